What follows belongs to an exercise in optimizing a design on an open flow for small area, a short achievable clock period and few clock cycles per item; a production flow would make more cautious choices. At most, simulation tests tie the RTL to the original design; equivalence was not proved. The runs stand in the order in which they began. Some may have run side by side, so a run need not build on the results above it, and the first need not be the original design. Some runs may be left out. An edit can pass the tests and still lose a function that they never use. Function not checked in runs 2 and 3: the RTL went through the layout flow alone. The clock cells of runs 9 to 24 and 26 to 33 come from the design's own scripts or RTL, not from TritonCTS. The clock port is modelled as an ideal driver, which makes a skipped or thinned clock tree look cheaper than it is; a real chip needs a root buffer or a tree. No activity file was given, so power comes from the tool's default toggle rates.

==> design/flow/design.v <==
`default_nettype none
package pool_buffer_pkg;
    typedef logic [32-1:0] pixel_t;
    typedef pixel_t [4-1:0] pixel_vec_t;
    typedef struct packed {
        pixel_vec_t top_left;
        pixel_vec_t top_right;
        pixel_vec_t bot_left;
        pixel_vec_t bot_right;
    } window_t;
    typedef struct packed {
        window_t                 window;
        logic [$clog2(((6 / 2) * (4 / 2)))-1:0] window_idx;
        logic                    last;
    } window_beat_t;
    typedef struct packed {
        logic [1:0]              bank_sel;
        logic [$clog2(((6 / 2) * (4 / 2)))-1:0] addr;
        pixel_vec_t              data;
    } bank_wr_t;
    typedef enum logic {
        ST_FILL,
        ST_DRAIN
    } buf_state_e;
endpackage
`default_nettype wire
`timescale 1ns/1ps
`default_nettype none
module pool_buffer_top (
    input  wire                           clk,
    input  wire                           rst_n,
    input  wire                           in_valid,
    input  wire pool_buffer_pkg::pixel_vec_t in_data,
    output logic                          in_ready,
    output logic                          out_valid,
    input  wire                           out_ready,
    output pool_buffer_pkg::window_beat_t out_beat
);
    localparam int DEPTH = 6 + 1;
    logic [$clog2(4)-1:0]     row;
    logic [$clog2(6)-1:0]     col;
    logic                        br_pos;
    logic                        row_last;
    logic                        col_last;
    logic                        accept;
    pool_buffer_pkg::pixel_vec_t hist [DEPTH];
    assign br_pos   = row[0] && col[0];
    assign row_last = (32'(row) == 4 - 1);
    assign col_last = (32'(col) == 6 - 1);
    assign in_ready  = !br_pos || out_ready;
    assign accept    = in_valid && in_ready;
    assign out_valid = in_valid && br_pos;
    always_comb begin
        out_beat.window.top_left  = hist[0];
        out_beat.window.top_right = hist[1];
        out_beat.window.bot_left  = hist[DEPTH-1];
        out_beat.window.bot_right = in_data;
        out_beat.window_idx       = $clog2(((6 / 2) * (4 / 2)))'((32'(row) >> 1) * (6 / 2) + (32'(col) >> 1));
        out_beat.last             = row_last && col_last;
    end
    always_ff @(posedge clk) begin
        if (accept) begin
            for (int k = 0; k < DEPTH - 1; k++) begin
                hist[k] <= hist[k+1];
            end
            hist[DEPTH-1] <= in_data;
        end
    end
    always_ff @(posedge clk or negedge rst_n) begin
        if (!rst_n) begin
            row <= '0;
            col <= '0;
        end else if (accept) begin
            if (col_last) begin
                col <= '0;
                if (row_last) begin
                    row <= '0;
                end else begin
                    row <= row + 1'b1;
                end
            end else begin
                col <= col + 1'b1;
            end
        end
    end
endmodule
`default_nettype wire
==> design/flow/run.sh <==
#!/bin/bash
# synth_recipe.tcl (not shown) runs the flow's synth.tcl, then flattens the netlist and writes it again
# the make line also repeats each setting of config.mk as NAME=value (left out here)
make -C /OpenROAD-flow-scripts/flow DESIGN_CONFIG=/design/flow/config.mk WORK_HOME=/design/flow/orfs CLKGATE_MAP_FILE= SYNTH_SCRIPT=/design/flow/synth_recipe.tcl finish
==> design/flow/config.mk <==
export PLATFORM = sky130hd
export DESIGN_NAME = pool_buffer_top
export DESIGN_NICKNAME = pool_buffer_top
export VERILOG_FILES = /design/flow/design.v
export SDC_FILE = /design/flow/constraint.sdc
export NUM_CORES = 4
export LEC_CHECK = 0
export CAP_MARGIN = 20
export CORE_MARGIN = 2
export CORE_UTILIZATION = 45
export PLACE_DENSITY = 0.6
export SLEW_MARGIN = 20
==> design/flow/constraint.sdc <==
create_clock -name core_clock -period 4.0 [get_ports {clk}]
set_input_delay 0.8000 -clock core_clock [delete_from_list [all_inputs] [get_ports {clk}]]
set_output_delay 0.8000 -clock core_clock [all_outputs]
set_load 0.01 [all_outputs]
==> qor.txt, run 1 <==
IO buf count: 649
LEAKAGE: 12.9 nW
die area: 64,600 µm²
nets: 1,828
critical path class: reg -> out
RSZ-0062 raised after global routing: false
postcts setup bufs: 0
Final GP Congestion: 0.779
commonest non-fill, non-tap cell in the layout: edfxtp_1
CTS H-tree depth: 3
sequential standard cell area: 27,000 µm²
mux contribution to synthesized area: 0.133%
Worst Tran Pin Value: 565 ps
Synth Register Bits: 901
crit path launch type: flip-flop
Final Setup Violations: 0
pin count of the biggest net entering global routing: 107
root buffer cell: clkbuf_16
CTS Buf Count: 89
Core Box Area: 61,800 µm²
vias in the first global route: 11,500
status: finished clean
GRT Resource Usage Total: 14.9%
Synth Instances: 1,051
WL per Instance: 19.3 µm
initial drt markers: 712
Rel. slew slack: 62.4%
Setup WS pre-CTS: 1040 ps
initial antenna violation count: 1
simple-gate share of the synthesized area: 0.298%
die height: 254 µm
Via Count: 11,600
worst path arrival time: 2300 ps
Die Wd: 254 µm
CP max FO: 4
post-synthesis adder-cell area fraction: 0.160%
post-DP HPWL: 34,200 µm
# Max-Cap Violations: 0
DP Cell Count: 2,439
fill cell total of the finished layout: 4,302
Detail Route Antenna Nets: 0
final worst-path setup slack: 896 ps
power density over the cells: 603 nW/µm²
footprint of the multi-input gates: 186 µm²
setup slack, reg-to-reg: 1890 ps
clock sink count: 901
post-synthesis xor/xnor area fraction: 0%
largest family of logic cells by synthesized area: buffers and inverters
Routed WL: 50,200 µm
minimum clock period: 3100 ps
clk slew on worst S/H paths: 60 ps
# rows: 91
vias per cell: 4.45
final cell count without fillers: 2,600
commonest cells after routing, fill and taps aside: edfxtp_1, clkdlybuf4s50_1, clkbuf_16, clkinv_1, buf_4
post-synth net total: 1,186
unique cell type count in the Yosys netlist: 19
CP required: 3200 ps
drt first pass iters: 4
DRC violations left: 0
maximum clock insertion buffer count: 3
synthesized area: 28,200 µm²
final hold vios: 0
CP endpoint kind: primary output
worst reg2reg endpoint: hist[4][40]
worst-case reg-to-reg path depth: 4
Seq/Total Area, Yosys: 95.9%
crit path from: row[1]
Final Max Slew Viols: 0
r2r startpoint: row[0]
Syn-to-layout area delta: 34.6%
Hold Slack: 397 ps
skew final: 29.0 ps
VDD IR-drop max: 0.000364 V
global-route wire length before repair: 70,700 µm
fin crit share: 77.6%
layout cell share with drive strength beyond 1: 9.36%
TNS Setup: 0 ps
Critical Path End: out_beat[2]
Syn. warnings: 2
complex-gate fraction of the synthesized area: 0.0622%
hold buffer count at CTS: 0
clock network latency to the later pin of the worst-skew pair: 620 ps
FMAX: 322 MHz
grt ovf: 0
post-cts resize count: 0
Avg Cell Area, Syn: 26.8 µm²
TritonCTS clock tree: done
initial core utilization: 45.6%
IO Count: 650
HP Class: reg -> reg
[cell families after synthesis]
kind of cell	Yosys count
compound gates	3
fa+ha+maj	3
buf+inv	128
flops	901
mux	3
simple gates	13
[registers in the layout, indices dropped and copies added (netlist names)]
signal	cells
col	3
row	2
hist	896
[synthesized netlist by cell type]
cell type | instances | area share (%)
dfrtp_1 | 5 | 0.44
nand2b_1 | 2 | 0.044
buf_4 | 128 | 3.4
and3_2 | 1 | 0.027
and2_1 | 1 | 0.022
mux2_2 | 2 | 0.080
ha_1 | 2 | 0.089
and2b_4 | 1 | 0.036
nand2_1 | 1 | 0.013
fa_1 | 1 | 0.071
nor3_2 | 1 | 0.036
edfxtp_1 | 896 | 95
nand3b_1 | 1 | 0.027
nor2_1 | 3 | 0.040
or2_4 | 1 | 0.031
mux2_4 | 1 | 0.053
o21ai_0 | 2 | 0.036
nand2_2 | 1 | 0.022
o21a_1 | 1 | 0.027
[through the flow]
step | utilization, % | power [W] | instance area, µm²
floorplan | - | 0.0138 | 28200
global placement | 56.8 | 0.0151 | 35100
detailed placement | 56.8 | 0.0152 | 35100
CTS | 61.3 | 0.0232 | 37900
global route | 61.4 | 0.0237 | 37900
finish | 61.4 | 0.0229 | 37900
[power by group]
group	switching, W	internal (W)	total [W]
combinational	0.00118	0.00118	0.00236
clock	0.00330	0.00462	0.00792
sequential	0.000482	0.0121	0.0126
total	0.00496	0.0179	0.0229
[how the worst min path moves through the flow]
stage	from	endpoint	slack (ps)	cells past startpoint
5_1_grt	rst_n	col[0]	400	1
3_5_place_dp	hist[2][115]	hist[1][115]	400	0
6_report	hist[2][116]	hist[1][116]	400	0
2_1_floorplan	hist[2][0]	hist[1][0]	400	0
4_1_cts	rst_n	col[0]	370	1
3_3_place_gp	hist[4][34]	hist[3][34]	400	0
[worst max-delay path: stages, from the launching register on]
cell and delay (ps):
dfrtp_1 430, ha_1 230, fa_1 480, clkdlybuf4s50_1 550
[per-layer routing]
metal	part of all wire, %	wire, µm	vias up	global-route usage [%]
li1	-	-	5348	-
met1	38	19300	5759	17.8
met2	53	26600	378	25.7
met3	6.0	3000	85	4.13
met4	2.6	1290	0	5.85
met5	0	0	-	0
[area by class of cell]
| cell class | instances | area share, % |
|---|---|---|
| multi-input cells | 22 | 0.492 |
| repair buffers | 679 | 18.1 |
| clock inverters | 55 | 1.28 |
| flip-flops and latches | 901 | 71.3 |
| clock buffers | 105 | 6.14 |
| diodes | 1 | 0.00660 |
| well taps | 837 | 2.76 |
Testbench counts, summed over its fixed seeds: cycles 1,536, frames 64.
==> inputs of run 2 (changes only) <==
--- a/design/flow/design.v
+++ b/design/flow/design.v
@@ -38,17 +38,19 @@
 );
     localparam int DEPTH = 6 + 1;
-    logic [$clog2(4)-1:0]     row;
-    logic [$clog2(6)-1:0]     col;
-    logic                        br_pos;
-    logic                        row_last;
-    logic                        col_last;
+    localparam logic [$clog2(((6 / 2) * (4 / 2)))-1:0] WIN_LAST = $clog2(((6 / 2) * (4 / 2)))'(((6 / 2) * (4 / 2)) - 1);
+    logic [$clog2(((6 / 2) * (4 / 2)))-1:0]     win;
+    logic                        r0;
+    logic                        c0;
+    logic                        br_q;
+    logic                        last_q;
+    logic                        win_row_end;
     logic                        accept;
+    logic [$clog2(((6 / 2) * (4 / 2)))-1:0]     win_next;
+    logic                        r0_next;
+    logic                        c0_next;
     pool_buffer_pkg::pixel_vec_t hist [DEPTH];
-    assign br_pos   = row[0] && col[0];
-    assign row_last = (32'(row) == 4 - 1);
-    assign col_last = (32'(col) == 6 - 1);
-    assign in_ready  = !br_pos || out_ready;
+    assign in_ready  = !br_q || out_ready;
     assign accept    = in_valid && in_ready;
-    assign out_valid = in_valid && br_pos;
+    assign out_valid = in_valid && br_q;
     always_comb begin
         out_beat.window.top_left  = hist[0];
@@ -56,6 +58,6 @@
         out_beat.window.bot_left  = hist[DEPTH-1];
         out_beat.window.bot_right = in_data;
-        out_beat.window_idx       = $clog2(((6 / 2) * (4 / 2)))'((32'(row) >> 1) * (6 / 2) + (32'(col) >> 1));
-        out_beat.last             = row_last && col_last;
+        out_beat.window_idx       = win;
+        out_beat.last             = last_q;
     end
     always_ff @(posedge clk) begin
@@ -67,19 +69,34 @@
         end
     end
+    assign win_row_end = (32'(win) % (6 / 2)) == (6 / 2) - 1;
+    always_comb begin
+        win_next = win;
+        r0_next  = r0;
+        c0_next  = !c0;
+        if (c0) begin
+            if (!win_row_end) begin
+                win_next = win + 1'b1;
+            end else if (!r0) begin
+                r0_next  = 1'b1;
+                win_next = win - $clog2(((6 / 2) * (4 / 2)))'((6 / 2) - 1);
+            end else begin
+                r0_next  = 1'b0;
+                win_next = (win == WIN_LAST) ? '0 : win + 1'b1;
+            end
+        end
+    end
     always_ff @(posedge clk or negedge rst_n) begin
         if (!rst_n) begin
-            row <= '0;
-            col <= '0;
+            win    <= '0;
+            r0     <= 1'b0;
+            c0     <= 1'b0;
+            br_q   <= 1'b0;
+            last_q <= 1'b0;
         end else if (accept) begin
-            if (col_last) begin
-                col <= '0;
-                if (row_last) begin
-                    row <= '0;
-                end else begin
-                    row <= row + 1'b1;
-                end
-            end else begin
-                col <= col + 1'b1;
-            end
+            win    <= win_next;
+            r0     <= r0_next;
+            c0     <= c0_next;
+            br_q   <= r0_next && c0_next;
+            last_q <= (win_next == WIN_LAST);
         end
     end
==> run 2 against run 1 <==
- still clean on timing, DRC and antenna
- via count increased by 2.8%
- setup slack better by 160 ps
- clock-buffer cell count fell by 4
- final cell count grew 1.8%
- clock skew shrank 10 ps
- combinational power rose by 22%
- register-to-register slack worse by 830 ps
- worst hold slack improved by 13 ps
- critical path type is now reg -> reg
==> qor.txt, run 2 <==
most instantiated library cell after synthesis: edfxtp_1
Final Setup Violations: 0
DRC violations left: 0
initial core utilization: 45.3%
initial antenna violation count: 0
final hold vios: 0
ys async rst share: 0.775%
IO buf count: 649
root buffer cell: clkbuf_16
CP required: 4530 ps
post-synth top area share: 94.4%
power density over the cells: 636 nW/µm²
pin count of the biggest net entering global routing: 185
vias per cell: 4.49
Via Count: 11,900
IO Count: 650
status: finished clean
RSZ-0062 raised after global routing: false
VDD IR-drop max: 0.000422 V
final cell count without fillers: 2,647
LEAKAGE: 13.1 nW
Syn. warnings: 2
Post-synth EDFFs: 896
crit path launch type: flip-flop
Hold Slack: 410 ps
postcts setup bufs: 0
grt ovf: 0
Final Max Slew Viols: 0
Seq/Total Area, Yosys: 95.1%
clock sink count: 903
hold buffer count at CTS: 0
final worst-path setup slack: 1060 ps
CTS Buf Count: 91
clk slew on worst S/H paths: 60 ps
main flop type after synthesis: edfxtp_1
initial drt markers: 823
post-DP HPWL: 34,300 µm
global-route wire length before repair: 75,100 µm
commonest non-fill, non-tap cell in the layout: edfxtp_1
FMAX: 340 MHz
Detail Route Antenna Nets: 0
commonest cells after routing, fill and taps aside: edfxtp_1, clkdlybuf4s50_1, clkbuf_16, clkinv_1, buf_4
skew final: 18.6 ps
fin crit share: 73.6%
# diodes: 0
# Max-Cap Violations: 0
Avg Cell Area, Syn: 26.0 µm²
Layout Utilization: 61.1%
Final GP Congestion: 0.835
Die Wd: 256 µm
WL per Instance: 19.3 µm
layout cell share with drive strength beyond 1: 9.16%
synth top area cells: edfxtp_1, buf_4, dfrtp_1, ha_1, nand2_1
# rows: 92
Largest register FFs: 896
Syn-to-layout area delta: 34.7%
Worst Tran Pin Value: 1100 ps
die area: 65,300 µm²
maximum clock insertion buffer count: 3
cell taking the most area after synthesis: edfxtp_1
Setup WS pre-CTS: 707 ps
drt first pass iters: 6
synthesized area: 28,500 µm²
biggest regs: hist x896, win x3
Rel. slew slack: 26.8%
nets: 1,869
clock network latency to the later pin of the worst-skew pair: 620 ps
post-synth net total: 1,235
Most flops, register: hist
CP endpoint kind: flip-flop
Routed WL: 51,100 µm
CTS H-tree depth: 3
die height: 256 µm
TritonCTS clock tree: done
worst path arrival time: 3470 ps
critical path class: reg -> reg
GRT Resource Usage Total: 15.4%
Core Box Area: 62,900 µm²
Synth Register Bits: 903
Synth Instances: 1,094
minimum clock period: 2940 ps
post-cts resize count: 0
vias in the first global route: 12,000
CP max FO: 9
unique cell type count in the Yosys netlist: 35
Synth top cells by count: edfxtp_1, buf_4, ha_1
DP Cell Count: 2,481
HP Class: reg -> reg
==> run 2: cell count changes in the layout (fill, tap and decap cells not counted), sizes merged, moves of 3 or more <==
cell / before / now
clkinv: 39 / 43
a21oi: 0 / 3
nand2: 2 / 8
ha: 2 / 9
inv: 4 / 7
bufinv: 7 / 13
clkbuf: 105 / 101
o21ai: 2 / 6
xnor2: 0 / 3
mux2: 3 / 0
buf: 30 / 22
==> run 2: stage by stage <==
stage | area [µm²] | setup TNS, ps | total power (W)
after floorplan | 28500 | -9855190 | 0.0148
final | 38400 | 0 | 0.0244
after global placement | 35300 | 0 | 0.0161
after global routing | 38400 | 0 | 0.0254
after CTS | 38400 | 0 | 0.0247
after detailed placement | 35300 | 0 | 0.0162
==> run 2: logic make-up after synthesis <==
logic type	after synthesis	synth area share, %
and+or+nand+nor	24	0.448
DFF	903	95.1
adders and majority gates	9	0.395
xor gates and xnor gates	3	0.0922
AOI/OAI and AO/OA	20	0.531
buffers and inverters	135	3.48
==> run 2: final timing paths <==
check / start / depth (start not counted) / endpoint / slack (ps)
max in group asynchronous: rst_n / 1 / last_q / 3310
worst max-delay path: win[0] / 12 / last_q / 1060
min in group asynchronous: rst_n / 1 / win[1] / 440
worst min-delay path: hist[5][100] / 0 / hist[4][100] / 410
worst max register to register: win[0] / 12 / last_q / 1060
worst min register to register: hist[5][100] / 0 / hist[4][100] / 410
==> run 2: cell type report <==
| type | count | area [µm²] |
|---|---|---|
| fillers | 4461 | 24500 |
| flip-flops and latches | 903 | 27100 |
| multi-input cells | 56 | 433 |
| repair buffers | 671 | 6740 |
| well taps | 846 | 1060 |
| clock buffers | 101 | 2360 |
| inverters | 5 | 22.5 |
| clock inverters | 65 | 684 |
==> run 2: report_power, final <==
part	switching, W	internal (W)	leakage (nW)
Combinational	0.00149	0.00140	2.88
Sequential	0.000592	0.0124	8.79
Clock	0.00340	0.00509	1.48
==> run 2: critical path, cell delays in order, from the launching register on <==
cell	delay, ps
dfrtp_1	530
inv_2	90
ha_1	260
a21oi_2	150
xnor2_1	160
inv_1	60
ha_1	280
nand2_1	80
nor3_1	40
o21ai_0	520
a211oi_1	150
o221a_2	340
o31ai_2	200
==> run 2: metal layers <==
metal  share of wire, %  vias up  GRT usage (%)
li1                   -     5495              -
met1                 39     5932           18.3
met2                 53      385           26.9
met3                5.5       84           4.12
met4                2.8        0           5.65
met5                  0        -              0
==> inputs of run 3 (changes only) <==
==> design/flow/flow/run.sh (new file) <==
#!/bin/bash
set -euo pipefail
bash standard.sh "BUFFER_PORTS_ARGS=-buffer_cell sky130_fd_sc_hd__buf_2" finish > flow_make.log 2>&1
==> design/flow/standard.sh (new file) <==
#!/bin/bash
# synth_recipe.tcl (not shown) runs the flow's synth.tcl, then flattens the netlist and writes it again
# the make line also repeats each setting of config.mk as NAME=value (left out here)
make -C /OpenROAD-flow-scripts/flow DESIGN_CONFIG=/design/flow/config.mk WORK_HOME=/design/flow/orfs CLKGATE_MAP_FILE= SYNTH_SCRIPT=/design/flow/synth_recipe.tcl "${@:-finish}"
removed: design/flow/run.sh
==> run 3 against run 2 <==
- still clean on timing, DRC and antenna
- area after synthesis is the same
- clock skew down 3.1 ps
- sequential power is essentially flat
- clock-buffer cell count grew 4
- synthesized cell count did not move
- largest power group unchanged
==> qor.txt, run 3 <==
status: finished clean
power share of the combinational group: 9.1%
switching share of power: 23.2%
Most flops, register: hist
CTS Buf Count: 89
die height: 256 µm
pin count of the biggest net entering global routing: 163
LEAKAGE: 13.1 nW
Core Box Area: 62,900 µm²
RSZ-0062 raised after global routing: false
Final Max Slew Viols: 0
nets: 1,871
TritonCTS clock tree: done
layout cell share with drive strength beyond 1: 45.3%
biggest regs: hist x896, win x3
unique cell type count in the Yosys netlist: 35
clk slew on worst S/H paths: 60 ps
commonest cells after routing, fill and taps aside: edfxtp_1, buf_2, clkbuf_16, clkinv_2, buf_4
VDD IR-drop max: 0.000491 V
HP Class: in -> reg
CP required: 4530 ps
Worst Tran Pin Value: 861 ps
commonest non-fill, non-tap cell in the layout: edfxtp_1
complex-gate fraction of the synthesized area: 0.531%
Avg Cell Area, Syn: 26.0 µm²
Routed WL: 47,700 µm
post-synth top area share: 94.4%
Pint: 0.0179 W
vias in the first global route: 11,900
TNS Setup: 0 ps
minimum clock period: 2920 ps
# Max-Cap Violations: 0
Synth Register Bits: 903
skew final: 15.5 ps
die area: 65,300 µm²
mux contribution to synthesized area: 0%
sw power: 0.00539 W
CP endpoint kind: flip-flop
post-synthesis adder-cell area fraction: 0.395%
vias per cell: 4.53
IO Count: 650
worst-case reg-to-reg path depth: 12
CTS H-tree depth: 3
Largest register FFs: 896
critical path class: reg -> reg
clock sink count: 903
register share of total power: 56.1%
Synth top cells by count: edfxtp_1, buf_4, ha_1
Synth Instances: 1,094
Die Wd: 256 µm
Final Setup Violations: 0
post-DP HPWL: 32,000 µm
Setup WS pre-CTS: 1140 ps
post-synthesis xor/xnor area fraction: 0.0922%
# rows: 92
global-route wire length before repair: 70,800 µm
DR top layer: met4
Detail Route Antenna Nets: 0
Syn. warnings: 2
root buffer cell: clkbuf_16
ys async rst share: 0.775%
drt first pass iters: 4
main flop type after synthesis: edfxtp_1
fin crit share: 73.0%
Via Count: 12,000
crit path launch type: flip-flop
simple-gate share of the synthesized area: 0.448%
Seq/Total Area, Yosys: 95.1%
largest family of logic cells by synthesized area: buffers and inverters
grt ovf: 0
fill cell total of the finished layout: 4,770
worst hold path depth: 1
synth top area cells: edfxtp_1, buf_4, dfrtp_1, ha_1, nand2_1
IO buf count: 649
initial antenna violation count: 0
cell taking the most area after synthesis: edfxtp_1
post-synth net total: 1,235
Post-synth EDFFs: 896
power density over the cells: 664 nW/µm²
CP max FO: 9
Syn-to-layout area delta: 22.9%
maximum clock insertion buffer count: 3
final worst-path setup slack: 1080 ps
Final GP Congestion: 0.845
synthesized area: 28,500 µm²
Clk pwr share: 34.8%
WL per Instance: 18.0 µm
initial drt markers: 818
placed cell areas: 32,100 µm²
postcts setup bufs: 0
Rel. slew slack: 42.6%
DRC violations left: 0
Routed met1 length: 18,900 µm
clock network latency to the later pin of the worst-skew pair: 610 ps
final hold vios: 0
most instantiated library cell after synthesis: edfxtp_1
initial core utilization: 45.3%
worst path arrival time: 3440 ps
met3 wire length: 2510 µm
FMAX: 343 MHz
routed length on met2: 25,100 µm
GRT Resource Usage Total: 14.2%
post-route cell area: 35,000 µm²
run 3: per-stage QoR:
stage               hold WS (ps)  utilization, %  std cells  power [W]
floorplan                    400               -       1094     0.0148
global placement             400            51.0       2484     0.0153
detailed placement           405            51.0       2484     0.0154
CTS                          314            55.7       2651     0.0236
global route                 319            55.7       2651     0.0242
finish                       366            55.7       2652     0.0233
run 3: worst paths after layout:
kind / startpoint / end / slack, ps
setup / recovery: win[0] / last_q / 1080
hold reg to reg: hist[4][53] / hist[3][53] / 400
setup reg to reg: win[0] / last_q / 1080
max in group asynchronous: rst_n / win[1] / 3280
min in group asynchronous: rst_n / win[0] / 540
hold / removal: in_data[33] / hist[6][33] / 370
run 3: cell families after synthesis:
logic type                 count (synthesis)
AOI/OAI and AO/OA                         20
xor gates and xnor gates                   3
DFF                                      903
and+or+nand+nor                           24
adders and majority gates                  9
buffers and inverters                    135
run 3: power groups by stage:
stage	combinational (W)	clock, W	sequential (W)
2_1_floorplan	0.000868	0	0.0139
3_3_place_gp	0.00209	0	0.0132
3_5_place_dp	0.00215	0	0.0133
4_1_cts	0.00215	0.00836	0.0131
5_1_grt	0.00230	0.00872	0.0132
6_report	0.00212	0.00809	0.0130
run 3: layout make-up:
| type | instances | area [µm²] | share of cell area, % |
|---|---|---|---|
| repair buffers | 675 | 3500 | 9.99 |
| clock inverters | 61 | 578 | 1.65 |
| diodes | 1 | 2.50 | 0.00715 |
| multi-input cells | 56 | 433 | 1.24 |
| flip-flops and latches | 903 | 27100 | 77.4 |
| well taps | 846 | 1060 | 3.02 |
| inverters | 5 | 22.5 | 0.0643 |
| clock buffers | 105 | 2330 | 6.66 |
run 3: worst max-delay path: stages, from the launching register on:
cell and delay, ps:
dfrtp_1 530, inv_2 80, ha_1 250, a21oi_2 140, xnor2_1 160, inv_1 80
ha_1 210, and3b_1 210, a21oi_1 50, o41a_1 180, or4_4 520, a31o_1 230
o31ai_2 180
run 3: timing repair:
item,in CTS,in global routing
gates resized for setup,0,0
setup endpoints to repair,0,0
hold buffers,1,0
hold endpoints to repair,7,0
run 3: layer usage:
| metal | global-route usage, % | vias to the layer above |
|---|---|---|
| li1 | - | 5498 |
| met1 | 17.7 | 6024 |
| met2 | 24.3 | 392 |
| met3 | 3.54 | 92 |
| met4 | 4.91 | 0 |
| met5 | 0 | - |
==> inputs of run 4 (changes only) <==
--- a/design/flow/design.v
+++ b/design/flow/design.v
@@ -44,5 +44,4 @@
     logic                        br_q;
     logic                        last_q;
-    logic                        win_row_end;
     logic                        accept;
     logic [$clog2(((6 / 2) * (4 / 2)))-1:0]     win_next;
@@ -69,5 +68,4 @@
         end
     end
-    assign win_row_end = (32'(win) % (6 / 2)) == (6 / 2) - 1;
     always_comb begin
         win_next = win;
@@ -75,12 +73,14 @@
         c0_next  = !c0;
         if (c0) begin
-            if (!win_row_end) begin
-                win_next = win + 1'b1;
-            end else if (!r0) begin
-                r0_next  = 1'b1;
-                win_next = win - $clog2(((6 / 2) * (4 / 2)))'((6 / 2) - 1);
-            end else begin
-                r0_next  = 1'b0;
-                win_next = (win == WIN_LAST) ? '0 : win + 1'b1;
+            case (win)
+                3'd0:    win_next = 3'd1;
+                3'd1:    win_next = 3'd2;
+                3'd2:    win_next = r0 ? 3'd3 : 3'd0;
+                3'd3:    win_next = 3'd4;
+                3'd4:    win_next = 3'd5;
+                default: win_next = r0 ? 3'd0 : 3'd3;
+            endcase
+            if (win == 3'd2 || win == 3'd5) begin
+                r0_next = !r0;
             end
         end
==> run 4 against run 3 <==
- combinational power decreased by 17%
- sequential power about the same
- critical path depth decreased by 11
- global-route usage decreased by 0.41 points
- maximum frequency increased by 35%
- non-clock buffer count decreased by 7
- utilization increased by 0.22 points
- sequential share of layout area increased by 0.83 points
- worst hold slack improved by 4.3 ps
- first-iteration DRC count decreased by 10%
- clock power decreased by 3.3%
- critical endpoint is now out_beat[294]
- highest routed layer is now met5
==> qor.txt, run 4 <==
Synth top cells by count: edfxtp_1, buf_4, dfrtp_1
Largest register FFs: 896
Pint: 0.0173 W
delay-heaviest family, CP: flip-flops
Final GP Congestion: 0.838
HP Class: in -> reg
Avg Cell Area, Syn: 26.6 µm²
Layout Utilization: 55.9%
cell taking the most area after synthesis: edfxtp_1
global-route wire length before repair: 66,500 µm
Seq/Total Area, Yosys: 95.7%
post-synth top area share: 95.1%
FMAX: 464 MHz
ys async rst share: 0.775%
fin crit share: 53.9%
Buf/Inv on CP: 1
clock sink count: 903
commonest non-fill, non-tap cell in the layout: edfxtp_1
maximum clock insertion buffer count: 3
biggest regs: hist x896, win x3
status: finished clean
WL per Instance: 18.2 µm
IO Count: 650
CP required: 3200 ps
RSZ-0062 raised after global routing: false
sequential standard cell area: 27,100 µm²
Syn. warnings: 2
skew final: 18.7 ps
CP max FO: 2
post-route cell area: 34,600 µm²
Synth Register Bits: 903
Via Count: 11,700
clock network latency to the later pin of the worst-skew pair: 610 ps
Crit-path slowest cell: edfxtp_1
root buffer cell: clkbuf_16
sw power: 0.00499 W
TNS Setup: 0 ps
Syn-to-layout area delta: 22.4%
VDD IR-drop max: 0.000365 V
most instantiated library cell after synthesis: edfxtp_1
# diodes: 0
Synth Instances: 1,062
GRT Resource Usage Total: 13.8%
IO buf count: 649
LEAKAGE: 12.9 nW
Hold Slack: 370 ps
initial antenna violation count: 2
switching share of power: 22.4%
TritonCTS clock tree: done
layout cell share with drive strength beyond 1: 44.9%
CTS H-tree depth: 3
CP endpoint kind: primary output
post-synth net total: 1,194
setup slack, reg-to-reg: 1940 ps
Detail Route Antenna Nets: 0
critical path class: reg -> out
fill cell total of the finished layout: 4,742
clk slew on worst S/H paths: 60 ps
Tot Pwr: 0.0223 W
synth top area cells: edfxtp_1, buf_4, dfrtp_1, o2111ai_1, xnor2_1
Worst Tran Pin Value: 762 ps
initial core utilization: 45.7%
drt first pass iters: 4
Most flops, register: hist
unique cell type count in the Yosys netlist: 20
DRC violations left: 0
Max stage delay on crit path: 530 ps
final hold vios: 0
register share of total power: 57.0%
placed cell areas: 31,900 µm²
Routed WL: 47,100 µm
CTS Buf Count: 89
vias in the first global route: 11,300
power share of the combinational group: 7.9%
crit-path cells: buf_2
worst-case reg-to-reg path depth: 5
initial drt markers: 734
# Max-Cap Violations: 0
die area: 64,900 µm²
worst hold path depth: 1
vias per cell: 4.51
Rel. slew slack: 49.2%
# rows: 91
worst reg2reg endpoint: hist[0][42]
crit path launch type: flip-flop
minimum clock period: 2150 ps
Final Max Slew Viols: 0
hold endpoint: hist[6][103]
synthesized area: 28,300 µm²
Post-synth EDFFs: 896
Final Setup Violations: 0
Core Box Area: 61,900 µm²
Hold Crit Start: in_data[103]
main flop type after synthesis: edfxtp_1
post-DP HPWL: 31,500 µm
Clk pwr share: 35.1%
nets: 1,821
r2r startpoint: br_q
grt ovf: 0
pin count of the biggest net entering global routing: 137
Die Wd: 255 µm
die height: 255 µm
footprint of the multi-input gates: 213 µm²
commonest cells after routing, fill and taps aside: edfxtp_1, buf_2, clkbuf_16, clkinv_1, clkbuf_1
worst path arrival time: 1350 ps
power density over the cells: 644 nW/µm²
## run 4: worst max path at each step
stage / start / end / slack [ps] / cells after the start
after floorplan: out_ready / hist[0][0] / -11030 / 4
after global placement: out_ready / hist[0][11] / 1440 / 6
after global routing: hist[1][34] / out_beat[294] / 1780 / 1
after CTS: hist[1][34] / out_beat[294] / 1790 / 1
after detailed placement: out_ready / hist[3][11] / 1400 / 6
final: hist[1][34] / out_beat[294] / 1850 / 1
## run 4: what timing repair did
item / CTS / global route
setup buffers: 0 / 0
gates resized for setup: 0 / 0
endpoints found under the setup margin: 0 / 0
hold buffers: 1 / 0
endpoints found under the hold margin: 7 / 0
## run 4: layout make-up
type	instances	area share, %
sequential	903	78.2
timing repair buffer	668	10.2
clock buffer	110	6.72
tap	837	3.02
clock inverter	49	1.25
multi-input combinational	25	0.614
inverter	2	0.0325
## run 4: metrics by stage
step	instances	setup WS (ps)
floorplan	1062	-11030
global placement	2434	1440
detailed placement	2434	1400
CTS	2594	1790
global route	2594	1780
finish	2594	1850
## run 4: power groups by stage
stage | Combinational [W] | Sequential, W | Clock (W)
after floorplan | 0.000690 | 0.0137 | 0
after global placement | 0.00177 | 0.0129 | 0
after detailed placement | 0.00180 | 0.0129 | 0
after CTS | 0.00180 | 0.0127 | 0.00809
after global routing | 0.00192 | 0.0128 | 0.00843
final | 0.00176 | 0.0127 | 0.00782
## run 4: layer usage
metal	vias to the layer above	global-route usage [%]	wire length [µm]	part of all wire, %
li1	5354	-	-	-
met4	4	5.53	1350	2.9
met3	99	3.75	3170	6.7
met2	418	22.7	24100	51
met1	5821	17.4	18500	39
met5	-	0	23	0.049
## run 4: logic make-up after synthesis
logic type / synth area share, %
mux: 0.0796
buf+inv: 3.56
compound gates: 0.257
simple gates: 0.270
flops: 95.7
xor+xnor: 0.0929
Testbench counts for the RTL of run 4, summed over its fixed seeds: cycles 1,536, frames 64.
==> inputs of run 5 (changes only) <==
--- a/design/flow/config.mk
+++ b/design/flow/config.mk
@@ -10,3 +10,4 @@
 export CORE_UTILIZATION = 45
 export PLACE_DENSITY = 0.6
+export SETUP_SLACK_MARGIN = 2.0
 export SLEW_MARGIN = 20
==> run 5 against run 4 <==
- still clean on timing, DRC and antenna
- final cell count up 7.1%
- worst hold slack is essentially flat
- synthesized cell count unchanged
- area after synthesis unchanged
- clock-buffer cell count unchanged
- wire length increased by 2.8%
- total power is 1.8% higher
- clock power about the same
- via count grew 5.6%
- maximum frequency increased by 0.68%
- setup slack improved by 15 ps
==> qor.txt, run 5 <==
TNS Setup: 0 ps
vias per cell: 4.45
post-DP HPWL: 31,500 µm
IO Count: 650
Crit-path slowest cell: edfxtp_1
Most flops, register: hist
Synth Register Bits: 903
Die Wd: 255 µm
GRT Resource Usage Total: 14.0%
clock sink count: 903
delay-heaviest family, CP: flip-flops
DRC violations left: 0
DP Cell Count: 2,434
worst path arrival time: 1340 ps
Largest register FFs: 896
Worst Tran Pin Value: 743 ps
drt first pass iters: 5
final worst-path setup slack: 1860 ps
# rows: 91
CTS H-tree depth: 3
CP required: 3200 ps
cell taking the most area after synthesis: edfxtp_1
LEAKAGE: 13.8 nW
HP Class: in -> reg
Synth Instances: 1,062
Buf/Inv on CP: 1
ys async rst share: 0.775%
fill cell total of the finished layout: 4,565
commonest cells after routing, fill and taps aside: edfxtp_1, buf_2, buf_4, clkbuf_16, buf_6
most instantiated library cell after synthesis: edfxtp_1
WL per Instance: 17.4 µm
TritonCTS clock tree: done
post-synth net total: 1,194
# Max-Cap Violations: 0
global-route wire length before repair: 67,900 µm
Max stage delay on crit path: 540 ps
CP max FO: 2
IO buf count: 649
VDD IR-drop max: 0.000372 V
Layout Utilization: 58.5%
status: finished clean
commonest non-fill, non-tap cell in the layout: edfxtp_1
footprint of the multi-input gates: 213 µm²
Final GP Congestion: 0.838
Final Setup Violations: 0
initial antenna violation count: 2
pin count of the biggest net entering global routing: 137
die area: 64,900 µm²
Syn-to-layout area delta: 28.1%
critical path class: reg -> out
root buffer cell: clkbuf_16
main flop type after synthesis: edfxtp_1
grt ovf: 0
final cell count without fillers: 2,778
die height: 255 µm
sequential standard cell area: 27,100 µm²
Tot Pwr: 0.0227 W
Routed WL: 48,400 µm
Core Box Area: 61,900 µm²
crit-path cells: buf_6
fin crit share: 53.5%
Rel. slew slack: 50.4%
CTS Buf Count: 89
vias in the first global route: 11,800
FMAX: 467 MHz
Syn. warnings: 2
Synth top cells by count: edfxtp_1, buf_4, dfrtp_1
initial core utilization: 45.7%
clk slew on worst S/H paths: 60 ps
minimum clock period: 2140 ps
Via Count: 12,400
unique cell type count in the Yosys netlist: 20
maximum clock insertion buffer count: 3
power density over the cells: 626 nW/µm²
nets: 2,005
Avg Cell Area, Syn: 26.6 µm²
CP endpoint kind: primary output
post-synth top area share: 95.1%
initial drt markers: 744
crit path launch type: flip-flop
final hold vios: 0
synthesized area: 28,300 µm²
layout cell share with drive strength beyond 1: 50.3%
Post-synth EDFFs: 896
Setup WS pre-CTS: 1400 ps
RSZ-0062 raised after global routing: true
synth top area cells: edfxtp_1, buf_4, dfrtp_1, o2111ai_1, xnor2_1
Detail Route Antenna Nets: 0
biggest regs: hist x896, win x3
Final Max Slew Viols: 0
clock network latency to the later pin of the worst-skew pair: 610 ps
skew final: 17.4 ps
Seq/Total Area, Yosys: 95.7%
# diodes: 0
run 5: cell counts after synthesis:
No cell type changed its count.
run 5: path summary, 6_finish.rpt:
| path | depth (start not counted) | endpoint | slack, ps | start |
|---|---|---|---|---|
| max reg2reg | 6 | hist[0][42] | 2070 | br_q |
| min | 1 | hist[6][103] | 370 | in_data[103] |
| max in group asynchronous | 2 | win[0] | 3250 | rst_n |
| min in group asynchronous | 2 | br_q | 580 | rst_n |
| min reg2reg | 0 | hist[3][57] | 400 | hist[4][57] |
| max | 1 | out_beat[294] | 1860 | hist[1][34] |
run 5: per-stage QoR:
stage               area, µm²  hold slack (ps)
finish                  36200              370
global route            36200              324
CTS                     35800              319
detailed placement      31900              405
global placement        31900              400
floorplan               28300              400
run 5: timing repair:
item	in CTS	in global routing
pin swaps	0	0
cloned	0	0
hold buffers	1	0
endpoints found under the setup margin	600	232
setup buffers	134	50
hold endpoints to repair	7	0
gates resized for setup	33	20
run 5: final cells by class:
class                   instances  share of cell area (%)
clock buffers                 110                    6.42
clock inverters                49                    1.19
inverters                       2                  0.0311
multi-input cells              25                   0.587
flip-flops and latches        903                    74.8
well taps                     837                    2.89
repair buffers                852                    14.1
run 5: cells by family (layout without fill, tap and decap cells):
| kind of cell | Yosys count | after routing | share of synthesized area, % |
|---|---|---|---|
| DFF | 903 | 903 | 95.7 |
| xor gates and xnor gates | 3 | 3 | 0.0929 |
| and+or+nand+nor | 11 | 11 | 0.270 |
| buffers and inverters | 134 | 1013 | 3.56 |
| AOI/OAI and AO/OA | 9 | 9 | 0.257 |
| muxes | 2 | 2 | 0.0796 |
run 5: layer usage:
| metal | vias up | GRT usage, % | part of all wire (%) |
|---|---|---|---|
| met3 | 101 | 3.63 | 6.4 |
| met2 | 423 | 23.5 | 52 |
| li1 | 5721 | - | - |
| met1 | 6105 | 17.5 | 39 |
| met4 | 4 | 5.65 | 2.9 |
| met5 | - | 0 | 0.047 |
run 5: power breakdown:
part | switching, W | internal [W] | total [W] | leakage (nW)
registers | 0.000459 | 0.0122 | 0.0127 | 8.77
clock network | 0.00330 | 0.00453 | 0.00783 | 1.34
logic | 0.00132 | 0.000888 | 0.00221 | 3.72
total | 0.00508 | 0.0176 | 0.0227 | 13.8
==> inputs of run 6 (changes only) <==
--- a/design/flow/config.mk
+++ b/design/flow/config.mk
@@ -8,6 +8,5 @@
 export CAP_MARGIN = 20
 export CORE_MARGIN = 2
-export CORE_UTILIZATION = 45
-export PLACE_DENSITY = 0.6
-export SETUP_SLACK_MARGIN = 2.0
+export CORE_UTILIZATION = 70
+export PLACE_DENSITY = 0.8
 export SLEW_MARGIN = 20
==> run 6 against run 5 <==
- non-clock buffer count shrank 182
- maximum frequency shrank 3.0%
- flip-flop and latch count is the same
- synthesized cell count is the same
- utilization grew 27 points
- total power shrank 1.0%
- sequential power is essentially flat
- critical path depth grew 4
- sequential share of layout area grew 4.5 points
- clock skew grew 0.71 ps
==> qor.txt, run 6 <==
Seq/Total Area, Yosys: 95.7%
most instantiated library cell after synthesis: edfxtp_1
status: finished clean
Synth Instances: 1,062
nets: 1,814
post-DP HPWL: 37,300 µm
clock network latency to the later pin of the worst-skew pair: 600 ps
die height: 205 µm
final cell count without fillers: 2,272
IO Count: 650
commonest non-fill, non-tap cell in the layout: edfxtp_1
pin count of the biggest net entering global routing: 106
maximum clock insertion buffer count: 3
die area: 42,000 µm²
Syn. warnings: 2
synth top area cells: edfxtp_1, buf_4, dfrtp_1, o2111ai_1, xnor2_1
cell taking the most area after synthesis: edfxtp_1
Core Box Area: 39,800 µm²
DRC violations left: 0
Most flops, register: hist
HP Class: in -> async
LEAKAGE: 12.8 nW
commonest cells after routing, fill and taps aside: edfxtp_1, buf_2, clkbuf_16, clkinv_1, clkbuf_1
critical path class: reg -> reg
VDD IR-drop max: 0.000487 V
WL per Instance: 27.7 µm
Synth top cells by count: edfxtp_1, buf_4, dfrtp_1
RSZ-0062 raised after global routing: false
power density over the cells: 658 nW/µm²
postcts setup bufs: 0
fill cell total of the finished layout: 1,560
post-cts resize count: 0
CP required: 4220 ps
root buffer cell: clkbuf_16
ys async rst share: 0.775%
grt ovf: 0
drt first pass iters: 5
post-synth top area share: 95.1%
sequential standard cell area: 27,100 µm²
Hold Slack: 27.3 ps
synthesized area: 28,300 µm²
final worst-path setup slack: 1790 ps
worst path arrival time: 2430 ps
Avg Cell Area, Syn: 26.6 µm²
final hold vios: 0
clock sink count: 903
clk slew on worst S/H paths: 70 ps
Largest register FFs: 896
Final GP Congestion: 0.858
initial antenna violation count: 7
vias in the first global route: 12,800
Post-synth EDFFs: 896
unique cell type count in the Yosys netlist: 20
initial core utilization: 71.0%
minimum clock period: 2210 ps
hold buffer count at CTS: 0
IO buf count: 649
Synth Register Bits: 903
CTS Buf Count: 80
CTS H-tree depth: 3
CP endpoint kind: flip-flop
Via Count: 12,900
DP Cell Count: 2,125
Final Setup Violations: 0
Setup WS pre-CTS: 1330 ps
# Max-Cap Violations: 0
Detail Route Antenna Nets: 0
Layout Utilization: 85.8%
post-synth net total: 1,194
vias per cell: 5.66
footprint of the multi-input gates: 213 µm²
Routed WL: 63,000 µm
Worst Tran Pin Value: 626 ps
initial drt markers: 1,346
FMAX: 453 MHz
TritonCTS clock tree: done
Final Max Slew Viols: 0
CP max FO: 36
layout cell share with drive strength beyond 1: 45.1%
biggest regs: hist x896, win x3
skew final: 18.1 ps
global-route wire length before repair: 87,500 µm
crit path launch type: flip-flop
Rel. slew slack: 58.2%
GRT Resource Usage Total: 29.9%
main flop type after synthesis: edfxtp_1
fin crit share: 55.1%
Syn-to-layout area delta: 20.8%
# rows: 73
Die Wd: 205 µm
## run 6: stage by stage
step	power, W	setup TNS (ps)	area (µm²)
2_1_floorplan	0.0144	-9880570	28300
3_3_place_gp	0.0146	0	31500
3_5_place_dp	0.0148	0	31500
4_1_cts	0.0226	0	34100
5_1_grt	0.0231	0	34200
6_report	0.0225	0	34200
## run 6: cell families (layout without fill, tap and decap cells)
group | Yosys count | in the layout | synth area share, %
flip-flops | 903 | 903 | 95.7
multiplexers | 2 | 2 | 0.0796
AO/OA/AOI/OAI | 9 | 9 | 0.257
other | 0 | 3 | 0
XOR/XNOR | 3 | 3 | 0.0929
AND/OR/NAND/NOR | 11 | 11 | 0.270
buffers and inverters | 134 | 816 | 3.56
## run 6: path summary, 6_finish.rpt
check | from | endpoint | slack [ps] | depth (start not counted)
max | br_q | hist[4][14] | 1790 | 5
min reg2reg | hist[3][54] | hist[2][54] | 410 | 0
min | rst_n | win[1] | 30 | 1
max reg2reg | br_q | hist[4][14] | 1790 | 5
max in group asynchronous | rst_n | br_q | 3800 | 1
min in group core_clock | in_data[120] | hist[6][120] | 390 | 1
## run 6: cell type report
type	instances	share of cell area, %
Sequential cell	903	79.3
Timing Repair Buffer	670	10.5
Clock buffer	102	6.44
Tap cell	525	1.92
Clock inverter	42	1.18
Multi-Input combinational cell	25	0.623
Inverter	2	0.0330
Antenna cell	3	0.0220
## run 6: power breakdown
part | internal, W | leakage (nW) | total (W) | switching, W
sequential | 0.0122 | 8.77 | 0.0129 | 0.000658
combinational | 0.000598 | 2.79 | 0.00191 | 0.00131
clock | 0.00441 | 1.27 | 0.00769 | 0.00328
## run 6: per-layer routing
| layer | track usage [%] | share of wire [%] | up-vias |
|---|---|---|---|
| met2 | 52.0 | 54 | 880 |
| met1 | 35.8 | 33 | 6472 |
| li1 | - | - | 5324 |
| met5 | 0 | 0.054 | - |
| met4 | 14.0 | 4.5 | 6 |
| met3 | 7.06 | 8.4 | 169 |
## run 6: critical path: stages (launching register included)
cell and delay, ps:
dfrtp_1 420, nand2b_4 140, nand2_4 90, clkinvlp_4 440, buf_12 280, buf_4 460
==> inputs of run 7 (changes only) <==
--- a/design/flow/config.mk
+++ b/design/flow/config.mk
@@ -9,4 +9,6 @@
 export CORE_MARGIN = 2
 export CORE_UTILIZATION = 70
+export CTS_CLUSTER_DIAMETER = 50
+export CTS_CLUSTER_SIZE = 25
 export PLACE_DENSITY = 0.8
 export SLEW_MARGIN = 20
==> run 7 against run 6 <==
- still clean
- via count down 4.9%
- final cell count down 2.3%
- worst hold slack better by 340 ps
- total power down 9.4%
- non-clock buffer count up 1
- setup slack better by 60 ps
- clock power down 26%
- combinational power about the same
- sequential share of layout area up 2.2 points
- synthesized cell count unchanged
- global-route usage down 3.2 points
==> qor.txt, run 7 <==
clk slew on worst S/H paths: 90 ps
ys async rst share: 0.775%
crit path from: win[1]
main flop type after synthesis: edfxtp_1
FMAX: 466 MHz
register share of total power: 62.8%
skew final: 34.0 ps
Synth Register Bits: 903
Most flops, register: hist
drt first pass iters: 5
Via Count: 12,200
GRT Resource Usage Total: 26.7%
WL per Instance: 25.6 µm
biggest regs: hist x896, win x3
Synth top cells by count: edfxtp_1, buf_4, dfrtp_1
Detail Route Antenna Nets: 0
crit path launch type: flip-flop
initial drt markers: 1,208
initial antenna violation count: 4
DP Cell Count: 2,125
CP max FO: 8
Syn. warnings: 2
Worst Tran Pin Value: 582 ps
RSZ-0062 raised after global routing: false
# Max-Cap Violations: 0
Synth Instances: 1,062
sequential standard cell area: 27,100 µm²
clock network latency to the later pin of the worst-skew pair: 620 ps
critical path class: reg -> out
sw power: 0.00484 W
synth top area cells: edfxtp_1, buf_4, dfrtp_1, o2111ai_1, xnor2_1
vias per cell: 5.51
final cell count without fillers: 2,219
crit-path cells: buf_2
DRC violations left: 0
final hold vios: 0
root buffer cell: clkbuf_16
Syn-to-layout area delta: 17.5%
fin crit share: 53.6%
footprint of the multi-input gates: 213 µm²
met2 Usage GRT: 47.2%
switching share of power: 23.8%
Setup WS pre-CTS: 1330 ps
met3 usage in global routing: 6.59%
r2r startpoint: br_q
CTS H-tree depth: 2
Max stage delay on crit path: 500 ps
grt ovf: 0
setup slack, reg-to-reg: 1870 ps
cell taking the most area after synthesis: edfxtp_1
Buf/Inv on CP: 1
Pint: 0.0155 W
Rel. slew slack: 61.1%
die area: 42,000 µm²
fill cell total of the finished layout: 1,756
IO Count: 650
Post-synth EDFFs: 896
post-DP HPWL: 37,300 µm
worst path arrival time: 1350 ps
CP required: 3200 ps
power density over the cells: 612 nW/µm²
TritonCTS clock tree: done
pin count of the biggest net entering global routing: 106
Hold Crit Start: in_data[24]
final worst-path setup slack: 1850 ps
Die Wd: 205 µm
Final Setup Violations: 0
Final GP Congestion: 0.858
minimum clock period: 2150 ps
most instantiated library cell after synthesis: edfxtp_1
Core Box Area: 39,800 µm²
status: finished clean
commonest cells after routing, fill and taps aside: edfxtp_1, buf_2, clkbuf_16, buf_12, inv_6
nets: 1,785
CTS Buf Count: 50
unique cell type count in the Yosys netlist: 20
# rows: 73
Clk pwr share: 28.0%
clock sink count: 903
global-route wire length before repair: 78,300 µm
met1 usage: 31.7%
Largest register FFs: 896
postcts setup bufs: 0
die height: 205 µm
Seq/Total Area, Yosys: 95.7%
CP endpoint kind: primary output
Avg Cell Area, Syn: 26.6 µm²
post-synth net total: 1,194
VDD IR-drop max: 0.000604 V
layout cell share with drive strength beyond 1: 44.8%
IO buf count: 649
synthesized area: 28,300 µm²
Crit-path slowest cell: dfrtp_1
power share of the combinational group: 9.2%
Final Max Slew Viols: 0
post-cts resize count: 0
Most Crowded Layer GR: met2
Tot Pwr: 0.0204 W
maximum clock insertion buffer count: 3
delay-heaviest family, CP: flip-flops
Hold Slack: 364 ps
HP Class: in -> reg
commonest non-fill, non-tap cell in the layout: edfxtp_1
vias in the first global route: 12,000
post-synth top area share: 95.1%
Routed WL: 56,800 µm
initial core utilization: 71.0%
LEAKAGE: 12.4 nW
## run 7: cell counts after synthesis
Identical to the previous run, type by type.
## run 7: logic make-up (layout without fill, tap and decap cells)
family	count (synthesis)	after routing	share of synthesized area [%]
flip-flops	903	903	95.7
AO/OA/AOI/OAI	9	9	0.257
multiplexers	2	2	0.0796
XOR/XNOR	3	3	0.0929
AND/OR/NAND/NOR	11	11	0.270
other	0	3	0
buffers and inverters	134	763	3.56
## run 7: cell type report
class	instances	area share, %
Inverter	2	0.0339
Multi-Input combinational cell	25	0.640
Timing Repair Buffer	671	10.8
Sequential cell	903	81.5
Tap cell	525	1.98
Clock inverter	35	1.14
Antenna cell	3	0.0226
Clock buffer	55	3.89
## run 7: layer usage
layer / vias to the layer above / wire, µm / part of all wire (%)
met4: 2 / 2240 / 3.9
met2: 718 / 30700 / 54
li1: 5244 / - / -
met3: 125 / 4420 / 7.8
met1: 6131 / 19400 / 34
met5: - / 11 / 0.019
## run 7: through the flow
step                 TNS, ps  util, %  instance area, µm²
finish                     0     83.4               33200
CTS                        0     83.4               33200
detailed placement         0     79.2               31500
global route               0     83.4               33200
floorplan           -9880570        -               28300
global placement           0     79.2               31500
## run 7: worst paths after layout
path,endpoint,cells after the start
min,hist[6][24],1
min in group asynchronous,c0,2
max,out_beat[2],1
max reg2reg,hist[3][44],5
max in group asynchronous,last_q,2
min reg2reg,hist[1][74],0
## run 7: power by group through the flow
stage / sequential (W) / combinational (W) / clock [W]
3_3_place_gp: 0.0128 / 0.00178 / 0
4_1_cts: 0.0128 / 0.00189 / 0.00580
5_1_grt: 0.0129 / 0.00200 / 0.00608
6_report: 0.0128 / 0.00188 / 0.00569
3_5_place_dp: 0.0130 / 0.00185 / 0
2_1_floorplan: 0.0137 / 0.000690 / 0
## run 7: what timing repair did
action                                  4_1_cts  5_1_grt
hold buffers                                  1        0
endpoints found under the setup margin        0        0
endpoints found under the hold margin         4        0
==> inputs of run 8 (changes only) <==
--- a/design/flow/config.mk
+++ b/design/flow/config.mk
@@ -12,3 +12,4 @@
 export CTS_CLUSTER_SIZE = 25
 export PLACE_DENSITY = 0.8
+export SETUP_SLACK_MARGIN = 2.2
 export SLEW_MARGIN = 20
==> run 8 against run 7 <==
- the run now fails in 4_1_cts
- area after synthesis unchanged
- synthesized cell count did not move
==> qor.txt, run 8 <==
Die Wd: 205 µm
Error: [ERROR DPL-0033] detailed placement checks failed during check placement.
Final GP Congestion: 0.858
# rows: 73
Synth Instances: 1,062
initial core utilization: 71.0%
status: stopped before the end
Post-synth EDFFs: 896
CTS Buf Count: 50
Synth Register Bits: 903
Syn. warnings: 2
most instantiated library cell after synthesis: edfxtp_1
Synth top cells by count: edfxtp_1, buf_4, dfrtp_1
DP Cell Count: 2,125
post-DP HPWL: 37,300 µm
synthesized area: 28,300 µm²
post-synthesis adder-cell area fraction: 0%
postcts setup bufs: 205
stopping stage: 4_1_cts
simple-gate share of the synthesized area: 0.270%
maximum clock insertion buffer count: 3
main flop type after synthesis: edfxtp_1
Avg Cell Area, Syn: 26.6 µm²
post-synthesis xor/xnor area fraction: 0.0929%
post-synth net total: 1,194
post-synth top area share: 95.1%
IO buf count: 649
synth top area cells: edfxtp_1, buf_4, dfrtp_1, o2111ai_1, xnor2_1
largest family of logic cells by synthesized area: buffers and inverters
ys async rst share: 0.775%
mux contribution to synthesized area: 0.0796%
unique cell type count in the Yosys netlist: 20
die height: 205 µm
hold buffer count at CTS: 1
clock sink count: 903
cell taking the most area after synthesis: edfxtp_1
complex-gate fraction of the synthesized area: 0.257%
Seq/Total Area, Yosys: 95.7%
CTS H-tree depth: 2
post-cts resize count: 440
root buffer cell: clkbuf_16
IO Count: 650
-- run 8: logic make-up after synthesis --
logic type      count (synthesis)
compound gates                  9
xor+xnor                        3
buf+inv                       134
flops                         903
mux                             2
simple gates                   11
-- run 8: through the flow --
| stage | total power, W | hold WS [ps] | setup slack (ps) | cell area, µm² |
|---|---|---|---|---|
| 3_3_place_gp | 0.0146 | 400 | 1370 | 31500 |
| 2_1_floorplan | 0.0144 | 400 | -11030 | 28300 |
| 3_5_place_dp | 0.0148 | 405 | 1330 | 31500 |
-- run 8: power by group through the flow --
stage / logic, W / registers, W / clock network, W
3_5_place_dp: 0.00185 / 0.0130 / 0
3_3_place_gp: 0.00178 / 0.0128 / 0
2_1_floorplan: 0.000690 / 0.0137 / 0
-- run 8: worst min-delay path by stage --
stage | from | to | slack [ps]
after floorplan | hist[2][0] | hist[1][0] | 400
after global placement | hist[2][107] | hist[1][107] | 400
after detailed placement | hist[2][34] | hist[1][34] | 400
==> inputs of run 9 (changes only) <==
==> design/flow/flow/run.sh (replaced) <==
#!/bin/bash
set -euo pipefail
here=$(pwd)
bash standard.sh "BUFFER_PORTS_ARGS=-buffer_cell sky130_fd_sc_hd__buf_2" \
  "PRE_CTS_TCL=$here/flow/pre_cts.tcl" finish > flow_make.log 2>&1
==> design/flow/flow/my_cts.tcl (new file) <==
# Two-level clock tree built directly: the clock port drives a few root
# buffers, each root drives a group of leaf buffers, each leaf drives a
# compact cluster of flip-flop clock pins. Every sink sees the same number
# of buffer stages (root + leaf), so the tree is balanced by construction.
proc my_build_clock_tree { {leaf_size 28} {n_roots 4} } {
  set db [ord::get_db]
  set block [ord::get_db_block]
  set buf_master [$db findMaster sky130_fd_sc_hd__clkbuf_16]
  set clk_net [$block findNet clk]
  $clk_net setSigType CLOCK

  # sinks: every instance pin on the clock net
  set sinks {}
  foreach it [$clk_net getITerms] {
    set inst [$it getInst]
    set bb [$inst getBBox]
    set x [expr {([$bb xMin] + [$bb xMax]) / 2}]
    set y [expr {([$bb yMin] + [$bb yMax]) / 2}]
    lappend sinks [list $it $x $y]
  }
  set n [llength $sinks]
  set n_leaves [expr {int(ceil(double($n) / $leaf_size))}]
  # vertical strips, each cut along y into groups, so clusters stay compact
  set n_strips [expr {max(1, int(round(sqrt($n_leaves))))}]
  set sx [lsort -integer -index 1 $sinks]
  set per_strip [expr {int(ceil(double($n) / $n_strips))}]
  set leaves {}
  for {set s 0} {$s < $n_strips} {incr s} {
    set strip [lrange $sx [expr {$s * $per_strip}] [expr {($s + 1) * $per_strip - 1}]]
    if {[llength $strip] == 0} { continue }
    set sy [lsort -integer -index 2 $strip]
    set k [expr {int(ceil(double([llength $sy]) / $leaf_size))}]
    set per [expr {int(ceil(double([llength $sy]) / $k))}]
    for {set i 0} {$i < [llength $sy]} {incr i $per} {
      lappend leaves [lrange $sy $i [expr {$i + $per - 1}]]
    }
  }

  # leaf buffers at the centroid of their cluster
  set leaf_info {}
  set li 0
  foreach grp $leaves {
    set sxs 0; set sys 0
    foreach s $grp { incr sxs [lindex $s 1]; incr sys [lindex $s 2] }
    set cx [expr {$sxs / [llength $grp]}]
    set cy [expr {$sys / [llength $grp]}]
    set inst [odb::dbInst_create $block $buf_master "clkbuf_leaf_${li}_clk"]
    set net [odb::dbNet_create $block "clknet_leaf_${li}_clk"]
    $net setSigType CLOCK
    $inst setLocation $cx $cy
    $inst setPlacementStatus PLACED
    foreach s $grp {
      set it [lindex $s 0]
      $it disconnect
      $it connect $net
    }
    [$inst findITerm X] connect $net
    lappend leaf_info [list $inst $cx $cy]
    incr li
  }

  # root buffers, each feeding the leaves of one region
  set n_roots [expr {min($n_roots, [llength $leaf_info])}]
  set rx [expr {max(1, int(round(sqrt($n_roots))))}]
  set lx [lsort -integer -index 1 $leaf_info]
  set per_col [expr {int(ceil(double([llength $lx]) / $rx))}]
  set groups {}
  for {set c 0} {$c < $rx} {incr c} {
    set col [lrange $lx [expr {$c * $per_col}] [expr {($c + 1) * $per_col - 1}]]
    if {[llength $col] == 0} { continue }
    set ly [lsort -integer -index 2 $col]
    set k [expr {max(1, $n_roots / $rx)}]
    set per [expr {int(ceil(double([llength $ly]) / $k))}]
    for {set i 0} {$i < [llength $ly]} {incr i $per} {
      lappend groups [lrange $ly $i [expr {$i + $per - 1}]]
    }
  }
  set ri 0
  foreach grp $groups {
    set sxs 0; set sys 0
    foreach l $grp { incr sxs [lindex $l 1]; incr sys [lindex $l 2] }
    set cx [expr {$sxs / [llength $grp]}]
    set cy [expr {$sys / [llength $grp]}]
    set inst [odb::dbInst_create $block $buf_master "clkbuf_root_${ri}_clk"]
    set net [odb::dbNet_create $block "clknet_root_${ri}_clk"]
    $net setSigType CLOCK
    $inst setLocation $cx $cy
    $inst setPlacementStatus PLACED
    foreach l $grp { [[lindex $l 0] findITerm A] connect $net }
    [$inst findITerm X] connect $net
    [$inst findITerm A] connect $clk_net
    incr ri
  }
  puts "my_build_clock_tree: $n sinks, [llength $leaf_info] leaf buffers, $ri root buffers"
}
==> design/flow/flow/pre_cts.tcl (new file) <==
# Replaces TritonCTS with a directly built two-level clock tree (my_cts.tcl).
# The rest of ORFS's CTS step (legalisation, setup and hold repair) runs as usual.
source [file join [file dirname [info script]] my_cts.tcl]
rename clock_tree_synthesis __orfs_clock_tree_synthesis
proc clock_tree_synthesis { args } {
  my_build_clock_tree 28 4
  set_propagated_clock [all_clocks]
}
--- a/design/flow/config.mk
+++ b/design/flow/config.mk
@@ -9,7 +9,4 @@
 export CORE_MARGIN = 2
 export CORE_UTILIZATION = 70
-export CTS_CLUSTER_DIAMETER = 50
-export CTS_CLUSTER_SIZE = 25
 export PLACE_DENSITY = 0.8
-export SETUP_SLACK_MARGIN = 2.2
 export SLEW_MARGIN = 20
==> run 9 against run 8 <==
- the run now finishes clean
- synthesized cell count unchanged
- area after synthesis stayed put
==> qor.txt, run 9 <==
status: finished clean
VDD IR-drop max: 0.000602 V
Synth top cells by count: edfxtp_1, buf_4, dfrtp_1
commonest cells after routing, fill and taps aside: edfxtp_1, buf_2, clkbuf_16, buf_12
Core Box Area: 39,800 µm²
Syn. warnings: 2
Routed WL: 54,500 µm
Most flops, register: hist
cell taking the most area after synthesis: edfxtp_1
crit path launch type: primary input
pin count of the biggest net entering global routing: 106
global-route wire length before repair: 75,200 µm
post-DP HPWL: 37,300 µm
LEAKAGE: 12.1 nW
Final Setup Violations: 0
clock network latency to the later pin of the worst-skew pair: 390 ps
IO buf count: 649
initial core utilization: 71.0%
Avg Cell Area, Syn: 26.6 µm²
DRC violations left: 0
Hold Slack: 231 ps
final hold vios: 0
vias per cell: 5.47
Synth Register Bits: 903
ys async rst share: 0.775%
power density over the cells: 580 nW/µm²
biggest regs: hist x896, win x3
Syn-to-layout area delta: 15.1%
main flop type after synthesis: edfxtp_1
fin crit share: 56.4%
synthesized area: 28,300 µm²
minimum clock period: 2260 ps
post-synth top area share: 95.1%
drt first pass iters: 5
layout cell share with drive strength beyond 1: 43.7%
most instantiated library cell after synthesis: edfxtp_1
Tot Pwr: 0.0189 W
worst-case reg-to-reg path depth: 5
CP required: 4110 ps
clk slew on worst S/H paths: 90 ps
Seq/Total Area, Yosys: 95.7%
Die Wd: 205 µm
commonest non-fill, non-tap cell in the layout: edfxtp_1
Largest register FFs: 896
critical path class: in -> reg
initial antenna violation count: 3
Worst Tran Pin Value: 595 ps
Post-synth EDFFs: 896
# rows: 73
Layout Utilization: 81.7%
vias in the first global route: 11,500
Via Count: 11,800
Max stage delay on crit path: 490 ps
worst path arrival time: 2360 ps
IO Count: 650
Rel. slew slack: 60.2%
die height: 205 µm
WL per Instance: 25.2 µm
RSZ-0062 raised after global routing: false
# Max-Cap Violations: 0
Crit-path slowest cell: clkinvlp_4
CP max FO: 36
postcts setup bufs: 0
HP Class: in -> async
grt ovf: 0
CP endpoint kind: flip-flop
Final GP Congestion: 0.858
unique cell type count in the Yosys netlist: 20
FMAX: 443 MHz
synth top area cells: edfxtp_1, buf_4, dfrtp_1, o2111ai_1, xnor2_1
Detail Route Antenna Nets: 0
nets: 1,774
die area: 42,000 µm²
setup slack, reg-to-reg: 1860 ps
initial drt markers: 1,147
hold buffer count at CTS: 0
Final Max Slew Viols: 0
post-cts resize count: 0
skew final: 17.4 ps
crit-path cells: buf_2 > nand2b_4 > nand2_4 > clkinvlp_4 > buf_12 > buf_4
placed cell areas: 31,500 µm²
Synth Instances: 1,062
post-synth net total: 1,194
GRT Resource Usage Total: 25.0%
TNS Setup: 0 ps
post-route cell area: 32,500 µm²
## run 9: cell counts after synthesis
Identical to the previous run, type by type.
## run 9: cell type report
cell class | instances | area (µm²)
Fill cell | 1850 | 7280
Tap cell | 525 | 657
Antenna cell | 1 | 2.50
Timing Repair Buffer | 670 | 3580
Buffer | 40 | 1000
Sequential cell | 903 | 27100
Multi-Input combinational cell | 25 | 213
Inverter | 2 | 11.3
## run 9: final timing paths
check                       startpoint          end
min in group core_clock    hist[2][83]  hist[1][83]
min                              rst_n       win[1]
max                          out_ready  hist[2][67]
min reg2reg                hist[2][83]  hist[1][83]
max reg2reg                       br_q  hist[2][67]
max in group asynchronous        rst_n         br_q
## run 9: logic make-up (layout without fill, tap and decap cells)
logic type             count (synthesis)  count (layout)  synth area share (%)
other                                  0               1                     0
flip-flops                           903             903                  95.7
AO/OA/AOI/OAI                          9               9                 0.257
multiplexers                           2               2                0.0796
buffers and inverters                134             712                  3.56
AND/OR/NAND/NOR                       11              11                 0.270
XOR/XNOR                               3               3                0.0929
## run 9: worst max-delay path: cells and delay by family
kind | cells | cell delay, ps
buffers and inverters | 4 | 1270
and+or+nand+nor | 2 | 270
## run 9: where the power goes
| part | switching, W | total, W | internal, W |
|---|---|---|---|
| clock network | 0.00246 | 0.00425 | 0.00180 |
| registers | 0.000592 | 0.0128 | 0.0122 |
| logic | 0.00126 | 0.00186 | 0.000598 |
| total | 0.00431 | 0.0189 | 0.0146 |
## run 9: routing by layer
layer	share of wire [%]	GRT usage, %
met1	34	30.4
met2	55	45.9
met3	7.5	4.88
met5	0.051	0
met4	3.5	7.43
## run 9: metrics by stage
stage,worst slack [ps],std cells
detailed placement,1330,2125
CTS,1720,2165
global placement,1370,2125
finish,1740,2166
global route,1630,2165
floorplan,-11030,1062
==> inputs of run 10 (changes only) <==
--- a/design/flow/config.mk
+++ b/design/flow/config.mk
@@ -8,5 +8,6 @@
 export CAP_MARGIN = 20
 export CORE_MARGIN = 2
-export CORE_UTILIZATION = 70
-export PLACE_DENSITY = 0.8
+export CORE_UTILIZATION = 60
+export PLACE_DENSITY = 0.72
+export SETUP_SLACK_MARGIN = 2.0
 export SLEW_MARGIN = 20
==> run 10 against run 9 <==
- still clean on timing, DRC and antenna
- wire length shrank 18%
- synthesized cell count is the same
- cell area grew 0.63%
- combinational power is essentially flat
- largest power group unchanged
==> qor.txt, run 10 <==
status: finished clean
Setup WS pre-CTS: 1390 ps
crit path launch type: primary input
Crit-path slowest cell: and2_4
most instantiated library cell after synthesis: edfxtp_1
Seq/Total Area, Yosys: 95.7%
vias per cell: 5.02
fill cell total of the finished layout: 2,766
LEAKAGE: 12.1 nW
minimum clock period: 1980 ps
clk slew on worst S/H paths: 90 ps
Final Setup Violations: 0
post-synth top area share: 95.1%
Routed WL: 44,500 µm
die height: 221 µm
crit path from: in_valid
Synth Instances: 1,062
Die Wd: 221 µm
initial drt markers: 920
initial core utilization: 60.8%
synthesized area: 28,300 µm²
final worst-path setup slack: 2020 ps
die area: 48,900 µm²
Synth Register Bits: 903
Syn. warnings: 2
worst path arrival time: 1180 ps
critical path class: in -> out
Via Count: 11,300
CP required: 3200 ps
power density over the cells: 571 nW/µm²
initial antenna violation count: 2
crit-path cells: buf_6 > and2_4 > buf_6
IO Count: 650
Buf/Inv on CP: 2
Largest register FFs: 896
IO buf count: 649
ys async rst share: 0.775%
Post-synth EDFFs: 896
main flop type after synthesis: edfxtp_1
post-synth net total: 1,194
DRC violations left: 0
synth top area cells: edfxtp_1, buf_4, dfrtp_1, o2111ai_1, xnor2_1
commonest non-fill, non-tap cell in the layout: edfxtp_1
grt ovf: 0
Rel. slew slack: 50.3%
Max stage delay on crit path: 150 ps
nets: 1,779
fin crit share: 49.6%
unique cell type count in the Yosys netlist: 20
Final Max Slew Viols: 0
# Max-Cap Violations: 0
global-route wire length before repair: 63,900 µm
# rows: 79
CP max FO: 7
skew final: 14.6 ps
Synth top cells by count: edfxtp_1, buf_4, dfrtp_1
delay-heaviest family, CP: buffers and inverters
cell taking the most area after synthesis: edfxtp_1
Core Box Area: 46,600 µm²
post-DP HPWL: 30,800 µm
layout cell share with drive strength beyond 1: 43.9%
WL per Instance: 19.8 µm
pin count of the biggest net entering global routing: 121
commonest cells after routing, fill and taps aside: edfxtp_1, buf_2, clkbuf_16, buf_4
VDD IR-drop max: 0.000561 V
hold buffer count at CTS: 0
final hold vios: 0
Final GP Congestion: 0.852
CP endpoint kind: primary output
Worst Tran Pin Value: 746 ps
Detail Route Antenna Nets: 0
Syn-to-layout area delta: 15.8%
Most flops, register: hist
clock network latency to the later pin of the worst-skew pair: 380 ps
vias in the first global route: 10,700
drt first pass iters: 5
HP Class: in -> async
r2r startpoint: br_q
most used cell, CP: buf_6
Avg Cell Area, Syn: 26.6 µm²
Hold Slack: 231 ps
GRT Resource Usage Total: 17.0%
RSZ-0062 raised after global routing: true
FMAX: 504 MHz
biggest regs: hist x896, win x3
==> run 10: cell types whose count changed in the layout (fill, tap and decap cells not counted), moves of 2 or more <==
cell,change
buf_12,-7
buf_16,+2
buf_2,-3
buf_4,+2
buf_6,+7
bufbuf_16,+2
==> run 10: kinds of logic after synthesis <==
family	count (synthesis)	share of synthesized area (%)
buf+inv	134	3.56
flops	903	95.7
compound gates	9	0.257
mux	2	0.0796
xor+xnor	3	0.0929
simple gates	11	0.270
==> run 10: routing by layer <==
| layer | routed length (µm) | vias up | GRT usage (%) |
|---|---|---|---|
| met1 | 17300 | 5637 | 22.4 |
| met4 | 1520 | 2 | 5.02 |
| li1 | - | 5179 | - |
| met3 | 2620 | 80 | 2.85 |
| met5 | 13 | - | 0 |
| met2 | 23100 | 428 | 29.6 |
==> run 10: worst register-to-register path, delay by kind of cell (launching register included) <==
| family | cells | cell delay (ps) |
|---|---|---|
| flops | 1 | 440 |
| simple gates | 2 | 200 |
| buf+inv | 3 | 800 |
==> run 10: layout make-up <==
cell class	count	area (µm²)	share of cell area (%)
diodes	2	5.00	0.0153
plain buffers	40	1000	3.06
inverters	2	11.3	0.0344
multi-input cells	25	215	0.657
flip-flops and latches	903	27100	82.7
well taps	607	759	2.32
repair buffers	675	3680	11.2
==> run 10: through the flow <==
stage	instances	TNS (ps)	utilization (%)	instance area, µm²	power [W]
after floorplan	1062	-9880570	-	28300	0.0144
after global placement	2203	0	67.8	31600	0.0146
after detailed placement	2203	0	67.8	31600	0.0147
after CTS	2247	0	70.2	32700	0.0189
after global routing	2254	0	70.4	32800	0.0194
final	2254	0	70.4	32800	0.0187
==> run 10: what timing repair did <==
action | 4_1_cts | 5_1_grt
setup endpoints to repair | 438 | 505
setup buffers | 2 | 4
cloned | 2 | 1
gates resized for setup | 11 | 2
==> run 10: worst paths after layout <==
check                               end  slack [ps]  cells past startpoint
setup / recovery              out_valid        2020                      3
hold / removal                     br_q         230                      1
setup reg to reg           hist[6][106]        2110                      5
hold reg to reg              hist[4][1]         420                      0
max in group asynchronous        last_q        3600                      1
min in group core_clock      hist[4][1]         420                      0
==> run 10: power by group <==
part	internal (W)	switching, W	leakage (nW)
Clock	0.00180	0.00239	0.493
Combinational	0.000634	0.00119	2.85
Sequential	0.0122	0.000510	8.77
==> inputs of run 11 (changes only) <==
==> design/flow/flow/run.sh (replaced) <==
#!/bin/bash
set -euo pipefail
here=$(pwd)
bash standard.sh "BUFFER_PORTS_ARGS=-buffer_cell sky130_fd_sc_hd__buf_1" \
  "PRE_CTS_TCL=$here/flow/pre_cts.tcl" finish > flow_make.log 2>&1
==> run 11 against run 10 <==
- register-to-register slack got worse by 110 ps
- maximum frequency fell by 5.5%
- via count down 0.17%
- final cell count decreased by 0.53%
- area after synthesis is the same
- combinational power decreased by 13%
- setup slack got worse by 110 ps
- worst hold slack gained 71 ps
- flip-flop and latch count unchanged
- global-route usage down 0.054 points
- sequential power about the same
- critical path type is now in -> reg
- largest power group unchanged
==> qor.txt, run 11 <==
status: finished clean
post-synth net total: 1,194
CP max FO: 74
drt first pass iters: 5
RSZ-0062 raised after global routing: true
hold buffer count at CTS: 0
DR top layer: met4
# Max-Cap Violations: 0
post-route cell area: 31,800 µm²
crit path from: out_ready
Layout Utilization: 68.3%
fin crit share: 52.4%
routed length on met2: 23,100 µm
minimum clock period: 2100 ps
Routed WL: 44,100 µm
synthesized area: 28,300 µm²
clk slew on worst S/H paths: 90 ps
Most flops, register: hist
Routed met1 length: 16,900 µm
die height: 221 µm
most instantiated library cell after synthesis: edfxtp_1
Via Count: 11,300
IO Count: 650
cell taking the most area after synthesis: edfxtp_1
final cell count without fillers: 2,242
Synth top cells by count: edfxtp_1, buf_4, dfrtp_1
clock network latency to the later pin of the worst-skew pair: 390 ps
Seq/Total Area, Yosys: 95.7%
Synth Instances: 1,062
LEAKAGE: 10.3 nW
main flop type after synthesis: edfxtp_1
Detail Route Antenna Nets: 0
Worst Tran Pin Value: 997 ps
final hold vios: 0
commonest cells after routing, fill and taps aside: edfxtp_1, buf_1, clkbuf_16, dfrtp_1, buf_4
final worst-path setup slack: 1900 ps
post-synth top area share: 95.1%
pin count of the biggest net entering global routing: 197
Tot Pwr: 0.0185 W
postcts setup bufs: 0
# rows: 79
global-route wire length before repair: 64,000 µm
grt ovf: 0
Die Wd: 221 µm
Post-synth EDFFs: 896
critical path class: in -> reg
Buf/Inv on CP: 4
Synth Register Bits: 903
power density over the cells: 581 nW/µm²
layout cell share with drive strength beyond 1: 3.92%
placed cell areas: 30,700 µm²
Syn-to-layout area delta: 12.4%
setup slack, reg-to-reg: 2000 ps
Syn. warnings: 2
DRC violations left: 0
HP Class: in -> async
met3 wire length: 2700 µm
CP endpoint kind: flip-flop
Final Max Slew Viols: 0
worst path arrival time: 2160 ps
nets: 1,768
biggest regs: hist x896, win x3
skew final: 22.7 ps
crit path launch type: primary input
IO buf count: 649
DP Cell Count: 2,199
Avg Cell Area, Syn: 26.6 µm²
FMAX: 477 MHz
initial core utilization: 60.8%
Largest register FFs: 896
vias per cell: 5.04
CP required: 4060 ps
initial antenna violation count: 1
Max stage delay on crit path: 530 ps
Core Box Area: 46,600 µm²
commonest non-fill, non-tap cell in the layout: edfxtp_1
vias in the first global route: 10,800
VDD IR-drop max: 0.000535 V
Crit-path slowest cell: bufbuf_16
GRT Resource Usage Total: 17.0%
ys async rst share: 0.775%
delay-heaviest family, CP: buffers and inverters
Rel. slew slack: 33.5%
Setup WS pre-CTS: 1320 ps
worst reg2reg endpoint: hist[2][29]
crit-path cells: buf_1 > nand2b_4 > nand2_4 > clkinvlp_4 > buf_12 > bufbuf_16
WL per Instance: 19.7 µm
post-DP HPWL: 30,400 µm
Final Setup Violations: 0
r2r startpoint: br_q
initial drt markers: 761
unique cell type count in the Yosys netlist: 20
Final GP Congestion: 0.827
die area: 48,900 µm²
synth top area cells: edfxtp_1, buf_4, dfrtp_1, o2111ai_1, xnor2_1
worst-case reg-to-reg path depth: 5
## run 11: cell counts after synthesis
No cell type changed its count.
## run 11: logic make-up after synthesis
group / share of synthesized area, %
AND/OR/NAND/NOR: 0.270
XOR/XNOR: 0.0929
multiplexers: 0.0796
flip-flops: 95.7
AO/OA/AOI/OAI: 0.257
buffers and inverters: 3.56
## run 11: metal layers
layer	vias up	global-route usage, %
li1	5149	-
met1	5633	22.5
met2	450	29.6
met3	75	2.95
met4	0	4.59
met5	-	0
## run 11: report_power, final
group	switching (W)	internal, W
Clock	0.00238	0.00180
Combinational	0.00118	0.000413
Sequential	0.000533	0.0122
Total	0.00410	0.0144
## run 11: what timing repair did
item,4_1_cts,5_1_grt
setup endpoints to repair,728,645
cloned,1,1
endpoints found under the hold margin,0,0
resized for setup,5,5
## run 11: layout make-up
class,count,area (µm²)
Fill cell,2823,14800
Timing Repair Buffer,664,2720
Multi-Input combinational cell,25,213
Buffer,40,1000
Tap cell,607,759
Inverter,2,11.3
Antenna cell,1,2.50
Sequential cell,903,27100
## run 11: worst max-delay path by stage
stage,end,cells past startpoint
global placement,hist[0][110],5
floorplan,hist[0][0],4
detailed placement,hist[4][46],5
CTS,hist[3][3],6
finish,hist[2][29],6
global route,hist[6][108],6
## run 11: worst reg2reg max path, delay by kind of cell (launching register included)
kind,cells,cell delay [ps]
buffers and inverters,3,1000
DFF,1,430
and+or+nand+nor,2,220
## run 11: per-stage QoR
step | hold WS, ps | setup TNS (ps)
2_1_floorplan | 400 | -9880570
3_3_place_gp | 401 | 0
3_5_place_dp | 405 | 0
4_1_cts | 302 | 0
5_1_grt | 306 | 0
6_report | 302 | 0
==> inputs of run 12 (changes only) <==
--- a/design/flow/config.mk
+++ b/design/flow/config.mk
@@ -10,4 +10,4 @@
 export CORE_UTILIZATION = 60
 export PLACE_DENSITY = 0.72
-export SETUP_SLACK_MARGIN = 2.0
+export SETUP_SLACK_MARGIN = 2.1
 export SLEW_MARGIN = 20
==> run 12 against run 11 <==
- critical endpoint is now hist[0][57]
- critical path type unchanged
- die area stayed put
- clock power hardly changed
- setup slack better by 61 ps
==> qor.txt, run 12 <==
Max stage delay on crit path: 610 ps
DRC violations left: 0
Synth top cells by count: edfxtp_1, buf_4, dfrtp_1
VDD IR-drop max: 0.000539 V
cell taking the most area after synthesis: edfxtp_1
ys async rst share: 0.775%
post-synth top area share: 95.1%
biggest regs: hist x896, win x3
placed cell areas: 30,700 µm²
Core Box Area: 46,600 µm²
CP max FO: 196
nets: 1,775
commonest cells after routing, fill and taps aside: edfxtp_1, buf_1, clkbuf_16, clkbuf_2, buf_2
RSZ-0062 raised after global routing: true
post-DP HPWL: 30,400 µm
vias per cell: 5.07
final hold vios: 0
# rows: 79
commonest non-fill, non-tap cell in the layout: edfxtp_1
post-synthesis xor/xnor area fraction: 0.0929%
Syn-to-layout area delta: 13.2%
worst path arrival time: 2040 ps
Rel. slew slack: 35.5%
mux contribution to synthesized area: 0.0796%
sw power: 0.00412 W
Syn. warnings: 2
post-synth net total: 1,194
Crit-path slowest cell: buf_16
initial core utilization: 60.8%
Layout Utilization: 68.8%
register share of total power: 68.4%
synth top area cells: edfxtp_1, buf_4, dfrtp_1, o2111ai_1, xnor2_1
fill cell total of the finished layout: 2,799
Via Count: 11,400
HP Class: in -> async
minimum clock period: 2040 ps
Final Max Slew Viols: 0
Largest register FFs: 896
FMAX: 491 MHz
# Max-Cap Violations: 0
Detail Route Antenna Nets: 0
Pint: 0.0144 W
CP endpoint kind: flip-flop
power density over the cells: 580 nW/µm²
skew final: 23.3 ps
synthesized area: 28,300 µm²
Final Setup Violations: 0
post-route cell area: 32,000 µm²
unique cell type count in the Yosys netlist: 20
simple-gate share of the synthesized area: 0.270%
crit path launch type: primary input
Synth Register Bits: 903
Avg Cell Area, Syn: 26.6 µm²
status: finished clean
IO Count: 650
clock network latency to the later pin of the worst-skew pair: 390 ps
Seq/Total Area, Yosys: 95.7%
Post-synth EDFFs: 896
Synth Instances: 1,062
power share of the combinational group: 9.1%
LEAKAGE: 10.5 nW
largest family of logic cells by synthesized area: buffers and inverters
layout cell share with drive strength beyond 1: 7.25%
drt first pass iters: 7
initial antenna violation count: 1
switching share of power: 22.2%
grt ovf: 0
complex-gate fraction of the synthesized area: 0.257%
Worst Tran Pin Value: 967 ps
most instantiated library cell after synthesis: edfxtp_1
Most flops, register: hist
post-synthesis adder-cell area fraction: 0%
CP required: 4000 ps
critical path class: in -> reg
vias in the first global route: 10,900
main flop type after synthesis: edfxtp_1
IO buf count: 649
global-route wire length before repair: 64,600 µm
Die Wd: 221 µm
Final GP Congestion: 0.827
die area: 48,900 µm²
clk slew on worst S/H paths: 80 ps
initial drt markers: 717
WL per Instance: 20.0 µm
Routed WL: 45,000 µm
die height: 221 µm
GRT Resource Usage Total: 17.1%
pin count of the biggest net entering global routing: 197
Clk pwr share: 22.5%
crit-path cells: buf_1 > nand2b_4 > nand2_4 > clkinvlp_4 > buf_16
fin crit share: 50.9%
-- run 12: changes by cell type in the layout (fill, tap and decap cells not counted) --
cell / previous run / this run
bufbuf_16: 1 / 2
buf_12: 3 / 1
dfrtp_2: 0 / 2
dfrtp_1: 7 / 5
buf_2: 2 / 22
clkbuf_2: 0 / 25
clkbuf_16: 41 / 44
buf_1: 646 / 600
buf_16: 4 / 7
buf_6: 1 / 3
buf_8: 0 / 1
-- run 12: worst max-delay path, delay by kind of cell --
| family | cells | cell delay [ps] |
|---|---|---|
| buffers and inverters | 3 | 830 |
| AND/OR/NAND/NOR | 2 | 230 |
-- run 12: cells by family (layout without fill, tap and decap cells) --
group / after synthesis / after routing
simple gates: 11 / 11
compound gates: 9 / 9
other cells: 0 / 1
flops: 903 / 903
buf+inv: 134 / 713
xor+xnor: 3 / 3
mux: 2 / 2
-- run 12: final timing paths --
path	start	end	slack, ps	cells past startpoint
max in group asynchronous	rst_n	win[2]	3410	1
min in group core_clock	hist[3][16]	hist[2][16]	410	0
min reg2reg	hist[3][16]	hist[2][16]	410	0
max reg2reg	br_q	hist[0][57]	2060	4
max	out_ready	hist[0][57]	1960	5
min	rst_n	win[1]	300	1
-- run 12: cell type report --
class | count | area (µm²) | share of cell area (%)
antenna | 1 | 2.50 | 0.00781
multi-input combinational | 25 | 213 | 0.664
sequential | 903 | 27100 | 84.6
timing repair buffer | 671 | 2960 | 9.24
inverter | 2 | 11.3 | 0.0352
buffer | 40 | 1000 | 3.13
tap | 607 | 759 | 2.37
-- run 12: repair_timing --
action / CTS / global route
setup endpoints to repair: 831 / 642
hold buffers: 0 / 0
setup buffers: 2 / 0
resized for setup: 27 / 40
cloned: 3 / 4
-- run 12: power by group through the flow --
stage | registers, W | logic [W] | clock network (W)
after floorplan | 0.0137 | 0.000690 | 0
after global placement | 0.0129 | 0.00154 | 0
after detailed placement | 0.0129 | 0.00158 | 0
after CTS | 0.0127 | 0.00165 | 0.00432
after global routing | 0.0128 | 0.00182 | 0.00460
final | 0.0127 | 0.00168 | 0.00418
-- run 12: through the flow --
stage | instances | setup TNS, ps | hold slack, ps | total power [W] | setup WS, ps
2_1_floorplan | 1062 | -9880570 | 400 | 0.0144 | -11030
3_3_place_gp | 2199 | 0 | 401 | 0.0144 | 1380
3_5_place_dp | 2199 | 0 | 405 | 0.0145 | 1320
4_1_cts | 2244 | 0 | 302 | 0.0187 | 1960
5_1_grt | 2249 | 0 | 305 | 0.0193 | 1910
6_report | 2249 | 0 | 304 | 0.0186 | 1960
-- run 12: per-layer routing --
layer	share of wire, %	global-route usage, %	wire (µm)	up-vias
met4	3.1	4.61	1370	0
met3	6.0	2.95	2680	77
met5	0	0	0	-
met1	38	22.5	17200	5706
li1	-	-	-	5170
met2	53	30.1	23700	444
==> inputs of run 13 (changes only) <==
==> design/flow/flow/run.sh (replaced) <==
#!/bin/bash
set -euo pipefail
here=$(pwd)
bash standard.sh "BUFFER_PORTS_ARGS=-buffer_cell sky130_fd_sc_hd__buf_2" \
  "PRE_CTS_TCL=$here/flow/pre_cts.tcl" finish > flow_make.log 2>&1
--- a/design/flow/flow/my_cts.tcl
+++ b/design/flow/flow/my_cts.tcl
@@ -94,2 +94,118 @@
   puts "my_build_clock_tree: $n sinks, [llength $leaf_info] leaf buffers, $ri root buffers"
 }
+
+proc my_is_buffer { inst } {
+  return [regexp {^sky130_fd_sc_hd__(buf|bufbuf|clkbuf)_[0-9]+$} [[$inst getMaster] getName]]
+}
+
+proc my_driver { net } {
+  foreach it [$net getITerms] {
+    if {[$it isOutputSignal]} { return $it }
+  }
+  return ""
+}
+
+proc my_sta_pin { it } {
+  return [get_pins "[[$it getInst] getName]/[[$it getMTerm] getName]"]
+}
+
+proc my_center { inst } {
+  set bb [$inst getBBox]
+  return [list [expr {([$bb xMin] + [$bb xMax]) / 2}] [expr {([$bb yMin] + [$bb yMax]) / 2}]]
+}
+
+# Rebuilds the buffer tree that drives the flip-flop enable pins (DE) as two
+# balanced levels of buffers, clustered like the clock tree leaves.
+proc my_build_enable_tree { leaf_master root_master n_roots } {
+  set block [ord::get_db_block]
+  set dbu [$block getDefUnits]
+  # DE pins and the buffers between them and the logic that drives them
+  set bufs [dict create]
+  set roots [dict create]
+  foreach inst [$block getInsts] {
+    set de [$inst findITerm DE]
+    if {$de == "NULL" || $de == ""} { continue }
+    set net [$de getNet]
+    while {1} {
+      set drv [my_driver $net]
+      if {$drv == ""} { break }
+      set dinst [$drv getInst]
+      if {![my_is_buffer $dinst]} { break }
+      dict set bufs [$dinst getName] $dinst
+      set net [[$dinst findITerm A] getNet]
+    }
+    dict set roots [$net getName] $net
+  }
+  # move every load of those buffers' nets (other than the buffers
+  # themselves) onto the root net, then delete the buffers
+  set moved [dict create]
+  dict for {bname binst} $bufs {
+    set onet [[$binst findITerm X] getNet]
+    set rnet [[$binst findITerm A] getNet]
+    while {[dict exists $bufs [[[my_driver $rnet] getInst] getName]]} {
+      set rnet [[[[my_driver $rnet] getInst] findITerm A] getNet]
+    }
+    foreach it [$onet getITerms] {
+      if {[$it isOutputSignal]} { continue }
+      if {[dict exists $bufs [[$it getInst] getName]]} { continue }
+      dict set moved $it [$rnet getName]
+    }
+  }
+  dict for {it rname} $moved {
+    $it disconnect
+    $it connect [$block findNet $rname]
+  }
+  dict for {bname binst} $bufs {
+    set onet [[$binst findITerm X] getNet]
+    odb::dbInst_destroy $binst
+    if {[llength [$onet getITerms]] == 0 && [llength [$onet getBTerms]] == 0} {
+      odb::dbNet_destroy $onet
+    }
+  }
+  set names [dict keys $bufs]
+  # group the DE pins by root net again, now that they hang on it directly
+  set roots2 [dict create]
+  foreach inst [$block getInsts] {
+    set de [$inst findITerm DE]
+    if {$de == "NULL" || $de == ""} { continue }
+    dict lappend roots2 [[$de getNet] getName] $de
+  }
+  set roots $roots2
+  set bi 0
+  dict for {root_name des} $roots {
+    # clusters: DE pins of flip-flops on the same clock leaf net
+    set clusters [dict create]
+    foreach de $des {
+      set ck [[[$de getInst] findITerm CLK] getNet]
+      dict lappend clusters [$ck getName] $de
+    }
+    set leaves {}
+    dict for {ck grp} $clusters {
+      set sx 0; set sy 0
+      foreach de $grp {
+        lassign [my_center [$de getInst]] x y
+        incr sx $x; incr sy $y
+      }
+      set cx [expr {double($sx) / [llength $grp] / $dbu}]
+      set cy [expr {double($sy) / [llength $grp] / $dbu}]
+      set binst [insert_buffer -buffer_cell $leaf_master -net [get_nets $root_name] \
+        -load_pins [lmap de $grp {my_sta_pin $de}] -location [list $cx $cy]]
+      lappend leaves [list [get_full_name $binst] $cx $cy]
+      incr bi
+    }
+    # root level: split the leaves into n_roots groups by position
+    set lx [lsort -real -index 1 $leaves]
+    set nr [expr {min($n_roots, [llength $leaves])}]
+    set per [expr {int(ceil(double([llength $lx]) / $nr))}]
+    for {set i 0} {$i < [llength $lx]} {incr i $per} {
+      set grp [lsort -real -index 2 [lrange $lx $i [expr {$i + $per - 1}]]]
+      set sx 0; set sy 0
+      foreach l $grp { set sx [expr {$sx + [lindex $l 1]}]; set sy [expr {$sy + [lindex $l 2]}] }
+      insert_buffer -buffer_cell $root_master -net [get_nets $root_name] \
+        -load_pins [lmap l $grp {get_pins [lindex $l 0]/A}] \
+        -location [list [expr {$sx / [llength $grp]}] [expr {$sy / [llength $grp]}]]
+      incr bi
+    }
+  }
+  puts "my_build_enable_tree: removed [llength $names] buffers, [dict size $roots] root nets, $bi buffers inserted"
+}
==> design/flow/flow/pre_cts.tcl (replaced) <==
# Replaces TritonCTS with a directly built two-level clock tree, and rebuilds
# the buffer tree of the flip-flop enables as two balanced levels clustered
# like the clock leaves (my_cts.tcl). The rest of ORFS's CTS step
# (legalisation, setup and hold repair) runs as usual.
source [file join [file dirname [info script]] my_cts.tcl]
rename clock_tree_synthesis __orfs_clock_tree_synthesis
proc clock_tree_synthesis { args } {
  my_build_clock_tree 30 4
  set_propagated_clock [all_clocks]
  my_build_enable_tree sky130_fd_sc_hd__buf_8 sky130_fd_sc_hd__buf_16 4
}
--- a/design/flow/config.mk
+++ b/design/flow/config.mk
@@ -10,4 +10,4 @@
 export CORE_UTILIZATION = 60
 export PLACE_DENSITY = 0.72
-export SETUP_SLACK_MARGIN = 2.1
+export SETUP_SLACK_MARGIN = 2.0
 export SLEW_MARGIN = 20
==> run 13 against run 12 <==
- still clean on timing, DRC and antenna
- largest power group unchanged
- highest routed layer is now met5
- sequential power hardly changed
- via count fell by 0.25%
- clock skew increased by 6.3 ps
- setup slack better by 55 ps
- wire length is 1.8% higher
- first-iteration DRC count rose by 22%
- sequential share of layout area is 2.4 points lower
- largest cell class unchanged
- combinational power up 15%
- flip-flop and latch count did not move
- critical path type is now in -> out
- clock power hardly changed
- die area unchanged
- utilization increased by 2.0 points
==> qor.txt, run 13 <==
commonest cells after routing, fill and taps aside: edfxtp_1, buf_2, clkbuf_16, buf_8, dfrtp_1
Core Box Area: 46,600 µm²
final cell count without fillers: 2,268
IO Count: 650
RSZ-0062 raised after global routing: false
drt first pass iters: 6
Hold Slack: 236 ps
Routed WL: 45,800 µm
power density over the cells: 569 nW/µm²
Final Setup Violations: 0
Final Max Slew Viols: 0
fill cell total of the finished layout: 2,745
fin crit share: 49.5%
minimum clock period: 1980 ps
Post-synth EDFFs: 896
Syn-to-layout area delta: 16.5%
routed length on met2: 23,900 µm
initial core utilization: 60.8%
clk slew on worst S/H paths: 90 ps
synthesized area: 28,300 µm²
GRT Resource Usage Total: 17.7%
crit-path cells: buf_2 > nand2b_4 > buf_6
# Max-Cap Violations: 0
global-route wire length before repair: 66,000 µm
layout cell share with drive strength beyond 1: 44.4%
post-DP HPWL: 30,800 µm
met3 wire length: 2770 µm
initial drt markers: 877
IO buf count: 649
Rel. slew slack: 70.9%
grt ovf: 0
Largest register FFs: 896
commonest non-fill, non-tap cell in the layout: edfxtp_1
FMAX: 505 MHz
status: finished clean
Detail Route Antenna Nets: 0
post-synth net total: 1,194
crit path launch type: primary input
cell taking the most area after synthesis: edfxtp_1
Avg Cell Area, Syn: 26.6 µm²
CP max FO: 4
initial antenna violation count: 2
post-synth top area share: 95.1%
Worst Tran Pin Value: 435 ps
DP Cell Count: 2,203
DR top layer: met5
ys async rst share: 0.775%
vias per cell: 5.01
HP Class: in -> async
Max stage delay on crit path: 160 ps
nets: 1,795
main flop type after synthesis: edfxtp_1
synth top area cells: edfxtp_1, buf_4, dfrtp_1, o2111ai_1, xnor2_1
Die Wd: 221 µm
TNS Setup: 0 ps
worst path arrival time: 1180 ps
vias in the first global route: 10,800
critical path class: in -> out
Routed met1 length: 17,600 µm
CP required: 3200 ps
Syn. warnings: 2
Layout Utilization: 70.8%
r2r startpoint: br_q
worst-case reg-to-reg path depth: 5
WL per Instance: 20.2 µm
skew final: 29.6 ps
worst reg2reg endpoint: hist[4][30]
Synth top cells by count: edfxtp_1, buf_4, dfrtp_1
# rows: 79
Synth Register Bits: 903
Synth Instances: 1,062
crit path from: out_ready
clock network latency to the later pin of the worst-skew pair: 390 ps
CP endpoint kind: primary output
Critical Path End: in_ready
Via Count: 11,400
setup slack, reg-to-reg: 2210 ps
final hold vios: 0
hold buffer count at CTS: 0
die area: 48,900 µm²
DRC violations left: 0
Most flops, register: hist
LEAKAGE: 12.2 nW
Final GP Congestion: 0.852
biggest regs: hist x896, win x3
most instantiated library cell after synthesis: edfxtp_1
Crit-path slowest cell: nand2b_4
VDD IR-drop max: 0.000642 V
unique cell type count in the Yosys netlist: 20
pin count of the biggest net entering global routing: 31
die height: 221 µm
Seq/Total Area, Yosys: 95.7%
## run 13: cell counts after synthesis
No cell type changed its count.
## run 13: repair_timing
action | CTS | global route
endpoints found under the hold margin | 0 | 0
gates resized for setup | 3 | 2
cloned | 0 | 0
setup endpoints to repair | 2 | 1
setup buffers | 2 | 0
pin swaps | 0 | 0
## run 13: per-layer routing
layer / track usage (%) / up-vias
li1: - / 5218
met1: 23.1 / 5641
met2: 31.1 / 419
met3: 3.13 / 88
met4: 5.15 / 2
met5: 0 / -
## run 13: area by class of cell
cell class                 count  area (µm²)  share of cell area (%)
multi-input combinational     25         215                   0.653
buffer                        39         976                    2.96
timing repair buffer         690        3920                    11.9
antenna                        2        5.00                  0.0152
sequential                   903       27100                    82.1
inverter                       2        11.3                  0.0342
tap                          607         759                    2.30
## run 13: power by group
part / leakage [nW] / internal, W / switching (W) / total (W)
Clock: 0.481 / 0.00176 / 0.00239 / 0.00415
Sequential: 8.77 / 0.0122 / 0.000515 / 0.0127
Combinational: 2.96 / 0.000698 / 0.00123 / 0.00193
## run 13: worst min path at each step
| stage | startpoint | to | slack [ps] | cells past startpoint |
|---|---|---|---|---|
| 5_1_grt | rst_n | br_q | 220 | 1 |
| 4_1_cts | rst_n | br_q | 220 | 1 |
| 3_3_place_gp | hist[2][107] | hist[1][107] | 400 | 0 |
| 3_5_place_dp | hist[2][109] | hist[1][109] | 400 | 0 |
| 2_1_floorplan | hist[2][0] | hist[1][0] | 400 | 0 |
| 6_report | rst_n | br_q | 240 | 1 |
## run 13: cells by family after synthesis
family          after synthesis  synth area share [%]
compound gates                9                 0.257
xor+xnor                      3                0.0929
buf+inv                     134                  3.56
flops                       903                  95.7
mux                           2                0.0796
simple gates                 11                 0.270
## run 13: critical path, delay by kind of cell
kind	cells	cell delay, ps
buffers and inverters	2	230
AND/OR/NAND/NOR	1	160
## run 13: through the flow
stage | setup slack, ps | total power, W | area (µm²)
3_3_place_gp | 1440 | 0.0146 | 31600
2_1_floorplan | -11030 | 0.0144 | 28300
4_1_cts | 2010 | 0.0189 | 33000
5_1_grt | 2010 | 0.0195 | 33000
6_report | 2020 | 0.0187 | 33000
3_5_place_dp | 1390 | 0.0147 | 31600
==> inputs of run 14 (changes only) <==
==> design/flow/flow/run.sh (replaced) <==
#!/bin/bash
set -euo pipefail
here=$(pwd)
bash standard.sh "BUFFER_PORTS_ARGS=-buffer_cell sky130_fd_sc_hd__buf_1" \
  "PRE_CTS_TCL=$here/flow/pre_cts.tcl" finish > flow_make.log 2>&1
==> run 14 against run 13 <==
- highest routed layer is now met4
- critical path type unchanged
- via count is 0.47% higher
- utilization is 1.8 points lower
- register-to-register slack better by 30 ps
- worst hold slack better by 65 ps
- largest power group unchanged
- setup slack worse by 7.8 ps
- clock skew hardly changed
- synthesized cell count stayed put
==> qor.txt, run 14 <==
final hold vios: 0
crit-path cells: buf_6 > and2_4 > buf_2
IO buf count: 649
initial antenna violation count: 2
unique cell type count in the Yosys netlist: 20
pin count of the biggest net entering global routing: 31
HP Class: in -> async
Final Setup Violations: 0
postcts setup bufs: 0
post-DP HPWL: 30,400 µm
CP max FO: 7
die height: 221 µm
Routed WL: 45,200 µm
Avg Cell Area, Syn: 26.6 µm²
Clk pwr share: 22.2%
GRT Resource Usage Total: 17.5%
critical path class: in -> out
Post-synth EDFFs: 896
WL per Instance: 19.9 µm
ys async rst share: 0.775%
Seq/Total Area, Yosys: 95.7%
clk slew on worst S/H paths: 80 ps
Final GP Congestion: 0.827
CP endpoint kind: primary output
main flop type after synthesis: edfxtp_1
Worst Tran Pin Value: 400 ps
Tot Pwr: 0.0186 W
initial drt markers: 826
skew final: 29.4 ps
Detail Route Antenna Nets: 0
RSZ-0062 raised after global routing: false
status: finished clean
sw power: 0.00414 W
vias per cell: 5.04
Syn. warnings: 2
# Max-Cap Violations: 0
drt first pass iters: 4
grt ovf: 0
cell taking the most area after synthesis: edfxtp_1
Layout Utilization: 69.0%
Pint: 0.0144 W
most instantiated library cell after synthesis: edfxtp_1
commonest non-fill, non-tap cell in the layout: edfxtp_1
Max stage delay on crit path: 140 ps
hold buffer count at CTS: 0
Most flops, register: hist
Via Count: 11,400
Core Box Area: 46,600 µm²
IO Count: 650
Crit-path slowest cell: and2_4
fin crit share: 49.7%
crit path launch type: primary input
biggest regs: hist x896, win x3
power share of the combinational group: 9.4%
initial core utilization: 60.8%
DRC violations left: 0
Synth Register Bits: 903
VDD IR-drop max: 0.000702 V
global-route wire length before repair: 65,400 µm
Synth Instances: 1,062
layout cell share with drive strength beyond 1: 5.31%
synth top area cells: edfxtp_1, buf_4, dfrtp_1, o2111ai_1, xnor2_1
Syn-to-layout area delta: 13.6%
Setup WS pre-CTS: 1320 ps
die area: 48,900 µm²
register share of total power: 68.3%
final worst-path setup slack: 2010 ps
final cell count without fillers: 2,266
vias in the first global route: 10,900
Largest register FFs: 896
post-synth net total: 1,194
LEAKAGE: 10.4 nW
nets: 1,792
worst path arrival time: 1190 ps
minimum clock period: 1990 ps
synthesized area: 28,300 µm²
clock network latency to the later pin of the worst-skew pair: 390 ps
# rows: 79
CP required: 3200 ps
setup slack, reg-to-reg: 2240 ps
Rel. slew slack: 73.3%
switching share of power: 22.3%
worst-case reg-to-reg path depth: 5
commonest cells after routing, fill and taps aside: edfxtp_1, buf_1, clkbuf_16, buf_8, dfrtp_1
Die Wd: 221 µm
FMAX: 503 MHz
post-synth top area share: 95.1%
DP Cell Count: 2,199
Synth top cells by count: edfxtp_1, buf_4, dfrtp_1
power density over the cells: 578 nW/µm²
Final Max Slew Viols: 0
run 14: cell counts after synthesis:
Identical to the previous run, type by type.
run 14: per-stage QoR:
stage               area, µm²  hold WS [ps]   TNS, ps
global route            32100           308         0
CTS                     32100           301         0
finish                  32100           302         0
global placement        30700           401         0
detailed placement      30700           405         0
floorplan               28300           400  -9880570
run 14: layout make-up:
type                    instances  area [µm²]
diodes                          2        5.00
inverters                       2        11.3
flip-flops and latches        903       27100
plain buffers                  39         976
repair buffers                688        3090
multi-input cells              25         215
fillers                      2788       14400
well taps                     607         759
run 14: worst paths after layout:
check | start | to
max in group asynchronous | rst_n | c0
min in group core_clock | hist[4][49] | hist[3][49]
worst min register to register | hist[4][49] | hist[3][49]
worst max register to register | br_q | hist[0][85]
worst min-delay path | rst_n | br_q
worst max-delay path | in_valid | out_valid
run 14: repair_timing:
action                                 4_1_cts  5_1_grt
setup endpoints to repair                    1        2
resized for setup                            4        4
endpoints found under the hold margin        0        0
run 14: cell families after synthesis:
group	after synthesis	share of synthesized area (%)
flops	903	95.7
compound gates	9	0.257
simple gates	11	0.270
xor+xnor	3	0.0929
buf+inv	134	3.56
mux	2	0.0796
run 14: power groups by stage:
stage	Combinational [W]	Sequential (W)	Clock, W
after detailed placement	0.00158	0.0129	0
after global placement	0.00154	0.0129	0
after floorplan	0.000690	0.0137	0
after CTS	0.00177	0.0127	0.00426
final	0.00175	0.0127	0.00413
after global routing	0.00189	0.0128	0.00455
run 14: routing by layer:
layer	track usage, %	vias up	wire length [µm]
met1	22.8	5713	17200
met4	5.39	0	1490
met3	2.79	72	2500
met5	0	-	0
met2	30.7	423	24000
li1	-	5213	-
run 14: critical path: cells and delay by family:
| kind | cells | cell delay, ps |
|---|---|---|
| AND/OR/NAND/NOR | 1 | 140 |
| buffers and inverters | 2 | 240 |
==> inputs of run 15 (changes only) <==
--- a/design/flow/flow/my_cts.tcl
+++ b/design/flow/flow/my_cts.tcl
@@ -208,4 +208,18 @@
     }
   }
+  # the gate driving each tree root now drives only a few root buffers; give
+  # it a strong drive if it is a plain inverter or buffer
+  set db [ord::get_db]
+  dict for {root_name des} $roots {
+    set drv [my_driver [$block findNet $root_name]]
+    if {$drv == ""} { continue }
+    set dinst [$drv getInst]
+    set m [[$dinst getMaster] getName]
+    if {[regexp {^sky130_fd_sc_hd__(clkinvlp|clkinv|inv)_[0-9]+$} $m]} {
+      $dinst swapMaster [$db findMaster sky130_fd_sc_hd__inv_8]
+    } elseif {[regexp {^sky130_fd_sc_hd__(buf|clkbuf)_[0-9]+$} $m]} {
+      $dinst swapMaster [$db findMaster sky130_fd_sc_hd__buf_8]
+    }
+  }
   puts "my_build_enable_tree: removed [llength $names] buffers, [dict size $roots] root nets, $bi buffers inserted"
 }
--- a/design/flow/flow/pre_cts.tcl
+++ b/design/flow/flow/pre_cts.tcl
@@ -6,6 +6,6 @@
 rename clock_tree_synthesis __orfs_clock_tree_synthesis
 proc clock_tree_synthesis { args } {
-  my_build_clock_tree 30 4
+  my_build_clock_tree 34 4
   set_propagated_clock [all_clocks]
-  my_build_enable_tree sky130_fd_sc_hd__buf_8 sky130_fd_sc_hd__buf_16 4
+  my_build_enable_tree sky130_fd_sc_hd__buf_6 sky130_fd_sc_hd__buf_16 4
 }
==> run 15 against run 14 <==
- critical path depth unchanged
- worst hold slack improved by 6.6 ps
- die area unchanged
- clock skew is 0.58 ps higher
- largest power group unchanged
==> qor.txt, run 15 <==
Seq/Total Area, Yosys: 95.7%
FMAX: 497 MHz
skew final: 30.0 ps
Synth Register Bits: 903
layout cell share with drive strength beyond 1: 4.74%
Synth top cells by count: edfxtp_1, buf_4, dfrtp_1
Routed WL: 44,700 µm
post-synth net total: 1,194
Syn. warnings: 2
drt first pass iters: 4
Post-synth EDFFs: 896
delay-heaviest family, CP: buffers and inverters
Crit-path slowest cell: and2_4
critical path class: in -> out
r2r startpoint: br_q
vias in the first global route: 10,700
main flop type after synthesis: edfxtp_1
power density over the cells: 574 nW/µm²
Clk pwr share: 21.3%
worst-case reg-to-reg path depth: 5
Worst Tran Pin Value: 374 ps
status: finished clean
Most flops, register: hist
crit-path cells: buf_6 > and2_4 > buf_2
Via Count: 11,300
Buf/Inv on CP: 2
Tot Pwr: 0.0183 W
crit path from: in_valid
sw power: 0.00409 W
Crit. path cell count: 3
Critical Path End: out_valid
CP max FO: 7
Detail Route Antenna Nets: 0
IO buf count: 649
die area: 48,900 µm²
TNS Setup: 0 ps
LEAKAGE: 10.3 nW
die height: 221 µm
Die Wd: 221 µm
Core Box Area: 46,600 µm²
final hold vios: 0
post-route cell area: 31,800 µm²
global-route wire length before repair: 64,100 µm
CP required: 3200 ps
fin crit share: 50.3%
worst path arrival time: 1210 ps
Largest register FFs: 896
HP Class: in -> async
placed cell areas: 30,700 µm²
CP endpoint kind: primary output
unique cell type count in the Yosys netlist: 20
Final Setup Violations: 0
post-DP HPWL: 30,400 µm
switching share of power: 22.4%
initial antenna violation count: 2
postcts setup bufs: 0
ys async rst share: 0.775%
nets: 1,782
synth top area cells: edfxtp_1, buf_4, dfrtp_1, o2111ai_1, xnor2_1
post-synth top area share: 95.1%
Syn-to-layout area delta: 12.5%
# rows: 79
most instantiated library cell after synthesis: edfxtp_1
Layout Utilization: 68.4%
Pint: 0.0142 W
grt ovf: 0
Rel. slew slack: 75.1%
initial core utilization: 60.8%
VDD IR-drop max: 0.000497 V
RSZ-0062 raised after global routing: false
# Max-Cap Violations: 0
Synth Instances: 1,062
register share of total power: 69.5%
crit path launch type: primary input
IO Count: 650
WL per Instance: 19.8 µm
DRC violations left: 0
synthesized area: 28,300 µm²
clock network latency to the later pin of the worst-skew pair: 390 ps
commonest cells after routing, fill and taps aside: edfxtp_1, buf_1, clkbuf_16, buf_6, dfrtp_1
clk slew on worst S/H paths: 90 ps
Max stage delay on crit path: 150 ps
Final Max Slew Viols: 0
Avg Cell Area, Syn: 26.6 µm²
Final GP Congestion: 0.827
cell taking the most area after synthesis: edfxtp_1
pin count of the biggest net entering global routing: 32
vias per cell: 5.01
initial drt markers: 848
commonest non-fill, non-tap cell in the layout: edfxtp_1
GRT Resource Usage Total: 17.1%
biggest regs: hist x896, win x3
power share of the combinational group: 9.2%
setup slack, reg-to-reg: 2390 ps
worst reg2reg endpoint: hist[1][121]
minimum clock period: 2010 ps
run 15: cell count changes in the layout (fill, tap and decap cells not counted), sizes merged:
| cell | previous run | this run |
|---|---|---|
| clkbuf | 39 | 34 |
| inv | 1 | 2 |
| clkinvlp | 1 | 0 |
| buf | 688 | 683 |
run 15: power by group through the flow:
| stage | clock network (W) | registers, W | logic, W |
|---|---|---|---|
| floorplan | 0 | 0.0137 | 0.000690 |
| global placement | 0 | 0.0129 | 0.00154 |
| detailed placement | 0 | 0.0129 | 0.00158 |
| CTS | 0.00401 | 0.0127 | 0.00169 |
| global route | 0.00430 | 0.0128 | 0.00181 |
| finish | 0.00390 | 0.0127 | 0.00167 |
run 15: through the flow:
step,cells,setup WS [ps],hold slack [ps]
6_report,2256,1990,308
5_1_grt,2256,1980,306
4_1_cts,2254,2000,302
3_5_place_dp,2199,1320,405
3_3_place_gp,2199,1380,401
2_1_floorplan,1062,-11030,400
run 15: kinds of logic after synthesis:
group	Yosys count	synth area share (%)
AOI/OAI and AO/OA	9	0.257
xor gates and xnor gates	3	0.0929
buffers and inverters	134	3.56
DFF	903	95.7
muxes	2	0.0796
and+or+nand+nor	11	0.270
run 15: repair_timing:
| action | 4_1_cts | 5_1_grt |
|---|---|---|
| cloned | 0 | 0 |
| setup endpoints to repair | 1 | 2 |
| hold buffers | 0 | 0 |
| pin swaps | 0 | 0 |
| gates resized for setup | 4 | 4 |
run 15: how the worst min path moves through the flow:
stage	slack, ps	from	cells past startpoint	to
4_1_cts	300	rst_n	1	win[2]
2_1_floorplan	400	hist[2][0]	0	hist[1][0]
6_report	310	rst_n	1	last_q
3_5_place_dp	400	hist[2][107]	0	hist[1][107]
3_3_place_gp	400	hist[4][78]	0	hist[3][78]
5_1_grt	310	rst_n	1	win[2]
run 15: cell type report:
| type | count | area, µm² |
|---|---|---|
| inverter | 2 | 15.0 |
| antenna | 2 | 5.00 |
| buffer | 34 | 851 |
| fill | 2807 | 14700 |
| sequential | 903 | 27100 |
| multi-input combinational | 25 | 215 |
| timing repair buffer | 683 | 2900 |
| tap | 607 | 759 |
run 15: layer usage:
metal	routed length, µm	part of all wire, %	track usage (%)
met4	1360	3.0	4.74
met1	17200	38	22.6
met3	2950	6.6	3.20
met2	23200	52	29.7
met5	0	0	0
run 15: worst register-to-register path: stages (launching register included):
cell and delay [ps]:
dfrtp_1 440, nand2b_4 140, nand2_4 100, inv_8 140
buf_16 180, buf_6 280
==> inputs of run 16 (changes only) <==
--- a/design/flow/flow/pre_cts.tcl
+++ b/design/flow/flow/pre_cts.tcl
@@ -6,6 +6,6 @@
 rename clock_tree_synthesis __orfs_clock_tree_synthesis
 proc clock_tree_synthesis { args } {
-  my_build_clock_tree 34 4
+  my_build_clock_tree 30 4
   set_propagated_clock [all_clocks]
-  my_build_enable_tree sky130_fd_sc_hd__buf_6 sky130_fd_sc_hd__buf_16 4
+  my_build_enable_tree sky130_fd_sc_hd__buf_4 sky130_fd_sc_hd__buf_16 4
 }
==> run 16 against run 15 <==
- largest power group unchanged
- still clean on timing, DRC and antenna
- critical path depth unchanged
- via count up 0.95%
- worst hold slack got worse by 9.7 ps
- global-route usage is 0.19 points higher
- register-to-register slack got worse by 50 ps
- total power increased by 1.3%
- wire length grew 0.43%
- clock skew shrank 0.81 ps
- highest routed layer unchanged
==> qor.txt, run 16 <==
status: finished clean
layout cell share with drive strength beyond 1: 5.31%
synth top area cells: edfxtp_1, buf_4, dfrtp_1, o2111ai_1, xnor2_1
unique cell type count in the Yosys netlist: 20
footprint of the multi-input gates: 215 µm²
nets: 1,792
Final GP Congestion: 0.827
CP max FO: 7
skew final: 29.2 ps
cell taking the most area after synthesis: edfxtp_1
IO buf count: 649
pin count of the biggest net entering global routing: 31
post-synth net total: 1,194
initial antenna violation count: 2
power density over the cells: 580 nW/µm²
clock network latency to the later pin of the worst-skew pair: 390 ps
VDD IR-drop max: 0.000645 V
HP Class: in -> async
sequential standard cell area: 27,100 µm²
critical path class: in -> out
CP required: 3200 ps
FMAX: 503 MHz
# Max-Cap Violations: 0
post-synth top area share: 95.1%
drt first pass iters: 7
fin crit share: 49.7%
Avg Cell Area, Syn: 26.6 µm²
Die Wd: 221 µm
DRC violations left: 0
Largest register FFs: 896
global-route wire length before repair: 64,900 µm
Core Box Area: 46,600 µm²
Routed WL: 44,900 µm
CP endpoint kind: primary output
RSZ-0062 raised after global routing: false
Clk pwr share: 22.4%
Layout Utilization: 68.5%
Syn-to-layout area delta: 12.7%
post-cts resize count: 4
Tot Pwr: 0.0185 W
synthesized area: 28,300 µm²
vias in the first global route: 10,900
commonest non-fill, non-tap cell in the layout: edfxtp_1
vias per cell: 5.03
setup slack, reg-to-reg: 2340 ps
worst-case reg-to-reg path depth: 5
die area: 48,900 µm²
Post-synth EDFFs: 896
Rel. slew slack: 73.5%
GRT Resource Usage Total: 17.3%
hold buffer count at CTS: 0
Final Max Slew Viols: 0
Final Setup Violations: 0
Seq/Total Area, Yosys: 95.7%
postcts setup bufs: 0
initial core utilization: 60.8%
sw power: 0.00413 W
worst reg2reg endpoint: hist[0][8]
post-DP HPWL: 30,400 µm
clk slew on worst S/H paths: 80 ps
initial drt markers: 868
WL per Instance: 19.8 µm
DP Cell Count: 2,199
LEAKAGE: 10.3 nW
worst path arrival time: 1190 ps
Synth Instances: 1,062
# rows: 79
crit path launch type: primary input
Most flops, register: hist
fill cell total of the finished layout: 2,823
Hold Slack: 298 ps
grt ovf: 0
main flop type after synthesis: edfxtp_1
Pint: 0.0144 W
biggest regs: hist x896, win x3
Via Count: 11,400
ys async rst share: 0.775%
minimum clock period: 1990 ps
IO Count: 650
final hold vios: 0
power share of the combinational group: 8.9%
register share of total power: 68.7%
Syn. warnings: 2
Synth top cells by count: edfxtp_1, buf_4, dfrtp_1
most instantiated library cell after synthesis: edfxtp_1
final cell count without fillers: 2,266
die height: 221 µm
Synth Register Bits: 903
Detail Route Antenna Nets: 0
switching share of power: 22.3%
Worst Tran Pin Value: 399 ps
commonest cells after routing, fill and taps aside: edfxtp_1, buf_1, clkbuf_16, buf_4, dfrtp_1
r2r startpoint: br_q
[run 16: cell types whose count changed in the layout (fill, tap and decap cells not counted)]
cell | previous run | this run
buf_4 | 0 | 35
buf_6 | 32 | 2
clkbuf_16 | 34 | 39
[run 16: cells by family after synthesis]
family,after synthesis,share of synthesized area (%)
DFF,903,95.7
and+or+nand+nor,11,0.270
AOI/OAI and AO/OA,9,0.257
buffers and inverters,134,3.56
xor gates and xnor gates,3,0.0929
muxes,2,0.0796
[run 16: worst max-delay path by stage]
stage / start / end / slack (ps) / cells past startpoint
final: in_valid / out_valid / 2010 / 3
after global routing: out_ready / in_ready / 1990 / 3
after CTS: out_ready / in_ready / 2000 / 3
after detailed placement: in_valid / hist[4][46] / 1320 / 5
after global placement: in_valid / hist[0][110] / 1380 / 5
after floorplan: out_ready / hist[0][0] / -11030 / 4
[run 16: worst max-delay path: stages]
cell and delay (ps):
buf_6 110, and2_4 140, buf_2 130
[run 16: final cells by class]
class                      count  area share [%]
timing repair buffer         688            8.86
tap                          607            2.38
inverter                       2          0.0471
multi-input combinational     25           0.675
buffer                        39            3.06
antenna                        2          0.0157
sequential                   903            85.0
[run 16: per-stage QoR]
stage	worst slack [ps]	cell area (µm²)	setup TNS, ps
global placement	1380	30700	0
CTS	2000	31900	0
finish	2010	31900	0
global route	1990	31900	0
detailed placement	1320	30700	0
floorplan	-11030	28300	-9880570
[run 16: per-layer routing]
metal / up-vias / wire (µm) / global-route usage [%]
li1: 5209 / - / -
met1: 5686 / 17300 / 22.7
met5: - / 0 / 0
met3: 74 / 2590 / 2.85
met4: 0 / 1410 / 5.11
met2: 438 / 23700 / 30.3
[run 16: power by group through the flow]
stage | registers [W] | clock network, W | logic (W)
detailed placement | 0.0129 | 0 | 0.00158
global placement | 0.0129 | 0 | 0.00154
floorplan | 0.0137 | 0 | 0.000690
CTS | 0.0127 | 0.00426 | 0.00166
finish | 0.0127 | 0.00415 | 0.00164
global route | 0.0128 | 0.00456 | 0.00178
==> inputs of run 17 (changes only) <==
--- a/design/flow/flow/my_cts.tcl
+++ b/design/flow/flow/my_cts.tcl
@@ -3,8 +3,9 @@
 # compact cluster of flip-flop clock pins. Every sink sees the same number
 # of buffer stages (root + leaf), so the tree is balanced by construction.
-proc my_build_clock_tree { {leaf_size 28} {n_roots 4} } {
+proc my_build_clock_tree { {leaf_size 28} {n_roots 4} {leaf_cell sky130_fd_sc_hd__clkbuf_16} } {
   set db [ord::get_db]
   set block [ord::get_db_block]
   set buf_master [$db findMaster sky130_fd_sc_hd__clkbuf_16]
+  set leaf_master [$db findMaster $leaf_cell]
   set clk_net [$block findNet clk]
   $clk_net setSigType CLOCK
@@ -45,5 +46,5 @@
     set cx [expr {$sxs / [llength $grp]}]
     set cy [expr {$sys / [llength $grp]}]
-    set inst [odb::dbInst_create $block $buf_master "clkbuf_leaf_${li}_clk"]
+    set inst [odb::dbInst_create $block $leaf_master "clkbuf_leaf_${li}_clk"]
     set net [odb::dbNet_create $block "clknet_leaf_${li}_clk"]
     $net setSigType CLOCK
--- a/design/flow/flow/pre_cts.tcl
+++ b/design/flow/flow/pre_cts.tcl
@@ -6,5 +6,5 @@
 rename clock_tree_synthesis __orfs_clock_tree_synthesis
 proc clock_tree_synthesis { args } {
-  my_build_clock_tree 30 4
+  my_build_clock_tree 32 4
   set_propagated_clock [all_clocks]
   my_build_enable_tree sky130_fd_sc_hd__buf_4 sky130_fd_sc_hd__buf_16 4
==> run 17 against run 16 <==
- combinational power about the same
- utilization decreased by 0.35 points
- area after synthesis unchanged
- global-route usage decreased by 0.17 points
- flip-flop and latch count unchanged
- clock power decreased by 6.3%
- register-to-register slack got worse by 30 ps
- sequential power about the same
- total power decreased by 1.5%
==> qor.txt, run 17 <==
# rows: 79
WL per Instance: 19.7 µm
global-route wire length before repair: 64,200 µm
Rel. slew slack: 74.0%
Synth Instances: 1,062
ys async rst share: 0.775%
status: finished clean
die height: 221 µm
vias in the first global route: 10,700
Worst Tran Pin Value: 390 ps
FMAX: 497 MHz
initial core utilization: 60.8%
initial antenna violation count: 2
fill cell total of the finished layout: 2,827
crit path launch type: primary input
Largest register FFs: 896
Layout Utilization: 68.1%
IO buf count: 649
die area: 48,900 µm²
DRC violations left: 0
Final Max Slew Viols: 0
Max stage delay on crit path: 150 ps
CP max FO: 7
CP endpoint kind: primary output
Clk pwr share: 21.4%
most instantiated library cell after synthesis: edfxtp_1
Routed WL: 44,500 µm
Syn-to-layout area delta: 12.1%
initial drt markers: 935
sw power: 0.00407 W
skew final: 30.2 ps
Most flops, register: hist
Final Setup Violations: 0
Die Wd: 221 µm
drt first pass iters: 5
Final GP Congestion: 0.827
GRT Resource Usage Total: 17.2%
fin crit share: 50.3%
CP required: 3200 ps
cell taking the most area after synthesis: edfxtp_1
synthesized area: 28,300 µm²
power share of the combinational group: 9.0%
Crit-path slowest cell: and2_4
hold buffer count at CTS: 0
synth top area cells: edfxtp_1, buf_4, dfrtp_1, o2111ai_1, xnor2_1
Synth Register Bits: 903
VDD IR-drop max: 0.000495 V
HP Class: in -> async
Detail Route Antenna Nets: 0
Pint: 0.0141 W
Synth top cells by count: edfxtp_1, buf_4, dfrtp_1
switching share of power: 22.4%
post-DP HPWL: 30,400 µm
sequential standard cell area: 27,100 µm²
RSZ-0062 raised after global routing: false
LEAKAGE: 10.3 nW
clock network latency to the later pin of the worst-skew pair: 390 ps
# Max-Cap Violations: 0
IO Count: 650
commonest non-fill, non-tap cell in the layout: edfxtp_1
Via Count: 11,300
layout cell share with drive strength beyond 1: 4.74%
power density over the cells: 574 nW/µm²
crit-path cells: buf_6 > and2_4 > buf_2
post-synth net total: 1,194
post-synth top area share: 95.1%
main flop type after synthesis: edfxtp_1
worst path arrival time: 1210 ps
grt ovf: 0
biggest regs: hist x896, win x3
Post-synth EDFFs: 896
unique cell type count in the Yosys netlist: 20
Tot Pwr: 0.0182 W
Hold Slack: 307 ps
critical path class: in -> out
commonest cells after routing, fill and taps aside: edfxtp_1, buf_1, clkbuf_16, buf_4, dfrtp_1
TNS Setup: 0 ps
Syn. warnings: 2
pin count of the biggest net entering global routing: 32
minimum clock period: 2010 ps
Avg Cell Area, Syn: 26.6 µm²
Seq/Total Area, Yosys: 95.7%
footprint of the multi-input gates: 215 µm²
clk slew on worst S/H paths: 100 ps
postcts setup bufs: 0
Core Box Area: 46,600 µm²
nets: 1,782
register share of total power: 69.7%
vias per cell: 5.00
final hold vios: 0
-- run 17: cell count changes in the layout (fill, tap and decap cells not counted), sizes merged --
cell,delta
clkbuf,-5
buf,-5
-- run 17: stage by stage --
stage | area (µm²) | std cells | setup slack (ps)
floorplan | 28300 | 1062 | -11030
global placement | 30700 | 2199 | 1380
detailed placement | 30700 | 2199 | 1320
CTS | 31700 | 2254 | 2000
global route | 31700 | 2256 | 1980
finish | 31700 | 2256 | 1990
-- run 17: path summary, 6_finish.rpt --
| kind | from | end | slack (ps) | depth (start not counted) |
|---|---|---|---|---|
| max | in_valid | out_valid | 1990 | 3 |
| min | rst_n | last_q | 310 | 1 |
| max reg2reg | br_q | hist[4][56] | 2310 | 5 |
| min reg2reg | hist[5][29] | hist[4][29] | 410 | 0 |
| max in group asynchronous | rst_n | win[0] | 3430 | 1 |
| min in group core_clock | hist[5][29] | hist[4][29] | 410 | 0 |
-- run 17: critical path, delay by kind of cell --
| kind | cells | cell delay, ps |
|---|---|---|
| buffers and inverters | 2 | 250 |
| AND/OR/NAND/NOR | 1 | 150 |
-- run 17: area by class of cell --
class                   instances  area share [%]
diodes                          2          0.0158
plain buffers                  34            2.68
inverters                       2          0.0473
multi-input cells              25           0.679
flip-flops and latches        903            85.4
well taps                     607            2.39
repair buffers                683            8.79
-- run 17: routing by layer --
| layer | routed length, µm | track usage, % | vias up |
|---|---|---|---|
| li1 | - | - | 5183 |
| met1 | 17300 | 22.8 | 5619 |
| met2 | 23200 | 29.7 | 415 |
| met3 | 2780 | 3.19 | 74 |
| met4 | 1320 | 4.61 | 0 |
| met5 | 0 | 0 | - |
-- run 17: cells by family (layout without fill, tap and decap cells) --
family / Yosys count / in the layout / share of synthesized area (%)
flip-flops: 903 / 903 / 95.7
XOR/XNOR: 3 / 3 / 0.0929
other: 0 / 2 / 0
buffers and inverters: 134 / 719 / 3.56
AND/OR/NAND/NOR: 11 / 11 / 0.270
multiplexers: 2 / 2 / 0.0796
AO/OA/AOI/OAI: 9 / 9 / 0.257
-- run 17: power by group through the flow --
| stage | Sequential (W) | Combinational (W) | Clock (W) |
|---|---|---|---|
| 6_report | 0.0127 | 0.00163 | 0.00389 |
| 5_1_grt | 0.0128 | 0.00177 | 0.00430 |
| 4_1_cts | 0.0127 | 0.00165 | 0.00401 |
| 3_5_place_dp | 0.0129 | 0.00158 | 0 |
| 3_3_place_gp | 0.0129 | 0.00154 | 0 |
| 2_1_floorplan | 0.0137 | 0.000690 | 0 |
-- run 17: timing repair --
item | 4_1_cts | 5_1_grt
resized for setup | 4 | 4
endpoints found under the setup margin | 1 | 2
pin swaps | 0 | 0
==> inputs of run 18 (changes only) <==
--- a/design/flow/flow/my_cts.tcl
+++ b/design/flow/flow/my_cts.tcl
@@ -3,9 +3,8 @@
 # compact cluster of flip-flop clock pins. Every sink sees the same number
 # of buffer stages (root + leaf), so the tree is balanced by construction.
-proc my_build_clock_tree { {leaf_size 28} {n_roots 4} {leaf_cell sky130_fd_sc_hd__clkbuf_16} } {
+proc my_build_clock_tree { {leaf_size 28} {n_roots 4} } {
   set db [ord::get_db]
   set block [ord::get_db_block]
   set buf_master [$db findMaster sky130_fd_sc_hd__clkbuf_16]
-  set leaf_master [$db findMaster $leaf_cell]
   set clk_net [$block findNet clk]
   $clk_net setSigType CLOCK
@@ -46,5 +45,5 @@
     set cx [expr {$sxs / [llength $grp]}]
     set cy [expr {$sys / [llength $grp]}]
-    set inst [odb::dbInst_create $block $leaf_master "clkbuf_leaf_${li}_clk"]
+    set inst [odb::dbInst_create $block $buf_master "clkbuf_leaf_${li}_clk"]
     set net [odb::dbNet_create $block "clknet_leaf_${li}_clk"]
     $net setSigType CLOCK
--- a/design/flow/flow/pre_cts.tcl
+++ b/design/flow/flow/pre_cts.tcl
@@ -6,5 +6,5 @@
 rename clock_tree_synthesis __orfs_clock_tree_synthesis
 proc clock_tree_synthesis { args } {
-  my_build_clock_tree 32 4
+  my_build_clock_tree 30 4
   set_propagated_clock [all_clocks]
   my_build_enable_tree sky130_fd_sc_hd__buf_4 sky130_fd_sc_hd__buf_16 4
--- a/design/flow/config.mk
+++ b/design/flow/config.mk
@@ -10,4 +10,4 @@
 export CORE_UTILIZATION = 60
 export PLACE_DENSITY = 0.72
-export SETUP_SLACK_MARGIN = 2.0
+export SETUP_SLACK_MARGIN = 2.3
 export SLEW_MARGIN = 20
==> run 18 against run 17 <==
- sequential power about the same
- area after synthesis stayed put
- flip-flop and latch count did not move
- critical path type unchanged
- worst hold slack better by 15 ps
- largest power group unchanged
- still clean
- wire length grew 52%
- sequential share of layout area is 14 points lower
- final cell count up 17%
==> qor.txt, run 18 <==
status: finished clean
VDD IR-drop max: 0.000692 V
RSZ-0062 raised after global routing: true
Most flops, register: hist
biggest regs: hist x896, win x3
minimum clock period: 1970 ps
TNS Setup: 0 ps
post-synthesis xor/xnor area fraction: 0.0929%
synthesized area: 28,300 µm²
Final Max Slew Viols: 0
final cell count without fillers: 2,642
Final GP Congestion: 0.839
Detail Route Antenna Nets: 0
initial antenna violation count: 0
most instantiated library cell after synthesis: edfxtp_1
fin crit share: 49.4%
simple-gate share of the synthesized area: 0.270%
die height: 221 µm
mux contribution to synthesized area: 0.0796%
pin count of the biggest net entering global routing: 31
hold buffer count at CTS: 0
drt first pass iters: 5
power share of the combinational group: 15.8%
Syn-to-layout area delta: 34.5%
Via Count: 14,000
DRC violations left: 0
CP required: 3200 ps
largest family of logic cells by synthesized area: buffers and inverters
synth top area cells: edfxtp_1, buf_4, dfrtp_1, o2111ai_1, xnor2_1
# diodes: 0
IO buf count: 649
Die Wd: 221 µm
Rel. slew slack: 68.0%
global-route wire length before repair: 75,400 µm
CP endpoint kind: primary output
GRT Resource Usage Total: 20.2%
sw power: 0.00485 W
crit path launch type: primary input
setup slack, reg-to-reg: 2260 ps
die area: 48,900 µm²
final hold vios: 0
power density over the cells: 535 nW/µm²
# Max-Cap Violations: 0
cell taking the most area after synthesis: edfxtp_1
register share of total power: 62.8%
Post-synth EDFFs: 896
Setup WS pre-CTS: 1320 ps
initial drt markers: 1,243
nets: 2,171
post-synth top area share: 95.1%
# rows: 79
Worst Tran Pin Value: 480 ps
layout cell share with drive strength beyond 1: 51.4%
Synth Register Bits: 903
Routed WL: 67,800 µm
final worst-path setup slack: 2030 ps
commonest cells after routing, fill and taps aside: edfxtp_1, buf_4, clkbuf_2, buf_6, buf_1
Layout Utilization: 81.7%
clk slew on worst S/H paths: 100 ps
Final Setup Violations: 0
Avg Cell Area, Syn: 26.6 µm²
worst path arrival time: 1170 ps
commonest non-fill, non-tap cell in the layout: edfxtp_1
skew final: 29.6 ps
complex-gate fraction of the synthesized area: 0.257%
unique cell type count in the Yosys netlist: 20
post-synth net total: 1,194
Synth Instances: 1,062
CP max FO: 2
DP Cell Count: 2,201
initial core utilization: 60.8%
clock network latency to the later pin of the worst-skew pair: 410 ps
main flop type after synthesis: edfxtp_1
vias per cell: 5.31
Synth top cells by count: edfxtp_1, buf_4, dfrtp_1
Hold Slack: 322 ps
Clk pwr share: 21.4%
vias in the first global route: 12,600
Syn. warnings: 2
post-DP HPWL: 29,800 µm
Seq/Total Area, Yosys: 95.7%
switching share of power: 23.8%
grt ovf: 0
HP Class: in -> async
ys async rst share: 0.775%
Pint: 0.0155 W
Core Box Area: 46,600 µm²
IO Count: 650
WL per Instance: 25.6 µm
critical path class: in -> out
post-synthesis adder-cell area fraction: 0%
LEAKAGE: 14.7 nW
Largest register FFs: 896
FMAX: 506 MHz
==> run 18: metrics by stage <==
| step | total power [W] | cell area [µm²] |
|---|---|---|
| floorplan | 0.0144 | 28800 |
| global placement | 0.0144 | 30700 |
| detailed placement | 0.0145 | 30700 |
| CTS | 0.0192 | 34800 |
| global route | 0.0210 | 38000 |
| finish | 0.0204 | 38000 |
==> run 18: final timing paths <==
check	end	start	cells after the start
hold reg to reg	hist[3][4]	hist[4][4]	0
min in group core_clock	hist[3][4]	hist[4][4]	0
setup / recovery	in_ready	out_ready	3
max in group asynchronous	win[1]	rst_n	1
hold / removal	c0	rst_n	1
setup reg to reg	hist[0][19]	br_q	8
==> run 18: cell families after synthesis <==
logic type / count (synthesis)
compound gates: 9
xor+xnor: 3
simple gates: 11
mux: 2
buf+inv: 134
flops: 903
==> run 18: layer usage <==
| layer | track usage [%] | routed length [µm] |
|---|---|---|
| met3 | 3.19 | 4090 |
| met2 | 37.1 | 38100 |
| met4 | 6.73 | 2760 |
| met1 | 24.6 | 22900 |
| met5 | 0 | 0 |
==> run 18: cell type report <==
cell class	count	area, µm²
plain buffers	39	976
well taps	607	759
flip-flops and latches	903	27100
repair buffers	1066	8970
multi-input cells	25	224
inverters	2	33.8
fillers	1954	8510
==> run 18: repair_timing <==
item                                    4_1_cts  5_1_grt
gates cloned                                  1       36
gates resized for setup                     461      601
setup buffers                               201      140
endpoints found under the setup margin     1379     1042
==> run 18: power groups by stage <==
stage / clock network (W) / registers, W / logic, W
6_report: 0.00435 / 0.0128 / 0.00322
4_1_cts: 0.00426 / 0.0127 / 0.00231
3_3_place_gp: 0 / 0.0129 / 0.00153
2_1_floorplan: 0 / 0.0137 / 0.000733
5_1_grt: 0.00470 / 0.0129 / 0.00336
3_5_place_dp: 0 / 0.0129 / 0.00157
==> run 18: critical path, stage by stage <==
cell and delay [ps]:
buf_1 100, nand2b_4 160, buf_6 120
==> inputs of run 19 (changes only) <==
--- a/design/flow/config.mk
+++ b/design/flow/config.mk
@@ -8,6 +8,6 @@
 export CAP_MARGIN = 20
 export CORE_MARGIN = 2
-export CORE_UTILIZATION = 60
-export PLACE_DENSITY = 0.72
-export SETUP_SLACK_MARGIN = 2.3
+export CORE_UTILIZATION = 70
+export PLACE_DENSITY = 0.8
+export SETUP_SLACK_MARGIN = 2.15
 export SLEW_MARGIN = 20
==> run 19 against run 18 <==
- still clean on timing, DRC and antenna
- sequential share of layout area grew 11 points
- die area shrank 14%
- via count shrank 11%
- area after synthesis is the same
- final cell count shrank 16%
- maximum frequency grew 1.0%
- clock power shrank 3%
- register-to-register slack lost 20 ps
- combinational power shrank 39%
- clock skew grew 11 ps
- critical path type unchanged
- largest cell class unchanged
- largest power group unchanged
==> qor.txt, run 19 <==
CP required: 3200 ps
post-synthesis adder-cell area fraction: 0%
biggest regs: hist x896, win x3
crit path launch type: primary input
initial antenna violation count: 1
initial drt markers: 1,086
Syn-to-layout area delta: 16.4%
DRC violations left: 0
CP max FO: 2
cell taking the most area after synthesis: edfxtp_1
CP endpoint kind: primary output
final hold vios: 0
setup slack, reg-to-reg: 2240 ps
HP Class: in -> async
VDD IR-drop max: 0.000515 V
Post-synth EDFFs: 896
Final GP Congestion: 0.864
synthesized area: 28,300 µm²
LEAKAGE: 11.5 nW
Rel. slew slack: 71.4%
DP Cell Count: 2,136
IO Count: 650
IO buf count: 649
initial core utilization: 71.0%
FMAX: 512 MHz
unique cell type count in the Yosys netlist: 20
status: finished clean
critical path class: in -> out
worst path arrival time: 1150 ps
synth top area cells: edfxtp_1, buf_4, dfrtp_1, o2111ai_1, xnor2_1
Seq/Total Area, Yosys: 95.7%
Core Box Area: 39,800 µm²
die height: 205 µm
Routed WL: 59,500 µm
Avg Cell Area, Syn: 26.6 µm²
skew final: 41.0 ps
final worst-path setup slack: 2050 ps
vias in the first global route: 11,900
most instantiated library cell after synthesis: edfxtp_1
Die Wd: 205 µm
Final Max Slew Viols: 0
placed cell areas: 30,800 µm²
Synth Instances: 1,062
layout cell share with drive strength beyond 1: 23.4%
post-DP HPWL: 36,800 µm
Largest register FFs: 896
commonest non-fill, non-tap cell in the layout: edfxtp_1
WL per Instance: 26.7 µm
main flop type after synthesis: edfxtp_1
post-route cell area: 32,900 µm²
Setup WS pre-CTS: 1490 ps
Synth top cells by count: edfxtp_1, buf_4, dfrtp_1
pin count of the biggest net entering global routing: 31
Syn. warnings: 2
# rows: 73
post-synth top area share: 95.1%
die area: 42,000 µm²
largest family of logic cells by synthesized area: buffers and inverters
RSZ-0062 raised after global routing: true
simple-gate share of the synthesized area: 0.270%
hold buffer count at CTS: 0
ys async rst share: 0.775%
GRT Resource Usage Total: 26.1%
fill cell total of the finished layout: 1,676
footprint of the multi-input gates: 215 µm²
Via Count: 12,500
vias per cell: 5.61
Layout Utilization: 82.7%
mux contribution to synthesized area: 0.0796%
post-synth net total: 1,194
drt first pass iters: 5
Worst Tran Pin Value: 429 ps
final cell count without fillers: 2,226
minimum clock period: 1950 ps
grt ovf: 0
clock network latency to the later pin of the worst-skew pair: 390 ps
sequential standard cell area: 27,100 µm²
Synth Register Bits: 903
complex-gate fraction of the synthesized area: 0.257%
commonest cells after routing, fill and taps aside: edfxtp_1, buf_1, buf_2, buf_6, clkbuf_2
Detail Route Antenna Nets: 0
clk slew on worst S/H paths: 100 ps
Most flops, register: hist
Final Setup Violations: 0
nets: 1,837
post-synthesis xor/xnor area fraction: 0.0929%
Tot Pwr: 0.0190 W
# Max-Cap Violations: 0
global-route wire length before repair: 78,100 µm
fin crit share: 48.9%
power density over the cells: 578 nW/µm²
-- run 19: cell counts after synthesis --
No cell type changed its count.
-- run 19: worst paths after layout --
path,from,endpoint,cells past startpoint
min reg2reg,hist[3][57],hist[2][57],0
max in group asynchronous,rst_n,win[0],1
min,rst_n,asynchronous set/reset pin,1
max reg2reg,br_q,hist[3][61],6
min in group core_clock,hist[3][57],hist[2][57],0
max,in_valid,out_valid,3
-- run 19: cell type report --
cell class              instances  share of cell area (%)
flip-flops and latches        903                    82.3
repair buffers                731                    12.1
plain buffers                  39                    2.96
well taps                     525                    1.99
multi-input cells              25                   0.654
inverters                       2                  0.0456
diodes                          1                 0.00760
-- run 19: metrics by stage --
step | hold WS [ps] | setup TNS [ps]
after floorplan | 400 | -9880570
after global placement | 400 | 0
after detailed placement | 405 | 0
after CTS | 312 | 0
after global routing | 310 | 0
final | 297 | 0
-- run 19: report_power, final --
| part | switching [W] | internal, W | leakage (nW) |
|---|---|---|---|
| Combinational | 0.00135 | 0.000621 | 2.20 |
| Sequential | 0.000633 | 0.0122 | 8.77 |
| Clock | 0.00249 | 0.00176 | 0.481 |
| Total | 0.00446 | 0.0146 | 11.5 |
-- run 19: kinds of logic after synthesis --
| group | count (synthesis) |
|---|---|
| AO/OA/AOI/OAI | 9 |
| XOR/XNOR | 3 |
| buffers and inverters | 134 |
| flip-flops | 903 |
| multiplexers | 2 |
| AND/OR/NAND/NOR | 11 |
-- run 19: repair_timing --
item	4_1_cts	5_1_grt
pin swaps	1	1
setup endpoints to repair	141	766
setup buffers	22	21
resized for setup	237	163
-- run 19: critical path: stages --
cell and delay, ps:
buf_8 90, and2_4 150, buf_6 110
-- run 19: routing by layer --
metal | GRT usage (%) | routed length, µm
met5 | 0 | 0
met4 | 7.43 | 2650
met3 | 4.61 | 4850
met2 | 48.8 | 32500
met1 | 31.2 | 19500
==> inputs of run 20 (changes only) <==
--- a/design/flow/flow/my_cts.tcl
+++ b/design/flow/flow/my_cts.tcl
@@ -3,8 +3,9 @@
 # compact cluster of flip-flop clock pins. Every sink sees the same number
 # of buffer stages (root + leaf), so the tree is balanced by construction.
-proc my_build_clock_tree { {leaf_size 28} {n_roots 4} } {
+proc my_build_clock_tree { {leaf_size 28} {n_roots 4} {leaf_cell sky130_fd_sc_hd__clkbuf_16} } {
   set db [ord::get_db]
   set block [ord::get_db_block]
   set buf_master [$db findMaster sky130_fd_sc_hd__clkbuf_16]
+  set leaf_master [$db findMaster $leaf_cell]
   set clk_net [$block findNet clk]
   $clk_net setSigType CLOCK
@@ -45,5 +46,5 @@
     set cx [expr {$sxs / [llength $grp]}]
     set cy [expr {$sys / [llength $grp]}]
-    set inst [odb::dbInst_create $block $buf_master "clkbuf_leaf_${li}_clk"]
+    set inst [odb::dbInst_create $block $leaf_master "clkbuf_leaf_${li}_clk"]
     set net [odb::dbNet_create $block "clknet_leaf_${li}_clk"]
     $net setSigType CLOCK
--- a/design/flow/config.mk
+++ b/design/flow/config.mk
@@ -10,4 +10,4 @@
 export CORE_UTILIZATION = 70
 export PLACE_DENSITY = 0.8
-export SETUP_SLACK_MARGIN = 2.15
+export SETUP_SLACK_MARGIN = 2.0
 export SLEW_MARGIN = 20
==> run 20 against run 19 <==
- maximum frequency fell by 1.7%
- clock power fell by 1%
- critical path type unchanged
- combinational power fell by 14%
- global-route usage fell by 1.7 points
- largest power group unchanged
==> qor.txt, run 20 <==
CP required: 3200 ps
grt ovf: 0
most instantiated library cell after synthesis: edfxtp_1
final cell count without fillers: 2,185
fin crit share: 49.7%
Largest register FFs: 896
Final GP Congestion: 0.864
DRC violations left: 0
LEAKAGE: 10.3 nW
crit path launch type: primary input
sequential standard cell area: 27,100 µm²
CP endpoint kind: primary output
worst path arrival time: 1190 ps
die height: 205 µm
fill cell total of the finished layout: 1,824
# Max-Cap Violations: 0
pin count of the biggest net entering global routing: 31
most used cell, CP: buf_1
biggest regs: hist x896, win x3
DP Cell Count: 2,136
skew final: 37.1 ps
drt first pass iters: 5
Routed WL: 53,400 µm
GRT Resource Usage Total: 24.4%
Max stage delay on crit path: 280 ps
Via Count: 12,000
Detail Route Antenna Nets: 0
Most flops, register: hist
Syn-to-layout area delta: 12.4%
minimum clock period: 1990 ps
layout cell share with drive strength beyond 1: 5.43%
commonest non-fill, non-tap cell in the layout: edfxtp_1
main flop type after synthesis: edfxtp_1
ys async rst share: 0.775%
cell taking the most area after synthesis: edfxtp_1
clock network latency to the later pin of the worst-skew pair: 390 ps
Rel. slew slack: 70.6%
Buf/Inv on CP: 2
VDD IR-drop max: 0.000415 V
status: finished clean
clk slew on worst S/H paths: 100 ps
post-synth top area share: 95.1%
Worst Tran Pin Value: 441 ps
synthesized area: 28,300 µm²
Layout Utilization: 79.8%
synth top area cells: edfxtp_1, buf_4, dfrtp_1, o2111ai_1, xnor2_1
final hold vios: 0
Core Box Area: 39,800 µm²
crit-path cells: buf_1 > buf_1
Crit-path slowest cell: buf_1
FMAX: 503 MHz
Pint: 0.0144 W
die area: 42,000 µm²
RSZ-0062 raised after global routing: false
footprint of the multi-input gates: 213 µm²
IO buf count: 649
global-route wire length before repair: 73,000 µm
CP max FO: 2
WL per Instance: 24.4 µm
initial core utilization: 71.0%
commonest cells after routing, fill and taps aside: edfxtp_1, buf_1, clkbuf_16, buf_4, dfrtp_1
IO Count: 650
Seq/Total Area, Yosys: 95.7%
Syn. warnings: 2
Avg Cell Area, Syn: 26.6 µm²
Post-synth EDFFs: 896
nets: 1,795
sw power: 0.00429 W
Synth Instances: 1,062
Clk pwr share: 22.4%
post-DP HPWL: 36,800 µm
Die Wd: 205 µm
post-synth net total: 1,194
power density over the cells: 587 nW/µm²
vias per cell: 5.48
Hold Slack: 305 ps
initial antenna violation count: 4
Final Setup Violations: 0
# rows: 73
vias in the first global route: 11,300
delay-heaviest family, CP: buffers and inverters
HP Class: in -> async
unique cell type count in the Yosys netlist: 20
Synth Register Bits: 903
Synth top cells by count: edfxtp_1, buf_4, dfrtp_1
critical path class: in -> out
Final Max Slew Viols: 0
hold buffer count at CTS: 0
switching share of power: 23.0%
register share of total power: 68.5%
power share of the combinational group: 9.1%
initial drt markers: 1,030
run 20: path summary, 6_finish.rpt:
check,start,endpoint,slack (ps),cells after the start
worst max-delay path,in_data[20],out_beat[24],2010,2
worst min-delay path,rst_n,last_q,310,1
worst max register to register,br_q,hist[6][79],2340,5
worst min register to register,hist[3][57],hist[2][57],390,0
max in group asynchronous,rst_n,c0,3390,1
min in group core_clock,hist[3][57],hist[2][57],390,0
run 20: logic make-up (layout without fill, tap and decap cells):
family,after synthesis,in the layout,share of synthesized area (%)
buffers and inverters,134,730,3.56
DFF,903,903,95.7
muxes,2,2,0.0796
other,0,2,0
and+or+nand+nor,11,11,0.270
xor gates and xnor gates,3,3,0.0929
AOI/OAI and AO/OA,9,9,0.257
run 20: what timing repair did:
action,in CTS,in global routing
setup buffers,0,1
gates resized for setup,3,8
endpoints found under the setup margin,3,3
run 20: final cells by class:
| class | count | area share (%) |
|---|---|---|
| antenna | 2 | 0.0157 |
| inverter | 2 | 0.0472 |
| buffer | 39 | 3.07 |
| timing repair buffer | 689 | 8.91 |
| tap | 525 | 2.07 |
| sequential | 903 | 85.2 |
| multi-input combinational | 25 | 0.669 |
run 20: per-stage QoR:
stage                     area (µm²)  total power [W]  setup slack (ps)   TNS, ps
after floorplan                28300           0.0144            -11030  -9880570
after global placement         30800           0.0145              1540         0
after detailed placement       30800           0.0147              1490         0
after CTS                      31800           0.0188              1950         0
after global routing           31800           0.0193              2000         0
final                          31800           0.0187              2010         0
run 20: per-layer routing:
| layer | vias to the layer above | wire length (µm) | GRT usage, % |
|---|---|---|---|
| met4 | 2 | 1760 | 6.50 |
| met2 | 688 | 29300 | 45.4 |
| met5 | - | 13 | 0 |
| li1 | 5213 | - | - |
| met3 | 111 | 4220 | 4.39 |
| met1 | 5963 | 18100 | 29.6 |
run 20: power groups by stage:
stage / sequential (W) / combinational (W) / clock [W]
floorplan: 0.0137 / 0.000690 / 0
global placement: 0.0129 / 0.00162 / 0
detailed placement: 0.0130 / 0.00170 / 0
CTS: 0.0128 / 0.00170 / 0.00425
global route: 0.0129 / 0.00183 / 0.00452
finish: 0.0128 / 0.00170 / 0.00418
==> inputs of run 21 (changes only) <==
--- a/design/flow/flow/pre_cts.tcl
+++ b/design/flow/flow/pre_cts.tcl
@@ -6,5 +6,5 @@
 rename clock_tree_synthesis __orfs_clock_tree_synthesis
 proc clock_tree_synthesis { args } {
-  my_build_clock_tree 30 4
+  my_build_clock_tree 30 4 sky130_fd_sc_hd__buf_12
   set_propagated_clock [all_clocks]
   my_build_enable_tree sky130_fd_sc_hd__buf_4 sky130_fd_sc_hd__buf_16 4
==> run 21 against run 20 <==
- still clean
- sequential power barely moved
- first-iteration DRC count barely moved
- synthesized cell count did not move
- area after synthesis did not move
- utilization fell by 0.44 points
- global-route usage fell by 0.56 points
- total power fell by 1.1%
- final cell count did not move
- maximum frequency barely moved
- critical path type unchanged
- largest cell class unchanged
==> qor.txt, run 21 <==
# Max-Cap Violations: 0
CP required: 3200 ps
skew final: 29.7 ps
CP endpoint kind: primary output
Seq/Total Area, Yosys: 95.7%
ys async rst share: 0.775%
final worst-path setup slack: 2010 ps
Avg Cell Area, Syn: 26.6 µm²
DRC violations left: 0
Syn-to-layout area delta: 11.7%
post-synth top area share: 95.1%
unique cell type count in the Yosys netlist: 20
synth top area cells: edfxtp_1, buf_4, dfrtp_1, o2111ai_1, xnor2_1
TNS Setup: 0 ps
Buf/Inv on CP: 2
Worst Tran Pin Value: 428 ps
global-route wire length before repair: 71,800 µm
final hold vios: 0
Synth Register Bits: 903
Final GP Congestion: 0.864
minimum clock period: 1990 ps
footprint of the multi-input gates: 213 µm²
Most flops, register: hist
VDD IR-drop max: 0.000434 V
crit path launch type: primary input
post-synth net total: 1,194
sw power: 0.00428 W
worst path arrival time: 1190 ps
vias per cell: 5.42
initial drt markers: 1,031
Detail Route Antenna Nets: 0
post-DP HPWL: 36,800 µm
Routed WL: 52,200 µm
clock network latency to the later pin of the worst-skew pair: 370 ps
die height: 205 µm
Pint: 0.0142 W
fill cell total of the finished layout: 1,861
Via Count: 11,800
biggest regs: hist x896, win x3
fin crit share: 49.7%
commonest cells after routing, fill and taps aside: edfxtp_1, buf_1, buf_4, buf_12, dfrtp_1
most instantiated library cell after synthesis: edfxtp_1
initial antenna violation count: 4
Largest register FFs: 896
GRT Resource Usage Total: 23.8%
pin count of the biggest net entering global routing: 31
Hold Slack: 328 ps
IO Count: 650
power share of the combinational group: 9.2%
Layout Utilization: 79.4%
FMAX: 503 MHz
nets: 1,795
Crit-path slowest cell: and2_1
r2r startpoint: br_q
worst reg2reg endpoint: hist[0][79]
sequential standard cell area: 27,100 µm²
LEAKAGE: 10.2 nW
WL per Instance: 23.9 µm
delay-heaviest family, CP: buffers and inverters
die area: 42,000 µm²
RSZ-0062 raised after global routing: false
Syn. warnings: 2
Synth top cells by count: edfxtp_1, buf_4, dfrtp_1
# rows: 73
hold buffer count at CTS: 0
grt ovf: 0
Clk pwr share: 21.6%
worst-case reg-to-reg path depth: 5
power density over the cells: 584 nW/µm²
crit-path cells: buf_6 > and2_1 > buf_2
Setup WS pre-CTS: 1490 ps
switching share of power: 23.2%
Final Setup Violations: 0
cell taking the most area after synthesis: edfxtp_1
clk slew on worst S/H paths: 90 ps
setup slack, reg-to-reg: 2360 ps
final cell count without fillers: 2,185
Die Wd: 205 µm
Max stage delay on crit path: 140 ps
CP max FO: 7
Core Box Area: 39,800 µm²
status: finished clean
layout cell share with drive strength beyond 1: 5.43%
main flop type after synthesis: edfxtp_1
Post-synth EDFFs: 896
synthesized area: 28,300 µm²
DP Cell Count: 2,136
vias in the first global route: 11,300
Synth Instances: 1,062
drt first pass iters: 6
register share of total power: 69.3%
IO buf count: 649
Rel. slew slack: 71.5%
HP Class: in -> async
Final Max Slew Viols: 0
critical path class: in -> out
commonest non-fill, non-tap cell in the layout: edfxtp_1
initial core utilization: 71.0%
run 21: kinds of logic after synthesis:
kind of cell,count (synthesis),share of synthesized area (%)
flip-flops,903,95.7
buffers and inverters,134,3.56
AND/OR/NAND/NOR,11,0.270
AO/OA/AOI/OAI,9,0.257
XOR/XNOR,3,0.0929
multiplexers,2,0.0796
run 21: metal layers:
layer	wire (µm)	track usage, %
met5	13	0
met4	1590	6.12
met3	3690	3.83
met1	18200	29.4
met2	28700	44.3
run 21: what timing repair did:
item,in CTS,in global routing
gates resized for setup,3,8
endpoints found under the setup margin,3,3
pin swaps,0,0
cloned,0,0
endpoints found under the hold margin,0,0
setup buffers,0,1
run 21: how the worst max path moves through the flow:
stage               slack, ps           end      start  cells past startpoint
CTS                      1950     out_valid   in_valid                      3
global placement         1540  hist[0][105]   in_valid                      5
detailed placement       1490   hist[5][16]   in_valid                      5
finish                   2010     out_valid   in_valid                      3
floorplan              -11030    hist[0][0]  out_ready                      4
global route             2010     out_valid   in_valid                      3
run 21: area by class of cell:
type | count | area share, %
multi-input cells | 25 | 0.673
plain buffers | 39 | 2.53
flip-flops and latches | 903 | 85.7
inverters | 2 | 0.0475
diodes | 2 | 0.0158
repair buffers | 689 | 8.96
well taps | 525 | 2.08
run 21: worst register-to-register path, stage by stage, from the launching register on:
cell and delay [ps]:
dfrtp_1 440, nand2b_4 120, nand2_4 90, inv_8 140, buf_16 170, buf_4 350
run 21: power by group through the flow:
stage,Sequential [W],Combinational (W),Clock (W)
6_report,0.0128,0.00169,0.00398
5_1_grt,0.0129,0.00183,0.00433
4_1_cts,0.0128,0.00169,0.00407
3_5_place_dp,0.0130,0.00170,0
3_3_place_gp,0.0129,0.00162,0
2_1_floorplan,0.0137,0.000690,0
run 21: stage by stage:
step                instance area [µm²]  total power, W
global route                      31600          0.0191
floorplan                         28300          0.0144
CTS                               31600          0.0186
detailed placement                30800          0.0147
finish                            31600          0.0185
global placement                  30800          0.0145
==> inputs of run 22 (changes only) <==
--- a/design/flow/config.mk
+++ b/design/flow/config.mk
@@ -8,6 +8,6 @@
 export CAP_MARGIN = 20
 export CORE_MARGIN = 2
-export CORE_UTILIZATION = 70
-export PLACE_DENSITY = 0.8
+export CORE_UTILIZATION = 60
+export PLACE_DENSITY = 0.72
 export SETUP_SLACK_MARGIN = 2.0
 export SLEW_MARGIN = 20
==> run 22 against run 21 <==
- flip-flop and latch count unchanged
- critical path depth unchanged
- still clean
- via count down 3.6%
- sequential share of layout area down 0.27 points
- register-to-register slack worse by 20 ps
- first-iteration DRC count down 23%
- setup slack worse by 3.2 ps
- maximum frequency down 0.16%
- critical endpoint unchanged
- largest cell class unchanged
- total power down 0.73%
- combinational power down 3%
- cell area up 0.31%
==> qor.txt, run 22 <==
fin crit share: 49.7%
minimum clock period: 1990 ps
unique cell type count in the Yosys netlist: 20
power density over the cells: 578 nW/µm²
post-synthesis xor/xnor area fraction: 0.0929%
switching share of power: 22.7%
# rows: 79
Pint: 0.0142 W
CP endpoint kind: primary output
Final GP Congestion: 0.827
pin count of the biggest net entering global routing: 31
most instantiated library cell after synthesis: edfxtp_1
FMAX: 503 MHz
WL per Instance: 19.8 µm
crit path launch type: primary input
power share of the combinational group: 9.0%
simple-gate share of the synthesized area: 0.270%
Routed WL: 44,800 µm
CP required: 3200 ps
Synth Register Bits: 903
Avg Cell Area, Syn: 26.6 µm²
postcts setup bufs: 0
HP Class: in -> async
CP max FO: 7
synth top area cells: edfxtp_1, buf_4, dfrtp_1, o2111ai_1, xnor2_1
mux contribution to synthesized area: 0.0796%
Most flops, register: hist
ys async rst share: 0.775%
commonest non-fill, non-tap cell in the layout: edfxtp_1
Synth Instances: 1,062
largest family of logic cells by synthesized area: buffers and inverters
die area: 48,900 µm²
complex-gate fraction of the synthesized area: 0.257%
footprint of the multi-input gates: 215 µm²
Rel. slew slack: 74.7%
IO buf count: 649
Core Box Area: 46,600 µm²
Final Max Slew Viols: 0
Via Count: 11,400
Seq/Total Area, Yosys: 95.7%
Synth top cells by count: edfxtp_1, buf_4, dfrtp_1
initial antenna violation count: 2
status: finished clean
main flop type after synthesis: edfxtp_1
Clk pwr share: 21.7%
skew final: 25.3 ps
# Max-Cap Violations: 0
Post-synth EDFFs: 896
clk slew on worst S/H paths: 80 ps
commonest cells after routing, fill and taps aside: edfxtp_1, buf_1, buf_4, buf_12, dfrtp_1
clock network latency to the later pin of the worst-skew pair: 370 ps
post-synthesis adder-cell area fraction: 0%
global-route wire length before repair: 64,900 µm
Detail Route Antenna Nets: 0
initial drt markers: 790
synthesized area: 28,300 µm²
grt ovf: 0
LEAKAGE: 10.2 nW
VDD IR-drop max: 0.000617 V
fill cell total of the finished layout: 2,856
GRT Resource Usage Total: 17.3%
critical path class: in -> out
Final Setup Violations: 0
worst path arrival time: 1190 ps
Die Wd: 221 µm
layout cell share with drive strength beyond 1: 5.31%
Layout Utilization: 68.1%
post-DP HPWL: 30,400 µm
cell taking the most area after synthesis: edfxtp_1
post-synth top area share: 95.1%
biggest regs: hist x896, win x3
Syn. warnings: 2
initial core utilization: 60.8%
final hold vios: 0
RSZ-0062 raised after global routing: false
DRC violations left: 0
vias per cell: 5.04
sequential standard cell area: 27,100 µm²
Syn-to-layout area delta: 12.1%
sw power: 0.00415 W
Largest register FFs: 896
vias in the first global route: 10,900
Worst Tran Pin Value: 381 ps
post-synth net total: 1,194
register share of total power: 69.4%
Hold Slack: 317 ps
IO Count: 650
drt first pass iters: 5
nets: 1,792
die height: 221 µm
Tot Pwr: 0.0183 W
## run 22: critical path, cell delays in order
cell,delay [ps]
buf_6,110
and2_4,150
buf_2,130
## run 22: cell type report
class                   count  share of cell area, %
multi-input cells          25                  0.679
repair buffers            688                   8.91
inverters                   2                 0.0474
flip-flops and latches    903                   85.4
diodes                      2                 0.0158
plain buffers              39                   2.53
well taps                 607                   2.40
## run 22: per-layer routing
layer  vias to the layer above  part of all wire (%)  track usage [%]
met4                         0                   3.4             5.37
met2                       439                    53             30.1
met5                         -                     0                0
li1                       5205                     -                -
met1                      5692                    38             22.9
met3                        78                   5.6             2.76
## run 22: worst paths after layout
check                       startpoint           to  slack [ps]  depth (start not counted)
min reg2reg                hist[4][49]  hist[3][49]         400                          0
min in group core_clock    hist[4][49]  hist[3][49]         400                          0
max in group asynchronous        rst_n           c0        3410                          1
max reg2reg                       br_q   hist[0][8]        2340                          5
min                              rst_n         br_q         320                          1
max                           in_valid    out_valid        2010                          3
## run 22: logic make-up after synthesis
kind of cell / Yosys count
compound gates: 9
xor+xnor: 3
buf+inv: 134
flops: 903
mux: 2
simple gates: 11
## run 22: power groups by stage
stage / Sequential, W / Combinational, W / Clock [W]
after detailed placement: 0.0129 / 0.00158 / 0
after global routing: 0.0128 / 0.00178 / 0.00439
after floorplan: 0.0137 / 0.000690 / 0
final: 0.0127 / 0.00164 / 0.00397
after global placement: 0.0129 / 0.00154 / 0
after CTS: 0.0127 / 0.00166 / 0.00411
## run 22: per-stage QoR
| stage | setup slack [ps] | instances | setup TNS (ps) | area (µm²) |
|---|---|---|---|---|
| 2_1_floorplan | -11030 | 1062 | -9880570 | 28300 |
| 3_3_place_gp | 1380 | 2199 | 0 | 30700 |
| 3_5_place_dp | 1320 | 2199 | 0 | 30700 |
| 4_1_cts | 2000 | 2264 | 0 | 31700 |
| 5_1_grt | 1990 | 2266 | 0 | 31700 |
| 6_report | 2010 | 2266 | 0 | 31700 |
## run 22: what timing repair did
item / in CTS / in global routing
endpoints found under the setup margin: 1 / 2
hold buffers: 0 / 0
resized for setup: 4 / 4
cloned: 0 / 0
==> inputs of run 23 (changes only) <==
--- a/design/flow/design.v
+++ b/design/flow/design.v
@@ -49,5 +49,5 @@
     logic                        c0_next;
     pool_buffer_pkg::pixel_vec_t hist [DEPTH];
-    assign in_ready  = !br_q || out_ready;
+    assign in_ready  = out_ready;
     assign accept    = in_valid && in_ready;
     assign out_valid = in_valid && br_q;
--- a/design/flow/config.mk
+++ b/design/flow/config.mk
@@ -8,6 +8,6 @@
 export CAP_MARGIN = 20
 export CORE_MARGIN = 2
-export CORE_UTILIZATION = 60
-export PLACE_DENSITY = 0.72
+export CORE_UTILIZATION = 70
+export PLACE_DENSITY = 0.8
 export SETUP_SLACK_MARGIN = 2.0
 export SLEW_MARGIN = 20
==> run 23 against run 22 <==
- critical endpoint unchanged
- area after synthesis is essentially flat
- flip-flop and latch count did not move
- still clean on timing, DRC and antenna
- combinational power fell by 53%
- via count up 2.9%
- worst hold slack better by 6.0 ps
- utilization up 11 points
- global-route usage increased by 5.7 points
- die area fell by 14%
- total power down 14%
- setup slack improved by 4.5 ps
- clock skew is 7.8 ps higher
- synthesized cell count grew 0.19%
==> qor.txt, run 23 <==
Detail Route Antenna Nets: 0
most instantiated library cell after synthesis: edfxtp_1
DRC violations left: 0
Most flops, register: hist
pin count of the biggest net entering global routing: 31
Synth top cells by count: edfxtp_1, buf_4, dfrtp_1
drt first pass iters: 5
die area: 42,000 µm²
# rows: 73
synthesized area: 28,300 µm²
post-synth top area share: 95.2%
Seq/Total Area, Yosys: 95.8%
setup slack, reg-to-reg: 2700 ps
initial antenna violation count: 1
critical path class: in -> out
Max stage delay on crit path: 130 ps
commonest cells after routing, fill and taps aside: edfxtp_1, buf_1, buf_4, buf_12, dfrtp_1
Final Max Slew Viols: 0
cell taking the most area after synthesis: edfxtp_1
Crit-path slowest cell: buf_4
VDD IR-drop max: 0.000379 V
RSZ-0062 raised after global routing: false
final cell count without fillers: 2,184
final hold vios: 0
unique cell type count in the Yosys netlist: 21
post-DP HPWL: 35,500 µm
fin crit share: 49.6%
clock network latency to the later pin of the worst-skew pair: 370 ps
Final GP Congestion: 0.823
GRT Resource Usage Total: 23.0%
postcts setup bufs: 0
minimum clock period: 1980 ps
vias in the first global route: 11,100
Routed WL: 50,700 µm
layout cell share with drive strength beyond 1: 5.55%
initial drt markers: 1,094
vias per cell: 5.38
hold buffer count at CTS: 0
Rel. slew slack: 70.1%
crit-path cells: buf_4 > and2_4 > buf_6
commonest non-fill, non-tap cell in the layout: edfxtp_1
Synth Register Bits: 903
CP max FO: 3
Layout Utilization: 79.3%
power density over the cells: 500 nW/µm²
DP Cell Count: 2,127
worst path arrival time: 1180 ps
Synth Instances: 1,064
biggest regs: hist x896, win x3
ys async rst share: 0.775%
Avg Cell Area, Syn: 26.6 µm²
CP required: 3200 ps
skew final: 33.1 ps
HP Class: in -> async
main flop type after synthesis: edfxtp_1
CP endpoint kind: primary output
global-route wire length before repair: 69,000 µm
Via Count: 11,700
post-synth net total: 1,196
IO buf count: 649
crit path launch type: primary input
Post-synth EDFFs: 896
IO Count: 650
LEAKAGE: 9.96 nW
WL per Instance: 23.2 µm
# diodes: 0
die height: 205 µm
Syn-to-layout area delta: 11.7%
nets: 1,796
clk slew on worst S/H paths: 100 ps
Largest register FFs: 896
initial core utilization: 71.0%
# Max-Cap Violations: 0
Worst Tran Pin Value: 443 ps
post-cts resize count: 7
synth top area cells: edfxtp_1, buf_4, dfrtp_1, xnor2_1, nand2_1
status: finished clean
Core Box Area: 39,800 µm²
Final Setup Violations: 0
grt ovf: 0
Syn. warnings: 2
FMAX: 504 MHz
Die Wd: 205 µm
-- run 23: changes by cell type in the layout (fill, tap and decap cells not counted), sizes merged --
cell / before / now
o2bb2ai: 0 / 1
mux2: 2 / 0
a41oi: 1 / 0
o41ai: 0 / 1
a21oi: 2 / 3
a32o: 1 / 0
nand2: 1 / 5
nor2b: 2 / 1
o2111ai: 3 / 0
o21ai: 0 / 5
nor3b: 2 / 1
diode: 2 / 0
a22o: 1 / 0
-- run 23: kinds of logic (layout without fill, tap and decap cells) --
kind of cell	count (synthesis)	in the layout	synth area share [%]
buffers and inverters	134	729	3.55
xor gates and xnor gates	3	3	0.0930
AOI/OAI and AO/OA	11	11	0.261
and+or+nand+nor	13	13	0.275
DFF	903	903	95.8
-- run 23: final cells by class --
type | instances | area [µm²]
timing repair buffer | 688 | 2830
buffer | 39 | 801
tap | 525 | 657
inverter | 2 | 15.0
multi-input combinational | 27 | 188
sequential | 903 | 27100
fill | 1882 | 8260
-- run 23: worst paths after layout --
kind                        startpoint          end  cells after the start
min in group core_clock    hist[2][70]  hist[1][70]                      0
max                           in_valid    out_valid                      3
max reg2reg                         c0    flip-flop                      3
min reg2reg                hist[2][70]  hist[1][70]                      0
min                              rst_n       last_q                      1
max in group asynchronous        rst_n       win[0]                      1
-- run 23: where the power goes --
group / total [W] / switching (W) / internal (W)
logic: 0.000763 / 0.000542 / 0.000221
registers: 0.0111 / 0.000236 / 0.0108
clock network: 0.00397 / 0.00242 / 0.00155
total: 0.0158 / 0.00320 / 0.0126
-- run 23: per-layer routing --
metal  global-route usage, %  wire (µm)  up-vias
li1                        -          -     5206
met1                    28.9      17900     5838
met2                    42.0      27600      610
met3                    3.48       3660       88
met4                    6.63       1540        2
met5                       0         15        -
-- run 23: stage by stage --
step | worst slack (ps) | total power (W) | cell area (µm²) | setup TNS (ps) | hold WS (ps)
6_report | 2020 | 0.0158 | 31600 | 0 | 323
5_1_grt | 2010 | 0.0162 | 31600 | 0 | 341
4_1_cts | 1980 | 0.0159 | 31600 | 0 | 317
3_5_place_dp | 1310 | 0.0120 | 30700 | 0 | 405
3_3_place_gp | 1380 | 0.0119 | 30700 | 0 | 400
2_1_floorplan | -10770 | 0.0119 | 28300 | -9652560 | 400
-- run 23: critical path: cells and delay by family --
kind / cells / cell delay [ps]
buffers and inverters: 2 / 240
AND/OR/NAND/NOR: 1 / 130
Testbench counts for the RTL of run 23, summed over its fixed seeds: cycles 1,536, frames 64.
==> inputs of run 24 (changes only) <==
--- a/design/flow/flow/run.sh
+++ b/design/flow/flow/run.sh
@@ -1,3 +1,10 @@
 #!/bin/bash
+# The standard layout (standard.sh, unchanged synthesis) with two changes:
+# - the port buffers are buf_1 cells instead of the cell buffer_ports picks
+#   by itself (repair_timing upsizes those on critical paths);
+# - flow/pre_cts.tcl builds the clock tree (two buffer stages from the clock
+#   port to every register) and the flip-flop enable buffer tree.
+# Full make output goes to flow_make.log; each ORFS step also keeps its own
+# log under orfs/logs.
 set -euo pipefail
 here=$(pwd)
==> run 24 against run 23 <==
- critical endpoint unchanged
- largest cell class unchanged
- wire length stayed put
- worst hold slack stayed put
- maximum frequency stayed put
- still clean on timing, DRC and antenna
==> qor.txt, run 24 <==
grt ovf: 0
post-DP HPWL: 35,500 µm
Critical Path End: out_valid
status: finished clean
Via Count: 11,700
initial core utilization: 71.0%
most instantiated library cell after synthesis: edfxtp_1
unique cell type count in the Yosys netlist: 21
pin count of the biggest net entering global routing: 31
die area: 42,000 µm²
FMAX: 504 MHz
final hold vios: 0
clock network latency to the later pin of the worst-skew pair: 370 ps
Largest register FFs: 896
minimum clock period: 1980 ps
IO Count: 650
vias in the first global route: 11,100
ys async rst share: 0.775%
synth top area cells: edfxtp_1, buf_4, dfrtp_1, xnor2_1, nand2_1
worst-case reg-to-reg path depth: 3
initial drt markers: 1,094
critical path class: in -> out
post-cts resize count: 7
worst path arrival time: 1180 ps
setup slack, reg-to-reg: 2700 ps
power density over the cells: 500 nW/µm²
initial antenna violation count: 1
clk slew on worst S/H paths: 100 ps
crit path from: in_valid
Tot Pwr: 0.0158 W
WL per Instance: 23.2 µm
post-synth top area share: 95.2%
HP Class: in -> async
nets: 1,796
Syn-to-layout area delta: 11.7%
commonest cells after routing, fill and taps aside: edfxtp_1, buf_1, buf_4, buf_12, dfrtp_1
Final GP Congestion: 0.823
RSZ-0062 raised after global routing: false
final worst-path setup slack: 2020 ps
Detail Route Antenna Nets: 0
VDD IR-drop max: 0.000379 V
IO buf count: 649
Rel. slew slack: 70.1%
CP max FO: 3
Routed WL: 50,700 µm
CP endpoint kind: primary output
DRC violations left: 0
biggest regs: hist x896, win x3
postcts setup bufs: 0
Post-synth EDFFs: 896
post-synth net total: 1,196
Seq/Total Area, Yosys: 95.8%
Final Max Slew Viols: 0
vias per cell: 5.38
die height: 205 µm
Synth Instances: 1,064
hold buffer count at CTS: 0
Syn. warnings: 2
drt first pass iters: 5
Hold Slack: 323 ps
GRT Resource Usage Total: 23.0%
fin crit share: 49.6%
LEAKAGE: 9.96 nW
global-route wire length before repair: 69,000 µm
Synth top cells by count: edfxtp_1, buf_4, dfrtp_1
main flop type after synthesis: edfxtp_1
CP required: 3200 ps
Final Setup Violations: 0
# diodes: 0
synthesized area: 28,300 µm²
# Max-Cap Violations: 0
Worst Tran Pin Value: 443 ps
layout cell share with drive strength beyond 1: 5.55%
Die Wd: 205 µm
Synth Register Bits: 903
r2r startpoint: c0
Core Box Area: 39,800 µm²
Layout Utilization: 79.3%
Avg Cell Area, Syn: 26.6 µm²
cell taking the most area after synthesis: edfxtp_1
skew final: 33.1 ps
crit path launch type: primary input
Setup WS pre-CTS: 1310 ps
# rows: 73
TNS Setup: 0 ps
Most flops, register: hist
commonest non-fill, non-tap cell in the layout: edfxtp_1
-- run 24: cell counts after synthesis --
No cell type changed its count.
-- run 24: worst min-delay path by stage --
stage                       from           end  slack, ps  depth (start not counted)
floorplan             hist[2][0]    hist[1][0]        400                          0
global placement    hist[4][112]  hist[3][112]        400                          0
detailed placement  hist[2][118]  hist[1][118]        400                          0
CTS                        rst_n        last_q        320                          1
global route               rst_n          br_q        340                          1
finish                     rst_n        last_q        320                          1
-- run 24: logic make-up after synthesis --
family | synth area share (%)
flops | 95.8
buf+inv | 3.55
simple gates | 0.275
compound gates | 0.261
xor+xnor | 0.0930
-- run 24: report_power, final --
group	internal, W	switching, W	total (W)
combinational	0.000221	0.000542	0.000763
clock	0.00155	0.00242	0.00397
sequential	0.0108	0.000236	0.0111
total	0.0126	0.00320	0.0158
-- run 24: metrics by stage --
stage	std cells	cell area, µm²
5_1_grt	2184	31600
3_5_place_dp	2127	30700
2_1_floorplan	1064	28300
3_3_place_gp	2127	30700
6_report	2184	31600
4_1_cts	2184	31600
-- run 24: cell type report --
cell class,instances,area (µm²)
fill,1882,8260
inverter,2,15.0
timing repair buffer,688,2830
multi-input combinational,27,188
tap,525,657
buffer,39,801
sequential,903,27100
-- run 24: per-layer routing --
layer	global-route usage (%)	share of wire [%]	up-vias
met5	0	0.030	-
met4	6.63	3.0	2
met3	3.48	7.2	88
met2	42.0	54	610
met1	28.9	35	5838
li1	-	-	5206
-- run 24: worst max-delay path, stage by stage --
cell	delay, ps
buf_4	130
and2_4	130
buf_6	110
==> inputs of run 25 (changes only) <==
--- a/design/flow/config.mk
+++ b/design/flow/config.mk
@@ -8,6 +8,6 @@
 export CAP_MARGIN = 20
 export CORE_MARGIN = 2
-export CORE_UTILIZATION = 70
-export PLACE_DENSITY = 0.8
+export CORE_UTILIZATION = 80
+export PLACE_DENSITY = 0.88
 export SETUP_SLACK_MARGIN = 2.0
 export SLEW_MARGIN = 20
==> run 25 against run 24 <==
- the flow now stops in 3_5_place_dp
- area after synthesis unchanged
- synthesized cell count unchanged
==> qor.txt, run 25 <==
status: stopped before the end
stopping stage: 3_5_place_dp
Error: [ERROR DPL-0033] detailed placement checks failed during check placement.
initial core utilization: 81.6%
# rows: 68
Synth top cells by count: edfxtp_1, buf_4, dfrtp_1
Seq/Total Area, Yosys: 95.8%
IO Count: 650
post-synth net total: 1,196
synth top area cells: edfxtp_1, buf_4, dfrtp_1, xnor2_1, nand2_1
Syn. warnings: 2
Synth Instances: 1,064
Avg Cell Area, Syn: 26.6 µm²
post-synth top area share: 95.2%
cell taking the most area after synthesis: edfxtp_1
post-DP HPWL: 51,000 µm
Synth Register Bits: 903
Final GP Congestion: 0.881
Die Wd: 192 µm
main flop type after synthesis: edfxtp_1
synthesized area: 28,300 µm²
Post-synth EDFFs: 896
IO buf count: 649
most instantiated library cell after synthesis: edfxtp_1
ys async rst share: 0.775%
unique cell type count in the Yosys netlist: 21
die height: 192 µm
-- run 25: through the flow --
step	hold slack, ps	worst slack, ps
3_3_place_gp	400	1510
2_1_floorplan	400	-10770
-- run 25: worst min path at each step --
| stage | startpoint | endpoint | slack (ps) |
|---|---|---|---|
| floorplan | hist[2][0] | hist[1][0] | 400 |
| global placement | hist[4][39] | hist[3][39] | 400 |
-- run 25: kinds of logic after synthesis --
logic type / count (synthesis) / synth area share (%)
compound gates: 11 / 0.261
simple gates: 13 / 0.275
flops: 903 / 95.8
buf+inv: 134 / 3.55
xor+xnor: 3 / 0.0930
-- run 25: power by group through the flow --
stage | Sequential, W | Clock, W | Combinational (W)
global placement | 0.0112 | 0 | 0.000707
floorplan | 0.0115 | 0 | 0.000365
==> inputs of run 26 (changes only) <==
--- a/design/flow/flow/pre_cts.tcl
+++ b/design/flow/flow/pre_cts.tcl
@@ -8,4 +8,4 @@
   my_build_clock_tree 30 4 sky130_fd_sc_hd__buf_12
   set_propagated_clock [all_clocks]
-  my_build_enable_tree sky130_fd_sc_hd__buf_4 sky130_fd_sc_hd__buf_16 4
+  my_build_enable_tree sky130_fd_sc_hd__buf_2 sky130_fd_sc_hd__buf_16 4
 }
--- a/design/flow/config.mk
+++ b/design/flow/config.mk
@@ -8,6 +8,6 @@
 export CAP_MARGIN = 20
 export CORE_MARGIN = 2
-export CORE_UTILIZATION = 80
-export PLACE_DENSITY = 0.88
+export CORE_UTILIZATION = 70
+export PLACE_DENSITY = 0.8
 export SETUP_SLACK_MARGIN = 2.0
 export SLEW_MARGIN = 20
==> run 26 against run 25 <==
- the run now finishes clean
- synthesized cell count stayed put
- area after synthesis unchanged
==> qor.txt, run 26 <==
biggest regs: hist x896, win x3
register share of total power: 70.1%
power density over the cells: 501 nW/µm²
delay-heaviest family, CP: buffers and inverters
Core Box Area: 39,800 µm²
Pint: 0.0126 W
sequential standard cell area: 27,100 µm²
Synth Register Bits: 903
clock network latency to the later pin of the worst-skew pair: 370 ps
crit path launch type: primary input
HP Class: in -> async
DP Cell Count: 2,127
r2r startpoint: c0
vias per cell: 5.41
grt ovf: 0
post-synth net total: 1,196
GRT Resource Usage Total: 22.8%
Post-synth EDFFs: 896
LEAKAGE: 9.95 nW
Syn-to-layout area delta: 11.4%
FMAX: 500 MHz
Crit-path slowest cell: buf_1
skew final: 30.3 ps
VDD IR-drop max: 0.000568 V
power share of the combinational group: 4.7%
Most flops, register: hist
ys async rst share: 0.775%
initial drt markers: 1,017
Buf/Inv on CP: 2
DRC violations left: 0
Via Count: 11,800
Hold Slack: 322 ps
clk slew on worst S/H paths: 100 ps
Die Wd: 205 µm
Final Max Slew Viols: 0
cell taking the most area after synthesis: edfxtp_1
Setup WS pre-CTS: 1310 ps
Final GP Congestion: 0.823
critical path class: in -> out
initial antenna violation count: 1
# Max-Cap Violations: 0
CP endpoint kind: primary output
status: finished clean
layout cell share with drive strength beyond 1: 5.55%
final hold vios: 0
commonest cells after routing, fill and taps aside: edfxtp_1, buf_1, buf_2, buf_12, dfrtp_1
minimum clock period: 2000 ps
postcts setup bufs: 0
Max stage delay on crit path: 290 ps
die area: 42,000 µm²
most used cell, CP: buf_1
synth top area cells: edfxtp_1, buf_4, dfrtp_1, xnor2_1, nand2_1
main flop type after synthesis: edfxtp_1
worst path arrival time: 1200 ps
switching share of power: 20.2%
post-synth top area share: 95.2%
CP required: 3200 ps
crit-path cells: buf_1 > buf_1
global-route wire length before repair: 68,600 µm
Layout Utilization: 79.0%
Rel. slew slack: 57.0%
Worst Tran Pin Value: 646 ps
Clk pwr share: 25.1%
IO buf count: 649
worst-case reg-to-reg path depth: 3
final cell count without fillers: 2,184
initial core utilization: 71.0%
die height: 205 µm
Detail Route Antenna Nets: 0
sw power: 0.00319 W
footprint of the multi-input gates: 188 µm²
Final Setup Violations: 0
crit path from: in_data[4]
final worst-path setup slack: 2000 ps
Critical Path End: out_beat[8]
post-DP HPWL: 35,500 µm
nets: 1,796
vias in the first global route: 11,100
Seq/Total Area, Yosys: 95.8%
Crit. path cell count: 2
fill cell total of the finished layout: 1,887
Largest register FFs: 896
pin count of the biggest net entering global routing: 31
setup slack, reg-to-reg: 2710 ps
# diodes: 0
synthesized area: 28,300 µm²
fin crit share: 50.0%
CP max FO: 2
RSZ-0062 raised after global routing: false
WL per Instance: 23.1 µm
commonest non-fill, non-tap cell in the layout: edfxtp_1
Syn. warnings: 2
Synth Instances: 1,064
# rows: 73
IO Count: 650
Tot Pwr: 0.0158 W
Avg Cell Area, Syn: 26.6 µm²
drt first pass iters: 5
Synth top cells by count: edfxtp_1, buf_4, dfrtp_1
Routed WL: 50,400 µm
unique cell type count in the Yosys netlist: 21
most instantiated library cell after synthesis: edfxtp_1
-- run 26: cell counts after synthesis --
Identical to the previous run, type by type.
-- run 26: logic make-up (layout without fill, tap and decap cells) --
| group | count (synthesis) | count (layout) | share of synthesized area, % |
|---|---|---|---|
| flops | 903 | 903 | 95.8 |
| buf+inv | 134 | 729 | 3.55 |
| simple gates | 13 | 13 | 0.275 |
| compound gates | 11 | 11 | 0.261 |
| xor+xnor | 3 | 3 | 0.0930 |
-- run 26: power groups by stage --
stage,Clock [W],Combinational (W),Sequential (W)
2_1_floorplan,0,0.000365,0.0115
3_3_place_gp,0,0.000698,0.0112
3_5_place_dp,0,0.000744,0.0113
4_1_cts,0.00406,0.000745,0.0111
5_1_grt,0.00433,0.000799,0.0111
6_report,0.00397,0.000749,0.0111
-- run 26: final cells by class --
cell class	instances	area share [%]
sequential	903	86.0
timing repair buffer	688	8.70
buffer	39	2.54
tap	525	2.09
multi-input combinational	27	0.596
inverter	2	0.0477
-- run 26: worst min-delay path by stage --
stage | slack [ps] | cells past startpoint | start | to
CTS | 310 | 1 | rst_n | last_q
detailed placement | 400 | 0 | hist[2][118] | hist[1][118]
global route | 340 | 1 | rst_n | last_q
floorplan | 400 | 0 | hist[2][0] | hist[1][0]
finish | 320 | 1 | rst_n | c0
global placement | 400 | 0 | hist[4][112] | hist[3][112]
-- run 26: routing by layer --
layer  GRT usage [%]  vias up  share of wire (%)
li1                -     5211                  -
met3            3.63      106                7.7
met4            7.35        2                3.7
met5               0        -              0.030
met2            41.2      630                 54
met1            28.7     5876                 35
-- run 26: timing repair --
action                                  in CTS  in global routing
pin swaps                                    0                  0
hold buffers                                 0                  0
resized for setup                            7                  4
endpoints found under the setup margin      35                  1
-- run 26: metrics by stage --
step	area (µm²)	setup TNS [ps]
2_1_floorplan	28300	-9652560
3_3_place_gp	30700	0
3_5_place_dp	30700	0
4_1_cts	31500	0
5_1_grt	31500	0
6_report	31500	0
==> inputs of run 27 (changes only) <==
--- a/design/flow/config.mk
+++ b/design/flow/config.mk
@@ -7,4 +7,5 @@
 export LEC_CHECK = 0
 export CAP_MARGIN = 20
+export CORE_ASPECT_RATIO = 2.5
 export CORE_MARGIN = 2
 export CORE_UTILIZATION = 70
==> run 27 against run 26 <==
- clock power barely moved
- flip-flop and latch count did not move
- maximum frequency rose by 1.3%
- cell area barely moved
- combinational power fell by 3.5%
- worst hold slack got worse by 17 ps
- total power fell by 0.23%
- area after synthesis did not move
- first-iteration DRC count fell by 3.6%
- critical path type unchanged
==> qor.txt, run 27 <==
Synth top cells by count: edfxtp_1, buf_4, dfrtp_1
power share of the combinational group: 4.6%
Die Wd: 131 µm
switching share of power: 20.0%
final cell count without fillers: 2,190
vias per cell: 5.35
post-synth top area share: 95.2%
fin crit share: 49.4%
global-route wire length before repair: 69,000 µm
Post-synth EDFFs: 896
HP Class: in -> async
WL per Instance: 22.5 µm
Routed WL: 49,300 µm
VDD IR-drop max: 0.000470 V
worst path arrival time: 1180 ps
final hold vios: 0
vias in the first global route: 11,700
LEAKAGE: 9.95 nW
DRC violations left: 0
Final Setup Violations: 0
Final Max Slew Viols: 0
Avg Cell Area, Syn: 26.6 µm²
CP required: 3200 ps
unique cell type count in the Yosys netlist: 21
biggest regs: hist x896, win x3
cell taking the most area after synthesis: edfxtp_1
Via Count: 11,700
Synth Register Bits: 903
RSZ-0062 raised after global routing: true
nets: 1,795
Detail Route Antenna Nets: 0
# diodes: 0
clk slew on worst S/H paths: 100 ps
IO Count: 650
crit path launch type: primary input
DP Cell Count: 2,142
most instantiated library cell after synthesis: edfxtp_1
Syn. warnings: 2
minimum clock period: 1980 ps
drt first pass iters: 4
pin count of the biggest net entering global routing: 31
die height: 322 µm
Syn-to-layout area delta: 11.4%
initial drt markers: 980
# Max-Cap Violations: 0
CP endpoint kind: primary output
Seq/Total Area, Yosys: 95.8%
commonest cells after routing, fill and taps aside: edfxtp_1, buf_1, buf_2, buf_12, dfrtp_1
post-synth net total: 1,196
initial core utilization: 70.8%
Core Box Area: 39,900 µm²
status: finished clean
synth top area cells: edfxtp_1, buf_4, dfrtp_1, xnor2_1, nand2_1
critical path class: in -> out
initial antenna violation count: 1
Rel. slew slack: 58.1%
GRT Resource Usage Total: 22.7%
FMAX: 506 MHz
Setup WS pre-CTS: 1330 ps
main flop type after synthesis: edfxtp_1
skew final: 20.9 ps
commonest non-fill, non-tap cell in the layout: edfxtp_1
power density over the cells: 500 nW/µm²
Most flops, register: hist
grt ovf: 0
post-route cell area: 31,500 µm²
die area: 42,200 µm²
IO buf count: 649
ys async rst share: 0.775%
post-DP HPWL: 34,300 µm
sw power: 0.00316 W
CP max FO: 3
Hold Slack: 305 ps
placed cell areas: 30,700 µm²
Clk pwr share: 25.2%
clock network latency to the later pin of the worst-skew pair: 370 ps
Largest register FFs: 896
Synth Instances: 1,064
register share of total power: 70.2%
postcts setup bufs: 0
Final GP Congestion: 0.849
synthesized area: 28,300 µm²
# rows: 116
layout cell share with drive strength beyond 1: 5.42%
Pint: 0.0126 W
final worst-path setup slack: 2020 ps
Worst Tran Pin Value: 629 ps
-- run 27: changes by cell type in the layout (fill, tap and decap cells not counted), sizes merged --
cell and change:
buf -4, clkbuf +4
-- run 27: critical path: stages --
cell and delay, ps:
buf_2 120, and2_1 130, clkbuf_2 120
-- run 27: worst paths after layout --
path,start,cells past startpoint,slack (ps),end
min in group core_clock,hist[4][71],0,410,hist[3][71]
worst max-delay path,in_valid,3,2020,out_valid
worst min register to register,hist[4][71],0,410,hist[3][71]
worst max register to register,c0,3,2830,win[0]
max in group asynchronous,rst_n,1,3420,c0
worst min-delay path,rst_n,1,300,win[2]
-- run 27: power groups by stage --
stage	sequential [W]	clock, W	combinational (W)
3_3_place_gp	0.0112	0	0.000697
5_1_grt	0.0111	0.00437	0.000787
2_1_floorplan	0.0115	0	0.000365
3_5_place_dp	0.0113	0	0.000723
6_report	0.0111	0.00397	0.000723
4_1_cts	0.0111	0.00409	0.000724
-- run 27: layout make-up --
class,count,area (µm²)
plain buffers,39,801
fillers,1926,8430
inverters,2,15.0
multi-input cells,27,185
flip-flops and latches,903,27100
well taps,531,664
repair buffers,688,2740
-- run 27: kinds of logic after synthesis --
family | synth area share [%]
buffers and inverters | 3.55
XOR/XNOR | 0.0930
AND/OR/NAND/NOR | 0.275
flip-flops | 95.8
AO/OA/AOI/OAI | 0.261
-- run 27: through the flow --
stage / TNS (ps) / total power, W / utilization [%]
finish: 0 / 0.0157 / 78.9
global placement: 0 / 0.0119 / 77.0
global route: 0 / 0.0162 / 78.9
CTS: 0 / 0.0159 / 78.9
detailed placement: 0 / 0.0120 / 77.0
floorplan: -9652560 / 0.0119 / -
-- run 27: layer usage --
metal	track usage [%]	up-vias	part of all wire [%]
li1	-	5197	-
met1	26.1	5757	34
met2	42.5	645	56
met3	3.87	108	6.9
met4	6.69	2	3.6
met5	0	-	0.026
-- run 27: what timing repair did --
item,in CTS,in global routing
gates resized for setup,4,5
hold buffers,0,0
endpoints found under the setup margin,4,62
pin swaps,0,0
endpoints found under the hold margin,0,0
==> inputs of run 28 (changes only) <==
--- a/design/flow/config.mk
+++ b/design/flow/config.mk
@@ -7,5 +7,5 @@
 export LEC_CHECK = 0
 export CAP_MARGIN = 20
-export CORE_ASPECT_RATIO = 2.5
+export CORE_ASPECT_RATIO = 0.25
 export CORE_MARGIN = 2
 export CORE_UTILIZATION = 70
==> run 28 against run 27 <==
- still clean on timing, DRC and antenna
- register-to-register slack about the same
- clock skew increased by 8.8 ps
- combinational power grew 0.6%
- global-route usage fell by 1.6 points
- total power up 0.71%
- first-iteration DRC count fell by 6.9%
==> qor.txt, run 28 <==
status: finished clean
cell taking the most area after synthesis: edfxtp_1
Seq/Total Area, Yosys: 95.8%
WL per Instance: 21.0 µm
post-synth net total: 1,196
main flop type after synthesis: edfxtp_1
Syn-to-layout area delta: 11.6%
IO buf count: 649
Final Setup Violations: 0
worst path arrival time: 1180 ps
FMAX: 505 MHz
drt first pass iters: 5
Core Box Area: 39,300 µm²
mux contribution to synthesized area: 0%
biggest regs: hist x896, win x3
# Max-Cap Violations: 0
DRC violations left: 0
initial drt markers: 912
crit path launch type: primary input
final worst-path setup slack: 2020 ps
layout cell share with drive strength beyond 1: 5.18%
synth top area cells: edfxtp_1, buf_4, dfrtp_1, xnor2_1, nand2_1
post-synth top area share: 95.2%
complex-gate fraction of the synthesized area: 0.261%
critical path class: in -> out
synthesized area: 28,300 µm²
Largest register FFs: 896
IO Count: 650
Synth Instances: 1,064
RSZ-0062 raised after global routing: false
most instantiated library cell after synthesis: edfxtp_1
initial antenna violation count: 0
die area: 42,400 µm²
Final GP Congestion: 0.785
unique cell type count in the Yosys netlist: 21
largest family of logic cells by synthesized area: buffers and inverters
post-route cell area: 31,500 µm²
vias per cell: 5.24
Detail Route Antenna Nets: 0
power density over the cells: 503 nW/µm²
post-synthesis xor/xnor area fraction: 0.0930%
Setup WS pre-CTS: 1500 ps
Most flops, register: hist
skew final: 29.7 ps
Synth Register Bits: 903
post-synthesis adder-cell area fraction: 0%
hold buffer count at CTS: 0
global-route wire length before repair: 67,500 µm
commonest cells after routing, fill and taps aside: edfxtp_1, buf_1, buf_12, clkbuf_4, buf_2
final hold vios: 0
GRT Resource Usage Total: 21.1%
vias in the first global route: 11,600
Via Count: 11,600
CP required: 3200 ps
Worst Tran Pin Value: 582 ps
Avg Cell Area, Syn: 26.6 µm²
final cell count without fillers: 2,210
CP endpoint kind: primary output
worst reg2reg endpoint: win[2]
placed cell areas: 30,600 µm²
fin crit share: 49.5%
postcts setup bufs: 0
setup slack, reg-to-reg: 2820 ps
Routed WL: 46,400 µm
CP max FO: 3
die height: 104 µm
sequential standard cell area: 27,100 µm²
Syn. warnings: 2
simple-gate share of the synthesized area: 0.274%
VDD IR-drop max: 0.000364 V
pin count of the biggest net entering global routing: 31
grt ovf: 0
ys async rst share: 0.775%
Synth top cells by count: edfxtp_1, buf_4, dfrtp_1
# diodes: 0
post-DP HPWL: 27,600 µm
clk slew on worst S/H paths: 100 ps
Final Max Slew Viols: 0
commonest non-fill, non-tap cell in the layout: edfxtp_1
r2r startpoint: c0
HP Class: in -> async
fill cell total of the finished layout: 1,820
Post-synth EDFFs: 896
worst-case reg-to-reg path depth: 3
Tot Pwr: 0.0159 W
clock network latency to the later pin of the worst-skew pair: 380 ps
minimum clock period: 1980 ps
Die Wd: 406 µm
LEAKAGE: 9.93 nW
DP Cell Count: 2,145
# rows: 36
footprint of the multi-input gates: 185 µm²
Rel. slew slack: 61.2%
initial core utilization: 72.0%
nets: 1,795
Layout Utilization: 80.3%
run 28: worst max path at each step:
stage	slack, ps	end	start	depth (start not counted)
finish	2020	out_valid	in_valid	3
global route	2000	hist[2][62]	out_ready	5
CTS	2000	out_valid	in_valid	3
detailed placement	1500	hist[1][92]	out_ready	5
global placement	1550	hist[1][92]	out_ready	5
floorplan	-10770	hist[0][0]	in_valid	2
run 28: per-layer routing:
| metal | wire length (µm) | share of wire [%] | track usage, % |
|---|---|---|---|
| met5 | 0 | 0 | 0 |
| met4 | 1390 | 3.0 | 5.89 |
| met1 | 16300 | 35 | 24.3 |
| met2 | 26900 | 58 | 41.4 |
| met3 | 1850 | 4.0 | 2.74 |
run 28: final cells by class:
| class | count | share of cell area, % |
|---|---|---|
| sequential | 903 | 85.8 |
| inverter | 2 | 0.0476 |
| timing repair buffer | 688 | 8.79 |
| multi-input combinational | 27 | 0.587 |
| buffer | 39 | 2.54 |
| tap | 551 | 2.19 |
run 28: repair_timing:
action | CTS | global route
pin swaps | 0 | 0
endpoints found under the setup margin | 1 | 527
resized for setup | 1 | 21
run 28: cells by family (layout without fill, tap and decap cells):
logic type                count (synthesis)  in the layout
DFF                                     903            903
buffers and inverters                   134            729
and+or+nand+nor                          13             13
AOI/OAI and AO/OA                        11             11
xor gates and xnor gates                  3              3
run 28: metrics by stage:
stage,TNS (ps),hold slack [ps]
6_report,0,311
5_1_grt,0,349
4_1_cts,0,309
3_5_place_dp,0,405
3_3_place_gp,0,400
2_1_floorplan,-9652560,400
run 28: critical path: stages:
cell and delay, ps:
buf_2 130, and2_1 130, clkbuf_2 120
run 28: power breakdown:
part | internal, W | switching [W]
Sequential | 0.0108 | 0.000208
Clock | 0.00156 | 0.00254
Combinational | 0.000210 | 0.000517
Total | 0.0126 | 0.00327
==> inputs of run 29 (changes only) <==
--- a/design/flow/config.mk
+++ b/design/flow/config.mk
@@ -11,4 +11,4 @@
 export CORE_UTILIZATION = 70
 export PLACE_DENSITY = 0.8
-export SETUP_SLACK_MARGIN = 2.0
+export SETUP_SLACK_MARGIN = 2.1
 export SLEW_MARGIN = 20
==> run 29 against run 28 <==
- sequential share of layout area fell by 0.19 points
- die area did not move
- via count rose by 0.16%
- combinational power rose by 1%
- area after synthesis did not move
- clock power barely moved
- first-iteration DRC count rose by 12%
- utilization rose by 0.18 points
- wire length fell by 0.11%
- maximum frequency rose by 1.1%
- highest routed layer unchanged
- global-route usage barely moved
- still clean
==> qor.txt, run 29 <==
status: finished clean
FMAX: 511 MHz
initial antenna violation count: 0
worst-case reg-to-reg path depth: 3
Via Count: 11,600
worst reg2reg endpoint: win[2]
worst path arrival time: 1160 ps
commonest cells after routing, fill and taps aside: edfxtp_1, buf_1, buf_2, buf_12, clkbuf_2
synthesized area: 28,300 µm²
skew final: 31.0 ps
setup slack, reg-to-reg: 2820 ps
Core Box Area: 39,300 µm²
vias in the first global route: 11,600
LEAKAGE: 10.1 nW
fin crit share: 49.0%
IO Count: 650
main flop type after synthesis: edfxtp_1
drt first pass iters: 6
hold buffer count at CTS: 0
IO buf count: 649
crit path launch type: primary input
Largest register FFs: 896
layout cell share with drive strength beyond 1: 8.56%
r2r startpoint: c0
initial drt markers: 1,020
vias per cell: 5.25
# Max-Cap Violations: 0
Final GP Congestion: 0.785
DP Cell Count: 2,145
Final Setup Violations: 0
DRC violations left: 0
WL per Instance: 21.0 µm
unique cell type count in the Yosys netlist: 21
Detail Route Antenna Nets: 0
post-synth top area share: 95.2%
post-DP HPWL: 27,600 µm
Syn. warnings: 2
global-route wire length before repair: 67,500 µm
post-synth net total: 1,196
CP endpoint kind: primary output
footprint of the multi-input gates: 185 µm²
postcts setup bufs: 0
initial core utilization: 72.0%
VDD IR-drop max: 0.000362 V
Synth Register Bits: 903
Rel. slew slack: 60.7%
sequential standard cell area: 27,100 µm²
post-cts resize count: 29
GRT Resource Usage Total: 21.1%
pin count of the biggest net entering global routing: 31
die area: 42,400 µm²
synth top area cells: edfxtp_1, buf_4, dfrtp_1, xnor2_1, nand2_1
biggest regs: hist x896, win x3
ys async rst share: 0.775%
Synth top cells by count: edfxtp_1, buf_4, dfrtp_1
Post-synth EDFFs: 896
Layout Utilization: 80.5%
clock network latency to the later pin of the worst-skew pair: 380 ps
CP max FO: 3
Die Wd: 406 µm
RSZ-0062 raised after global routing: true
minimum clock period: 1960 ps
Synth Instances: 1,064
commonest non-fill, non-tap cell in the layout: edfxtp_1
critical path class: in -> out
most instantiated library cell after synthesis: edfxtp_1
Avg Cell Area, Syn: 26.6 µm²
Worst Tran Pin Value: 589 ps
# diodes: 0
clk slew on worst S/H paths: 100 ps
Most flops, register: hist
cell taking the most area after synthesis: edfxtp_1
die height: 104 µm
grt ovf: 0
post-route cell area: 31,600 µm²
fill cell total of the finished layout: 1,818
Syn-to-layout area delta: 11.9%
HP Class: in -> async
CP required: 3200 ps
power density over the cells: 502 nW/µm²
Final Max Slew Viols: 0
# rows: 36
placed cell areas: 30,600 µm²
nets: 1,795
final cell count without fillers: 2,210
Seq/Total Area, Yosys: 95.8%
final hold vios: 0
Routed WL: 46,400 µm
[run 29: logic make-up after synthesis]
logic type	count (synthesis)	share of synthesized area, %
flip-flops	903	95.8
AND/OR/NAND/NOR	13	0.275
buffers and inverters	134	3.55
XOR/XNOR	3	0.0930
AO/OA/AOI/OAI	11	0.261
[run 29: through the flow]
step	setup WS [ps]	hold slack [ps]	power, W	TNS [ps]
finish	2040	313	0.0159	0
global route	2040	349	0.0163	0
CTS	2050	309	0.0160	0
detailed placement	1500	405	0.0119	0
global placement	1550	400	0.0119	0
floorplan	-10770	400	0.0119	-9652560
[run 29: final cells by class]
class,instances,area share [%]
timing repair buffer,688,8.99
multi-input combinational,27,0.586
buffer,39,2.53
sequential,903,85.7
inverter,2,0.0475
tap,551,2.18
[run 29: routing by layer]
metal / vias up / wire, µm / GRT usage (%)
met2: 398 / 26900 / 41.5
li1: 5218 / - / -
met5: - / 0 / 0
met1: 5878 / 16200 / 24.3
met3: 109 / 1860 / 2.72
met4: 0 / 1410 / 5.74
[run 29: worst max path at each step]
stage / start / to / slack [ps] / depth (start not counted)
after global placement: out_ready / hist[1][92] / 1550 / 5
after detailed placement: out_ready / hist[1][92] / 1500 / 5
after global routing: in_valid / out_valid / 2040 / 3
after floorplan: in_valid / hist[0][0] / -10770 / 2
after CTS: in_valid / out_valid / 2050 / 3
final: in_valid / out_valid / 2040 / 3
[run 29: power breakdown]
group          switching [W]  total [W]  internal, W
logic               0.000516   0.000734     0.000218
registers           0.000207     0.0110       0.0108
clock network        0.00255    0.00410      0.00156
total                0.00327     0.0159       0.0126
[run 29: critical path, stage by stage]
cell and delay, ps:
buf_6 100, and2_1 120, buf_2 130
==> inputs of run 30 (changes only) <==
--- a/design/flow/config.mk
+++ b/design/flow/config.mk
@@ -11,4 +11,4 @@
 export CORE_UTILIZATION = 70
 export PLACE_DENSITY = 0.8
-export SETUP_SLACK_MARGIN = 2.1
+export SETUP_SLACK_MARGIN = 2.05
 export SLEW_MARGIN = 20
==> run 30 against run 29 <==
- still clean on timing, DRC and antenna
- sequential share of layout area up 0.28 points
- area after synthesis is the same
- global-route usage hardly changed
- worst hold slack got worse by 1.1 ps
- utilization down 0.26 points
- critical path type unchanged
- setup slack gained 4.0 ps
- largest cell class unchanged
- clock power about the same
- register-to-register slack barely moved
- sequential power about the same
==> qor.txt, run 30 <==
status: finished clean
crit-path cells: buf_6 > and2_1 > buf_2
CP max FO: 3
Buf/Inv on CP: 2
Die Wd: 406 µm
Synth Register Bits: 903
Via Count: 11,600
Final Max Slew Viols: 0
delay-heaviest family, CP: buffers and inverters
crit path launch type: primary input
TNS Setup: 0 ps
post-cts resize count: 6
main flop type after synthesis: edfxtp_1
IO Count: 650
WL per Instance: 20.9 µm
Seq/Total Area, Yosys: 95.8%
DP Cell Count: 2,145
initial core utilization: 72.0%
initial drt markers: 1,025
LEAKAGE: 9.95 nW
# diodes: 0
skew final: 30.7 ps
commonest non-fill, non-tap cell in the layout: edfxtp_1
worst path arrival time: 1150 ps
die height: 104 µm
Largest register FFs: 896
Most flops, register: hist
synth top area cells: edfxtp_1, buf_4, dfrtp_1, xnor2_1, nand2_1
Final Setup Violations: 0
clk slew on worst S/H paths: 100 ps
initial antenna violation count: 0
Core Box Area: 39,300 µm²
hold buffer count at CTS: 0
CP endpoint kind: primary output
FMAX: 512 MHz
final hold vios: 0
Rel. slew slack: 57.3%
Worst Tran Pin Value: 641 ps
ys async rst share: 0.775%
# rows: 36
Syn. warnings: 2
Synth top cells by count: edfxtp_1, buf_4, dfrtp_1
synthesized area: 28,300 µm²
grt ovf: 0
Final GP Congestion: 0.785
unique cell type count in the Yosys netlist: 21
Crit-path slowest cell: buf_2
cell taking the most area after synthesis: edfxtp_1
IO buf count: 649
CP required: 3200 ps
commonest cells after routing, fill and taps aside: edfxtp_1, buf_1, buf_2, buf_12, dfrtp_1
most instantiated library cell after synthesis: edfxtp_1
Avg Cell Area, Syn: 26.6 µm²
Syn-to-layout area delta: 11.5%
biggest regs: hist x896, win x3
final cell count without fillers: 2,210
postcts setup bufs: 0
post-synth top area share: 95.2%
# Max-Cap Violations: 0
vias per cell: 5.23
pin count of the biggest net entering global routing: 31
layout cell share with drive strength beyond 1: 5.61%
Routed WL: 46,300 µm
Synth Instances: 1,064
clock network latency to the later pin of the worst-skew pair: 380 ps
fin crit share: 48.9%
Max stage delay on crit path: 130 ps
nets: 1,795
post-DP HPWL: 27,600 µm
critical path class: in -> out
minimum clock period: 1950 ps
Post-synth EDFFs: 896
RSZ-0062 raised after global routing: true
post-synth net total: 1,196
GRT Resource Usage Total: 21.1%
drt first pass iters: 5
Detail Route Antenna Nets: 0
power density over the cells: 503 nW/µm²
vias in the first global route: 11,600
HP Class: in -> async
VDD IR-drop max: 0.000363 V
DRC violations left: 0
global-route wire length before repair: 67,500 µm
die area: 42,400 µm²
-- run 30: cell count changes in the layout (fill, tap and decap cells not counted), sizes merged --
cell,previous run,this run
clkbuf,51,9
buf,676,718
-- run 30: metrics by stage --
stage               hold slack, ps  util (%)  worst slack, ps  power [W]  area [µm²]
floorplan                      400         -           -10770     0.0119       28300
global placement               400      77.9             1550     0.0119       30600
detailed placement             405      77.9             1500     0.0119       30600
CTS                            309      80.2             2050     0.0160       31500
global route                   349      80.2             2040     0.0163       31500
finish                         312      80.2             2050     0.0159       31500
-- run 30: worst paths after layout --
kind	startpoint	endpoint	slack (ps)	cells past startpoint
setup / recovery	in_valid	out_valid	2050	3
hold / removal	rst_n	win[1]	310	1
setup reg to reg	c0	win[2]	2820	3
hold reg to reg	hist[3][8]	hist[2][8]	410	0
max in group asynchronous	rst_n	win[0]	3400	1
min in group core_clock	hist[3][8]	hist[2][8]	410	0
-- run 30: area by class of cell --
cell class / count / area, µm²
inverter: 2 / 15.0
multi-input combinational: 27 / 185
fill: 1819 / 7760
buffer: 39 / 801
timing repair buffer: 688 / 2740
sequential: 903 / 27100
tap: 551 / 689
-- run 30: power by group --
group          internal [W]  total, W  switching, W
Clock               0.00156   0.00410       0.00254
Sequential           0.0108    0.0110      0.000207
Combinational      0.000207  0.000723      0.000516
Total                0.0126    0.0159       0.00327
-- run 30: layer usage --
layer / wire length [µm] / vias to the layer above / track usage, % / part of all wire, %
li1: - / 5216 / - / -
met1: 16300 / 5872 / 24.3 / 35
met2: 26800 / 369 / 41.4 / 58
met3: 1850 / 108 / 2.74 / 4.0
met4: 1410 / 0 / 5.89 / 3.0
met5: 0 / - / 0 / 0
-- run 30: logic make-up after synthesis --
| family | count (synthesis) | synth area share, % |
|---|---|---|
| xor gates and xnor gates | 3 | 0.0930 |
| DFF | 903 | 95.8 |
| buffers and inverters | 134 | 3.55 |
| and+or+nand+nor | 13 | 0.275 |
| AOI/OAI and AO/OA | 11 | 0.261 |
==> inputs of run 31 (changes only) <==
--- a/design/flow/config.mk
+++ b/design/flow/config.mk
@@ -7,5 +7,5 @@
 export LEC_CHECK = 0
 export CAP_MARGIN = 20
-export CORE_ASPECT_RATIO = 0.25
+export CORE_ASPECT_RATIO = 2.5
 export CORE_MARGIN = 2
 export CORE_UTILIZATION = 70
==> run 31 against run 30 <==
- register-to-register slack is essentially flat
- total power shrank 0.64%
- sequential power is essentially flat
- clock power shrank 3%
- setup slack lost 23 ps
- final cell count shrank 0.90%
- flip-flop and latch count is the same
- combinational power grew 0.6%
- worst hold slack lost 5.4 ps
- wire length grew 6.7%
==> qor.txt, run 31 <==
final worst-path setup slack: 2020 ps
# diodes: 0
Largest register FFs: 896
initial core utilization: 70.8%
Setup WS pre-CTS: 1330 ps
IO buf count: 649
main flop type after synthesis: edfxtp_1
post-synthesis xor/xnor area fraction: 0.0930%
Final GP Congestion: 0.849
Most flops, register: hist
Die Wd: 131 µm
minimum clock period: 1980 ps
Synth top cells by count: edfxtp_1, buf_4, dfrtp_1
LEAKAGE: 9.97 nW
Detail Route Antenna Nets: 0
FMAX: 506 MHz
DRC violations left: 0
post-synth top area share: 95.2%
crit-path cells: buf_2 > and2_4 > buf_6
grt ovf: 0
CP required: 3200 ps
Routed WL: 49,400 µm
post-synthesis adder-cell area fraction: 0%
VDD IR-drop max: 0.000471 V
crit path launch type: primary input
nets: 1,795
Syn. warnings: 2
worst path arrival time: 1180 ps
Rel. slew slack: 57.7%
cell taking the most area after synthesis: edfxtp_1
unique cell type count in the Yosys netlist: 21
power density over the cells: 500 nW/µm²
Avg Cell Area, Syn: 26.6 µm²
global-route wire length before repair: 69,000 µm
# Max-Cap Violations: 0
TNS Setup: 0 ps
DP Cell Count: 2,142
drt first pass iters: 4
pin count of the biggest net entering global routing: 31
Via Count: 11,700
synthesized area: 28,300 µm²
fill cell total of the finished layout: 1,917
HP Class: in -> async
Final Setup Violations: 0
RSZ-0062 raised after global routing: true
IO Count: 650
ys async rst share: 0.775%
commonest cells after routing, fill and taps aside: edfxtp_1, buf_1, buf_2, buf_12, dfrtp_1
simple-gate share of the synthesized area: 0.274%
mux contribution to synthesized area: 0%
Max stage delay on crit path: 140 ps
skew final: 20.6 ps
Syn-to-layout area delta: 11.5%
# rows: 116
WL per Instance: 22.5 µm
post-DP HPWL: 34,300 µm
Synth Instances: 1,064
die height: 322 µm
initial antenna violation count: 1
complex-gate fraction of the synthesized area: 0.261%
Crit-path slowest cell: and2_4
hold buffer count at CTS: 0
post-route cell area: 31,500 µm²
final hold vios: 0
synth top area cells: edfxtp_1, buf_4, dfrtp_1, xnor2_1, nand2_1
GRT Resource Usage Total: 22.7%
most instantiated library cell after synthesis: edfxtp_1
post-synth net total: 1,196
Core Box Area: 39,900 µm²
largest family of logic cells by synthesized area: buffers and inverters
die area: 42,200 µm²
vias per cell: 5.33
layout cell share with drive strength beyond 1: 6.09%
clk slew on worst S/H paths: 100 ps
status: finished clean
fin crit share: 49.4%
final cell count without fillers: 2,190
Synth Register Bits: 903
commonest non-fill, non-tap cell in the layout: edfxtp_1
clock network latency to the later pin of the worst-skew pair: 370 ps
Final Max Slew Viols: 0
Seq/Total Area, Yosys: 95.8%
biggest regs: hist x896, win x3
placed cell areas: 30,700 µm²
CP endpoint kind: primary output
CP max FO: 3
Post-synth EDFFs: 896
initial drt markers: 942
critical path class: in -> out
Worst Tran Pin Value: 635 ps
vias in the first global route: 11,700
-- run 31: cell count changes in the layout (fill, tap and decap cells not counted) --
cell / delta
clkbuf_2: -2
buf_2: +9
buf_1: -7
and2_1: -1
and2_4: +1
-- run 31: cell families (layout without fill, tap and decap cells) --
family | count (synthesis) | in the layout
DFF | 903 | 903
buffers and inverters | 134 | 729
and+or+nand+nor | 13 | 13
AOI/OAI and AO/OA | 11 | 11
xor gates and xnor gates | 3 | 3
-- run 31: power by group --
part | switching, W | internal, W
sequential | 0.000225 | 0.0108
clock | 0.00242 | 0.00155
combinational | 0.000516 | 0.000212
total | 0.00316 | 0.0126
-- run 31: critical path, delay by kind of cell --
kind / cells / cell delay [ps]
buffers and inverters: 2 / 240
and+or+nand+nor: 1 / 140
-- run 31: metrics by stage --
step / hold WS [ps] / power [W] / util (%)
finish: 306 / 0.0158 / 78.9
global route: 319 / 0.0163 / 78.9
CTS: 299 / 0.0159 / 78.9
detailed placement: 405 / 0.0120 / 77.0
global placement: 400 / 0.0119 / 77.0
floorplan: 400 / 0.0119 / -
-- run 31: final cells by class --
cell class / instances / area (µm²) / share of cell area [%]
sequential: 903 / 27100 / 86.0
timing repair buffer: 688 / 2750 / 8.73
buffer: 39 / 801 / 2.54
tap: 531 / 664 / 2.11
multi-input combinational: 27 / 188 / 0.596
inverter: 2 / 15.0 / 0.0477
-- run 31: metal layers --
metal  vias to the layer above  global-route usage (%)  share of wire (%)
li1                       5197                       -                  -
met1                      5725                    26.1                 34
met2                       648                    42.5                 56
met3                       106                    3.87                7.0
met4                         2                    6.69                3.6
met5                         -                       0              0.026
-- run 31: path summary, 6_finish.rpt --
path	cells past startpoint	endpoint	slack [ps]	startpoint
worst max-delay path	3	out_valid	2020	in_valid
worst min-delay path	1	win[2]	310	rst_n
worst max register to register	3	win[2]	2830	c0
worst min register to register	0	hist[3][71]	410	hist[4][71]
max in group asynchronous	1	win[0]	3390	rst_n
min in group core_clock	0	hist[3][71]	410	hist[4][71]
-- run 31: timing repair --
item | 4_1_cts | 5_1_grt
gates resized for setup | 12 | 8
setup endpoints to repair | 8 | 4
hold endpoints to repair | 0 | 0
setup buffers | 0 | 0
gates cloned | 0 | 0
==> inputs of run 32 (changes only) <==
--- a/design/flow/flow/my_cts.tcl
+++ b/design/flow/flow/my_cts.tcl
@@ -225,2 +225,51 @@
   puts "my_build_enable_tree: removed [llength $names] buffers, [dict size $roots] root nets, $bi buffers inserted"
 }
+
+# Upsizes the cells on the paths that go straight from an input port to an
+# output port: the port buffers of feed-through bits (an input buffer driving
+# an output buffer) become feed_cell, and on the paths of the named
+# handshake ports the port buffers and the one gate between them get drive 4.
+proc my_size_io_paths { feed_cell handshake_ports } {
+  set db [ord::get_db]
+  set block [ord::get_db_block]
+  set feed_master [$db findMaster $feed_cell]
+  set n_feed 0
+  foreach bt [$block getBTerms] {
+    if {[$bt getIoType] != "OUTPUT"} { continue }
+    set drv [my_driver [$bt getNet]]
+    if {$drv == ""} { continue }
+    set obuf [$drv getInst]
+    if {![my_is_buffer $obuf]} { continue }
+    set src [my_driver [[$obuf findITerm A] getNet]]
+    if {$src == ""} { continue }
+    set ibuf [$src getInst]
+    if {![my_is_buffer $ibuf]} { continue }
+    if {[llength [[[$ibuf findITerm A] getNet] getBTerms]] == 0} { continue }
+    foreach b [list $obuf $ibuf] {
+      if {[[$b getMaster] getArea] < [$feed_master getArea]} { $b swapMaster $feed_master }
+    }
+    incr n_feed
+  }
+  set n_hs 0
+  foreach p $handshake_ports {
+    set bt [$block findBTerm $p]
+    if {$bt == "NULL"} { continue }
+    set cells {}
+    if {[$bt getIoType] == "INPUT"} {
+      foreach it [[$bt getNet] getITerms] { lappend cells [$it getInst] }
+    } else {
+      set obuf [[my_driver [$bt getNet]] getInst]
+      lappend cells $obuf
+      set g [my_driver [[$obuf findITerm A] getNet]]
+      if {$g != ""} { lappend cells [$g getInst] }
+    }
+    foreach c $cells {
+      set m [[$c getMaster] getName]
+      if {[regexp {^(sky130_fd_sc_hd__[a-z0-9]+)_([0-9]+)$} $m -> base drive] && $drive < 4} {
+        set nm [$db findMaster ${base}_4]
+        if {$nm != "NULL"} { $c swapMaster $nm; incr n_hs }
+      }
+    }
+  }
+  puts "my_size_io_paths: $n_feed feed-through bits, $n_hs handshake cells upsized"
+}
==> design/flow/flow/pre_cts.tcl (replaced) <==
# Replaces TritonCTS with a directly built two-level clock tree, and rebuilds
# the buffer tree of the flip-flop enables as two balanced levels clustered
# like the clock leaves, and upsizes the cells on the paths that run straight
# from an input port to an output port (my_cts.tcl). The rest of ORFS's CTS step
# (legalisation, setup and hold repair) runs as usual.
source [file join [file dirname [info script]] my_cts.tcl]
rename clock_tree_synthesis __orfs_clock_tree_synthesis
proc clock_tree_synthesis { args } {
  my_build_clock_tree 30 4 sky130_fd_sc_hd__buf_12
  set_propagated_clock [all_clocks]
  my_build_enable_tree sky130_fd_sc_hd__buf_2 sky130_fd_sc_hd__buf_16 4
  my_size_io_paths sky130_fd_sc_hd__buf_2 {in_valid out_ready out_valid in_ready}
}
--- a/design/flow/config.mk
+++ b/design/flow/config.mk
@@ -7,5 +7,5 @@
 export LEC_CHECK = 0
 export CAP_MARGIN = 20
-export CORE_ASPECT_RATIO = 2.5
+export CORE_ASPECT_RATIO = 0.25
 export CORE_MARGIN = 2
 export CORE_UTILIZATION = 70
==> run 32 against run 31 <==
- still clean on timing, DRC and antenna
- setup slack better by 37 ps
- die area increased by 0.55%
- final cell count up 1.0%
- flip-flop and latch count did not move
- area after synthesis did not move
- largest cell class unchanged
- largest power group unchanged
==> qor.txt, run 32 <==
Hold Slack: 322 ps
clk slew on worst S/H paths: 100 ps
initial core utilization: 72.0%
HP Class: in -> async
# Max-Cap Violations: 0
skew final: 35.4 ps
Avg Cell Area, Syn: 26.6 µm²
synth top area cells: edfxtp_1, buf_4, dfrtp_1, xnor2_1, nand2_1
nets: 1,795
Syn. warnings: 2
r2r startpoint: c0
power density over the cells: 499 nW/µm²
drt first pass iters: 4
Post-synth EDFFs: 896
worst path arrival time: 1140 ps
sequential standard cell area: 27,100 µm²
grt ovf: 0
Detail Route Antenna Nets: 0
hold buffer count at CTS: 0
GRT Resource Usage Total: 21.6%
CP required: 3200 ps
post-synth top area share: 95.2%
synthesized area: 28,300 µm²
die height: 104 µm
Via Count: 11,700
Routed WL: 47,500 µm
# rows: 36
vias in the first global route: 11,800
DRC violations left: 0
Final GP Congestion: 0.785
WL per Instance: 21.5 µm
Seq/Total Area, Yosys: 95.8%
IO Count: 650
vias per cell: 5.28
crit path from: in_valid
CP endpoint kind: primary output
Final Setup Violations: 0
Crit-path slowest cell: and2_4
biggest regs: hist x896, win x3
Synth Instances: 1,064
main flop type after synthesis: edfxtp_1
Worst Tran Pin Value: 643 ps
met1 usage: 24.6%
die area: 42,400 µm²
Syn-to-layout area delta: 12.7%
Core Box Area: 39,300 µm²
most instantiated library cell after synthesis: edfxtp_1
Synth top cells by count: edfxtp_1, buf_4, dfrtp_1
VDD IR-drop max: 0.000413 V
crit path launch type: primary input
most used cell, CP: buf_6
met3 usage in global routing: 2.66%
final hold vios: 0
fill cell total of the finished layout: 1,795
FMAX: 515 MHz
pin count of the biggest net entering global routing: 31
Synth Register Bits: 903
Largest register FFs: 896
Die Wd: 406 µm
Most flops, register: hist
Tot Pwr: 0.0159 W
Max stage delay on crit path: 130 ps
Layout Utilization: 81.1%
commonest non-fill, non-tap cell in the layout: edfxtp_1
fin crit share: 48.5%
RSZ-0062 raised after global routing: false
TNS Setup: 0 ps
global-route wire length before repair: 69,000 µm
initial drt markers: 915
ys async rst share: 0.775%
post-synth net total: 1,196
initial antenna violation count: 2
postcts setup bufs: 0
footprint of the multi-input gates: 188 µm²
status: finished clean
critical path class: in -> out
minimum clock period: 1940 ps
crit-path cells: buf_6 > and2_4 > buf_6
Final Max Slew Viols: 0
IO buf count: 649
commonest cells after routing, fill and taps aside: edfxtp_1, buf_1, buf_2, buf_12, dfrtp_1
CP max FO: 3
LEAKAGE: 10.7 nW
cell taking the most area after synthesis: edfxtp_1
clock network latency to the later pin of the worst-skew pair: 370 ps
unique cell type count in the Yosys netlist: 21
Rel. slew slack: 57.1%
post-DP HPWL: 27,600 µm
layout cell share with drive strength beyond 1: 20.9%
met2 Usage GRT: 42.3%
Most Crowded Layer GR: met2
-- run 32: cell counts after synthesis --
Identical to the previous run, type by type.
-- run 32: power breakdown --
part	internal [W]	switching [W]
clock network	0.00156	0.00254
registers	0.0108	0.000207
logic	0.000246	0.000518
total	0.0126	0.00327
-- run 32: path summary, 6_finish.rpt --
kind | to | slack, ps | depth (start not counted)
worst max-delay path | out_valid | 2060 | 3
max in group asynchronous | win[0] | 3380 | 1
worst min-delay path | c0 | 320 | 1
min in group core_clock | hist[2][8] | 410 | 0
worst min register to register | hist[2][8] | 410 | 0
worst max register to register | win[2] | 2860 | 3
-- run 32: layer usage --
layer	wire [µm]	part of all wire, %
met1	16500	35
met2	27300	57
met4	1880	4.0
met3	1850	3.9
met5	0	0
-- run 32: kinds of logic (layout without fill, tap and decap cells) --
group                     after synthesis  in the layout  share of synthesized area, %
xor gates and xnor gates                3              3                        0.0930
other                                   0              2                             0
DFF                                   903            903                          95.8
AOI/OAI and AO/OA                      11             11                         0.261
and+or+nand+nor                        13             13                         0.275
buffers and inverters                 134            729                          3.55
-- run 32: final cells by class --
type                            instances  share of cell area [%]
Sequential cell                       903                    85.0
Timing Repair Buffer                  688                    9.62
Buffer                                 39                    2.51
Tap cell                              551                    2.16
Multi-Input combinational cell         27                   0.589
Inverter                                2                  0.0471
Antenna cell                            2                  0.0157
-- run 32: metrics by stage --
| stage | setup slack, ps | cell area, µm² | std cells |
|---|---|---|---|
| 2_1_floorplan | -10770 | 28300 | 1064 |
| 3_3_place_gp | 1550 | 30600 | 2145 |
| 3_5_place_dp | 1500 | 30600 | 2145 |
| 4_1_cts | 2060 | 31800 | 2210 |
| 5_1_grt | 2050 | 31800 | 2212 |
| 6_report | 2060 | 31800 | 2212 |
-- run 32: worst max-delay path, delay by kind of cell --
kind / cells / cell delay (ps)
buf+inv: 2 / 210
simple gates: 1 / 130
-- run 32: repair_timing --
action | 4_1_cts | 5_1_grt
pin swaps | 0 | 0
cloned | 0 | 0
endpoints found under the setup margin | 1 | 1
resized for setup | 2 | 1
==> inputs of run 33 (changes only) <==
--- a/design/flow/config.mk
+++ b/design/flow/config.mk
@@ -11,4 +11,4 @@
 export CORE_UTILIZATION = 70
 export PLACE_DENSITY = 0.8
-export SETUP_SLACK_MARGIN = 2.05
+export SETUP_SLACK_MARGIN = 2.12
 export SLEW_MARGIN = 20
==> run 33 against run 32 <==
- largest power group unchanged
- highest routed layer unchanged
- total power up 0.23%
- maximum frequency down 0.18%
- combinational power up 2%
==> qor.txt, run 33 <==
HP Class: in -> async
final cell count without fillers: 2,214
cell taking the most area after synthesis: edfxtp_1
ys async rst share: 0.775%
CP endpoint kind: primary output
DP Cell Count: 2,145
VDD IR-drop max: 0.000406 V
Seq/Total Area, Yosys: 95.8%
# rows: 36
biggest regs: hist x896, win x3
drt first pass iters: 5
Post-synth EDFFs: 896
footprint of the multi-input gates: 188 µm²
Final Setup Violations: 0
Buf/Inv on CP: 2
placed cell areas: 30,600 µm²
Avg Cell Area, Syn: 26.6 µm²
layout cell share with drive strength beyond 1: 21.0%
status: finished clean
initial antenna violation count: 4
IO Count: 650
Syn-to-layout area delta: 13.0%
sw power: 0.00330 W
worst path arrival time: 1140 ps
Synth Register Bits: 903
synth top area cells: edfxtp_1, buf_4, dfrtp_1, xnor2_1, nand2_1
Detail Route Antenna Nets: 0
Core Box Area: 39,300 µm²
vias in the first global route: 11,800
crit path launch type: primary input
grt ovf: 0
Max stage delay on crit path: 130 ps
fill cell total of the finished layout: 1,765
Rel. slew slack: 66.9%
global-route wire length before repair: 69,200 µm
Routed WL: 48,200 µm
LEAKAGE: 10.7 nW
IO buf count: 649
Die Wd: 406 µm
die area: 42,400 µm²
Clk pwr share: 25.9%
Pint: 0.0126 W
post-synth top area share: 95.2%
delay-heaviest family, CP: buffers and inverters
vias per cell: 5.31
main flop type after synthesis: edfxtp_1
hold buffer count at CTS: 0
Worst Tran Pin Value: 496 ps
Largest register FFs: 896
crit-path cells: buf_8 > and2_4 > buf_6
nets: 1,796
FMAX: 514 MHz
final hold vios: 0
commonest non-fill, non-tap cell in the layout: edfxtp_1
post-synth net total: 1,196
GRT Resource Usage Total: 21.6%
Via Count: 11,800
Synth Instances: 1,064
initial drt markers: 989
Most flops, register: hist
Crit-path slowest cell: and2_4
post-route cell area: 31,900 µm²
die height: 104 µm
initial core utilization: 72.0%
critical path class: in -> out
Synth top cells by count: edfxtp_1, buf_4, dfrtp_1
fin crit share: 48.6%
unique cell type count in the Yosys netlist: 21
clock network latency to the later pin of the worst-skew pair: 370 ps
switching share of power: 20.7%
CP required: 3200 ps
Final GP Congestion: 0.785
pin count of the biggest net entering global routing: 31
power share of the combinational group: 4.9%
DRC violations left: 0
synthesized area: 28,300 µm²
# Max-Cap Violations: 0
sequential standard cell area: 27,100 µm²
power density over the cells: 499 nW/µm²
RSZ-0062 raised after global routing: true
Syn. warnings: 2
CP max FO: 2
Setup WS pre-CTS: 1500 ps
clk slew on worst S/H paths: 100 ps
most instantiated library cell after synthesis: edfxtp_1
WL per Instance: 21.8 µm
minimum clock period: 1940 ps
post-DP HPWL: 27,600 µm
register share of total power: 69.3%
Final Max Slew Viols: 0
commonest cells after routing, fill and taps aside: edfxtp_1, buf_1, buf_2, buf_12, clkbuf_4
final worst-path setup slack: 2060 ps
skew final: 34.5 ps
-- run 33: cell types whose count changed in the layout (fill, tap and decap cells not counted) --
cell      delta
buf_8        +1
dfrtp_2      +2
buf_6        -1
dfrtp_1      -2
buf_2       -29
buf_12       +1
clkbuf_4    +29
diode_2      +1
-- run 33: repair_timing --
item / in CTS / in global routing
pin swaps: 0 / 0
endpoints found under the setup margin: 3 / 770
resized for setup: 5 / 30
setup buffers: 1 / 0
-- run 33: per-stage QoR --
step | util, % | power (W) | setup TNS, ps | hold WS [ps]
floorplan | - | 0.0119 | -9652560 | 400
global placement | 77.9 | 0.0119 | 0 | 400
detailed placement | 77.9 | 0.0119 | 0 | 405
CTS | 81.1 | 0.0160 | 0 | 320
global route | 81.3 | 0.0164 | 0 | 342
finish | 81.3 | 0.0159 | 0 | 328
-- run 33: logic make-up (layout without fill, tap and decap cells) --
family,count (synthesis),in the layout,share of synthesized area (%)
flops,903,903,95.8
buf+inv,134,730,3.55
simple gates,13,13,0.275
compound gates,11,11,0.261
xor+xnor,3,3,0.0930
other cells,0,3,0
-- run 33: worst paths after layout --
check	start	to	slack, ps	cells past startpoint
min in group core_clock	hist[4][56]	hist[3][56]	400	0
worst max-delay path	in_valid	out_valid	2060	3
worst min-delay path	rst_n	c0	330	1
worst max register to register	c0	win[2]	2860	3
worst min register to register	hist[4][56]	hist[3][56]	400	0
max in group asynchronous	rst_n	win[2]	3360	1
-- run 33: power by group through the flow --
stage / Combinational [W] / Clock [W] / Sequential (W)
global placement: 0.000663 / 0 / 0.0112
CTS: 0.000772 / 0.00421 / 0.0110
detailed placement: 0.000700 / 0 / 0.0112
finish: 0.000778 / 0.00412 / 0.0110
floorplan: 0.000365 / 0 / 0.0115
global route: 0.000827 / 0.00449 / 0.0111
-- run 33: final cells by class --
| class | count | area share (%) |
|---|---|---|
| sequential | 903 | 84.8 |
| inverter | 2 | 0.0470 |
| timing repair buffer | 689 | 9.89 |
| multi-input combinational | 27 | 0.587 |
| buffer | 39 | 2.51 |
| antenna | 3 | 0.0235 |
| tap | 551 | 2.16 |
-- run 33: per-layer routing --
metal / GRT usage, % / share of wire, % / wire, µm
met1: 24.6 / 35 / 16800
met2: 42.3 / 57 / 27600
met3: 2.66 / 4.1 / 1970
met4: 7.46 / 3.8 / 1820
met5: 0 / 0 / 0
-- run 33: worst reg2reg max path: cells and delay by family, from the launching register on --
family,cells,cell delay (ps)
AND/OR/NAND/NOR,1,350
flip-flops,1,430
AO/OA/AOI/OAI,2,250

afterwards: timing with drivers on the ports:
No port has a modelled driver above. Below, the same layouts with a new extraction and two added sets of constraints.
Step 1 (the two cells are an assumption about what drives the block):
set clk [get_ports {clk}]
set_driving_cell -lib_cell sky130_fd_sc_hd__clkbuf_16 $clk
set_driving_cell -lib_cell sky130_fd_sc_hd__buf_2 [delete_from_list [all_inputs] $clk]
Step 2 adds t to the input delays and takes it off the output delays; t is the mean of the earliest and latest rising clock arrival at the registers after step 1. Input paths then give back, and output paths get back, about the clock's delay inside the block.
Three values: ideal, step 1, step 2; two values: the first two.
run | t (ns) | setup WS [ns] | hold WS [ns] | worst setup path at the end | clock arrival spread, ns
run 1 | 0.663 | 0.896 / 0.837 / 1.050 | 0.397 / 0.380 / 0.397 | input to register | 0.029 / 0.030
run 2 | 0.669 | 1.058 / 1.058 / 0.745 | 0.410 / 0.410 / 0.410 | input to register | 0.022 / 0.023
run 3 | 0.667 | 1.082 / 1.082 / 1.082 | 0.366 / 0.327 / 0.404 | register to register | 0.024 / 0.024
run 4 | 0.663 | 1.846 / 1.787 / 1.387 | 0.370 / 0.332 / 0.402 | input to register | 0.022 / 0.023
run 5 | 0.663 | 1.860 / 1.801 / 1.538 | 0.370 / 0.331 / 0.403 | input to register | 0.022 / 0.022
run 6 | 0.643 | 1.794 / 1.787 / 1.250 | 0.027 / -0.001 / 0.411 | input to register | 0.021 / 0.021
run 7 | 0.659 | 1.854 / 1.800 / 1.340 | 0.364 / 0.333 / 0.399 | input to register | 0.034 / 0.034
run 9 | 0.500 | 1.744 / 1.837 / 1.336 | 0.231 / 0.143 / 0.418 | input to register | 0.027 / 0.027
run 10 | 0.502 | 2.017 / 1.954 / 1.634 | 0.231 / 0.133 / 0.419 | input to register | 0.017 / 0.017
run 11 | 0.493 | 1.902 / 1.954 / 1.498 | 0.302 / 0.213 / 0.411 | input to register | 0.029 / 0.028
run 12 | 0.491 | 1.964 / 1.944 / 1.561 | 0.304 / 0.215 / 0.412 | input to register | 0.028 / 0.028
run 13 | 0.488 | 2.019 / 1.954 / 1.673 | 0.236 / 0.147 / 0.405 | input to register | 0.034 / 0.035
run 14 | 0.489 | 2.011 / 1.958 / 1.707 | 0.302 / 0.212 / 0.394 | input to register | 0.041 / 0.041
run 15 | 0.488 | 1.989 / 1.956 / 1.897 | 0.308 / 0.222 / 0.414 | input to register | 0.040 / 0.039
run 16 | 0.487 | 2.011 / 1.958 / 1.849 | 0.298 / 0.213 / 0.396 | input to register | 0.041 / 0.042
run 17 | 0.487 | 1.989 / 1.956 / 1.816 | 0.307 / 0.222 / 0.415 | input to register | 0.041 / 0.040
run 18 | 0.504 | 2.025 / 1.978 / 1.700 | 0.322 / 0.251 / 0.398 | input to register | 0.043 / 0.044
run 19 | 0.492 | 2.046 / 1.984 / 1.767 | 0.297 / 0.221 / 0.386 | input to register | 0.052 / 0.051
run 20 | 0.491 | 2.012 / 1.936 / 1.872 | 0.305 / 0.215 / 0.393 | input to register | 0.045 / 0.045
run 21 | 0.470 | 2.014 / 1.934 / 1.881 | 0.328 / 0.240 / 0.400 | input to register | 0.040 / 0.041
run 22 | 0.471 | 2.011 / 1.957 / 1.850 | 0.317 / 0.230 / 0.398 | input to register | 0.039 / 0.039
run 23 | 0.471 | 2.015 / 1.940 / 1.975 | 0.323 / 0.233 / 0.398 | input to register | 0.039 / 0.038
run 24 | 0.471 | 2.015 / 1.940 / 1.975 | 0.323 / 0.233 / 0.398 | input to register | 0.039 / 0.038
run 26 | 0.472 | 1.998 / 1.954 / 1.761 | 0.322 / 0.232 / 0.395 | input to register | 0.042 / 0.042
run 27 | 0.463 | 2.025 / 1.980 / 1.693 | 0.305 / 0.230 / 0.411 | input to register | 0.037 / 0.037
run 28 | 0.478 | 2.021 / 1.962 / 1.657 | 0.311 / 0.236 / 0.407 | input to register | 0.034 / 0.034
run 29 | 0.477 | 2.041 / 2.004 / 1.746 | 0.313 / 0.238 / 0.407 | input to register | 0.036 / 0.035
run 30 | 0.476 | 2.045 / 2.005 / 1.742 | 0.312 / 0.238 / 0.407 | input to register | 0.036 / 0.035
run 31 | 0.462 | 2.022 / 1.990 / 1.749 | 0.306 / 0.230 / 0.411 | input to register | 0.036 / 0.036
run 32 | 0.480 | 2.059 / 2.008 / 1.765 | 0.322 / 0.246 / 0.409 | input to register | 0.039 / 0.039
run 33 | 0.486 | 2.056 / 1.943 / 1.754 | 0.328 / 0.248 / 0.405 | input to register | 0.053 / 0.053
After both steps setup and hold are still met in every run listed. The setup slack of run 6, which loses most, moves by -0.007 ns with the drivers and by -0.544 ns with both steps.
